Context: an optimization exercise on an open-source flow, tuned for small area, a short achievable clock period and few clock cycles. The choices shown serve that exercise and are no tape-out recipe.
Where RTL was checked, it was by simulation tests only, not by an equivalence proof against the original.
The runs stand in the order in which they began. Some may have run side by side, so a run need not build on the results above it, and the first need not be the original design.
Some runs may be left out. An edit can pass the tests and still lose a function that they never use.
Only the layout flow was run in runs 1, 4 to 8, 10, 12 and 13; the RTL was not checked for function there.

<file path="flow/run.sh">
#!/bin/bash
# synth_recipe.tcl (not shown) runs the flow's synth.tcl, then flattens the netlist and writes it again
# the make line also repeats each setting of config.mk as NAME=value (left out here)
make -C /OpenROAD-flow-scripts/flow DESIGN_CONFIG=/design/flow/config.mk WORK_HOME=/design/flow/orfs CLKGATE_MAP_FILE= SYNTH_SCRIPT=/design/flow/synth_recipe.tcl finish
</file>
<file path="flow/config.mk">
export PLATFORM = sky130hd
export DESIGN_NAME = mdu_iter
export DESIGN_NICKNAME = mdu_iter
export VERILOG_FILES = /design/flow/design.v
export SDC_FILE = /design/flow/constraint.sdc
export NUM_CORES = 4
export LEC_CHECK = 0
export CAP_MARGIN = 20
export CORE_MARGIN = 2
export CORE_UTILIZATION = 40
export SLEW_MARGIN = 20
</file>
<file path="flow/constraint.sdc">
create_clock -name core_clock -period 10.0 [get_ports {clk}]
set_input_delay 2.0000 -clock core_clock [delete_from_list [all_inputs] [get_ports {clk}]]
set_output_delay 2.0000 -clock core_clock [all_outputs]
set_load 0.01 [all_outputs]
</file>
<file path="flow/design.v">
module mdu_iter #(
  parameter int XLEN = 64
) (
  input  logic            clk,
  input  logic            resetn,
  input  logic            in_valid,
  output logic            in_ready,
  input  logic [2:0]      op,
  input  logic            is_word,
  input  logic [XLEN-1:0] a,
  input  logic [XLEN-1:0] b,
  input  logic            flush,
  output logic            out_valid,
  input  logic            out_ready,
  output logic [XLEN-1:0] result
);
  localparam logic [1:0] M_MUL = 2'd0, M_DIV = 2'd1, M_FIN = 2'd2;
  logic        c_valid, c_mul, c_word, c_hi, c_rem, c_sa, c_sb, c_nega, c_negb, c_done;
  logic [63:0] ca, cb;
  logic         e_busy;
  logic [1:0]   e_mode;
  logic [5:0]   e_cnt;
  logic         e_word, e_hi, e_rem, e_neg;
  logic [127:0] acc;
  logic [65:0]  mq;
  logic [64:0]  xr;
  logic        acc_in;
  logic        i_mul, i_sgna, i_sgnb;
  logic [63:0] xa, xb;
  always_comb begin
    i_mul  = ~op[2];
    i_sgna = i_mul ? (op[1:0] != 2'd3) : ~op[0];
    i_sgnb = i_mul ? ~op[1] : ~op[0];
    if (is_word) begin
      i_sgna = i_mul | ~op[0];
      i_sgnb = i_mul | ~op[0];
    end
    xa = is_word ? {{32{i_sgna & a[31]}}, a[31:0]} : a;
    xb = is_word ? {{32{i_sgnb & b[31]}}, b[31:0]} : b;
  end
  logic        b_zero, c_ready, c_negcyc;
  logic [63:0] na, nb;
  assign b_zero   = (cb == 64'd0);
  assign c_negcyc = c_valid & ~c_mul & ~b_zero & (c_nega | c_negb) & ~c_done;
  assign c_ready  = c_valid & ~c_negcyc;
  assign na = -ca;
  assign nb = -cb;
  function automatic logic [6:0] lead(input logic [63:0] v, input logic s);
    logic [63:0] t;
    logic [6:0]  n;
    t = v ^ {64{s}};
    n = 7'd0;
    if (t == 64'd0) begin
      n = 7'd64;
    end else begin
      if (t[63:32] == 32'd0) begin n[5] = 1'b1; t = t << 32; end
      if (t[63:48] == 16'd0) begin n[4] = 1'b1; t = t << 16; end
      if (t[63:56] == 8'd0)  begin n[3] = 1'b1; t = t << 8;  end
      if (t[63:60] == 4'd0)  begin n[2] = 1'b1; t = t << 4;  end
      if (t[63:62] == 2'd0)  begin n[1] = 1'b1; t = t << 2;  end
      if (t[63] == 1'b0)     begin n[0] = 1'b1; end
    end
    lead = n;
  endfunction
  logic [6:0]  la, lb, lm, dsh, kk;
  logic        swap;
  logic [63:0] rin, rot, mhi;
  logic [7:0]  dd;
  logic [5:0]  mj;
  always_comb begin
    la   = lead(ca, c_sa);
    lb   = lead(cb, c_sb);
    swap = (la > lb);               
    lm   = swap ? la : lb;
    mj   = 6'((7'd64 - lm) >> 1);   
    dd   = {1'b0, lb} - {1'b0, la} + 8'd1;
    dsh  = (dd[7] || dd == 8'd0) ? 7'd1 : dd[6:0];
    kk   = c_mul ? (7'd64 - {mj, 1'b0}) : (7'd64 - dsh);
    rin  = (c_mul && !swap) ? cb : ca;
    rot  = rin;
    for (int i = 0; i < 6; i++)
      if (kk[i]) rot = (rot << (1 << i)) | (rot >> (64 - (1 << i)));
    mhi  = kk[6] ? 64'd0 : ({64{1'b1}} << kk[5:0]);
  end
  logic        last, step, r_free, consume, e_fin_next;
  logic [2:0]  bb;
  logic        p_one, p_two, p_neg;
  logic [67:0] add_a, sel, pp, sum;
  logic        cout, qbit;
  logic [59:0] up, up_n;
  logic [127:0] acc_mul;
  logic [63:0] rem_n, quo_n, res_raw, res_w;
  always_comb begin
    bb = mq[65:63];
    case (e_mode)
      M_MUL: begin
        p_one = bb[1] ^ bb[0];
        p_two = (bb == 3'b100) | (bb == 3'b011);
        p_neg = bb[2] & ~(bb[1] & bb[0]);
      end
      M_DIV: begin
        p_one = 1'b1; p_two = 1'b0; p_neg = 1'b1;
      end
      default: begin
        p_one = 1'b1; p_two = 1'b0; p_neg = e_neg;
      end
    endcase
    case (e_mode)
      M_MUL:   add_a = {acc[65:0], 2'b00};
      M_DIV:   add_a = {3'b000, acc[63:0], mq[63]};
      default: add_a = 68'd0;
    endcase
    sel = p_one ? {{3{xr[64]}}, xr} : p_two ? {{2{xr[64]}}, xr, 1'b0} : 68'd0;
    pp  = p_neg ? ~sel : sel;
    {cout, sum} = {1'b0, add_a} + {1'b0, pp} + {68'd0, p_neg};
    up = acc[125:66];
    case ({cout, pp[67]})
      2'b10:   up_n = up + 60'd1;
      2'b01:   up_n = up - 60'd1;
      default: up_n = up;
    endcase
    acc_mul = {up_n, sum};
    qbit  = ~sum[67];
    rem_n = qbit ? sum[63:0] : {acc[62:0], mq[63]};
    quo_n = {mq[62:0], qbit};
    case (e_mode)
      M_MUL:   res_raw = e_hi ? acc_mul[127:64] : acc_mul[63:0];
      M_DIV:   res_raw = e_rem ? rem_n : quo_n;
      default: res_raw = sum[63:0];
    endcase
    res_w = e_word ? {{32{res_raw[31]}}, res_raw[31:0]} : res_raw;
  end
  assign last    = e_busy & (e_cnt == 6'd0) & ~((e_mode == M_DIV) & e_neg);
  assign step    = e_busy & ~last;
  assign r_free  = ~out_valid | out_ready;
  assign consume = c_ready & (~e_busy | (last & r_free));
  logic c_valid_d, c_ready_d, e_busy_d, last_d, out_valid_d;
  logic accept, take, finish;
  assign accept = in_valid & in_ready;
  assign take   = out_valid & out_ready;
  assign finish = last & r_free;
  always_comb begin
    c_valid_d   = accept | (c_valid & ~consume);
    if (accept)
      c_ready_d = i_mul | ~(i_sgna & (xa[63] | xb[63])) | (xb == 64'd0);
    else
      c_ready_d = c_valid & ~consume;
    e_busy_d    = consume | (e_busy & ~finish);
    if (consume)
      last_d = 1'b0;   
    else
      last_d = e_busy & ~finish & (((e_cnt == 6'd1) & ~((e_mode == M_DIV) & e_neg)) |
                                   ((e_cnt == 6'd0) & ((e_mode == M_DIV) & e_neg)) |
                                   last);
    out_valid_d = finish | (out_valid & ~out_ready);
  end
  always_ff @(posedge clk or negedge resetn) begin
    if (!resetn) begin
      c_valid   <= 1'b0;
      c_done    <= 1'b0;
      e_busy    <= 1'b0;
      out_valid <= 1'b0;
      in_ready  <= 1'b1;
    end else if (flush) begin
      c_valid   <= 1'b0;
      c_done    <= 1'b0;
      e_busy    <= 1'b0;
      out_valid <= 1'b0;
      in_ready  <= 1'b1;
    end else begin
      c_valid   <= c_valid_d;
      e_busy    <= e_busy_d;
      out_valid <= out_valid_d;
      in_ready  <= ~c_valid_d | (c_ready_d & (~e_busy_d | (last_d & ~out_valid_d)));
      if (accept)        c_done <= 1'b0;
      else if (c_negcyc) c_done <= 1'b1;
    end
  end
  always_ff @(posedge clk) begin
    if (accept) begin
      ca     <= xa;
      cb     <= xb;
      c_mul  <= i_mul;
      c_word <= is_word;
      c_hi   <= ~is_word & (op[1:0] != 2'd0);
      c_rem  <= op[1];
      c_sa   <= i_sgna & xa[63];
      c_sb   <= i_sgnb & xb[63];
      c_nega <= ~i_mul & i_sgna & xa[63];
      c_negb <= ~i_mul & i_sgnb & xb[63];
    end else if (c_negcyc) begin
      if (c_nega) ca <= na;
      if (c_negb) cb <= nb;
      c_sa <= 1'b0;
      c_sb <= 1'b0;
    end
    if (consume) begin
      e_word <= c_word;
      e_hi   <= c_hi;
      e_rem  <= c_rem;
      if (c_mul) begin
        e_mode     <= M_MUL;
        e_cnt      <= mj;
        acc        <= '0;
        mq[63:0]   <= rot & mhi;
        mq[65:64]  <= (kk[5:0] == 6'd0 && !kk[6]) ? {2{swap ? c_sa : c_sb}} : rot[1:0];
        xr         <= swap ? {c_sb, cb} : {c_sa, ca};
        e_neg      <= 1'b0;
      end else if (b_zero) begin
        e_mode     <= M_FIN;
        e_cnt      <= 6'd0;
        xr         <= {1'b0, c_rem ? ca : {64{1'b1}}};
        e_neg      <= 1'b0;
      end else begin
        e_mode     <= M_DIV;
        e_cnt      <= 6'(dsh - 7'd1);
        acc[63:0]  <= rot & ~mhi;
        mq[63:0]   <= rot & mhi;
        xr         <= {1'b0, cb};
        e_neg      <= c_rem ? c_nega : (c_nega ^ c_negb);
      end
    end else if (step) begin
      case (e_mode)
        M_MUL: begin
          acc <= acc_mul;
          mq  <= {mq[63:0], 2'b00};
          e_cnt <= e_cnt - 6'd1;
        end
        M_DIV: begin
          acc[63:0] <= rem_n;
          mq[63:0]  <= quo_n;
          if (e_cnt == 6'd0) begin
            xr     <= {1'b0, e_rem ? rem_n : quo_n};
            e_mode <= M_FIN;
          end else begin
            e_cnt <= e_cnt - 6'd1;
          end
        end
        default: ;
      endcase
    end
    if (finish) result <= res_w;
  end
endmodule
</file>
==> reports/qor.tcl, run 1 <==
set qor(setup-violations-final) 1
set qor(grt_setup_unrepaired) {true}
set qor(ys_types) 101
set qor(critical-path-slowest-cell) {sky130_fd_sc_hd__edfxtp_1}
set qor(floorplan.die_area_um2) 117000
set qor(hp-class) {register to register}
set qor(area_growth_pct) 24.0
set qor(slew_headroom_pct) 14.8
set qor(synth.most_common_cell) {sky130_fd_sc_hd__nand2_1}
set qor(h-tree-depth) 2
set qor(setup_slack_ps) -102
set qor(max-clock-path-buffers) 3
set qor(ys_warn_count) 1
set qor(core_area_um2) 114000
set qor(wl_um) 215000
set qor(synth.mux.area_fraction_pct) 11.1
set qor(wl_per_cell_um) 28.1
set qor(synth_top_cells_by_area) {sky130_fd_sc_hd__edfxtp_1 31%, sky130_fd_sc_hd__mux2i_1 10%, sky130_fd_sc_hd__nand2_1 4.8%, sky130_fd_sc_hd__nor2_1 4.8%, sky130_fd_sc_hd__a21oi_1 4.6%}
set qor(global_route.overflow_total) 0
set qor(critical_path.reg2reg.endpoint) {result[63]}
set qor(worst-slew-pin-transition_ps) 1260
set qor(drt_drc_violations_left) 0
set qor(maxCapViolations) 0
set qor(number_of_enable_flip_flop_cells_after_synthesis) 469
set qor(globalplace.congestion) 1.04
set qor(hpwl_um) 168000
set qor(synthDominantCellAreaShare_pct) 30.8
set qor(min_path_cells) 0
set qor(endpoint_with_the_worst_hold_slack) {e_hi}
set qor(initial_core_utilization_pct) 40.2
set qor(antenna_violations_before_repair) 10
set qor(regToRegSetupSlack_ps) -100
set qor(final-max-slew-violation-count) 0
set qor(design.portCount) 203
set qor(skew_ps) 54.7
set qor(synth.avg_cell_area_um2) 8.25
set qor(fmax_ghz) 0.0990
set qor(place_inst) 7525
set qor(tritoncts) {done}
set qor(via_count_of_the_first_global_routing_pass) 45900
set qor(clock_buffers_created_by_tritoncts) 59
set qor(synth_xor_xnor_area_share_pct) 6.14
set qor(critical_path.startpoint_type) {register}
set qor(fraction_of_final_layout_cells_with_drive_strength_greater_than_1_pct) 17.5
set qor(count_of_vias_placed_by_the_detailed_router) 48500
set qor(status) {complete, but fails checks}
set qor(critical_path_arrival_ps) 10570
set qor(cts.reportedPaths.clkPinSlew_ps) 60
set qor(detail_route.iter0.violations) 6083
set qor(layoutNonFillerInstCount) 7658
set qor(nFillCells) 11100
set qor(synth_fa_ha_area_share_pct) 4.39
set qor(synth-async-reset-ratio_pct) 1.05
set qor(min_period_ps) 10100
set qor(finalNetCount) 6396
set qor(number_of_cells_traversed_by_the_worst_register_to_register_path) 47
set qor(post_synth_and_or_nand_nor_area_fraction_pct) 18.6
set qor(synth_compound_gate_area_share_pct) 23.8
set qor(grtUsageTotal_pct) 35.5
set qor(failed_checks) {negative setup slack}
set qor(cts_num_sinks) 474
set qor(buffers_on_ports) 202
set qor(synthTopCellsByCount) {588 x sky130_fd_sc_hd__nand2_1, 586 x sky130_fd_sc_hd__nor2_1, 469 x sky130_fd_sc_hd__edfxtp_1}
set qor(hold_violations) 0
set qor(multiInputGateArea_um2) 30000
set qor(std_cell_rows) 124
set qor(synthDominantAreaCellType) {sky130_fd_sc_hd__edfxtp_1}
set qor(min_period_over_period_pct) 101
set qor(final_core_utilization_pct) 49.9
set qor(synthesis.nets) 5844
set qor(setup.worst_path.end_class) {register}
set qor(area.sequential_um2) 14200
set qor(floorplan.die.width_um) 342
set qor(cp.required_ps) 10470
set qor(dieHeight_um) 342
set qor(tns_ps) -102
set qor(timing.critical_path.slowest_cell_delay_ps) 410
set qor(synthesis.area_um2) 45800
set qor(ws_path_type) {register to register}
set qor(antenna_violating_nets_post_route) 0
set qor(vias_per_cell) 6.33
set qor(clockRootBuffer) {sky130_fd_sc_hd__clkbuf_16}
set qor(critical_path.reg2reg.startpoint) {mq[64]}
set qor(holdCritStartpoint) {c_hi}
set qor(clk-insertion-delay-late_ps) 730
set qor(synth_flop_cell) {sky130_fd_sc_hd__edfxtp_1}
set qor(grt_max_degree) 134
set qor(yosys_register_bits) 474
set qor(worst-path-max-fanout) 9
set qor(seq_area_frac_synth_pct) 31.0
set qor(first_pass_iters) 7
set qor(postSynthCellCount) 5548
set qor(grt_pass1_wl_um) 311000
set qor(synth_comb_area_leader) {compound AO/OA/AOI/OAI gates}
set qor(cp_common_cell) {sky130_fd_sc_hd__a21o_1}
## registers in the layout (all words and copies together), names as in the netlist, 2 cells and up
name	cells
e_cnt	6
result	64
cb	64
e_mode	2
mq	66
ca	64
xr	65
acc	126
## routing by layer
metal	GRT usage, %	vias up	wire length [um]
li1	-	21900	-
met1	46.9	23300	87400
met2	56.5	2682	95100
met3	4.91	554	19000
met4	18.2	8	13400
met5	0	-	62
## cell usage in the layout, fill, tap and decap left out, types with 39 or more instances in the layout
| cell | count |
|---|---|
| sky130_fd_sc_hd__a211oi_1 | 46 |
| sky130_fd_sc_hd__nor3_1 | 91 |
| sky130_fd_sc_hd__nand3_1 | 135 |
| sky130_fd_sc_hd__clkdlybuf4s50_1 | 202 |
| sky130_fd_sc_hd__a22oi_1 | 106 |
| sky130_fd_sc_hd__nand2b_1 | 45 |
| sky130_fd_sc_hd__nor2_1 | 577 |
| sky130_fd_sc_hd__a21o_1 | 88 |
| sky130_fd_sc_hd__o221ai_1 | 41 |
| sky130_fd_sc_hd__or3_1 | 54 |
| sky130_fd_sc_hd__mux2i_1 | 454 |
| sky130_fd_sc_hd__mux2_2 | 45 |
| sky130_fd_sc_hd__edfxtp_1 | 469 |
| sky130_fd_sc_hd__nand2_1 | 583 |
| sky130_fd_sc_hd__buf_4 | 726 |
| sky130_fd_sc_hd__nor2b_1 | 39 |
| sky130_fd_sc_hd__xnor2_1 | 141 |
| sky130_fd_sc_hd__a32oi_1 | 41 |
| sky130_fd_sc_hd__or4_1 | 44 |
| sky130_fd_sc_hd__xor2_1 | 175 |
| sky130_fd_sc_hd__o22ai_1 | 87 |
| sky130_fd_sc_hd__nor4_1 | 65 |
| sky130_fd_sc_hd__o21ai_0 | 374 |
| sky130_fd_sc_hd__nand4_1 | 39 |
| sky130_fd_sc_hd__clkbuf_16 | 59 |
| sky130_fd_sc_hd__ha_1 | 151 |
| sky130_fd_sc_hd__a21oi_1 | 409 |
| sky130_fd_sc_hd__inv_1 | 85 |
## layout make-up
type	instances	share of cell area, %
timing repair buffer	978	14.7
antenna	2	0.00881
multi-input combinational	4496	52.9
clock inverter	31	0.707
inverter	91	0.610
clock buffer	74	2.70
sequential	474	25.0
tap	1512	3.33
## worst max-delay path by stage
stage / from / to / slack (ps)
after floorplan: mq[63] / result[63] / -380
after global placement: mq[63] / result[63] / -1030
after detailed placement: mq[63] / result[63] / -1220
after CTS: mq[63] / result[63] / -300
after global routing: mq[64] / result[63] / -350
final: mq[64] / result[63] / -100
## critical path, delay by kind of cell, from the launching register on
kind,cells,cell delay (ps)
flops,1,410
buf+inv,4,520
simple gates,5,850
compound gates,31,6580
xor+xnor,2,330
fa+ha+maj,4,960
mux,1,240
## per-stage QoR
stage	area (um2)	hold WS (ps)	setup WS (ps)
after floorplan	45900	400	-385
after CTS	56300	444	-296
final	56800	444	-102
after detailed placement	54100	429	-1220
after global routing	56800	451	-350
after global placement	54100	407	-1030
## cells by family (layout without fill, tap and decap cells)
kind of cell,count (synthesis),count (layout)
simple gates,1839,1839
compound gates,1674,1675
buf+inv,579,1174
mux,502,502
flops,474,474
xor+xnor,321,321
fa+ha+maj,159,159
other cells,0,2
## what timing repair did
action                                  CTS  global route
resized for setup                        43            76
cloned                                    0             1
endpoints found under the setup margin   53           180
pin swaps                                39            57
setup buffers                            12            21
hold buffers                              0             0
Power of run 1 is not shown: the default activity estimate is doubtful for this run.
==> run 2, diff against run 1 <==
==> flow/design.v (replaced) <==
module mdu_lzc64 (
  input  logic [63:0] t,
  output logic [6:0]  n     
);
  logic [31:0]      z1;
  logic [31:0]      c1;
  logic [15:0]      z2;
  logic [15:0][1:0] c2;
  logic [7:0]       z3;
  logic [7:0][2:0]  c3;
  logic [3:0]       z4;
  logic [3:0][3:0]  c4;
  logic [1:0]       z5;
  logic [1:0][4:0]  c5;
  always_comb begin
    for (int i = 0; i < 32; i++) begin
      z1[i] = ~t[2*i+1] & ~t[2*i];
      c1[i] = ~t[2*i+1];
    end
    for (int i = 0; i < 16; i++) begin
      z2[i] = z1[2*i+1] & z1[2*i];
      c2[i] = z1[2*i+1] ? {1'b1, c1[2*i]} : {1'b0, c1[2*i+1]};
    end
    for (int i = 0; i < 8; i++) begin
      z3[i] = z2[2*i+1] & z2[2*i];
      c3[i] = z2[2*i+1] ? {1'b1, c2[2*i]} : {1'b0, c2[2*i+1]};
    end
    for (int i = 0; i < 4; i++) begin
      z4[i] = z3[2*i+1] & z3[2*i];
      c4[i] = z3[2*i+1] ? {1'b1, c3[2*i]} : {1'b0, c3[2*i+1]};
    end
    for (int i = 0; i < 2; i++) begin
      z5[i] = z4[2*i+1] & z4[2*i];
      c5[i] = z4[2*i+1] ? {1'b1, c4[2*i]} : {1'b0, c4[2*i+1]};
    end
    if (z5[1] & z5[0]) n = 7'd64;
    else               n = z5[1] ? {2'b01, c5[0]} : {2'b00, c5[1]};
  end
endmodule
module mdu_iter #(
  parameter int XLEN = 64
) (
  input  logic            clk,
  input  logic            resetn,
  input  logic            in_valid,
  output logic            in_ready,
  input  logic [2:0]      op,
  input  logic            is_word,
  input  logic [XLEN-1:0] a,
  input  logic [XLEN-1:0] b,
  input  logic            flush,
  output logic            out_valid,
  input  logic            out_ready,
  output logic [XLEN-1:0] result
);
  localparam logic [1:0] M_MUL = 2'd0, M_DIV = 2'd1, M_FIN = 2'd2;
  logic        c_valid, c_mul, c_word, c_hi, c_rem, c_sa, c_sb, c_nega, c_bz;
  logic [63:0] ca, cb;
  logic [6:0]  c_la, c_lb;
  logic        c_prep, p_swap;       
  logic [6:0]  p_kk;
  logic [5:0]  p_cnt;
  logic         e_busy;
  logic [1:0]   e_mode;
  logic [5:0]   e_cnt;
  logic         e_word, e_hi, e_rem, e_neg;
  logic [127:0] acc;
  logic [65:0]  mq;
  logic [64:0]  xr;
  logic         b_one, b_two, b_neg;    
  logic        accept;
  logic        i_mul, i_sgna, i_sgnb, i_sa, i_sb;
  logic [63:0] xa, xb;
  logic [6:0]  i_la, i_lb;
  always_comb begin
    i_mul  = ~op[2];
    i_sgna = i_mul ? (op[1:0] != 2'd3) : ~op[0];
    i_sgnb = i_mul ? ~op[1] : ~op[0];
    if (is_word) begin
      i_sgna = i_mul | ~op[0];
      i_sgnb = i_mul | ~op[0];
    end
    xa   = is_word ? {{32{i_sgna & a[31]}}, a[31:0]} : a;
    xb   = is_word ? {{32{i_sgnb & b[31]}}, b[31:0]} : b;
    i_sa = i_sgna & xa[63];
    i_sb = i_sgnb & xb[63];
  end
  mdu_lzc64 u_lza (.t(xa ^ {64{i_sa}}), .n(i_la));
  mdu_lzc64 u_lzb (.t(xb ^ {64{i_sb}}), .n(i_lb));
  logic        c_negcyc, c_ready;
  logic [63:0] na;
  assign c_negcyc = c_valid & ~c_prep;
  assign c_ready  = c_valid & c_prep;
  assign na       = -ca;
  logic [6:0]  lm, dsh, kk;
  logic [7:0]  dd;
  logic [5:0]  mj;
  logic        swap;
  logic [63:0] rin, rot, mhi;
  always_comb begin
    swap = (c_la > c_lb);           
    lm   = swap ? c_la : c_lb;
    mj   = 6'((7'd64 - lm) >> 1);   
    dd   = {1'b0, c_lb} - {7'd0, c_lb[6]} - {1'b0, c_la} + {7'd0, c_sa} + 8'd1;
    dsh  = (dd[7] || dd == 8'd0) ? 7'd1 : dd[6:0];
    kk   = c_mul ? (7'd64 - {mj, 1'b0}) : (7'd64 - dsh);
    rin  = (c_mul && !p_swap) ? cb : ca;
    rot  = rin;
    for (int i = 0; i < 6; i++)
      if (p_kk[i]) rot = (rot << (1 << i)) | (rot >> (64 - (1 << i)));
    for (int i = 0; i < 64; i++)
      mhi[i] = ~p_kk[6] & (7'(i) >= p_kk);
    mq_ld = {(p_kk == 7'd0) ? {2{p_swap ? c_sa : c_sb}} : rot[1:0], rot & mhi};
  end
  logic         last, step, r_free, consume, finish;
  logic [2:0]   bb;
  logic [65:0]  mq_ld;
  logic         p_one, p_two, p_neg;
  logic [67:0]  add_a, sel, pp, sum;
  logic [69:0]  sum_c;
  logic         cout, qbit, ones, zeros;
  logic [59:0]  up, up_i, up_d, up_n;
  logic [127:0] acc_mul;
  logic [63:0]  rem_n, quo_n, res_raw, res_w;
  always_comb begin
    p_one = b_one;
    p_two = b_two;
    p_neg = b_neg;
    case (e_mode)
      M_MUL:   add_a = {acc[65:0], 2'b00};
      M_DIV:   add_a = {3'b000, acc[63:0], mq[63]};
      default: add_a = 68'd0;
    endcase
    sel = p_one ? {{3{xr[64]}}, xr} : p_two ? {{2{xr[64]}}, xr, 1'b0} : 68'd0;
    pp  = p_neg ? ~sel : sel;
    sum_c = {1'b0, add_a, 1'b1} + {1'b0, pp, p_neg};
    sum   = sum_c[68:1];
    cout  = sum_c[69];
    up = acc[125:66];
    up_i = up + 60'd1;
    up_d = up - 60'd1;
    up_n = cout ? (pp[67] ? up : up_i) : (pp[67] ? up_d : up);
    acc_mul = {up_n, sum};
    qbit  = ~sum[67];
    rem_n = qbit ? sum[63:0] : {acc[62:0], mq[63]};
    quo_n = {mq[62:0], qbit};
    case (e_mode)
      M_MUL:   res_raw = e_hi ? acc_mul[127:64] : acc_mul[63:0];
      M_DIV:   res_raw = e_rem ? rem_n : quo_n;
      default: res_raw = sum[63:0];
    endcase
    res_w = e_word ? {{32{res_raw[31]}}, res_raw[31:0]} : res_raw;
  end
  function automatic logic [2:0] booth(input logic [2:0] t);
    booth = {t[1] ^ t[0], (t == 3'b100) | (t == 3'b011), t[2] & ~(t[1] & t[0])};
  endfunction
  logic div_neg;
  assign div_neg = (e_mode == M_DIV) & e_neg;
  assign last    = e_busy & (e_cnt == 6'd0) & ~div_neg;
  assign step    = e_busy & ~last;
  assign r_free  = ~out_valid | out_ready;
  assign finish  = last & r_free;
  assign consume = c_ready & (~e_busy | finish);
  assign accept  = in_valid & in_ready;
  logic c_valid_d, c_ready_d, e_busy_d, last_d, out_valid_d;
  always_comb begin
    c_valid_d = accept | (c_valid & ~consume);
    c_ready_d = ~accept & c_valid & ~consume;
    e_busy_d  = consume | (e_busy & ~finish);
    last_d    = ~consume & e_busy & ~finish &
                (last | ((e_cnt == 6'd1) & ~div_neg) | ((e_cnt == 6'd0) & div_neg));
    out_valid_d = finish | (out_valid & ~out_ready);
  end
  always_ff @(posedge clk or negedge resetn) begin
    if (!resetn) begin
      c_prep    <= 1'b0;
      c_valid   <= 1'b0;
      e_busy    <= 1'b0;
      out_valid <= 1'b0;
      in_ready  <= 1'b1;
    end else if (flush) begin
      c_prep    <= 1'b0;
      c_valid   <= 1'b0;
      e_busy    <= 1'b0;
      out_valid <= 1'b0;
      in_ready  <= 1'b1;
    end else begin
      c_valid   <= c_valid_d;
      e_busy    <= e_busy_d;
      out_valid <= out_valid_d;
      in_ready  <= ~c_valid_d | (c_ready_d & (~e_busy_d | (last_d & ~out_valid_d)));
      if (accept)        c_prep <= 1'b0;
      else if (c_valid)  c_prep <= 1'b1;
    end
  end
  always_ff @(posedge clk) begin
    if (accept) begin
      ca     <= xa;
      cb     <= xb;
      c_la   <= i_la;
      c_lb   <= i_lb;
      c_mul  <= i_mul;
      c_word <= is_word;
      c_hi   <= ~is_word & (op[1:0] != 2'd0);
      c_rem  <= op[1];
      c_sa   <= i_sa;
      c_sb   <= i_sb;
      c_nega <= ~i_mul & i_sa;
      c_bz   <= (xb == 64'd0);
    end else if (c_negcyc) begin
      if (c_nega & ~c_bz) ca <= na;
      p_kk   <= kk;
      p_swap <= swap;
      p_cnt  <= c_mul ? mj : 6'(dsh - 7'd1);
    end
    if (consume) begin
      e_word <= c_word;
      e_hi   <= c_hi;
      e_rem  <= c_rem;
      if (c_mul) begin
        e_mode     <= M_MUL;
        e_cnt      <= p_cnt;
        acc        <= '0;
        mq         <= mq_ld;
        {b_one, b_two, b_neg} <= booth(mq_ld[65:63]);
        xr         <= p_swap ? {c_sb, cb} : {c_sa, ca};
        e_neg      <= 1'b0;
      end else if (c_bz) begin
        e_mode     <= M_FIN;
        e_cnt      <= 6'd0;
        xr         <= {1'b0, c_rem ? ca : {64{1'b1}}};
        e_neg      <= 1'b0;
        {b_one, b_two, b_neg} <= 3'b100;
      end else begin
        e_mode     <= M_DIV;
        e_cnt      <= p_cnt;
        acc[63:0]  <= rot & ~mhi;
        mq[63:0]   <= rot & mhi;
        xr         <= {c_sb, cb};
        {b_one, b_two, b_neg} <= {2'b10, ~c_sb};
        e_neg      <= c_rem ? c_sa : (c_sa ^ c_sb);
      end
    end else if (step) begin
      case (e_mode)
        M_MUL: begin
          acc   <= acc_mul;
          mq    <= {mq[63:0], 2'b00};
          {b_one, b_two, b_neg} <= booth(mq[63:61]);
          e_cnt <= e_cnt - 6'd1;
        end
        M_DIV: begin
          acc[63:0] <= rem_n;
          mq[63:0]  <= quo_n;
          if (e_cnt == 6'd0) begin
            xr     <= {1'b0, e_rem ? rem_n : quo_n};
            e_mode <= M_FIN;
            {b_one, b_two, b_neg} <= 3'b101;
          end else begin
            e_cnt <= e_cnt - 6'd1;
          end
        end
        default: ;
      endcase
    end
    if (finish) result <= res_w;
  end
endmodule
==> reports/qor.tcl, run 2 <==
set qor(critical-path-slowest-cell) {sky130_fd_sc_hd__nand2b_1}
set qor(synth.most_common_cell) {sky130_fd_sc_hd__mux2i_1}
set qor(layout.cells.most_common) {sky130_fd_sc_hd__mux2i_1}
set qor(buffers_on_ports) 202
set qor(std_cell_rows) 121
set qor(synthDominantCellAreaShare_pct) 34.1
set qor(final_cell_mix) {672 x sky130_fd_sc_hd__mux2i_1, 498 x sky130_fd_sc_hd__edfxtp_1, 457 x sky130_fd_sc_hd__nor2_1, 418 x sky130_fd_sc_hd__nand2_1, 388 x sky130_fd_sc_hd__a21oi_1}
set qor(grtUsageTotal_pct) 30.8
set qor(nFillCells) 10700
set qor(post_cts_resize_count) 0
set qor(grt_pass1_wl_um) 258000
set qor(ys_warn_count) 2
set qor(ws_path_type) {register to register}
set qor(grt_setup_unrepaired) {false}
set qor(area.sequential_um2) 15100
set qor(timing.critical_path.slowest_cell_delay_ps) 860
set qor(max-clock-path-buffers) 3
set qor(hp-class) {register to register}
set qor(tns_ps) 0
set qor(fraction_of_final_layout_cells_with_drive_strength_greater_than_1_pct) 5.58
set qor(worst-path-max-fanout) 55
set qor(finalNetCount) 5209
set qor(fmax_ghz) 0.132
set qor(min_period_over_period_pct) 75.5
set qor(synthesis.nets) 5216
set qor(antenna_violating_nets_post_route) 0
set qor(h-tree-depth) 2
set qor(postCtsSetupBuffers) 0
set qor(setup_slack_ps) 2450
set qor(critical_path.n_buffers_inverters) 2
set qor(clk-insertion-delay-late_ps) 740
set qor(dieHeight_um) 335
set qor(failed_checks) {max-capacitance violations, max-slew violations}
set qor(cts_num_sinks) 503
set qor(area_growth_pct) 12.2
set qor(globalplace.congestion) 1.02
set qor(skew_ps) 72.8
set qor(yosys_register_bits) 503
set qor(maxCapViolations) 1
set qor(critical_path.reg2reg.startpoint) {b_one}
set qor(tritoncts) {done}
set qor(floorplan.die_area_um2) 112000
set qor(min_path_cells) 0
set qor(worst-slew-pin-transition_ps) 1510
set qor(ys_types) 90
set qor(design.portCount) 203
set qor(number_of_enable_flip_flop_cells_after_synthesis) 498
set qor(initial_core_utilization_pct) 40.3
set qor(detail_route.iter0.violations) 5112
set qor(clock_buffers_created_by_tritoncts) 60
set qor(pre_cts_slack_ps) 2540
set qor(cts_hold_repair.buffers) 0
set qor(min_period_ps) 7550
set qor(final-max-slew-violation-count) 2
set qor(endpoint_with_the_worst_hold_slack) {e_word}
set qor(multiInputGateArea_um2) 27000
set qor(core_area_um2) 109000
set qor(critPathLaunch) {b_one}
set qor(synthesis.area_um2) 43800
set qor(synth_top_cells_by_area) {sky130_fd_sc_hd__edfxtp_1 34%, sky130_fd_sc_hd__mux2i_1 15%, sky130_fd_sc_hd__a21oi_1 4.4%, sky130_fd_sc_hd__nor2_1 4.0%, sky130_fd_sc_hd__nand2_1 3.6%}
set qor(setup.worst_path.end_class) {register}
set qor(hpwl_um) 139000
set qor(top_register) {acc}
set qor(status) {complete, but fails checks}
set qor(seq_area_frac_synth_pct) 34.4
set qor(floorplan.die.width_um) 335
set qor(setup-violations-final) 0
set qor(postSynthCellCount) 4974
set qor(via_count_of_the_first_global_routing_pass) 37700
set qor(wl_um) 179000
set qor(cpLargestDelayFamily) {simple AND/OR/NAND/NOR gates}
set qor(crit_chain) {buf_4, o21ai_0, xor2_1, inv_2, ha_1, nand3_1, or3_1, or4_1, a21o_1, a21oi_1, or2_2, o221ai_1, a221oi_1, nand2b_1, o21ai_0}
set qor(cts.reportedPaths.clkPinSlew_ps) 60
set qor(synth_flop_cell) {sky130_fd_sc_hd__edfxtp_1}
set qor(synthTopCellsByCount) {672 x sky130_fd_sc_hd__mux2i_1, 498 x sky130_fd_sc_hd__edfxtp_1, 463 x sky130_fd_sc_hd__nor2_1}
set qor(slew_headroom_pct) -1.18
set qor(cp_common_cell) {sky130_fd_sc_hd__o21ai_0}
set qor(cp.required_ps) 10350
set qor(first_pass_iters) 6
set qor(critical_path_arrival_ps) 7900
set qor(hold_violations) 0
set qor(synthDominantAreaCellType) {sky130_fd_sc_hd__edfxtp_1}
set qor(largest_register_ff_count) 126
set qor(global_route.overflow_total) 0
set qor(antenna_violations_before_repair) 4
set qor(clockRootBuffer) {sky130_fd_sc_hd__clkbuf_16}
set qor(number_of_cells_traversed_by_the_worst_register_to_register_path) 15
set qor(critical_path.startpoint_type) {register}
set qor(synth-async-reset-ratio_pct) 0.994
set qor(count_of_vias_placed_by_the_detailed_router) 41000
set qor(path_depth) 15
set qor(synth.avg_cell_area_um2) 8.81
set qor(reg_top3) {acc x126, xr x65}
set qor(drt_drc_violations_left) 0
set qor(wl_per_cell_um) 27.9
set qor(grt_max_degree) 165
set qor(vias_per_cell) 6.37
set qor(holdCritStartpoint) {c_word}
set qor(critical_path.reg2reg.endpoint) {result[63]}
set qor(regToRegSetupSlack_ps) 2450
-- run 2: cell types whose count changed in the layout (fill, tap and decap cells not counted), moves of 39 or more --
cell / change
sky130_fd_sc_hd__a31oi_1: +45
sky130_fd_sc_hd__nand2_1: -165
sky130_fd_sc_hd__mux2i_1: +218
sky130_fd_sc_hd__xnor2_1: +39
sky130_fd_sc_hd__ha_1: -51
sky130_fd_sc_hd__o21ai_0: -128
sky130_fd_sc_hd__nor2_1: -120
sky130_fd_sc_hd__buf_4: -630
sky130_fd_sc_hd__and2_1: +40
sky130_fd_sc_hd__xor2_1: -92
-- run 2: layer usage --
layer / part of all wire, % / vias to the layer above / wire length, um / global-route usage (%)
met2: 43 / 2212 / 77400 / 46.7
met1: 43 / 19700 / 77500 / 43.6
met3: 9.0 / 293 / 16100 / 4.80
li1: - / 18800 / - / -
met4: 4.6 / 6 / 8220 / 12.5
met5: 0.023 / - / 41 / 0
-- run 2: how the worst max path moves through the flow --
stage	slack, ps	end
2_1_floorplan	1990	acc[0]
3_3_place_gp	2860	result[54]
3_5_place_dp	2540	result[63]
4_1_cts	2510	result[63]
5_1_grt	2080	result[44]
6_report	2450	result[63]
-- run 2: cells by family after synthesis --
logic type / count (synthesis) / share of synthesized area (%)
simple gates: 1536 / 16.7
mux: 681 / 15.6
fa+ha+maj: 105 / 3.08
xor+xnor: 263 / 5.26
buf+inv: 497 / 4.34
flops: 503 / 34.4
compound gates: 1389 / 20.6
-- run 2: per-stage QoR --
step / util (%) / cell area (um2) / std cells / hold slack (ps)
after floorplan: - / 43800 / 4974 / 400
after global placement: 43.3 / 47100 / 6318 / 411
after global routing: 45.2 / 49200 / 6431 / 437
final: 45.2 / 49200 / 6433 / 429
after detailed placement: 43.3 / 47100 / 6318 / 415
after CTS: 45.2 / 49100 / 6430 / 435
-- run 2: area by class of cell --
cell class,instances,area share (%)
Multi-Input combinational cell,3974,54.9
Sequential cell,503,30.7
Timing Repair Buffer,301,5.71
Tap cell,1414,3.60
Clock buffer,73,3.15
Inverter,127,0.990
Clock inverter,39,0.942
Antenna cell,2,0.0102
Testbench counts for the RTL of run 2, summed over its fixed seeds: cycles 94,693.
Power of run 2 is not shown: the default activity estimate is doubtful for this run.
==> run 3, diff against run 2 <==
--- a/flow/config.mk
+++ b/flow/config.mk
@@ -8,4 +8,5 @@
 export CAP_MARGIN = 20
 export CORE_MARGIN = 2
 export CORE_UTILIZATION = 40
+export SETUP_SLACK_MARGIN = 5
 export SLEW_MARGIN = 20
==> reports/qor.tcl, run 3 <==
set qor(h-tree-depth) 3
set qor(tns_ps) 0
set qor(reg_top3) {acc x126, xr x65}
set qor(min_period_over_period_pct) 50.2
set qor(critical_path.startpoint_type) {register}
set qor(setup.worst_path.end_class) {register}
set qor(synthesis.nets) 5216
set qor(cts_hold_repair.buffers) 0
set qor(ys_warn_count) 2
set qor(synth_compound_gate_area_share_pct) 20.6
set qor(detail_route.iter0.violations) 5156
set qor(dieHeight_um) 335
set qor(finalInstanceArea_um2) 52000
set qor(skew_ps) 29.2
set qor(hp-class) {register to register}
set qor(synth_top_cells_by_area) {sky130_fd_sc_hd__edfxtp_1 34%, sky130_fd_sc_hd__mux2i_1 15%, sky130_fd_sc_hd__a21oi_1 4.4%, sky130_fd_sc_hd__nor2_1 4.0%, sky130_fd_sc_hd__nand2_1 3.6%}
set qor(largest_register_ff_count) 126
set qor(yosys_register_bits) 503
set qor(min_period_ps) 5020
set qor(hold_slack_ps) 426
set qor(synth_flop_cell) {sky130_fd_sc_hd__edfxtp_1}
set qor(synth.most_common_cell) {sky130_fd_sc_hd__mux2i_1}
set qor(place_inst) 6314
set qor(multiInputGateArea_um2) 28500
set qor(layoutNonFillerInstCount) 6543
set qor(antenna_violating_nets_post_route) 0
set qor(vias_per_cell) 6.39
set qor(floorplan.die_area_um2) 112000
set qor(synthTopCellsByCount) {672 x sky130_fd_sc_hd__mux2i_1, 498 x sky130_fd_sc_hd__edfxtp_1, 463 x sky130_fd_sc_hd__nor2_1}
set qor(setup-violations-final) 0
set qor(area_growth_pct) 18.7
set qor(grtUsageTotal_pct) 31.9
set qor(final-max-slew-violation-count) 0
set qor(drt_drc_violations_left) 0
set qor(worst-slew-pin-transition_ps) 1150
set qor(critical_path.n_buffers_inverters) 6
set qor(postSynthCellCount) 4974
set qor(synthesis.area_um2) 43800
set qor(fmax_ghz) 0.199
set qor(post_synth_and_or_nand_nor_area_fraction_pct) 16.7
set qor(grt_pass1_wl_um) 266000
set qor(maxCapViolations) 0
set qor(antenna_cells) 0
set qor(final_cell_mix) {664 x sky130_fd_sc_hd__mux2i_1, 498 x sky130_fd_sc_hd__edfxtp_1, 446 x sky130_fd_sc_hd__nor2_1, 413 x sky130_fd_sc_hd__nand2_1, 361 x sky130_fd_sc_hd__a21oi_1}
set qor(clk-insertion-delay-late_ps) 660
set qor(synth.mux.area_fraction_pct) 15.6
set qor(std_cell_rows) 121
set qor(hold_violations) 0
set qor(global_route.overflow_total) 0
set qor(via_count_of_the_first_global_routing_pass) 38400
set qor(max-clock-path-buffers) 3
set qor(clock_buffers_created_by_tritoncts) 66
set qor(critical-path-slowest-cell) {sky130_fd_sc_hd__a211oi_1}
set qor(status) {no timing/DRC/antenna violations}
set qor(number_of_enable_flip_flop_cells_after_synthesis) 498
set qor(cts_num_sinks) 503
set qor(initial_core_utilization_pct) 40.3
set qor(synth_comb_area_leader) {compound AO/OA/AOI/OAI gates}
set qor(top_register) {acc}
set qor(buffers_on_ports) 202
set qor(synth-async-reset-ratio_pct) 0.994
set qor(fraction_of_final_layout_cells_with_drive_strength_greater_than_1_pct) 11.8
set qor(hpwl_um) 140000
set qor(floorplan.die.width_um) 335
set qor(ws_path_type) {register to register}
set qor(tritoncts) {done}
set qor(grt_max_degree) 151
set qor(nFillCells) 10500
set qor(synthDominantCellAreaShare_pct) 34.1
set qor(clockRootBuffer) {sky130_fd_sc_hd__clkbuf_16}
set qor(worst-path-max-fanout) 18
set qor(first_pass_iters) 6
set qor(synth_xor_xnor_area_share_pct) 5.26
set qor(synth.avg_cell_area_um2) 8.81
set qor(seq_area_frac_synth_pct) 34.4
set qor(grt_setup_unrepaired) {true}
set qor(count_of_vias_placed_by_the_detailed_router) 41800
set qor(core_area_um2) 109000
set qor(postPlaceCellArea_um2) 47100
set qor(synthDominantAreaCellType) {sky130_fd_sc_hd__edfxtp_1}
set qor(wl_per_cell_um) 28.6
set qor(crit_chain) {buf_6, buf_12, buf_12, o21ai_4, xor2_2, inv_4, ha_4, nand3_1, or3_4, or4_4, a21o_1, a21oi_4, nor2_4, buf_6, clkbuf_16, nand2_1, o21ai_0, a211oi_1, a221oi_2}
set qor(design.portCount) 203
set qor(finalNetCount) 5322
set qor(ys_types) 90
set qor(cp.required_ps) 10330
set qor(synth_fa_ha_area_share_pct) 3.08
set qor(slew_headroom_pct) 23.4
set qor(area.sequential_um2) 15100
set qor(timing.critical_path.slowest_cell_delay_ps) 750
set qor(wl_um) 187000
set qor(critical_path_arrival_ps) 5350
set qor(cpLargestDelayFamily) {compound AO/OA/AOI/OAI gates}
set qor(antenna_violations_before_repair) 6
set qor(globalplace.congestion) 1.02
set qor(layout.cells.most_common) {sky130_fd_sc_hd__mux2i_1}
set qor(cts.reportedPaths.clkPinSlew_ps) 60
## run 3: cell counts after synthesis
Identical to the previous run, type by type.
## run 3: what timing repair did
| action | in CTS | in global routing |
|---|---|---|
| gates resized for setup | 204 | 156 |
| setup buffers | 58 | 39 |
| pin swaps | 35 | 48 |
| endpoints found under the setup margin | 271 | 194 |
| cloned | 7 | 8 |
| hold endpoints to repair | 0 | 0 |
## run 3: final timing paths
path | from | endpoint | slack [ps] | depth (start not counted)
setup reg to reg | b_one | result[6] | 4980 | 19
setup / recovery | b_one | result[6] | 4980 | 19
max in group asynchronous | resetn | in_ready | 8150 | 1
min in group asynchronous | resetn | c_valid | 1590 | 1
hold reg to reg | c_word | e_word | 430 | 0
hold / removal | c_word | e_word | 430 | 0
## run 3: area by class of cell
type / instances / share of cell area [%]
tap: 1414 / 3.40
clock buffer: 81 / 3.41
clock inverter: 36 / 0.621
inverter: 127 / 0.955
timing repair buffer: 403 / 7.82
sequential: 503 / 29.0
multi-input combinational: 3979 / 54.8
## run 3: metal layers
layer / up-vias / wire (um) / GRT usage [%]
met4: 8 / 8850 / 12.4
met5: - / 51 / 0
li1: 19000 / - / -
met3: 327 / 16100 / 5.01
met2: 2221 / 82900 / 49.7
met1: 20200 / 79000 / 44.2
## run 3: cell families (layout without fill, tap and decap cells)
family	count (synthesis)	in the layout
AO/OA/AOI/OAI	1389	1389
XOR/XNOR	263	263
adder cells (fa/ha/maj)	105	105
buffers and inverters	497	647
flip-flops	503	503
multiplexers	681	681
AND/OR/NAND/NOR	1536	1541
## run 3: worst reg2reg max path, stage by stage (launching register included)
cell	delay [ps]
sky130_fd_sc_hd__edfxtp_1	410
sky130_fd_sc_hd__buf_6	150
sky130_fd_sc_hd__buf_12	140
sky130_fd_sc_hd__buf_12	150
sky130_fd_sc_hd__o21ai_4	160
sky130_fd_sc_hd__xor2_2	280
sky130_fd_sc_hd__inv_4	120
sky130_fd_sc_hd__ha_4	330
sky130_fd_sc_hd__nand3_1	100
sky130_fd_sc_hd__or3_4	410
sky130_fd_sc_hd__or4_4	580
sky130_fd_sc_hd__a21o_1	230
sky130_fd_sc_hd__a21oi_4	220
sky130_fd_sc_hd__nor2_4	60
sky130_fd_sc_hd__buf_6	140
sky130_fd_sc_hd__clkbuf_16	160
sky130_fd_sc_hd__nand2_1	70
sky130_fd_sc_hd__o21ai_0	110
sky130_fd_sc_hd__a211oi_1	750
sky130_fd_sc_hd__a221oi_2	150
## run 3: per-stage QoR
stage	utilization [%]	setup WS [ps]
after global routing	47.8	4890
final	47.8	4980
after global placement	43.3	3250
after detailed placement	43.3	3110
after floorplan	-	5010
after CTS	46.8	4870
Power of run 3 is not shown: the default activity estimate is doubtful for this run.
==> run 4, diff against run 3 <==
--- a/flow/design.v
+++ b/flow/design.v
@@ -53,7 +53,7 @@
   input  logic            out_ready,
   output logic [XLEN-1:0] result
 );
-  localparam logic [1:0] M_MUL = 2'd0, M_DIV = 2'd1, M_FIN = 2'd2;
+  localparam logic [1:0] M_MUL = 2'd0, M_DIV = 2'd1, M_FIN = 2'd2, M_MFIN = 2'd3;
   logic        c_valid, c_mul, c_word, c_hi, c_rem, c_sa, c_sb, c_nega, c_bz;
   logic [63:0] ca, cb;
   logic [6:0]  c_la, c_lb;
@@ -64,10 +64,13 @@
   logic [1:0]   e_mode;
   logic [5:0]   e_cnt;
   logic         e_word, e_hi, e_rem, e_neg;
-  logic [127:0] acc;
-  logic [65:0]  mq;
-  logic [64:0]  xr;
-  logic         b_one, b_two, b_neg;    
+  logic [67:0]  hreg;                   
+  logic [63:0]  lreg;                   
+  logic         bm1, msgn;              
+  logic [3:0]   sn;                     
+  logic [64:0]  xr;                     
+  logic [11:0]  bctl;                   
+  logic         b_neg;                  
   logic        accept;
   logic        i_mul, i_sgna, i_sgnb, i_sa, i_sb;
   logic [63:0] xa, xb;
@@ -94,69 +97,105 @@
   assign na       = -ca;
   logic [6:0]  lm, dsh, kk;
   logic [7:0]  dd;
-  logic [5:0]  mj;
+  logic [3:0]  mc;
   logic        swap;
-  logic [63:0] rin, rot, mhi;
+  logic [63:0] rot, mhi, mld;
+  logic [64:0] xld;
+  function automatic logic [11:0] booth4(input logic [7:0] g, input logic p);
+    logic [8:0] t;
+    logic [3:0] one, two, neg;
+    t = {g, p};
+    for (int k = 0; k < 4; k++) begin
+      one[k] = t[2*k+1] ^ t[2*k];
+      two[k] = (t[2*k+2] & ~t[2*k+1] & ~t[2*k]) | (~t[2*k+2] & t[2*k+1] & t[2*k]);
+      neg[k] = t[2*k+2] & ~(t[2*k+1] & t[2*k]);
+    end
+    booth4 = {one, two, neg};
+  endfunction
   always_comb begin
     swap = (c_la > c_lb);           
     lm   = swap ? c_la : c_lb;
-    mj   = 6'((7'd64 - lm) >> 1);   
+    mc   = 4'((7'd72 - lm) >> 3);
     dd   = {1'b0, c_lb} - {7'd0, c_lb[6]} - {1'b0, c_la} + {7'd0, c_sa} + 8'd1;
     dsh  = (dd[7] || dd == 8'd0) ? 7'd1 : dd[6:0];
-    kk   = c_mul ? (7'd64 - {mj, 1'b0}) : (7'd64 - dsh);
-    rin  = (c_mul && !p_swap) ? cb : ca;
-    rot  = rin;
+    kk   = 7'd64 - dsh;
+    rot  = ca;
     for (int i = 0; i < 6; i++)
       if (p_kk[i]) rot = (rot << (1 << i)) | (rot >> (64 - (1 << i)));
     for (int i = 0; i < 64; i++)
       mhi[i] = ~p_kk[6] & (7'(i) >= p_kk);
-    mq_ld = {(p_kk == 7'd0) ? {2{p_swap ? c_sa : c_sb}} : rot[1:0], rot & mhi};
+    mld   = p_swap ? ca : cb;
+    xld   = (c_mul && !p_swap) ? {c_sa, ca} : {c_sb, cb};
   end
   logic         last, step, r_free, consume, finish;
-  logic [2:0]   bb;
-  logic [65:0]  mq_ld;
-  logic         p_one, p_two, p_neg;
-  logic [67:0]  add_a, sel, pp, sum;
-  logic [69:0]  sum_c;
-  logic         cout, qbit, ones, zeros;
-  logic [59:0]  up, up_i, up_d, up_n;
-  logic [127:0] acc_mul;
+  logic [67:0]  x1e, x2e, pp1, dsum;
+  logic [68:0]  dsum_c;
+  logic [75:0]  msum, op0, r0, r1, r2, r3, nrow;
+  logic [75:0]  t1s, t1c, t2s, t2c, t3s, t3c, t4s, t4c;
+  logic [76:0]  msum_c;
+  logic [67:0]  hn;
+  logic [63:0]  ln;
+  logic [131:0] tt;
+  logic [63:0]  mlo, mhi_r;
+  logic         qbit;
+  logic [64:0]  wd;
   logic [63:0]  rem_n, quo_n, res_raw, res_w;
-  always_comb begin
-    p_one = b_one;
-    p_two = b_two;
-    p_neg = b_neg;
+  logic [7:0]   gnext;
+  function automatic logic [67:0] bsel(input logic one, input logic two, input logic neg,
+                                       input logic [67:0] x1, input logic [67:0] x2);
+    logic [67:0] m;
+    m = one ? x1 : two ? x2 : 68'd0;
+    bsel = neg ? ~m : m;
+  endfunction
+  always_comb begin
+    x1e = {{3{xr[64]}}, xr};
+    x2e = {{2{xr[64]}}, xr, 1'b0};
+    op0  = {{8{hreg[67]}}, hreg};
+    r0   = 76'($signed(bsel(bctl[8], bctl[4], bctl[0], x1e, x2e)));
+    r1   = 76'($signed(bsel(bctl[9], bctl[5], bctl[1], x1e, x2e))) << 2;
+    r2   = 76'($signed(bsel(bctl[10], bctl[6], bctl[2], x1e, x2e))) << 4;
+    r3   = 76'($signed(bsel(bctl[11], bctl[7], bctl[3], x1e, x2e))) << 6;
+    nrow = {69'd0, bctl[3], 1'b0, bctl[2], 1'b0, bctl[1], 1'b0, bctl[0]};
+    t1s  = op0 ^ r0 ^ r1;
+    t1c  = ((op0 & r0) | (op0 & r1) | (r0 & r1)) << 1;
+    t2s  = r2 ^ r3 ^ nrow;
+    t2c  = ((r2 & r3) | (r2 & nrow) | (r3 & nrow)) << 1;
+    t3s  = t1s ^ t1c ^ t2s;
+    t3c  = ((t1s & t1c) | (t1s & t2s) | (t1c & t2s)) << 1;
+    t4s  = t3s ^ t3c ^ t2c;
+    t4c  = ((t3s & t3c) | (t3s & t2c) | (t3c & t2c)) << 1;
+    msum_c = {1'b0, t4s} + {1'b0, t4c};
+    msum   = msum_c[75:0];
+    wd   = {hreg[63:0], lreg[63]};
+    pp1  = b_neg ? ~x1e : x1e;
+    dsum_c = {1'b0, (e_mode == M_DIV) ? {3'b000, wd} : 68'd0, 1'b1} + {1'b0, pp1, b_neg};
+    dsum   = dsum_c[68:1];
+    qbit   = ~dsum[67];
+    rem_n  = qbit ? dsum[63:0] : wd[63:0];
+    quo_n = {lreg[62:0], qbit};
+    hn = msum[75:8];
+    ln = {msum[7:0], lreg[63:8]};
+    gnext = (sn >= 4'd7) ? {8{msgn}} : lreg[15:8];
+    tt = {hreg, lreg};
+    mlo = 64'd0;
+    mhi_r = 64'd0;
+    for (int c = 1; c <= 8; c++)
+      if (sn == 4'(c)) begin
+        mlo   = tt[64 - 8*c +: 64];
+        mhi_r = 64'($signed(hreg) >>> (64 - 8*c));
+      end
+    if (sn == 4'd9) mhi_r = tt[56 +: 64];
     case (e_mode)
-      M_MUL:   add_a = {acc[65:0], 2'b00};
-      M_DIV:   add_a = {3'b000, acc[63:0], mq[63]};
-      default: add_a = 68'd0;
-    endcase
-    sel = p_one ? {{3{xr[64]}}, xr} : p_two ? {{2{xr[64]}}, xr, 1'b0} : 68'd0;
-    pp  = p_neg ? ~sel : sel;
-    sum_c = {1'b0, add_a, 1'b1} + {1'b0, pp, p_neg};
-    sum   = sum_c[68:1];
-    cout  = sum_c[69];
-    up = acc[125:66];
-    up_i = up + 60'd1;
-    up_d = up - 60'd1;
-    up_n = cout ? (pp[67] ? up : up_i) : (pp[67] ? up_d : up);
-    acc_mul = {up_n, sum};
-    qbit  = ~sum[67];
-    rem_n = qbit ? sum[63:0] : {acc[62:0], mq[63]};
-    quo_n = {mq[62:0], qbit};
-    case (e_mode)
-      M_MUL:   res_raw = e_hi ? acc_mul[127:64] : acc_mul[63:0];
+      M_MFIN:  res_raw = e_hi ? mhi_r : mlo;
       M_DIV:   res_raw = e_rem ? rem_n : quo_n;
-      default: res_raw = sum[63:0];
+      default: res_raw = dsum[63:0];
     endcase
     res_w = e_word ? {{32{res_raw[31]}}, res_raw[31:0]} : res_raw;
   end
-  function automatic logic [2:0] booth(input logic [2:0] t);
-    booth = {t[1] ^ t[0], (t == 3'b100) | (t == 3'b011), t[2] & ~(t[1] & t[0])};
-  endfunction
   logic div_neg;
   assign div_neg = (e_mode == M_DIV) & e_neg;
-  assign last    = e_busy & (e_cnt == 6'd0) & ~div_neg;
+  assign last    = e_busy & ((e_mode == M_FIN) | (e_mode == M_MFIN) |
+                             ((e_mode == M_DIV) & (e_cnt == 6'd0) & ~e_neg));
   assign step    = e_busy & ~last;
   assign r_free  = ~out_valid | out_ready;
   assign finish  = last & r_free;
@@ -168,7 +207,9 @@
     c_ready_d = ~accept & c_valid & ~consume;
     e_busy_d  = consume | (e_busy & ~finish);
     last_d    = ~consume & e_busy & ~finish &
-                (last | ((e_cnt == 6'd1) & ~div_neg) | ((e_cnt == 6'd0) & div_neg));
+                (last | ((e_mode == M_MUL) & (e_cnt == 6'd0)) |
+                 ((e_mode == M_DIV) & (e_cnt == 6'd1) & ~e_neg) |
+                 ((e_mode == M_DIV) & (e_cnt == 6'd0) & e_neg));
     out_valid_d = finish | (out_valid & ~out_ready);
   end
   always_ff @(posedge clk or negedge resetn) begin
@@ -211,50 +252,55 @@
       if (c_nega & ~c_bz) ca <= na;
       p_kk   <= kk;
       p_swap <= swap;
-      p_cnt  <= c_mul ? mj : 6'(dsh - 7'd1);
+      p_cnt  <= c_mul ? 6'(mc - 4'd1) : 6'(dsh - 7'd1);
     end
     if (consume) begin
       e_word <= c_word;
       e_hi   <= c_hi;
       e_rem  <= c_rem;
+      e_cnt  <= p_cnt;
       if (c_mul) begin
-        e_mode     <= M_MUL;
-        e_cnt      <= p_cnt;
-        acc        <= '0;
-        mq         <= mq_ld;
-        {b_one, b_two, b_neg} <= booth(mq_ld[65:63]);
-        xr         <= p_swap ? {c_sb, cb} : {c_sa, ca};
-        e_neg      <= 1'b0;
+        e_mode <= M_MUL;
+        hreg   <= '0;
+        lreg   <= mld;
+        bm1    <= 1'b0;
+        msgn   <= p_swap ? c_sa : c_sb;
+        sn     <= 4'd0;
+        xr     <= xld;
+        bctl   <= booth4(mld[7:0], 1'b0);
+        e_neg  <= 1'b0;
       end else if (c_bz) begin
-        e_mode     <= M_FIN;
-        e_cnt      <= 6'd0;
-        xr         <= {1'b0, c_rem ? ca : {64{1'b1}}};
-        e_neg      <= 1'b0;
-        {b_one, b_two, b_neg} <= 3'b100;
+        e_mode <= M_FIN;
+        e_cnt  <= 6'd0;
+        xr     <= {1'b0, c_rem ? ca : {64{1'b1}}};
+        b_neg  <= 1'b0;
+        e_neg  <= 1'b0;
       end else begin
         e_mode     <= M_DIV;
-        e_cnt      <= p_cnt;
-        acc[63:0]  <= rot & ~mhi;
-        mq[63:0]   <= rot & mhi;
-        xr         <= {c_sb, cb};
-        {b_one, b_two, b_neg} <= {2'b10, ~c_sb};
+        hreg[63:0] <= rot & ~mhi;
+        lreg       <= rot & mhi;
+        xr         <= xld;
+        b_neg      <= ~c_sb;
         e_neg      <= c_rem ? c_sa : (c_sa ^ c_sb);
       end
     end else if (step) begin
       case (e_mode)
         M_MUL: begin
-          acc   <= acc_mul;
-          mq    <= {mq[63:0], 2'b00};
-          {b_one, b_two, b_neg} <= booth(mq[63:61]);
+          hreg  <= hn;
+          lreg  <= ln;
+          bm1   <= (sn >= 4'd8) ? msgn : lreg[7];
+          bctl  <= booth4(gnext, (sn >= 4'd8) ? msgn : lreg[7]);
+          sn    <= sn + 4'd1;
           e_cnt <= e_cnt - 6'd1;
+          if (e_cnt == 6'd0) e_mode <= M_MFIN;
         end
         M_DIV: begin
-          acc[63:0] <= rem_n;
-          mq[63:0]  <= quo_n;
+          hreg[63:0] <= rem_n;
+          lreg       <= quo_n;
           if (e_cnt == 6'd0) begin
             xr     <= {1'b0, e_rem ? rem_n : quo_n};
+            b_neg  <= 1'b1;
             e_mode <= M_FIN;
-            {b_one, b_two, b_neg} <= 3'b101;
           end else begin
             e_cnt <= e_cnt - 6'd1;
           end
--- a/flow/config.mk
+++ b/flow/config.mk
@@ -5,8 +5,8 @@
 export SDC_FILE = /design/flow/constraint.sdc
 export NUM_CORES = 4
 export LEC_CHECK = 0
-export CAP_MARGIN = 20
+export CAP_MARGIN = 30
 export CORE_MARGIN = 2
 export CORE_UTILIZATION = 40
 export SETUP_SLACK_MARGIN = 5
-export SLEW_MARGIN = 20
+export SLEW_MARGIN = 30
==> reports/qor.tcl, run 4 <==
set qor(synth_flop_cell) {sky130_fd_sc_hd__edfxtp_1}
set qor(critical_path_arrival_ps) 6370
set qor(global_route.overflow_total) 0
set qor(floorplan.die_area_um2) 157000
set qor(ys_warn_count) 2
set qor(cpLargestDelayFamily) {adder cells}
set qor(tritoncts) {done}
set qor(ws_path_type) {register to register}
set qor(synthDominantCellAreaShare_pct) 22.2
set qor(slew_headroom_pct) 16.1
set qor(nFillCells) 14700
set qor(synthTopCellsByCount) {723 x sky130_fd_sc_hd__nand2_1, 639 x sky130_fd_sc_hd__a21oi_1, 612 x sky130_fd_sc_hd__clkbuf_1}
set qor(timing.critical_path.slowest_cell_delay_ps) 550
set qor(grt_max_degree) 201
set qor(synthesis.nets) 8301
set qor(h-tree-depth) 3
set qor(count_of_vias_placed_by_the_detailed_router) 65800
set qor(wl_per_cell_um) 34.0
set qor(antenna_violating_nets_post_route) 0
set qor(largest_register_ff_count) 68
set qor(drt_drc_violations_left) 0
set qor(hpwl_um) 238000
set qor(multiInputGateArea_um2) 46500
set qor(clockRootBuffer) {sky130_fd_sc_hd__clkbuf_16}
set qor(floorplan.die.width_um) 396
set qor(critical-path-slowest-cell) {sky130_fd_sc_hd__fa_1}
set qor(final_cell_mix) {709 x sky130_fd_sc_hd__nand2_1, 578 x sky130_fd_sc_hd__a21oi_1, 513 x sky130_fd_sc_hd__nor2_1, 455 x sky130_fd_sc_hd__edfxtp_1, 451 x sky130_fd_sc_hd__inv_1}
set qor(setup-violations-final) 0
set qor(setup.worst_path.end_class) {register}
set qor(design.portCount) 203
set qor(crit_chain) {buf_12, buf_12, buf_16, a22oi_2, xor2_1, fa_1, fa_1, inv_1, fa_2, ha_4, or3_1, o211ai_1, buf_4, nand2_4, a221oi_4, o21ai_4, a31oi_4, buf_12, o41ai_4, buf_6, buf_4, a21oi_2, xor2_1, o221ai_1}
set qor(ys_types) 98
set qor(cp.required_ps) 10380
set qor(synth-async-reset-ratio_pct) 1.09
set qor(worst-path-max-fanout) 8
set qor(final-max-slew-violation-count) 0
set qor(antenna_violations_before_repair) 21
set qor(area.sequential_um2) 13800
set qor(globalplace.congestion) 1.07
set qor(critical_path.startpoint_type) {register}
set qor(core_area_um2) 152000
set qor(cp_common_cell) {sky130_fd_sc_hd__buf_12}
set qor(min_period_over_period_pct) 59.9
set qor(dieHeight_um) 396
set qor(critical_path.n_buffers_inverters) 8
set qor(max-clock-path-buffers) 3
set qor(grtUsageTotal_pct) 39.6
set qor(synth_top_cells_by_area) {sky130_fd_sc_hd__edfxtp_1 22%, sky130_fd_sc_hd__fa_1 6.8%, sky130_fd_sc_hd__a22oi_1 5.3%, sky130_fd_sc_hd__a21oi_1 5.2%, sky130_fd_sc_hd__ha_1 5.1%}
set qor(hold_violations) 0
set qor(vias_per_cell) 6.87
set qor(area_growth_pct) 18.0
set qor(grt_pass1_wl_um) 452000
set qor(maxCapViolations) 0
set qor(skew_ps) 36.7
set qor(synthDominantAreaCellType) {sky130_fd_sc_hd__edfxtp_1}
set qor(top_register) {hreg}
set qor(fmax_ghz) 0.167
set qor(seq_area_frac_synth_pct) 22.4
set qor(cts_num_sinks) 460
set qor(buffers_on_ports) 202
set qor(detail_route.iter0.violations) 10500
set qor(finalNetCount) 8085
set qor(clk-insertion-delay-late_ps) 710
set qor(hp-class) {register to register}
set qor(wl_um) 326000
set qor(yosys_register_bits) 460
set qor(status) {no timing/DRC/antenna violations}
set qor(std_cell_rows) 143
set qor(clock_buffers_created_by_tritoncts) 66
set qor(cts.reportedPaths.clkPinSlew_ps) 60
set qor(synth.avg_cell_area_um2) 7.97
set qor(synth.most_common_cell) {sky130_fd_sc_hd__nand2_1}
set qor(postSynthCellCount) 7707
set qor(number_of_enable_flip_flop_cells_after_synthesis) 455
set qor(min_period_ps) 5990
set qor(tns_ps) 0
set qor(initial_core_utilization_pct) 40.4
set qor(first_pass_iters) 10
set qor(fraction_of_final_layout_cells_with_drive_strength_greater_than_1_pct) 15.8
set qor(synthesis.area_um2) 61400
set qor(worst-slew-pin-transition_ps) 1250
set qor(via_count_of_the_first_global_routing_pass) 60600
set qor(grt_setup_unrepaired) {true}
set qor(reg_top3) {hreg x68, xr x65}
set qor(layout.cells.most_common) {sky130_fd_sc_hd__nand2_1}
run 4: cell count changes after synthesis, moves of 251 or more:
cell,change
sky130_fd_sc_hd__mux2i_1,-553
sky130_fd_sc_hd__a22oi_1,+363
sky130_fd_sc_hd__inv_1,+338
sky130_fd_sc_hd__clkbuf_1,+335
sky130_fd_sc_hd__nand2_1,+301
sky130_fd_sc_hd__o21ai_0,+268
sky130_fd_sc_hd__a21oi_1,+251
run 4: through the flow:
stage	setup WS [ps]	hold WS [ps]	instance area (um2)	cells	utilization [%]
after floorplan	4890	400	62100	7707	-
after global placement	2800	405	64700	9253	42.5
after detailed placement	2770	415	64900	9267	42.6
after CTS	4060	422	70200	9481	46.1
after global routing	3880	435	72500	9570	47.6
final	4010	421	72500	9580	47.6
run 4: cells by family (layout without fill, tap and decap cells):
family	count (synthesis)	in the layout	share of synthesized area, %
flip-flops	460	460	22.4
AO/OA/AOI/OAI	2761	2761	29.5
XOR/XNOR	529	529	7.54
multiplexers	311	311	6.70
adder cells (fa/ha/maj)	457	457	11.8
buffers and inverters	1311	1138	8.09
other	0	11	0
AND/OR/NAND/NOR	1878	1883	13.8
run 4: worst paths after layout:
path | depth (start not counted) | startpoint | endpoint | slack [ps]
min in group asynchronous | 1 | resetn | out_valid | 1530
worst min register to register | 0 | c_word | e_word | 420
max in group asynchronous | 1 | resetn | in_ready | 8220
worst max register to register | 24 | bctl[8] | hreg[59] | 4010
worst min-delay path | 0 | c_word | e_word | 420
worst max-delay path | 24 | bctl[8] | hreg[59] | 4010
run 4: layout make-up:
cell class / instances / share of cell area, %
diodes: 11 / 0.0380
clock inverters: 42 / 0.726
inverters: 468 / 2.46
clock buffers: 74 / 2.32
repair buffers: 554 / 7.88
multi-input cells: 5941 / 64.1
flip-flops and latches: 460 / 19.0
well taps: 2030 / 3.50
run 4: metal layers:
layer  global-route usage (%)  part of all wire [%]  vias up
met5                   0.0616                  0.15        -
met4                     25.2                   8.4       26
met3                     15.2                    14     1106
met2                     57.2                    41     4686
met1                     49.1                    37    32100
li1                         -                     -    27900
run 4: what timing repair did:
item / in CTS / in global routing
endpoints found under the hold margin: 0 / 0
hold buffers: 0 / 0
gates resized for setup: 388 / 313
pin swaps: 112 / 173
endpoints found under the setup margin: 331 / 265
setup buffers: 89 / 76
cloned: 9 / 11
run 4: worst reg2reg max path, delay by kind of cell (launching register included):
kind	cells	cell delay [ps]
fa+ha+maj	4	1710
compound gates	8	1420
buf+inv	8	1220
flops	1	500
simple gates	2	430
xor+xnor	2	410
Power of run 4 is not shown: the default activity estimate is doubtful for this run.
==> run 5, diff against run 4 <==
==> flow/design.v (replaced) <==
module mdu_lzc64 (
  input  logic [63:0] t,
  output logic [6:0]  n     
);
  logic [31:0]      z1;
  logic [31:0]      c1;
  logic [15:0]      z2;
  logic [15:0][1:0] c2;
  logic [7:0]       z3;
  logic [7:0][2:0]  c3;
  logic [3:0]       z4;
  logic [3:0][3:0]  c4;
  logic [1:0]       z5;
  logic [1:0][4:0]  c5;
  always_comb begin
    for (int i = 0; i < 32; i++) begin
      z1[i] = ~t[2*i+1] & ~t[2*i];
      c1[i] = ~t[2*i+1];
    end
    for (int i = 0; i < 16; i++) begin
      z2[i] = z1[2*i+1] & z1[2*i];
      c2[i] = z1[2*i+1] ? {1'b1, c1[2*i]} : {1'b0, c1[2*i+1]};
    end
    for (int i = 0; i < 8; i++) begin
      z3[i] = z2[2*i+1] & z2[2*i];
      c3[i] = z2[2*i+1] ? {1'b1, c2[2*i]} : {1'b0, c2[2*i+1]};
    end
    for (int i = 0; i < 4; i++) begin
      z4[i] = z3[2*i+1] & z3[2*i];
      c4[i] = z3[2*i+1] ? {1'b1, c3[2*i]} : {1'b0, c3[2*i+1]};
    end
    for (int i = 0; i < 2; i++) begin
      z5[i] = z4[2*i+1] & z4[2*i];
      c5[i] = z4[2*i+1] ? {1'b1, c4[2*i]} : {1'b0, c4[2*i+1]};
    end
    if (z5[1] & z5[0]) n = 7'd64;
    else               n = z5[1] ? {2'b01, c5[0]} : {2'b00, c5[1]};
  end
endmodule
module mdu_iter #(
  parameter int XLEN = 64
) (
  input  logic            clk,
  input  logic            resetn,
  input  logic            in_valid,
  output logic            in_ready,
  input  logic [2:0]      op,
  input  logic            is_word,
  input  logic [XLEN-1:0] a,
  input  logic [XLEN-1:0] b,
  input  logic            flush,
  output logic            out_valid,
  input  logic            out_ready,
  output logic [XLEN-1:0] result
);
  localparam logic [1:0] M_MUL = 2'd0, M_DIV = 2'd1, M_FIN = 2'd2;
  logic        c_valid, c_mul, c_word, c_hi, c_rem, c_sa, c_sb, c_nega, c_bz;
  logic [63:0] ca, cb;
  logic [6:0]  c_la, c_lb;
  logic        c_prep, p_swap;       
  logic [6:0]  p_kk;
  logic [5:0]  p_cnt;
  logic         e_busy;
  logic [1:0]   e_mode;
  logic [5:0]   e_cnt;
  logic         e_word, e_hi, e_rem, e_neg;
  logic [127:0] acc;
  logic [65:0]  mq;
  logic [64:0]  xr;
  logic [66:0]  x3;                     
  logic         b_one, b_two, b_thr, b_four, b_neg;    
  logic        accept;
  logic        i_mul, i_sgna, i_sgnb, i_sa, i_sb;
  logic [63:0] xa, xb;
  logic [6:0]  i_la, i_lb;
  always_comb begin
    i_mul  = ~op[2];
    i_sgna = i_mul ? (op[1:0] != 2'd3) : ~op[0];
    i_sgnb = i_mul ? ~op[1] : ~op[0];
    if (is_word) begin
      i_sgna = i_mul | ~op[0];
      i_sgnb = i_mul | ~op[0];
    end
    xa   = is_word ? {{32{i_sgna & a[31]}}, a[31:0]} : a;
    xb   = is_word ? {{32{i_sgnb & b[31]}}, b[31:0]} : b;
    i_sa = i_sgna & xa[63];
    i_sb = i_sgnb & xb[63];
  end
  mdu_lzc64 u_lza (.t(xa ^ {64{i_sa}}), .n(i_la));
  mdu_lzc64 u_lzb (.t(xb ^ {64{i_sb}}), .n(i_lb));
  logic        c_negcyc, c_ready;
  logic [63:0] na;
  assign c_negcyc = c_valid & ~c_prep;
  assign c_ready  = c_valid & c_prep;
  assign na       = -ca;
  function automatic logic [4:0] mdig(input logic [6:0] l);
    mdig = 5'd0;
    for (int i = 0; i <= 64; i++)
      if (l == 7'(i)) mdig = (i >= 62) ? 5'd0 : 5'((62 - i + 2) / 3);
  endfunction
  logic [6:0]  lm, dsh, kk;
  logic [7:0]  dd;
  logic [5:0]  mj;
  logic        swap;
  logic [63:0] rin, rot, mhi;
  logic [65:0] mq_ld;
  logic [64:0] xld;
  logic [66:0] x3ld;
  always_comb begin
    swap = (c_la > c_lb);           
    lm   = swap ? c_la : c_lb;
    mj   = 6'(mdig(lm));            
    dd   = {1'b0, c_lb} - {7'd0, c_lb[6]} - {1'b0, c_la} + {7'd0, c_sa} + 8'd1;
    dsh  = (dd[7] || dd == 8'd0) ? 7'd1 : dd[6:0];
    kk   = c_mul ? (7'd63 - 7'(mj) - {mj, 1'b0}) : (7'd64 - dsh);
    rin  = (c_mul && !p_swap) ? cb : ca;
    rot  = rin;
    for (int i = 0; i < 6; i++)
      if (p_kk[i]) rot = (rot << (1 << i)) | (rot >> (64 - (1 << i)));
    for (int i = 0; i < 64; i++)
      mhi[i] = ~p_kk[6] & (7'(i) >= p_kk);
    mq_ld = {(p_kk == 7'd0) ? {2{p_swap ? c_sa : c_sb}} : rot[1:0], rot & mhi};
    xld   = (c_mul && !p_swap) ? {c_sa, ca} : {c_sb, cb};
    x3ld  = {{2{xld[64]}}, xld} + {xld[64], xld, 1'b0};
  end
  logic         last, step, r_free, consume, finish;
  logic [67:0]  add_a, sel, pp, sum, x1e, x2e, x3e, x4e;
  logic [69:0]  sum_c;
  logic         cout, qbit;
  logic [59:0]  up, up_i, up_d, up_n;
  logic [127:0] acc_mul;
  logic [64:0]  wd;
  logic [63:0]  rem_n, quo_n, res_raw, res_w;
  always_comb begin
    x1e = {{3{xr[64]}}, xr};
    x2e = {{2{xr[64]}}, xr, 1'b0};
    x3e = {x3[66], x3};
    x4e = {xr[64], xr, 2'b00};
    wd  = {acc[63:0], mq[63]};
    case (e_mode)
      M_MUL:   add_a = {acc[64:0], 3'b000};
      M_DIV:   add_a = {3'b000, wd};
      default: add_a = 68'd0;
    endcase
    sel = b_one ? x1e : b_two ? x2e : b_thr ? x3e : b_four ? x4e : 68'd0;
    pp  = b_neg ? ~sel : sel;
    sum_c = {1'b0, add_a, 1'b1} + {1'b0, pp, b_neg};
    sum   = sum_c[68:1];
    cout  = sum_c[69];
    up   = acc[124:65];
    up_i = up + 60'd1;
    up_d = up - 60'd1;
    up_n = cout ? (pp[67] ? up : up_i) : (pp[67] ? up_d : up);
    acc_mul = {up_n, sum};
    qbit  = ~sum[67];
    rem_n = qbit ? sum[63:0] : wd[63:0];
    quo_n = {mq[62:0], qbit};
    case (e_mode)
      M_MUL:   res_raw = e_hi ? acc_mul[127:64] : acc_mul[63:0];
      M_DIV:   res_raw = e_rem ? rem_n : quo_n;
      default: res_raw = sum[63:0];
    endcase
    res_w = e_word ? {{32{res_raw[31]}}, res_raw[31:0]} : res_raw;
  end
  function automatic logic [4:0] booth(input logic [3:0] t);
    logic [2:0] m;
    m = t[3] ? 3'(4 - (2 * t[2] + t[1] + t[0])) : 3'(2 * t[2] + t[1] + t[0]);
    booth = {m == 3'd1, m == 3'd2, m == 3'd3, m == 3'd4, t[3] & (m != 3'd0)};
  endfunction
  logic div_neg;
  assign div_neg = (e_mode == M_DIV) & e_neg;
  assign last    = e_busy & (e_cnt == 6'd0) & ~div_neg;
  assign step    = e_busy & ~last;
  assign r_free  = ~out_valid | out_ready;
  assign finish  = last & r_free;
  assign consume = c_ready & (~e_busy | finish);
  assign accept  = in_valid & in_ready;
  logic c_valid_d, c_ready_d, e_busy_d, last_d, out_valid_d;
  always_comb begin
    c_valid_d = accept | (c_valid & ~consume);
    c_ready_d = ~accept & c_valid & ~consume;
    e_busy_d  = consume | (e_busy & ~finish);
    last_d    = ~consume & e_busy & ~finish &
                (last | ((e_cnt == 6'd1) & ~div_neg) | ((e_cnt == 6'd0) & div_neg));
    out_valid_d = finish | (out_valid & ~out_ready);
  end
  always_ff @(posedge clk or negedge resetn) begin
    if (!resetn) begin
      c_prep    <= 1'b0;
      c_valid   <= 1'b0;
      e_busy    <= 1'b0;
      out_valid <= 1'b0;
      in_ready  <= 1'b1;
    end else if (flush) begin
      c_prep    <= 1'b0;
      c_valid   <= 1'b0;
      e_busy    <= 1'b0;
      out_valid <= 1'b0;
      in_ready  <= 1'b1;
    end else begin
      c_valid   <= c_valid_d;
      e_busy    <= e_busy_d;
      out_valid <= out_valid_d;
      in_ready  <= ~c_valid_d | (c_ready_d & (~e_busy_d | (last_d & ~out_valid_d)));
      if (accept)        c_prep <= 1'b0;
      else if (c_valid)  c_prep <= 1'b1;
    end
  end
  always_ff @(posedge clk) begin
    if (accept) begin
      ca     <= xa;
      cb     <= xb;
      c_la   <= i_la;
      c_lb   <= i_lb;
      c_mul  <= i_mul;
      c_word <= is_word;
      c_hi   <= ~is_word & (op[1:0] != 2'd0);
      c_rem  <= op[1];
      c_sa   <= i_sa;
      c_sb   <= i_sb;
      c_nega <= ~i_mul & i_sa;
      c_bz   <= (xb == 64'd0);
    end else if (c_negcyc) begin
      if (c_nega & ~c_bz) ca <= na;
      p_kk   <= kk;
      p_swap <= swap;
      p_cnt  <= c_mul ? mj : 6'(dsh - 7'd1);
    end
    if (consume) begin
      e_word <= c_word;
      e_hi   <= c_hi;
      e_rem  <= c_rem;
      if (c_mul) begin
        e_mode     <= M_MUL;
        e_cnt      <= p_cnt;
        acc        <= '0;
        mq         <= mq_ld;
        {b_one, b_two, b_thr, b_four, b_neg} <= booth(mq_ld[65:62]);
        xr         <= xld;
        x3         <= x3ld;
        e_neg      <= 1'b0;
      end else if (c_bz) begin
        e_mode     <= M_FIN;
        e_cnt      <= 6'd0;
        xr         <= {1'b0, c_rem ? ca : {64{1'b1}}};
        e_neg      <= 1'b0;
        {b_one, b_two, b_thr, b_four, b_neg} <= 5'b10000;
      end else begin
        e_mode     <= M_DIV;
        e_cnt      <= p_cnt;
        acc[63:0]  <= rot & ~mhi;
        mq[63:0]   <= rot & mhi;
        xr         <= xld;
        {b_one, b_two, b_thr, b_four, b_neg} <= {4'b1000, ~c_sb};
        e_neg      <= c_rem ? c_sa : (c_sa ^ c_sb);
      end
    end else if (step) begin
      case (e_mode)
        M_MUL: begin
          acc   <= acc_mul;
          mq    <= {mq[62:0], 3'b000};
          {b_one, b_two, b_thr, b_four, b_neg} <= booth(mq[62:59]);
          e_cnt <= e_cnt - 6'd1;
        end
        M_DIV: begin
          acc[63:0] <= rem_n;
          mq[63:0]  <= quo_n;
          if (e_cnt == 6'd0) begin
            xr     <= {1'b0, e_rem ? rem_n : quo_n};
            e_mode <= M_FIN;
            {b_one, b_two, b_thr, b_four, b_neg} <= 5'b10001;
          end else begin
            e_cnt <= e_cnt - 6'd1;
          end
        end
        default: ;
      endcase
    end
    if (finish) result <= res_w;
  end
endmodule
==> reports/qor.tcl, run 5 <==
set qor(status) {no timing/DRC/antenna violations}
set qor(hp-class) {register to register}
set qor(critical_path.reg2reg.startpoint) {b_four}
set qor(number_of_enable_flip_flop_cells_after_synthesis) 566
set qor(design.portCount) 203
set qor(cts_num_sinks) 571
set qor(grt_max_degree) 129
set qor(synth-async-reset-ratio_pct) 0.876
set qor(postPlaceCellArea_um2) 55600
set qor(finalNetCount) 6580
set qor(grt_pass1_wl_um) 333000
set qor(floorplan.die_area_um2) 133000
set qor(buffers_on_ports) 202
set qor(cp.required_ps) 10400
set qor(tns_ps) 0
set qor(synthesis.nets) 6405
set qor(std_cell_rows) 132
set qor(wl_um) 237000
set qor(grtUsageTotal_pct) 33.8
set qor(holdCritStartpoint) {c_hi}
set qor(ys_types) 95
set qor(clock_buffers_created_by_tritoncts) 71
set qor(synth_top_cells_by_area) {sky130_fd_sc_hd__edfxtp_1 33%, sky130_fd_sc_hd__mux2i_1 9.4%, sky130_fd_sc_hd__a21oi_1 5.2%, sky130_fd_sc_hd__nand2_1 4.9%, sky130_fd_sc_hd__ha_1 4.2%}
set qor(antenna_violations_before_repair) 3
set qor(setup-violations-final) 0
set qor(antenna_violating_nets_post_route) 0
set qor(critical_path_arrival_ps) 5580
set qor(ws_path_type) {register to register}
set qor(min_period_over_period_pct) 51.8
set qor(top_signal_layer_used) {met5}
set qor(clk-insertion-delay-late_ps) 680
set qor(floorplan.die.width_um) 365
set qor(area_growth_pct) 24.7
set qor(routed_metal_1_wirelength_um) 94000
set qor(synthDominantCellAreaShare_pct) 32.6
set qor(synth_comb_area_leader) {compound AO/OA/AOI/OAI gates}
set qor(globalplace.congestion) 1.00
set qor(synth_fa_ha_area_share_pct) 4.44
set qor(tritoncts) {done}
set qor(global_route.overflow_total) 0
set qor(synth_compound_gate_area_share_pct) 21.3
set qor(critical_path.startpoint_type) {register}
set qor(ys_warn_count) 2
set qor(max-clock-path-buffers) 3
set qor(finalInstanceArea_um2) 65100
set qor(hold_violations) 0
set qor(reg_top3) {acc x125, x3 x67, xr x65}
set qor(synth_xor_xnor_area_share_pct) 5.50
set qor(postSynthCellCount) 6087
set qor(drt_drc_violations_left) 0
set qor(endpoint_with_the_worst_hold_slack) {e_hi}
set qor(synthesis.area_um2) 52200
set qor(cts.reportedPaths.clkPinSlew_ps) 60
set qor(via_count_of_the_first_global_routing_pass) 47700
set qor(count_of_vias_placed_by_the_detailed_router) 52300
set qor(synthTopCellsByCount) {683 x sky130_fd_sc_hd__nand2_1, 567 x sky130_fd_sc_hd__nor2_1, 566 x sky130_fd_sc_hd__edfxtp_1}
set qor(synth.mux.area_fraction_pct) 12.9
set qor(wl_per_cell_um) 29.4
set qor(skew_ps) 36.7
set qor(setup.worst_path.end_class) {register}
set qor(worst-slew-pin-transition_ps) 1160
set qor(number_of_cells_traversed_by_the_worst_register_to_register_path) 24
set qor(min_period_ps) 5180
set qor(hpwl_um) 172000
set qor(final_core_utilization_pct) 50.3
set qor(synthDominantAreaCellType) {sky130_fd_sc_hd__edfxtp_1}
set qor(final-max-slew-violation-count) 0
set qor(h-tree-depth) 3
set qor(synth_flop_cell) {sky130_fd_sc_hd__edfxtp_1}
set qor(layout.cells.most_common) {sky130_fd_sc_hd__nand2_1}
set qor(critical_path.reg2reg.endpoint) {result[46]}
set qor(largest_register_ff_count) 125
set qor(core_area_um2) 129000
set qor(top_register) {acc}
set qor(yosys_register_bits) 571
set qor(vias_per_cell) 6.48
set qor(grt_setup_unrepaired) {true}
set qor(final_cell_mix) {639 x sky130_fd_sc_hd__nand2_1, 566 x sky130_fd_sc_hd__edfxtp_1, 525 x sky130_fd_sc_hd__nor2_1, 466 x sky130_fd_sc_hd__a21oi_1, 409 x sky130_fd_sc_hd__mux2i_1}
set qor(worst-path-max-fanout) 6
set qor(post_synth_and_or_nand_nor_area_fraction_pct) 18.8
set qor(synth.avg_cell_area_um2) 8.58
set qor(routed-wl-met3_um) 25000
set qor(hold_slack_ps) 435
set qor(met2_length_um) 104000
set qor(seq_area_frac_synth_pct) 32.8
set qor(fraction_of_final_layout_cells_with_drive_strength_greater_than_1_pct) 18.3
set qor(initial_core_utilization_pct) 40.3
set qor(detail_route.iter0.violations) 7266
set qor(slew_headroom_pct) 22.8
set qor(synth.most_common_cell) {sky130_fd_sc_hd__nand2_1}
set qor(maxCapViolations) 0
set qor(dieHeight_um) 365
set qor(min_path_cells) 0
set qor(fmax_ghz) 0.193
set qor(regToRegSetupSlack_ps) 4820
set qor(first_pass_iters) 7
set qor(clockRootBuffer) {sky130_fd_sc_hd__clkbuf_16}
[run 5: critical path: stages, from the launching register on]
cell and delay [ps]:
sky130_fd_sc_hd__edfxtp_1 420, sky130_fd_sc_hd__nor2b_4 180, sky130_fd_sc_hd__buf_12 150, sky130_fd_sc_hd__buf_6 110, sky130_fd_sc_hd__buf_4 130, sky130_fd_sc_hd__a22oi_1 150
sky130_fd_sc_hd__nor2_1 60, sky130_fd_sc_hd__a21oi_1 120, sky130_fd_sc_hd__o21ai_1 90, sky130_fd_sc_hd__xor2_1 160, sky130_fd_sc_hd__ha_1 310, sky130_fd_sc_hd__and4_1 200
sky130_fd_sc_hd__o21a_1 180, sky130_fd_sc_hd__a211oi_2 100, sky130_fd_sc_hd__a211oi_4 220, sky130_fd_sc_hd__buf_6 160, sky130_fd_sc_hd__nand4_1 80, sky130_fd_sc_hd__buf_4 170
sky130_fd_sc_hd__a211o_4 360, sky130_fd_sc_hd__a211o_4 450, sky130_fd_sc_hd__buf_12 190, sky130_fd_sc_hd__buf_16 150, sky130_fd_sc_hd__mux2_4 370, sky130_fd_sc_hd__a221oi_4 300
sky130_fd_sc_hd__nor2_2 50
[run 5: worst max path at each step]
| stage | from | endpoint | slack (ps) |
|---|---|---|---|
| final | b_four | result[46] | 4820 |
| after global routing | b_thr | result[15] | 4700 |
| after CTS | b_thr | result[7] | 4840 |
| after detailed placement | b_thr | result[45] | 3100 |
| after global placement | b_thr | result[45] | 3140 |
| after floorplan | b_thr | xr[51] | 5000 |
[run 5: metrics by stage]
step / setup slack (ps) / std cells
after floorplan: 5000 / 6087
after global placement: 3140 / 7675
after detailed placement: 3100 / 7675
after CTS: 4840 / 7962
after global routing: 4700 / 8061
final: 4820 / 8064
[run 5: logic make-up after synthesis]
family,count (synthesis)
AOI/OAI and AO/OA,1766
buffers and inverters,578
and+or+nand+nor,2085
DFF,571
muxes,578
adders and majority gates,181
xor gates and xnor gates,328
[run 5: what timing repair did]
| action | in CTS | in global routing |
|---|---|---|
| cloned | 25 | 11 |
| hold buffers | 0 | 0 |
| pin swaps | 96 | 176 |
| setup buffers | 133 | 85 |
| setup endpoints to repair | 300 | 262 |
| gates resized for setup | 499 | 521 |
[run 5: layout make-up]
cell class	instances	area (um2)
timing repair buffer	541	5800
antenna	4	10.0
sequential	571	17100
clock inverter	41	409
fill	12000	64400
multi-input combinational	4942	37100
clock buffer	88	1880
tap	1742	2180
inverter	135	528
[run 5: per-layer routing]
layer / up-vias / track usage (%)
met1: 25200 / 45.2
met4: 2 / 16.1
met2: 3234 / 52.2
met3: 591 / 7.01
li1: 23200 / -
met5: - / 0
Power of run 5 is not shown: the default activity estimate is doubtful for this run.
==> run 6, diff against run 5 <==
==> flow/design.v (replaced) <==
module mdu_lzc64 (
  input  logic [63:0] t,
  output logic [6:0]  n     
);
  logic [31:0]      z1;
  logic [31:0]      c1;
  logic [15:0]      z2;
  logic [15:0][1:0] c2;
  logic [7:0]       z3;
  logic [7:0][2:0]  c3;
  logic [3:0]       z4;
  logic [3:0][3:0]  c4;
  logic [1:0]       z5;
  logic [1:0][4:0]  c5;
  always_comb begin
    for (int i = 0; i < 32; i++) begin
      z1[i] = ~t[2*i+1] & ~t[2*i];
      c1[i] = ~t[2*i+1];
    end
    for (int i = 0; i < 16; i++) begin
      z2[i] = z1[2*i+1] & z1[2*i];
      c2[i] = z1[2*i+1] ? {1'b1, c1[2*i]} : {1'b0, c1[2*i+1]};
    end
    for (int i = 0; i < 8; i++) begin
      z3[i] = z2[2*i+1] & z2[2*i];
      c3[i] = z2[2*i+1] ? {1'b1, c2[2*i]} : {1'b0, c2[2*i+1]};
    end
    for (int i = 0; i < 4; i++) begin
      z4[i] = z3[2*i+1] & z3[2*i];
      c4[i] = z3[2*i+1] ? {1'b1, c3[2*i]} : {1'b0, c3[2*i+1]};
    end
    for (int i = 0; i < 2; i++) begin
      z5[i] = z4[2*i+1] & z4[2*i];
      c5[i] = z4[2*i+1] ? {1'b1, c4[2*i]} : {1'b0, c4[2*i+1]};
    end
    if (z5[1] & z5[0]) n = 7'd64;
    else               n = z5[1] ? {2'b01, c5[0]} : {2'b00, c5[1]};
  end
endmodule
module mdu_iter #(
  parameter int XLEN = 64
) (
  input  logic            clk,
  input  logic            resetn,
  input  logic            in_valid,
  output logic            in_ready,
  input  logic [2:0]      op,
  input  logic            is_word,
  input  logic [XLEN-1:0] a,
  input  logic [XLEN-1:0] b,
  input  logic            flush,
  output logic            out_valid,
  input  logic            out_ready,
  output logic [XLEN-1:0] result
);
  localparam logic [1:0] M_MUL = 2'd0, M_DIV = 2'd1, M_FIN = 2'd2, M_MFIN = 2'd3;
  logic        c_valid, c_mul, c_word, c_hi, c_rem, c_sa, c_sb, c_nega, c_bz;
  logic [63:0] ca, cb;
  logic [6:0]  c_la, c_lb;
  logic        c_prep, p_swap;       
  logic [6:0]  p_kk;
  logic [5:0]  p_cnt;
  logic         e_busy;
  logic [1:0]   e_mode;
  logic [5:0]   e_cnt;
  logic         e_word, e_hi, e_rem, e_neg;
  logic [67:0]  hreg;                   
  logic [63:0]  lreg;                   
  logic         bm1, msgn;              
  logic [3:0]   sn;                     
  logic [64:0]  xr;                     
  logic [11:0]  bctl;                   
  logic         b_neg;                  
  logic        accept;
  logic        i_mul, i_sgna, i_sgnb, i_sa, i_sb;
  logic [63:0] xa, xb;
  logic [6:0]  i_la, i_lb;
  always_comb begin
    i_mul  = ~op[2];
    i_sgna = i_mul ? (op[1:0] != 2'd3) : ~op[0];
    i_sgnb = i_mul ? ~op[1] : ~op[0];
    if (is_word) begin
      i_sgna = i_mul | ~op[0];
      i_sgnb = i_mul | ~op[0];
    end
    xa   = is_word ? {{32{i_sgna & a[31]}}, a[31:0]} : a;
    xb   = is_word ? {{32{i_sgnb & b[31]}}, b[31:0]} : b;
    i_sa = i_sgna & xa[63];
    i_sb = i_sgnb & xb[63];
  end
  mdu_lzc64 u_lza (.t(xa ^ {64{i_sa}}), .n(i_la));
  mdu_lzc64 u_lzb (.t(xb ^ {64{i_sb}}), .n(i_lb));
  logic        c_negcyc, c_ready;
  logic [63:0] na;
  assign c_negcyc = c_valid & ~c_prep;
  assign c_ready  = c_valid & c_prep;
  assign na       = -ca;
  logic [6:0]  lm, dsh, kk;
  logic [7:0]  dd;
  logic [3:0]  mc;
  logic        swap;
  logic [63:0] rot, mhi, mld;
  logic [64:0] xld;
  function automatic logic [11:0] booth4(input logic [7:0] g, input logic p);
    logic [8:0] t;
    logic [3:0] one, two, neg;
    t = {g, p};
    for (int k = 0; k < 4; k++) begin
      one[k] = t[2*k+1] ^ t[2*k];
      two[k] = (t[2*k+2] & ~t[2*k+1] & ~t[2*k]) | (~t[2*k+2] & t[2*k+1] & t[2*k]);
      neg[k] = t[2*k+2] & ~(t[2*k+1] & t[2*k]);
    end
    booth4 = {one, two, neg};
  endfunction
  always_comb begin
    swap = (c_la > c_lb);           
    lm   = swap ? c_la : c_lb;
    mc   = 4'((7'd72 - lm) >> 3);
    dd   = {1'b0, c_lb} - {7'd0, c_lb[6]} - {1'b0, c_la} + {7'd0, c_sa} + 8'd1;
    dsh  = (dd[7] || dd == 8'd0) ? 7'd2 : (dd[6:0] + {6'd0, dd[0]});    
    kk   = 7'd64 - dsh;
    rot  = ca;
    for (int i = 0; i < 6; i++)
      if (p_kk[i]) rot = (rot << (1 << i)) | (rot >> (64 - (1 << i)));
    for (int i = 0; i < 64; i++)
      mhi[i] = ~p_kk[6] & (7'(i) >= p_kk);
    mld   = p_swap ? ca : cb;
    xld   = (c_mul && !p_swap) ? {c_sa, ca} : {c_sb, cb};
  end
  logic         last, step, r_free, consume, finish;
  logic [67:0]  x1e, x2e, pp1, pp2, dsum, s2;
  logic [68:0]  dsum_c, s2_c;
  logic [75:0]  msum, op0, r0, r1, r2, r3, nrow;
  logic [75:0]  t1s, t1c, t2s, t2c, t3s, t3c, t4s, t4c;
  logic [76:0]  msum_c;
  logic [67:0]  hn;
  logic [63:0]  ln;
  logic [131:0] tt;
  logic [63:0]  mlo, mhi_r;
  logic [1:0]   qd;
  logic [65:0]  wd;
  logic [63:0]  rem_n, quo_n, res_raw, res_w;
  logic [7:0]   gnext;
  function automatic logic [67:0] bsel(input logic one, input logic two, input logic neg,
                                       input logic [67:0] x1, input logic [67:0] x2);
    logic [67:0] m;
    m = one ? x1 : two ? x2 : 68'd0;
    bsel = neg ? ~m : m;
  endfunction
  always_comb begin
    x1e = {{3{xr[64]}}, xr};
    x2e = {{2{xr[64]}}, xr, 1'b0};
    wd   = {hreg[63:0], lreg[63:62]};
    op0  = (e_mode == M_DIV) ? {10'd0, wd} : {{8{hreg[67]}}, hreg};
    r0   = 76'($signed(bsel(bctl[8], bctl[4], bctl[0], x1e, x2e)));
    r1   = 76'($signed(bsel(bctl[9], bctl[5], bctl[1], x1e, x2e))) << 2;
    r2   = 76'($signed(bsel(bctl[10], bctl[6], bctl[2], x1e, x2e))) << 4;
    r3   = 76'($signed(bsel(bctl[11], bctl[7], bctl[3], x1e, x2e))) << 6;
    nrow = {69'd0, bctl[3], 1'b0, bctl[2], 1'b0, bctl[1], 1'b0, bctl[0]};
    t1s  = op0 ^ r0 ^ r1;
    t1c  = ((op0 & r0) | (op0 & r1) | (r0 & r1)) << 1;
    t2s  = r2 ^ r3 ^ nrow;
    t2c  = ((r2 & r3) | (r2 & nrow) | (r3 & nrow)) << 1;
    t3s  = t1s ^ t1c ^ t2s;
    t3c  = ((t1s & t1c) | (t1s & t2s) | (t1c & t2s)) << 1;
    t4s  = t3s ^ t3c ^ t2c;
    t4c  = ((t3s & t3c) | (t3s & t2c) | (t3c & t2c)) << 1;
    msum_c = {1'b0, t4s} + {1'b0, t4c};
    msum   = msum_c[75:0];
    pp1  = b_neg ? ~x1e : x1e;
    pp2  = b_neg ? ~x2e : x2e;
    dsum_c = {1'b0, (e_mode == M_DIV) ? {2'b00, wd} : 68'd0, 1'b1} + {1'b0, pp1, b_neg};
    dsum   = dsum_c[68:1];
    s2_c   = {1'b0, 2'b00, wd, 1'b1} + {1'b0, pp2, b_neg};
    s2     = s2_c[68:1];
    if (!msum[67]) begin
      qd = 2'd3; rem_n = msum[63:0];
    end else if (!s2[67]) begin
      qd = 2'd2; rem_n = s2[63:0];
    end else if (!dsum[67]) begin
      qd = 2'd1; rem_n = dsum[63:0];
    end else begin
      qd = 2'd0; rem_n = wd[63:0];
    end
    quo_n = {lreg[61:0], qd};
    hn = msum[75:8];
    ln = {msum[7:0], lreg[63:8]};
    gnext = (sn >= 4'd7) ? {8{msgn}} : lreg[15:8];
    tt = {hreg, lreg};
    mlo = 64'd0;
    mhi_r = 64'd0;
    for (int c = 1; c <= 8; c++)
      if (sn == 4'(c)) begin
        mlo   = tt[64 - 8*c +: 64];
        mhi_r = 64'($signed(hreg) >>> (64 - 8*c));
      end
    if (sn == 4'd9) mhi_r = tt[56 +: 64];
    case (e_mode)
      M_MFIN:  res_raw = e_hi ? mhi_r : mlo;
      M_DIV:   res_raw = e_rem ? rem_n : quo_n;
      default: res_raw = dsum[63:0];
    endcase
    res_w = e_word ? {{32{res_raw[31]}}, res_raw[31:0]} : res_raw;
  end
  logic div_neg;
  assign div_neg = (e_mode == M_DIV) & e_neg;
  assign last    = e_busy & ((e_mode == M_FIN) | (e_mode == M_MFIN) |
                             ((e_mode == M_DIV) & (e_cnt == 6'd0) & ~e_neg));
  assign step    = e_busy & ~last;
  assign r_free  = ~out_valid | out_ready;
  assign finish  = last & r_free;
  assign consume = c_ready & (~e_busy | finish);
  assign accept  = in_valid & in_ready;
  logic c_valid_d, c_ready_d, e_busy_d, last_d, out_valid_d;
  always_comb begin
    c_valid_d = accept | (c_valid & ~consume);
    c_ready_d = ~accept & c_valid & ~consume;
    e_busy_d  = consume | (e_busy & ~finish);
    last_d    = ~consume & e_busy & ~finish &
                (last | ((e_mode == M_MUL) & (e_cnt == 6'd0)) |
                 ((e_mode == M_DIV) & (e_cnt == 6'd1) & ~e_neg) |
                 ((e_mode == M_DIV) & (e_cnt == 6'd0) & e_neg));
    out_valid_d = finish | (out_valid & ~out_ready);
  end
  always_ff @(posedge clk or negedge resetn) begin
    if (!resetn) begin
      c_prep    <= 1'b0;
      c_valid   <= 1'b0;
      e_busy    <= 1'b0;
      out_valid <= 1'b0;
      in_ready  <= 1'b1;
    end else if (flush) begin
      c_prep    <= 1'b0;
      c_valid   <= 1'b0;
      e_busy    <= 1'b0;
      out_valid <= 1'b0;
      in_ready  <= 1'b1;
    end else begin
      c_valid   <= c_valid_d;
      e_busy    <= e_busy_d;
      out_valid <= out_valid_d;
      in_ready  <= ~c_valid_d | (c_ready_d & (~e_busy_d | (last_d & ~out_valid_d)));
      if (accept)        c_prep <= 1'b0;
      else if (c_valid)  c_prep <= 1'b1;
    end
  end
  always_ff @(posedge clk) begin
    if (accept) begin
      ca     <= xa;
      cb     <= xb;
      c_la   <= i_la;
      c_lb   <= i_lb;
      c_mul  <= i_mul;
      c_word <= is_word;
      c_hi   <= ~is_word & (op[1:0] != 2'd0);
      c_rem  <= op[1];
      c_sa   <= i_sa;
      c_sb   <= i_sb;
      c_nega <= ~i_mul & i_sa;
      c_bz   <= (xb == 64'd0);
    end else if (c_negcyc) begin
      if (c_nega & ~c_bz) ca <= na;
      p_kk   <= kk;
      p_swap <= swap;
      p_cnt  <= c_mul ? 6'(mc - 4'd1) : 6'(dsh[6:1] - 6'd1);
    end
    if (consume) begin
      e_word <= c_word;
      e_hi   <= c_hi;
      e_rem  <= c_rem;
      e_cnt  <= p_cnt;
      if (c_mul) begin
        e_mode <= M_MUL;
        hreg   <= '0;
        lreg   <= mld;
        bm1    <= 1'b0;
        msgn   <= p_swap ? c_sa : c_sb;
        sn     <= 4'd0;
        xr     <= xld;
        bctl   <= booth4(mld[7:0], 1'b0);
        e_neg  <= 1'b0;
      end else if (c_bz) begin
        e_mode <= M_FIN;
        e_cnt  <= 6'd0;
        xr     <= {1'b0, c_rem ? ca : {64{1'b1}}};
        b_neg  <= 1'b0;
        e_neg  <= 1'b0;
      end else begin
        e_mode     <= M_DIV;
        hreg[63:0] <= rot & ~mhi;
        lreg       <= rot & mhi;
        xr         <= xld;
        b_neg      <= ~c_sb;
        bctl       <= {4'b0011, 4'b0000, 2'b00, ~c_sb, c_sb};
        e_neg      <= c_rem ? c_sa : (c_sa ^ c_sb);
      end
    end else if (step) begin
      case (e_mode)
        M_MUL: begin
          hreg  <= hn;
          lreg  <= ln;
          bm1   <= (sn >= 4'd8) ? msgn : lreg[7];
          bctl  <= booth4(gnext, (sn >= 4'd8) ? msgn : lreg[7]);
          sn    <= sn + 4'd1;
          e_cnt <= e_cnt - 6'd1;
          if (e_cnt == 6'd0) e_mode <= M_MFIN;
        end
        M_DIV: begin
          hreg[63:0] <= rem_n;
          lreg       <= quo_n;
          if (e_cnt == 6'd0) begin
            xr     <= {1'b0, e_rem ? rem_n : quo_n};
            b_neg  <= 1'b1;
            e_mode <= M_FIN;
          end else begin
            e_cnt <= e_cnt - 6'd1;
          end
        end
        default: ;
      endcase
    end
    if (finish) result <= res_w;
  end
endmodule
==> reports/qor.tcl, run 6 <==
set qor(status) {no timing/DRC/antenna violations}
set qor(synthesis.nets) 9385
set qor(setup.worst_path.end_class) {register}
set qor(global_route.overflow_total) 0
set qor(min_period_over_period_pct) 69.7
set qor(worst-slew-pin-transition_ps) 1260
set qor(synth_top_cells_by_area) {sky130_fd_sc_hd__edfxtp_1 20%, sky130_fd_sc_hd__fa_1 6.2%, sky130_fd_sc_hd__ha_1 5.9%, sky130_fd_sc_hd__a22oi_1 5.2%, sky130_fd_sc_hd__a21oi_1 5.0%}
set qor(cts_num_sinks) 459
set qor(design.portCount) 203
set qor(critical_path.startpoint_type) {register}
set qor(clock_buffers_created_by_tritoncts) 56
set qor(grtUsageTotal_pct) 50.8
set qor(buffers_on_ports) 202
set qor(synth-async-reset-ratio_pct) 1.09
set qor(synthTopCellsByCount) {803 x sky130_fd_sc_hd__nand2_1, 693 x sky130_fd_sc_hd__nor2_1, 670 x sky130_fd_sc_hd__a21oi_1}
set qor(synth.avg_cell_area_um2) 7.73
set qor(critical_path_arrival_ps) 7570
set qor(hp-class) {register to register}
set qor(via_count_of_the_first_global_routing_pass) 72600
set qor(cts.reportedPaths.clkPinSlew_ps) 60
set qor(detail_route.iter0.violations) 13300
set qor(slew_headroom_pct) 15.6
set qor(h-tree-depth) 2
set qor(postSynthCellCount) 8722
set qor(initial_core_utilization_pct) 40.3
set qor(number_of_enable_flip_flop_cells_after_synthesis) 454
set qor(finalNetCount) 9340
set qor(layout.cells.most_common) {sky130_fd_sc_hd__nand2_1}
set qor(antenna_violations_before_repair) 52
set qor(maxCapViolations) 0
set qor(cp.required_ps) 10600
set qor(worst-path-max-fanout) 33
set qor(antenna_violating_nets_post_route) 0
set qor(floorplan.die.width_um) 415
set qor(fraction_of_final_layout_cells_with_drive_strength_greater_than_1_pct) 16.7
set qor(first_pass_iters) 10
set qor(dieHeight_um) 415
set qor(floorplan.die_area_um2) 172000
set qor(core_area_um2) 167000
set qor(seq_area_frac_synth_pct) 20.4
set qor(final-max-slew-violation-count) 0
set qor(synthDominantCellAreaShare_pct) 20.2
set qor(hpwl_um) 337000
set qor(yosys_register_bits) 459
set qor(synthDominantAreaCellType) {sky130_fd_sc_hd__edfxtp_1}
set qor(reg_top3) {hreg x68, xr x65}
set qor(wl_per_cell_um) 41.9
set qor(hold_violations) 0
set qor(ys_warn_count) 2
set qor(drt_drc_violations_left) 0
set qor(synthesis.area_um2) 67400
set qor(cts_hold_repair.buffers) 0
set qor(fmax_ghz) 0.143
set qor(area_growth_pct) 19.8
set qor(synth_flop_cell) {sky130_fd_sc_hd__edfxtp_1}
set qor(largest_register_ff_count) 68
set qor(grt_pass1_wl_um) 613000
set qor(min_period_ps) 6970
set qor(setup-violations-final) 0
set qor(ws_path_type) {register to register}
set qor(ys_types) 107
set qor(clk-insertion-delay-late_ps) 750
set qor(top_register) {hreg}
set qor(vias_per_cell) 7.27
set qor(tns_ps) 0
set qor(skew_ps) 44.9
set qor(final_cell_mix) {764 x sky130_fd_sc_hd__nand2_1, 641 x sky130_fd_sc_hd__nor2_1, 591 x sky130_fd_sc_hd__a21oi_1, 524 x sky130_fd_sc_hd__inv_1, 506 x sky130_fd_sc_hd__o21ai_0}
set qor(wl_um) 459000
set qor(grt_max_degree) 182
set qor(tritoncts) {done}
set qor(std_cell_rows) 150
set qor(grt_setup_unrepaired) {true}
set qor(synth.most_common_cell) {sky130_fd_sc_hd__nand2_1}
set qor(clockRootBuffer) {sky130_fd_sc_hd__clkbuf_16}
set qor(max-clock-path-buffers) 3
set qor(globalplace.congestion) 1.12
set qor(count_of_vias_placed_by_the_detailed_router) 79800
run 6: changes by cell type in the layout (fill, tap and decap cells not counted), sizes merged, moves of 137 or more:
cell    before  now
inv        135  549
o211ai      59  257
a21oi      538  675
o21ai      390  644
fa           7  208
buf        323  546
mux2i      489  131
ha         174  318
a22oi       74  466
xnor2      151  378
run 6: kinds of logic after synthesis:
| family | Yosys count | share of synthesized area [%] |
|---|---|---|
| buffers and inverters | 1420 | 8.12 |
| XOR/XNOR | 574 | 7.46 |
| multiplexers | 261 | 5.19 |
| adder cells (fa/ha/maj) | 526 | 12.1 |
| AO/OA/AOI/OAI | 3134 | 30.8 |
| flip-flops | 459 | 20.4 |
| AND/OR/NAND/NOR | 2348 | 16.0 |
run 6: path summary, 6_finish.rpt:
path	start	end	slack, ps	depth (start not counted)
worst max-delay path	bctl[8]	result[58]	3030	23
worst min-delay path	c_word	e_word	430	0
worst max register to register	bctl[8]	result[58]	3030	23
worst min register to register	c_word	e_word	430	0
max in group asynchronous	resetn	in_ready	8190	1
min in group asynchronous	resetn	out_valid	1520	1
run 6: critical path, cell delays in order (launching register included):
cell                       delay [ps]
sky130_fd_sc_hd__edfxtp_1         370
sky130_fd_sc_hd__buf_6            140
sky130_fd_sc_hd__buf_4            130
sky130_fd_sc_hd__buf_12           150
sky130_fd_sc_hd__a22oi_2          420
sky130_fd_sc_hd__xnor2_2          130
sky130_fd_sc_hd__fa_1             490
sky130_fd_sc_hd__inv_1             50
sky130_fd_sc_hd__fa_2             520
sky130_fd_sc_hd__inv_2             40
sky130_fd_sc_hd__fa_2             450
sky130_fd_sc_hd__ha_4             310
sky130_fd_sc_hd__nand4_1          300
sky130_fd_sc_hd__nor4_4           390
sky130_fd_sc_hd__o211ai_1         460
sky130_fd_sc_hd__a31oi_4          420
sky130_fd_sc_hd__a22oi_2          180
sky130_fd_sc_hd__mux2_4           270
sky130_fd_sc_hd__and2_4           310
sky130_fd_sc_hd__buf_12           160
sky130_fd_sc_hd__buf_12           130
sky130_fd_sc_hd__o31ai_4           90
sky130_fd_sc_hd__o211ai_1         520
sky130_fd_sc_hd__o311a_1          270
run 6: cell type report:
cell class              instances  area [um2]
diodes                         48         120
multi-input cells            6852       52500
fillers                     16400       86500
clock buffers                  66        1470
well taps                    2204        2760
clock inverters                35         433
flip-flops and latches        459       13800
repair buffers                761        7670
inverters                     547        2070
run 6: routing by layer:
metal	up-vias	GRT usage, %	wire length, um
met1	38500	57.4	156000
met4	38	45.0	53000
met5	-	2.06	630
met3	2264	21.4	63200
met2	6884	72.8	186000
li1	32000	-	-
run 6: what timing repair did:
item / CTS / global route
endpoints found under the setup margin: 358 / 268
gates cloned: 16 / 9
resized for setup: 386 / 348
setup buffers: 143 / 97
pin swaps: 117 / 177
endpoints found under the hold margin: 0 / 0
run 6: per-stage QoR:
step                cells  worst slack [ps]  area [um2]  util (%)  hold WS [ps]
finish              11000              3030       80800      48.3           433
global route        10900              3220       80700      48.2           453
CTS                 10800              3320       77700      46.4           431
detailed placement  10500              1560       72300      43.2           411
global placement    10500              1710       72200      43.2           403
floorplan            8722              4150       68600         -           400
Power of run 6 is not shown: the default activity estimate is doubtful for this run.
==> run 7, diff against run 6 <==
==> flow/design.v (replaced) <==
module mdu_lzc64 (
  input  logic [63:0] t,
  output logic [6:0]  n     
);
  logic [31:0]      z1;
  logic [31:0]      c1;
  logic [15:0]      z2;
  logic [15:0][1:0] c2;
  logic [7:0]       z3;
  logic [7:0][2:0]  c3;
  logic [3:0]       z4;
  logic [3:0][3:0]  c4;
  logic [1:0]       z5;
  logic [1:0][4:0]  c5;
  always_comb begin
    for (int i = 0; i < 32; i++) begin
      z1[i] = ~t[2*i+1] & ~t[2*i];
      c1[i] = ~t[2*i+1];
    end
    for (int i = 0; i < 16; i++) begin
      z2[i] = z1[2*i+1] & z1[2*i];
      c2[i] = z1[2*i+1] ? {1'b1, c1[2*i]} : {1'b0, c1[2*i+1]};
    end
    for (int i = 0; i < 8; i++) begin
      z3[i] = z2[2*i+1] & z2[2*i];
      c3[i] = z2[2*i+1] ? {1'b1, c2[2*i]} : {1'b0, c2[2*i+1]};
    end
    for (int i = 0; i < 4; i++) begin
      z4[i] = z3[2*i+1] & z3[2*i];
      c4[i] = z3[2*i+1] ? {1'b1, c3[2*i]} : {1'b0, c3[2*i+1]};
    end
    for (int i = 0; i < 2; i++) begin
      z5[i] = z4[2*i+1] & z4[2*i];
      c5[i] = z4[2*i+1] ? {1'b1, c4[2*i]} : {1'b0, c4[2*i+1]};
    end
    if (z5[1] & z5[0]) n = 7'd64;
    else               n = z5[1] ? {2'b01, c5[0]} : {2'b00, c5[1]};
  end
endmodule
module mdu_iter #(
  parameter int XLEN = 64
) (
  input  logic            clk,
  input  logic            resetn,
  input  logic            in_valid,
  output logic            in_ready,
  input  logic [2:0]      op,
  input  logic            is_word,
  input  logic [XLEN-1:0] a,
  input  logic [XLEN-1:0] b,
  input  logic            flush,
  output logic            out_valid,
  input  logic            out_ready,
  output logic [XLEN-1:0] result
);
  localparam logic [1:0] M_MUL = 2'd0, M_DIV = 2'd1, M_FIN = 2'd2, M_NDIV = 2'd3;
  logic        c_valid, c_mul, c_word, c_hi, c_rem, c_sa, c_sb, c_nega, c_bz;
  logic [63:0] ca, cb;
  logic [6:0]  c_la, c_lb;
  logic        c_prep, p_swap, p_nar;    
  logic [6:0]  p_kk;
  logic [5:0]  p_cnt;
  logic         e_busy;
  logic [1:0]   e_mode;
  logic [5:0]   e_cnt;
  logic         e_word, e_hi, e_rem, e_neg;
  logic [127:0] acc;
  logic [65:0]  mq;
  logic [64:0]  xr;
  logic         b_one, b_two, b_neg;    
  logic        accept;
  logic        i_mul, i_sgna, i_sgnb, i_sa, i_sb;
  logic [63:0] xa, xb;
  logic [6:0]  i_la, i_lb;
  always_comb begin
    i_mul  = ~op[2];
    i_sgna = i_mul ? (op[1:0] != 2'd3) : ~op[0];
    i_sgnb = i_mul ? ~op[1] : ~op[0];
    if (is_word) begin
      i_sgna = i_mul | ~op[0];
      i_sgnb = i_mul | ~op[0];
    end
    xa   = is_word ? {{32{i_sgna & a[31]}}, a[31:0]} : a;
    xb   = is_word ? {{32{i_sgnb & b[31]}}, b[31:0]} : b;
    i_sa = i_sgna & xa[63];
    i_sb = i_sgnb & xb[63];
  end
  mdu_lzc64 u_lza (.t(xa ^ {64{i_sa}}), .n(i_la));
  mdu_lzc64 u_lzb (.t(xb ^ {64{i_sb}}), .n(i_lb));
  logic        c_negcyc, c_ready;
  logic [63:0] na;
  assign c_negcyc = c_valid & ~c_prep;
  assign c_ready  = c_valid & c_prep;
  assign na       = -ca;
  logic        nar;
  logic [5:0]  n3;
  logic [6:0]  lm, dsh, kk;
  logic [7:0]  dd;
  logic [5:0]  mj;
  logic        swap;
  logic [63:0] rin, rot, mhi;
  always_comb begin
    swap = (c_la > c_lb);           
    lm   = swap ? c_la : c_lb;
    mj   = 6'((7'd64 - lm) >> 1);   
    dd   = {1'b0, c_lb} - {7'd0, c_lb[6]} - {1'b0, c_la} + {7'd0, c_sa} + 8'd1;
    dsh  = (dd[7] || dd == 8'd0) ? 7'd1 : dd[6:0];
    nar  = ({1'b0, c_lb} - {7'd0, c_lb[6]} >= 8'd48);
    n3   = 6'((dsh + 7'd1) >> 1);
    kk   = c_mul ? (7'd64 - {mj, 1'b0}) : nar ? (7'd64 - {n3, 1'b0}) : (7'd64 - dsh);
    rin  = (c_mul && !p_swap) ? cb : ca;
    rot  = rin;
    for (int i = 0; i < 6; i++)
      if (p_kk[i]) rot = (rot << (1 << i)) | (rot >> (64 - (1 << i)));
    for (int i = 0; i < 64; i++)
      mhi[i] = ~p_kk[6] & (7'(i) >= p_kk);
    mq_ld = {(p_kk == 7'd0) ? {2{p_swap ? c_sa : c_sb}} : rot[1:0], rot & mhi};
  end
  logic         last, step, r_free, consume, finish;
  logic [2:0]   bb;
  logic [65:0]  mq_ld;
  logic         p_one, p_two, p_neg;
  logic [67:0]  add_a, sel, pp, sum;
  logic [69:0]  sum_c;
  logic         cout, qbit, ones, zeros;
  logic [59:0]  up, up_i, up_d, up_n;
  logic [127:0] acc_mul;
  logic [63:0]  rem_n, quo_n, res_raw, res_w;
  logic [17:0]  nd, ns0, ns1;
  logic [15:0]  nr0, nr1;
  logic [1:0]   nq;
  always_comb begin
    p_one = b_one;
    p_two = b_two;
    p_neg = b_neg;
    case (e_mode)
      M_MUL:   add_a = {acc[65:0], 2'b00};
      M_DIV:   add_a = {3'b000, acc[63:0], mq[63]};
      default: add_a = 68'd0;
    endcase
    sel = p_one ? {{3{xr[64]}}, xr} : p_two ? {{2{xr[64]}}, xr, 1'b0} : 68'd0;
    pp  = p_neg ? ~sel : sel;
    sum_c = {1'b0, add_a, 1'b1} + {1'b0, pp, p_neg};
    sum   = sum_c[68:1];
    cout  = sum_c[69];
    up = acc[125:66];
    up_i = up + 60'd1;
    up_d = up - 60'd1;
    up_n = cout ? (pp[67] ? up : up_i) : (pp[67] ? up_d : up);
    acc_mul = {up_n, sum};
    qbit  = ~sum[67];
    rem_n = qbit ? sum[63:0] : {acc[62:0], mq[63]};
    quo_n = {mq[62:0], qbit};
    nd  = xr[64] ? xr[17:0] : ~xr[17:0];
    ns0 = 18'(({1'b0, acc[15:0], mq[63], 1'b1} + {nd, ~xr[64]}) >> 1);
    nq[1] = ~ns0[17];
    nr0 = nq[1] ? ns0[15:0] : {acc[14:0], mq[63]};
    ns1 = 18'(({1'b0, nr0, mq[62], 1'b1} + {nd, ~xr[64]}) >> 1);
    nq[0] = ~ns1[17];
    nr1 = nq[0] ? ns1[15:0] : {nr0[14:0], mq[62]};
    if (e_mode == M_NDIV) begin
      rem_n = {48'd0, nr1};
      quo_n = {mq[61:0], nq};
    end
    case (e_mode)
      M_MUL:   res_raw = e_hi ? acc_mul[127:64] : acc_mul[63:0];
      M_NDIV,
      M_DIV:   res_raw = e_rem ? rem_n : quo_n;
      default: res_raw = sum[63:0];
    endcase
    res_w = e_word ? {{32{res_raw[31]}}, res_raw[31:0]} : res_raw;
  end
  function automatic logic [2:0] booth(input logic [2:0] t);
    booth = {t[1] ^ t[0], (t == 3'b100) | (t == 3'b011), t[2] & ~(t[1] & t[0])};
  endfunction
  logic div_neg;
  assign div_neg = ((e_mode == M_DIV) | (e_mode == M_NDIV)) & e_neg;
  assign last    = e_busy & (e_cnt == 6'd0) & ~div_neg;
  assign step    = e_busy & ~last;
  assign r_free  = ~out_valid | out_ready;
  assign finish  = last & r_free;
  assign consume = c_ready & (~e_busy | finish);
  assign accept  = in_valid & in_ready;
  logic c_valid_d, c_ready_d, e_busy_d, last_d, out_valid_d;
  always_comb begin
    c_valid_d = accept | (c_valid & ~consume);
    c_ready_d = ~accept & c_valid & ~consume;
    e_busy_d  = consume | (e_busy & ~finish);
    last_d    = ~consume & e_busy & ~finish &
                (last | ((e_cnt == 6'd1) & ~div_neg) | ((e_cnt == 6'd0) & div_neg));
    out_valid_d = finish | (out_valid & ~out_ready);
  end
  always_ff @(posedge clk or negedge resetn) begin
    if (!resetn) begin
      c_prep    <= 1'b0;
      c_valid   <= 1'b0;
      e_busy    <= 1'b0;
      out_valid <= 1'b0;
      in_ready  <= 1'b1;
    end else if (flush) begin
      c_prep    <= 1'b0;
      c_valid   <= 1'b0;
      e_busy    <= 1'b0;
      out_valid <= 1'b0;
      in_ready  <= 1'b1;
    end else begin
      c_valid   <= c_valid_d;
      e_busy    <= e_busy_d;
      out_valid <= out_valid_d;
      in_ready  <= ~c_valid_d | (c_ready_d & (~e_busy_d | (last_d & ~out_valid_d)));
      if (accept)        c_prep <= 1'b0;
      else if (c_valid)  c_prep <= 1'b1;
    end
  end
  always_ff @(posedge clk) begin
    if (accept) begin
      ca     <= xa;
      cb     <= xb;
      c_la   <= i_la;
      c_lb   <= i_lb;
      c_mul  <= i_mul;
      c_word <= is_word;
      c_hi   <= ~is_word & (op[1:0] != 2'd0);
      c_rem  <= op[1];
      c_sa   <= i_sa;
      c_sb   <= i_sb;
      c_nega <= ~i_mul & i_sa;
      c_bz   <= (xb == 64'd0);
    end else if (c_negcyc) begin
      if (c_nega & ~c_bz) ca <= na;
      p_kk   <= kk;
      p_swap <= swap;
      p_cnt  <= c_mul ? mj : nar ? (n3 - 6'd1) : 6'(dsh - 7'd1);
      p_nar  <= nar;
    end
    if (consume) begin
      e_word <= c_word;
      e_hi   <= c_hi;
      e_rem  <= c_rem;
      if (c_mul) begin
        e_mode     <= M_MUL;
        e_cnt      <= p_cnt;
        acc        <= '0;
        mq         <= mq_ld;
        {b_one, b_two, b_neg} <= booth(mq_ld[65:63]);
        xr         <= p_swap ? {c_sb, cb} : {c_sa, ca};
        e_neg      <= 1'b0;
      end else if (c_bz) begin
        e_mode     <= M_FIN;
        e_cnt      <= 6'd0;
        xr         <= {1'b0, c_rem ? ca : {64{1'b1}}};
        e_neg      <= 1'b0;
        {b_one, b_two, b_neg} <= 3'b100;
      end else begin
        e_mode     <= p_nar ? M_NDIV : M_DIV;
        e_cnt      <= p_cnt;
        acc[63:0]  <= rot & ~mhi;
        mq[63:0]   <= rot & mhi;
        xr         <= {c_sb, cb};
        {b_one, b_two, b_neg} <= {2'b10, ~c_sb};
        e_neg      <= c_rem ? c_sa : (c_sa ^ c_sb);
      end
    end else if (step) begin
      case (e_mode)
        M_MUL: begin
          acc   <= acc_mul;
          mq    <= {mq[63:0], 2'b00};
          {b_one, b_two, b_neg} <= booth(mq[63:61]);
          e_cnt <= e_cnt - 6'd1;
        end
        M_DIV, M_NDIV: begin
          acc[63:0] <= rem_n;
          mq[63:0]  <= quo_n;
          if (e_cnt == 6'd0) begin
            xr     <= {1'b0, e_rem ? rem_n : quo_n};
            e_mode <= M_FIN;
            {b_one, b_two, b_neg} <= 3'b101;
          end else begin
            e_cnt <= e_cnt - 6'd1;
          end
        end
        default: ;
      endcase
    end
    if (finish) result <= res_w;
  end
endmodule
==> reports/qor.tcl, run 7 <==
set qor(antenna_violations_before_repair) 2
set qor(slew_headroom_pct) 23.2
set qor(floorplan.die_area_um2) 123000
set qor(min_period_over_period_pct) 60.1
set qor(worst-slew-pin-transition_ps) 1150
set qor(layout.cells.most_common) {sky130_fd_sc_hd__nand2_1}
set qor(first_pass_iters) 6
set qor(min_period_ps) 6010
set qor(synthDominantAreaCellType) {sky130_fd_sc_hd__edfxtp_1}
set qor(fmax_ghz) 0.166
set qor(antenna_violating_nets_post_route) 0
set qor(std_cell_rows) 127
set qor(min_path_cells) 0
set qor(final_core_utilization_pct) 49.4
set qor(cts_num_sinks) 504
set qor(area_growth_pct) 22.8
set qor(clock_buffers_created_by_tritoncts) 68
set qor(seq_area_frac_synth_pct) 31.4
set qor(grt_setup_unrepaired) {true}
set qor(synth.avg_cell_area_um2) 8.79
set qor(clockRootBuffer) {sky130_fd_sc_hd__clkbuf_16}
set qor(regToRegSetupSlack_ps) 3990
set qor(cts.reportedPaths.clkPinSlew_ps) 60
set qor(hpwl_um) 159000
set qor(status) {no timing/DRC/antenna violations}
set qor(via_count_of_the_first_global_routing_pass) 43800
set qor(synthesis.nets) 5760
set qor(initial_core_utilization_pct) 40.3
set qor(design.portCount) 203
set qor(met2_usage_pct) 50.2
set qor(top_register) {acc}
set qor(max-clock-path-buffers) 3
set qor(wl_um) 216000
set qor(wl_per_cell_um) 29.6
set qor(worst-path-max-fanout) 7
set qor(largest_register_ff_count) 126
set qor(nFillCells) 11200
set qor(gr-usage-met3_pct) 6.77
set qor(fraction_of_final_layout_cells_with_drive_strength_greater_than_1_pct) 18.0
set qor(ws_path_type) {register to register}
set qor(skew_ps) 39.9
set qor(grt_util_met1_pct) 46.4
set qor(ys_types) 110
set qor(tritoncts) {done}
set qor(final_cell_mix) {503 x sky130_fd_sc_hd__nand2_1, 502 x sky130_fd_sc_hd__mux2i_1, 499 x sky130_fd_sc_hd__edfxtp_1, 413 x sky130_fd_sc_hd__nor2_1, 359 x sky130_fd_sc_hd__a21oi_1}
set qor(synthDominantCellAreaShare_pct) 31.1
set qor(count_of_vias_placed_by_the_detailed_router) 47500
set qor(floorplan.die.width_um) 351
set qor(vias_per_cell) 6.50
set qor(grt_pass1_wl_um) 305000
set qor(critical_path_arrival_ps) 6380
set qor(synthesis.area_um2) 48200
set qor(finalNetCount) 5923
set qor(yosys_register_bits) 504
set qor(globalplace.congestion) 1.03
set qor(synthTopCellsByCount) {524 x sky130_fd_sc_hd__mux2i_1, 519 x sky130_fd_sc_hd__nand2_1, 499 x sky130_fd_sc_hd__edfxtp_1}
set qor(postSynthCellCount) 5483
set qor(grt_max_degree) 125
set qor(setup-violations-final) 0
set qor(number_of_enable_flip_flop_cells_after_synthesis) 499
set qor(reg_top3) {acc x126, xr x65}
set qor(dieHeight_um) 351
set qor(cts_hold_repair.buffers) 0
set qor(ys_warn_count) 2
set qor(number_of_cells_traversed_by_the_worst_register_to_register_path) 23
set qor(grt_busiest_layer) {met2}
set qor(hp-class) {register to register}
set qor(place_inst) 7001
set qor(hold_violations) 0
set qor(synth.most_common_cell) {sky130_fd_sc_hd__mux2i_1}
set qor(clk-insertion-delay-late_ps) 670
set qor(final-max-slew-violation-count) 0
set qor(cp.required_ps) 10370
set qor(tns_ps) 0
set qor(synth-async-reset-ratio_pct) 0.992
set qor(detail_route.iter0.violations) 5933
set qor(buffers_on_ports) 202
set qor(grtUsageTotal_pct) 33.5
set qor(setup.worst_path.end_class) {register}
set qor(core_area_um2) 120000
set qor(synth_top_cells_by_area) {sky130_fd_sc_hd__edfxtp_1 31%, sky130_fd_sc_hd__mux2i_1 11%, sky130_fd_sc_hd__a21oi_1 4.4%, sky130_fd_sc_hd__nand2_1 4.0%, sky130_fd_sc_hd__mux4_2 3.9%}
set qor(h-tree-depth) 3
set qor(layoutNonFillerInstCount) 7311
set qor(global_route.overflow_total) 0
set qor(maxCapViolations) 0
set qor(synth_flop_cell) {sky130_fd_sc_hd__edfxtp_1}
set qor(critical_path.startpoint_type) {register}
set qor(drt_drc_violations_left) 0
-- run 7: logic make-up (layout without fill, tap and decap cells) --
kind of cell	count (synthesis)	in the layout	synth area share, %
AND/OR/NAND/NOR	1768	1769	17.8
AO/OA/AOI/OAI	1535	1536	20.8
multiplexers	661	661	16.1
buffers and inverters	552	764	4.50
flip-flops	504	504	31.4
XOR/XNOR	323	323	5.88
adder cells (fa/ha/maj)	140	140	3.67
other	0	2	0
-- run 7: cell type report --
class / count / area (um2) / share of cell area [%]
Multi-Input combinational cell: 4429 / 34200 / 57.8
Inverter: 161 / 636 / 1.07
Tap cell: 1612 / 2020 / 3.41
Timing Repair Buffer: 482 / 4980 / 8.42
Sequential cell: 504 / 15100 / 25.5
Antenna cell: 2 / 5.00 / 0.00846
Clock inverter: 34 / 335 / 0.567
Clock buffer: 87 / 1890 / 3.19
-- run 7: timing repair --
item                                    CTS  global route
gates resized for setup                 324           339
setup buffers                            87            79
pin swaps                                75            84
endpoints found under the setup margin  290           298
gates cloned                             14             6
-- run 7: metrics by stage --
step	setup WS [ps]	cell area [um2]	hold WS, ps
after floorplan	4070	48400	400
after global placement	3300	51700	472
after detailed placement	3230	51800	465
after CTS	4130	56700	475
after global routing	3920	59200	484
final	3990	59200	478
-- run 7: path summary, 6_finish.rpt --
path | from | to
hold reg to reg | c_word | e_word
min in group asynchronous | resetn | e_busy
hold / removal | c_word | e_word
max in group asynchronous | resetn | in_ready
setup / recovery | xr[2] | result[6]
setup reg to reg | xr[2] | result[6]
-- run 7: critical path, stage by stage, from the launching register on --
cell and delay, ps:
sky130_fd_sc_hd__edfxtp_1 570, sky130_fd_sc_hd__xnor2_4 300, sky130_fd_sc_hd__ha_4 250, sky130_fd_sc_hd__a21o_1 180, sky130_fd_sc_hd__nand2_1 140, sky130_fd_sc_hd__or4b_4 490
sky130_fd_sc_hd__and2_4 170, sky130_fd_sc_hd__a31oi_4 270, sky130_fd_sc_hd__xnor2_4 240, sky130_fd_sc_hd__mux2_4 360, sky130_fd_sc_hd__ha_4 280, sky130_fd_sc_hd__nand3_2 60
sky130_fd_sc_hd__or3_4 360, sky130_fd_sc_hd__a31oi_4 190, sky130_fd_sc_hd__o211ai_1 180, sky130_fd_sc_hd__buf_4 190, sky130_fd_sc_hd__a211oi_4 240, sky130_fd_sc_hd__a211oi_4 70
sky130_fd_sc_hd__buf_4 150, sky130_fd_sc_hd__buf_8 130, sky130_fd_sc_hd__buf_16 140, sky130_fd_sc_hd__o211ai_1 260, sky130_fd_sc_hd__o211ai_1 220, sky130_fd_sc_hd__a22o_1 280
-- run 7: metal layers --
metal	up-vias	wire length, um	part of all wire [%]
li1	21200	-	-
met1	23100	89600	41
met2	2804	92900	43
met3	463	21500	9.9
met4	0	12100	5.6
met5	-	0	0
Power of run 7 is not shown: the default activity estimate is doubtful for this run.
==> run 8, diff against run 7 <==
--- a/flow/design.v
+++ b/flow/design.v
@@ -53,11 +53,11 @@
   input  logic            out_ready,
   output logic [XLEN-1:0] result
 );
-  localparam logic [1:0] M_MUL = 2'd0, M_DIV = 2'd1, M_FIN = 2'd2, M_NDIV = 2'd3;
+  localparam logic [1:0] M_MUL = 2'd0, M_DIV = 2'd1, M_FIN = 2'd2;
   logic        c_valid, c_mul, c_word, c_hi, c_rem, c_sa, c_sb, c_nega, c_bz;
   logic [63:0] ca, cb;
   logic [6:0]  c_la, c_lb;
-  logic        c_prep, p_swap, p_nar;    
+  logic        c_prep, p_swap;       
   logic [6:0]  p_kk;
   logic [5:0]  p_cnt;
   logic         e_busy;
@@ -65,9 +65,10 @@
   logic [5:0]   e_cnt;
   logic         e_word, e_hi, e_rem, e_neg;
   logic [127:0] acc;
-  logic [65:0]  mq;
+  logic [67:0]  mq;
   logic [64:0]  xr;
   logic         b_one, b_two, b_neg;    
+  logic         h_one, h_two, h_neg;    
   logic        accept;
   logic        i_mul, i_sgna, i_sgnb, i_sa, i_sb;
   logic [63:0] xa, xb;
@@ -92,79 +93,63 @@
   assign c_negcyc = c_valid & ~c_prep;
   assign c_ready  = c_valid & c_prep;
   assign na       = -ca;
-  logic        nar;
-  logic [5:0]  n3;
   logic [6:0]  lm, dsh, kk;
   logic [7:0]  dd;
-  logic [5:0]  mj;
+  logic [5:0]  mj, m16;
   logic        swap;
   logic [63:0] rin, rot, mhi;
   always_comb begin
     swap = (c_la > c_lb);           
     lm   = swap ? c_la : c_lb;
     mj   = 6'((7'd64 - lm) >> 1);   
+    m16  = (mj + 6'd2) >> 1;        
     dd   = {1'b0, c_lb} - {7'd0, c_lb[6]} - {1'b0, c_la} + {7'd0, c_sa} + 8'd1;
     dsh  = (dd[7] || dd == 8'd0) ? 7'd1 : dd[6:0];
-    nar  = ({1'b0, c_lb} - {7'd0, c_lb[6]} >= 8'd48);
-    n3   = 6'((dsh + 7'd1) >> 1);
-    kk   = c_mul ? (7'd64 - {mj, 1'b0}) : nar ? (7'd64 - {n3, 1'b0}) : (7'd64 - dsh);
+    kk   = c_mul ? (7'd68 - {m16[4:0], 2'b00}) : (7'd64 - dsh);
     rin  = (c_mul && !p_swap) ? cb : ca;
     rot  = rin;
     for (int i = 0; i < 6; i++)
       if (p_kk[i]) rot = (rot << (1 << i)) | (rot >> (64 - (1 << i)));
     for (int i = 0; i < 64; i++)
       mhi[i] = ~p_kk[6] & (7'(i) >= p_kk);
-    mq_ld = {(p_kk == 7'd0) ? {2{p_swap ? c_sa : c_sb}} : rot[1:0], rot & mhi};
+    mq_ld = {(p_kk == 7'd0) ? {4{p_swap ? c_sa : c_sb}} : rot[3:0], rot & mhi};
   end
   logic         last, step, r_free, consume, finish;
-  logic [2:0]   bb;
-  logic [65:0]  mq_ld;
-  logic         p_one, p_two, p_neg;
-  logic [67:0]  add_a, sel, pp, sum;
-  logic [69:0]  sum_c;
-  logic         cout, qbit, ones, zeros;
-  logic [59:0]  up, up_i, up_d, up_n;
+  logic [67:0]  mq_ld;
+  logic [67:0]  sel0, sel1, pp0, pp1;
+  logic [73:0]  wa, wb, wc, cs_s, cs_c, in_a, in_b, sum;
+  logic [75:0]  sum_c;
+  logic         cin, qbit;
+  logic [55:0]  up, up_i, up_d, up_n;
   logic [127:0] acc_mul;
   logic [63:0]  rem_n, quo_n, res_raw, res_w;
-  logic [17:0]  nd, ns0, ns1;
-  logic [15:0]  nr0, nr1;
-  logic [1:0]   nq;
-  always_comb begin
-    p_one = b_one;
-    p_two = b_two;
-    p_neg = b_neg;
+  always_comb begin
+    sel0 = b_one ? {{3{xr[64]}}, xr} : b_two ? {{2{xr[64]}}, xr, 1'b0} : 68'd0;
+    pp0  = b_neg ? ~sel0 : sel0;
+    sel1 = h_one ? {{3{xr[64]}}, xr} : h_two ? {{2{xr[64]}}, xr, 1'b0} : 68'd0;
+    pp1  = h_neg ? ~sel1 : sel1;
+    wa   = {2'b00, acc[67:0], 1'b0, h_neg, 1'b0, b_neg};
+    wb   = {{4{pp1[67]}}, pp1, 2'b00};
+    wc   = {{6{pp0[67]}}, pp0};
+    cs_s = wa ^ wb ^ wc;
+    cs_c = ((wa & wb) | (wa & wc) | (wb & wc)) << 1;
     case (e_mode)
-      M_MUL:   add_a = {acc[65:0], 2'b00};
-      M_DIV:   add_a = {3'b000, acc[63:0], mq[63]};
-      default: add_a = 68'd0;
+      M_MUL: begin in_a = cs_s; in_b = cs_c; cin = 1'b0; end
+      M_DIV: begin in_a = {9'd0, acc[63:0], mq[63]}; in_b = wc; cin = b_neg; end
+      default: begin in_a = 74'd0; in_b = wc; cin = b_neg; end
     endcase
-    sel = p_one ? {{3{xr[64]}}, xr} : p_two ? {{2{xr[64]}}, xr, 1'b0} : 68'd0;
-    pp  = p_neg ? ~sel : sel;
-    sum_c = {1'b0, add_a, 1'b1} + {1'b0, pp, p_neg};
-    sum   = sum_c[68:1];
-    cout  = sum_c[69];
-    up = acc[125:66];
-    up_i = up + 60'd1;
-    up_d = up - 60'd1;
-    up_n = cout ? (pp[67] ? up : up_i) : (pp[67] ? up_d : up);
-    acc_mul = {up_n, sum};
+    sum_c = {1'b0, in_a, 1'b1} + {1'b0, in_b, cin};
+    sum   = sum_c[74:1];
+    up   = acc[123:68];
+    up_i = up + 56'd1;
+    up_d = up - 56'd1;
+    up_n = sum[73] ? up_d : sum[72] ? up_i : up;
+    acc_mul = {up_n, sum[71:0]};
     qbit  = ~sum[67];
     rem_n = qbit ? sum[63:0] : {acc[62:0], mq[63]};
     quo_n = {mq[62:0], qbit};
-    nd  = xr[64] ? xr[17:0] : ~xr[17:0];
-    ns0 = 18'(({1'b0, acc[15:0], mq[63], 1'b1} + {nd, ~xr[64]}) >> 1);
-    nq[1] = ~ns0[17];
-    nr0 = nq[1] ? ns0[15:0] : {acc[14:0], mq[63]};
-    ns1 = 18'(({1'b0, nr0, mq[62], 1'b1} + {nd, ~xr[64]}) >> 1);
-    nq[0] = ~ns1[17];
-    nr1 = nq[0] ? ns1[15:0] : {nr0[14:0], mq[62]};
-    if (e_mode == M_NDIV) begin
-      rem_n = {48'd0, nr1};
-      quo_n = {mq[61:0], nq};
-    end
     case (e_mode)
       M_MUL:   res_raw = e_hi ? acc_mul[127:64] : acc_mul[63:0];
-      M_NDIV,
       M_DIV:   res_raw = e_rem ? rem_n : quo_n;
       default: res_raw = sum[63:0];
     endcase
@@ -174,7 +159,7 @@
     booth = {t[1] ^ t[0], (t == 3'b100) | (t == 3'b011), t[2] & ~(t[1] & t[0])};
   endfunction
   logic div_neg;
-  assign div_neg = ((e_mode == M_DIV) | (e_mode == M_NDIV)) & e_neg;
+  assign div_neg = (e_mode == M_DIV) & e_neg;
   assign last    = e_busy & (e_cnt == 6'd0) & ~div_neg;
   assign step    = e_busy & ~last;
   assign r_free  = ~out_valid | out_ready;
@@ -230,8 +215,7 @@
       if (c_nega & ~c_bz) ca <= na;
       p_kk   <= kk;
       p_swap <= swap;
-      p_cnt  <= c_mul ? mj : nar ? (n3 - 6'd1) : 6'(dsh - 7'd1);
-      p_nar  <= nar;
+      p_cnt  <= c_mul ? (m16 - 6'd1) : 6'(dsh - 7'd1);
     end
     if (consume) begin
       e_word <= c_word;
@@ -242,6 +226,7 @@
         e_cnt      <= p_cnt;
         acc        <= '0;
         mq         <= mq_ld;
+        {h_one, h_two, h_neg} <= booth(mq_ld[67:65]);
         {b_one, b_two, b_neg} <= booth(mq_ld[65:63]);
         xr         <= p_swap ? {c_sb, cb} : {c_sa, ca};
         e_neg      <= 1'b0;
@@ -252,7 +237,7 @@
         e_neg      <= 1'b0;
         {b_one, b_two, b_neg} <= 3'b100;
       end else begin
-        e_mode     <= p_nar ? M_NDIV : M_DIV;
+        e_mode     <= M_DIV;
         e_cnt      <= p_cnt;
         acc[63:0]  <= rot & ~mhi;
         mq[63:0]   <= rot & mhi;
@@ -264,11 +249,12 @@
       case (e_mode)
         M_MUL: begin
           acc   <= acc_mul;
-          mq    <= {mq[63:0], 2'b00};
-          {b_one, b_two, b_neg} <= booth(mq[63:61]);
+          mq    <= {mq[63:0], 4'b0000};
+          {h_one, h_two, h_neg} <= booth(mq[63:61]);
+          {b_one, b_two, b_neg} <= booth(mq[61:59]);
           e_cnt <= e_cnt - 6'd1;
         end
-        M_DIV, M_NDIV: begin
+        M_DIV: begin
           acc[63:0] <= rem_n;
           mq[63:0]  <= quo_n;
           if (e_cnt == 6'd0) begin
==> reports/qor.tcl, run 8 <==
set qor(status) {no timing/DRC/antenna violations}
set qor(synthTopCellsByCount) {661 x sky130_fd_sc_hd__mux2i_1, 626 x sky130_fd_sc_hd__nand2_1, 499 x sky130_fd_sc_hd__edfxtp_1}
set qor(count_of_vias_placed_by_the_detailed_router) 51000
set qor(hp-class) {register to register}
set qor(cp.required_ps) 10390
set qor(global_route.overflow_total) 0
set qor(h-tree-depth) 2
set qor(antenna_violations_before_repair) 10
set qor(max-clock-path-buffers) 3
set qor(number_of_cells_traversed_by_the_worst_register_to_register_path) 25
set qor(top_register) {acc}
set qor(grtUsageTotal_pct) 37.4
set qor(worst-path-max-fanout) 10
set qor(initial_core_utilization_pct) 40.3
set qor(floorplan.die_area_um2) 123000
set qor(grt_busiest_layer) {met2}
set qor(gr-usage-met3_pct) 10.4
set qor(detail_route.iter0.violations) 7713
set qor(synthDominantCellAreaShare_pct) 31.1
set qor(seq_area_frac_synth_pct) 31.4
set qor(buffers_on_ports) 202
set qor(slew_headroom_pct) 19.6
set qor(tritoncts) {done}
set qor(yosys_register_bits) 504
set qor(multiInputGateArea_um2) 37000
set qor(clock_buffers_created_by_tritoncts) 60
set qor(std_cell_rows) 127
set qor(fmax_ghz) 0.165
set qor(floorplan.die.width_um) 351
set qor(vias_per_cell) 6.65
set qor(final-max-slew-violation-count) 0
set qor(ys_types) 95
set qor(setup.worst_path.end_class) {register}
set qor(wl_um) 241000
set qor(drt_drc_violations_left) 0
set qor(globalplace.congestion) 1.05
set qor(pre_cts_slack_ps) 2680
set qor(critical_path.startpoint_type) {register}
set qor(synthDominantAreaCellType) {sky130_fd_sc_hd__edfxtp_1}
set qor(maxCapViolations) 0
set qor(via_count_of_the_first_global_routing_pass) 47600
set qor(core_area_um2) 120000
set qor(grt_max_degree) 141
set qor(grt_pass1_wl_um) 336000
set qor(met2_usage_pct) 55.6
set qor(finalNetCount) 6323
set qor(area_growth_pct) 34.1
set qor(number_of_enable_flip_flop_cells_after_synthesis) 499
set qor(postSynthCellCount) 5602
set qor(wl_per_cell_um) 31.4
set qor(ws_path_type) {register to register}
set qor(fraction_of_final_layout_cells_with_drive_strength_greater_than_1_pct) 24.2
set qor(tns_ps) 0
set qor(clk-insertion-delay-late_ps) 740
set qor(nFillCells) 10500
set qor(layout.cells.most_common) {sky130_fd_sc_hd__mux2i_1}
set qor(min_path_cells) 0
set qor(synth_top_cells_by_area) {sky130_fd_sc_hd__edfxtp_1 31%, sky130_fd_sc_hd__mux2i_1 14%, sky130_fd_sc_hd__nand2_1 4.9%, sky130_fd_sc_hd__a21oi_1 4.4%, sky130_fd_sc_hd__xnor2_1 4.1%}
set qor(critical_path_arrival_ps) 6450
set qor(synth-async-reset-ratio_pct) 0.992
set qor(hpwl_um) 167000
set qor(first_pass_iters) 7
set qor(cts_hold_repair.buffers) 0
set qor(min_period_ps) 6060
set qor(synth_flop_cell) {sky130_fd_sc_hd__edfxtp_1}
set qor(clockRootBuffer) {sky130_fd_sc_hd__clkbuf_16}
set qor(setup_slack_ps) 3940
set qor(skew_ps) 46.4
set qor(setup-violations-final) 0
set qor(grt_setup_unrepaired) {true}
set qor(synth.avg_cell_area_um2) 8.60
set qor(antenna_violating_nets_post_route) 0
set qor(dieHeight_um) 351
set qor(synthesis.nets) 5927
set qor(hold_slack_ps) 428
set qor(reg_top3) {acc x124, xr x65}
set qor(synth.most_common_cell) {sky130_fd_sc_hd__mux2i_1}
set qor(ys_warn_count) 2
set qor(cts_num_sinks) 504
set qor(area.sequential_um2) 15100
set qor(cts.reportedPaths.clkPinSlew_ps) 60
set qor(hold_violations) 0
set qor(min_period_over_period_pct) 60.6
set qor(largest_register_ff_count) 124
set qor(grt_util_met1_pct) 44.3
set qor(design.portCount) 203
set qor(final_cell_mix) {610 x sky130_fd_sc_hd__mux2i_1, 583 x sky130_fd_sc_hd__nand2_1, 499 x sky130_fd_sc_hd__edfxtp_1, 439 x sky130_fd_sc_hd__nor2_1, 355 x sky130_fd_sc_hd__buf_4}
set qor(synthesis.area_um2) 48200
set qor(worst-slew-pin-transition_ps) 1200
set qor(final_core_utilization_pct) 54.0
[run 8: cell count changes in the layout (fill, tap and decap cells not counted), moves of 65 or more]
cell	before	now
sky130_fd_sc_hd__fa_1	1	73
sky130_fd_sc_hd__mux4_2	84	0
sky130_fd_sc_hd__buf_4	192	355
sky130_fd_sc_hd__nand2_1	503	583
sky130_fd_sc_hd__mux2i_1	502	610
sky130_fd_sc_hd__o21ai_0	275	196
sky130_fd_sc_hd__nor3_1	152	87
[run 8: kinds of logic (layout without fill, tap and decap cells)]
logic type               Yosys count  in the layout  synth area share [%]
AND/OR/NAND/NOR                 1820           1824                  17.7
adder cells (fa/ha/maj)          188            188                  6.02
flip-flops                       504            504                  31.4
other                              0              1                     0
buffers and inverters            572           1008                  4.51
multiplexers                     674            675                  14.0
AO/OA/AOI/OAI                   1521           1524                  20.4
XOR/XNOR                         323            323                  5.90
[run 8: stage by stage]
step                      instance area [um2]  cells
after floorplan                         48800   5602
after global placement                  51900   7079
after detailed placement                52000   7080
after CTS                               62000   7561
after global routing                    64600   7659
final                                   64600   7659
[run 8: worst paths after layout]
path	start	end	slack, ps
setup / recovery	b_one	result[5]	3940
max in group asynchronous	resetn	in_ready	8200
hold reg to reg	c_hi	e_hi	430
setup reg to reg	b_one	result[5]	3940
hold / removal	c_hi	e_hi	430
min in group asynchronous	resetn	out_valid	1530
[run 8: per-layer routing]
metal	up-vias	wire length (um)
li1	21800	-
met1	24400	83700
met2	3784	101000
met3	983	29800
met4	10	26300
met5	-	71
[run 8: area by class of cell]
cell class | instances | area share (%)
diodes | 1 | 0.00387
clock buffers | 74 | 2.41
clock inverters | 36 | 0.647
inverters | 145 | 0.895
multi-input cells | 4534 | 57.4
flip-flops and latches | 504 | 23.4
well taps | 1612 | 3.12
repair buffers | 752 | 12.2
repair inverters | 1 | 0.00775
[run 8: timing repair]
item                                    in CTS  in global routing
pin swaps                                  277                197
setup buffers                              334                 92
gates cloned                                37                  2
gates resized for setup                    922                340
endpoints found under the setup margin     415                409
[run 8: critical path: stages (launching register included)]
cell	delay (ps)
sky130_fd_sc_hd__edfxtp_1	450
sky130_fd_sc_hd__buf_12	160
sky130_fd_sc_hd__nor2b_4	120
sky130_fd_sc_hd__buf_6	170
sky130_fd_sc_hd__buf_16	160
sky130_fd_sc_hd__a22oi_1	90
sky130_fd_sc_hd__xnor2_1	310
sky130_fd_sc_hd__fa_1	460
sky130_fd_sc_hd__mux2i_1	140
sky130_fd_sc_hd__nor2_1	70
sky130_fd_sc_hd__ha_2	310
sky130_fd_sc_hd__buf_4	160
sky130_fd_sc_hd__nand4_1	210
sky130_fd_sc_hd__nor4_4	80
sky130_fd_sc_hd__buf_4	150
sky130_fd_sc_hd__a2bb2oi_4	250
sky130_fd_sc_hd__a21oi_4	100
sky130_fd_sc_hd__or4_4	560
sky130_fd_sc_hd__buf_6	140
sky130_fd_sc_hd__a211oi_4	250
sky130_fd_sc_hd__buf_4	180
sky130_fd_sc_hd__buf_12	140
sky130_fd_sc_hd__nand2_1	60
sky130_fd_sc_hd__o211ai_1	130
sky130_fd_sc_hd__o21ai_2	150
sky130_fd_sc_hd__a222oi_1	690
Power of run 8 is not shown: the default activity estimate is doubtful for this run.
==> run 9, diff against run 8 <==
--- a/flow/design.v
+++ b/flow/design.v
@@ -53,11 +53,11 @@
   input  logic            out_ready,
   output logic [XLEN-1:0] result
 );
-  localparam logic [1:0] M_MUL = 2'd0, M_DIV = 2'd1, M_FIN = 2'd2;
+  localparam logic [1:0] M_MUL = 2'd0, M_DIV = 2'd1, M_FIN = 2'd2, M_NDIV = 2'd3;
   logic        c_valid, c_mul, c_word, c_hi, c_rem, c_sa, c_sb, c_nega, c_bz;
   logic [63:0] ca, cb;
   logic [6:0]  c_la, c_lb;
-  logic        c_prep, p_swap;       
+  logic        c_prep, p_swap, p_nar;    
   logic [6:0]  p_kk;
   logic [5:0]  p_cnt;
   logic         e_busy;
@@ -67,6 +67,8 @@
   logic [127:0] acc;
   logic [67:0]  mq;
   logic [64:0]  xr;
+  logic [16:0]  dm1;                    
+  logic [18:0]  dm3;                    
   logic         b_one, b_two, b_neg;    
   logic         h_one, h_two, h_neg;    
   logic        accept;
@@ -93,6 +95,8 @@
   assign c_negcyc = c_valid & ~c_prep;
   assign c_ready  = c_valid & c_prep;
   assign na       = -ca;
+  logic        nar;
+  logic [5:0]  n2;
   logic [6:0]  lm, dsh, kk;
   logic [7:0]  dd;
   logic [5:0]  mj, m16;
@@ -105,24 +109,34 @@
     m16  = (mj + 6'd2) >> 1;        
     dd   = {1'b0, c_lb} - {7'd0, c_lb[6]} - {1'b0, c_la} + {7'd0, c_sa} + 8'd1;
     dsh  = (dd[7] || dd == 8'd0) ? 7'd1 : dd[6:0];
-    kk   = c_mul ? (7'd68 - {m16[4:0], 2'b00}) : (7'd64 - dsh);
+    nar  = ({1'b0, c_lb} - {7'd0, c_lb[6]} >= 8'd48);
+    n2   = 6'((dsh + 7'd1) >> 1);
+    kk   = c_mul ? (7'd68 - {m16[4:0], 2'b00}) : nar ? (7'd64 - {n2, 1'b0}) : (7'd64 - dsh);
     rin  = (c_mul && !p_swap) ? cb : ca;
     rot  = rin;
     for (int i = 0; i < 6; i++)
       if (p_kk[i]) rot = (rot << (1 << i)) | (rot >> (64 - (1 << i)));
     for (int i = 0; i < 64; i++)
       mhi[i] = ~p_kk[6] & (7'(i) >= p_kk);
+    dmld  = c_sb ? 17'(-cb[16:0]) : cb[16:0];
     mq_ld = {(p_kk == 7'd0) ? {4{p_swap ? c_sa : c_sb}} : rot[3:0], rot & mhi};
   end
   logic         last, step, r_free, consume, finish;
   logic [67:0]  mq_ld;
   logic [67:0]  sel0, sel1, pp0, pp1;
-  logic [73:0]  wa, wb, wc, cs_s, cs_c, in_a, in_b, sum;
-  logic [75:0]  sum_c;
-  logic         cin, qbit;
+  logic [73:0]  wa, wb, wc, cs_s, cs_c, sum;
+  logic [74:0]  sum_c;
+  logic [67:0]  dsum;
+  logic [69:0]  dsum_c;
+  logic         qbit;
   logic [55:0]  up, up_i, up_d, up_n;
   logic [127:0] acc_mul;
   logic [63:0]  rem_n, quo_n, res_raw, res_w;
+  logic [17:0]  nw;
+  logic [19:0]  ns1, ns2, ns3;
+  logic [1:0]   nq;
+  logic [15:0]  nr;
+  logic [16:0]  dmld;
   always_comb begin
     sel0 = b_one ? {{3{xr[64]}}, xr} : b_two ? {{2{xr[64]}}, xr, 1'b0} : 68'd0;
     pp0  = b_neg ? ~sel0 : sel0;
@@ -133,25 +147,41 @@
     wc   = {{6{pp0[67]}}, pp0};
     cs_s = wa ^ wb ^ wc;
     cs_c = ((wa & wb) | (wa & wc) | (wb & wc)) << 1;
-    case (e_mode)
-      M_MUL: begin in_a = cs_s; in_b = cs_c; cin = 1'b0; end
-      M_DIV: begin in_a = {9'd0, acc[63:0], mq[63]}; in_b = wc; cin = b_neg; end
-      default: begin in_a = 74'd0; in_b = wc; cin = b_neg; end
-    endcase
-    sum_c = {1'b0, in_a, 1'b1} + {1'b0, in_b, cin};
-    sum   = sum_c[74:1];
+    sum_c = {1'b0, cs_s} + {1'b0, cs_c};
+    sum   = sum_c[73:0];
+    dsum_c = {1'b0, (e_mode == M_DIV) ? {3'b000, acc[63:0], mq[63]} : 68'd0, 1'b1} +
+             {1'b0, pp0, b_neg};
+    dsum   = dsum_c[68:1];
     up   = acc[123:68];
     up_i = up + 56'd1;
     up_d = up - 56'd1;
     up_n = sum[73] ? up_d : sum[72] ? up_i : up;
     acc_mul = {up_n, sum[71:0]};
-    qbit  = ~sum[67];
-    rem_n = qbit ? sum[63:0] : {acc[62:0], mq[63]};
+    qbit  = ~dsum[67];
+    rem_n = qbit ? dsum[63:0] : {acc[62:0], mq[63]};
     quo_n = {mq[62:0], qbit};
+    nw  = {acc[15:0], mq[63:62]};
+    ns1 = 20'(({2'b00, nw, 1'b1} + {~{3'b000, dm1}, 1'b1}) >> 1);
+    ns2 = 20'(({2'b00, nw, 1'b1} + {~{2'b00, dm1, 1'b0}, 1'b1}) >> 1);
+    ns3 = 20'(({2'b00, nw, 1'b1} + {~{1'b0, dm3}, 1'b1}) >> 1);
+    if (!ns3[19]) begin
+      nq = 2'd3; nr = ns3[15:0];
+    end else if (!ns2[19]) begin
+      nq = 2'd2; nr = ns2[15:0];
+    end else if (!ns1[19]) begin
+      nq = 2'd1; nr = ns1[15:0];
+    end else begin
+      nq = 2'd0; nr = nw[15:0];
+    end
+    if (e_mode == M_NDIV) begin
+      rem_n = {48'd0, nr};
+      quo_n = {mq[61:0], nq};
+    end
     case (e_mode)
       M_MUL:   res_raw = e_hi ? acc_mul[127:64] : acc_mul[63:0];
+      M_NDIV,
       M_DIV:   res_raw = e_rem ? rem_n : quo_n;
-      default: res_raw = sum[63:0];
+      default: res_raw = dsum[63:0];
     endcase
     res_w = e_word ? {{32{res_raw[31]}}, res_raw[31:0]} : res_raw;
   end
@@ -159,7 +189,7 @@
     booth = {t[1] ^ t[0], (t == 3'b100) | (t == 3'b011), t[2] & ~(t[1] & t[0])};
   endfunction
   logic div_neg;
-  assign div_neg = (e_mode == M_DIV) & e_neg;
+  assign div_neg = ((e_mode == M_DIV) | (e_mode == M_NDIV)) & e_neg;
   assign last    = e_busy & (e_cnt == 6'd0) & ~div_neg;
   assign step    = e_busy & ~last;
   assign r_free  = ~out_valid | out_ready;
@@ -215,7 +245,8 @@
       if (c_nega & ~c_bz) ca <= na;
       p_kk   <= kk;
       p_swap <= swap;
-      p_cnt  <= c_mul ? (m16 - 6'd1) : 6'(dsh - 7'd1);
+      p_cnt  <= c_mul ? (m16 - 6'd1) : nar ? (n2 - 6'd1) : 6'(dsh - 7'd1);
+      p_nar  <= nar;
     end
     if (consume) begin
       e_word <= c_word;
@@ -237,7 +268,9 @@
         e_neg      <= 1'b0;
         {b_one, b_two, b_neg} <= 3'b100;
       end else begin
-        e_mode     <= M_DIV;
+        e_mode     <= p_nar ? M_NDIV : M_DIV;
+        dm1        <= dmld;
+        dm3        <= {2'b00, dmld} + {1'b0, dmld, 1'b0};
         e_cnt      <= p_cnt;
         acc[63:0]  <= rot & ~mhi;
         mq[63:0]   <= rot & mhi;
@@ -254,7 +287,7 @@
           {b_one, b_two, b_neg} <= booth(mq[61:59]);
           e_cnt <= e_cnt - 6'd1;
         end
-        M_DIV: begin
+        M_DIV, M_NDIV: begin
           acc[63:0] <= rem_n;
           mq[63:0]  <= quo_n;
           if (e_cnt == 6'd0) begin
==> reports/qor.tcl, run 9 <==
set qor(via_count_of_the_first_global_routing_pass) 55200
set qor(status) {no timing/DRC/antenna violations}
set qor(ys_warn_count) 2
set qor(slew_headroom_pct) 23.5
set qor(drt_drc_violations_left) 0
set qor(fraction_of_final_layout_cells_with_drive_strength_greater_than_1_pct) 22.9
set qor(worst-slew-pin-transition_ps) 1140
set qor(critPathLaunch) {b_one}
set qor(hp-class) {register to register}
set qor(final-max-slew-violation-count) 0
set qor(tritoncts) {done}
set qor(cts.reportedPaths.clkPinSlew_ps) 60
set qor(synth-async-reset-ratio_pct) 0.926
set qor(yosys_register_bits) 540
set qor(postSynthCellCount) 6713
set qor(synthTopCellsByCount) {709 x sky130_fd_sc_hd__nand2_1, 623 x sky130_fd_sc_hd__mux2i_1, 567 x sky130_fd_sc_hd__a21oi_1}
set qor(maxCapViolations) 0
set qor(dieHeight_um) 379
set qor(synthDominantCellAreaShare_pct) 28.5
set qor(wl_per_cell_um) 33.1
set qor(crit_path_end) {result[5]}
set qor(std_cell_rows) 137
set qor(synth_top_cells_by_area) {sky130_fd_sc_hd__edfxtp_1 29%, sky130_fd_sc_hd__mux2i_1 11%, sky130_fd_sc_hd__ha_1 5.6%, sky130_fd_sc_hd__a21oi_1 5.0%, sky130_fd_sc_hd__nand2_1 4.7%}
set qor(core_area_um2) 140000
set qor(antenna_violating_nets_post_route) 0
set qor(max-clock-path-buffers) 3
set qor(regToRegSetupSlack_ps) 4120
set qor(seq_area_frac_synth_pct) 28.8
set qor(area.sequential_um2) 16200
set qor(nFillCells) 12600
set qor(finalNetCount) 7608
set qor(cts_num_sinks) 540
set qor(global_route.overflow_total) 0
set qor(layout.cells.most_common) {sky130_fd_sc_hd__nand2_1}
set qor(detail_route.iter0.violations) 8599
set qor(grtUsageTotal_pct) 39.9
set qor(floorplan.die.width_um) 379
set qor(hpwl_um) 222000
set qor(h-tree-depth) 3
set qor(wl_um) 300000
set qor(synthDominantAreaCellType) {sky130_fd_sc_hd__edfxtp_1}
set qor(min_period_ps) 5880
set qor(design.portCount) 203
set qor(top_register) {acc}
set qor(hold_violations) 0
set qor(floorplan.die_area_um2) 144000
set qor(initial_core_utilization_pct) 40.3
set qor(count_of_vias_placed_by_the_detailed_router) 59700
set qor(ys_types) 98
set qor(critical_path.startpoint_type) {register}
set qor(largest_register_ff_count) 124
set qor(grt_setup_unrepaired) {true}
set qor(clockRootBuffer) {sky130_fd_sc_hd__clkbuf_16}
set qor(grt_pass1_wl_um) 412000
set qor(synthesis.area_um2) 56300
set qor(grt_max_degree) 87
set qor(multiInputGateArea_um2) 44500
set qor(number_of_cells_traversed_by_the_worst_register_to_register_path) 23
set qor(vias_per_cell) 6.57
set qor(synth.most_common_cell) {sky130_fd_sc_hd__nand2_1}
set qor(ws_path_type) {register to register}
set qor(synthesis.nets) 7176
set qor(reg_top3) {acc x124, xr x65}
set qor(tns_ps) 0
set qor(final_cell_mix) {674 x sky130_fd_sc_hd__nand2_1, 569 x sky130_fd_sc_hd__mux2i_1, 535 x sky130_fd_sc_hd__edfxtp_1, 478 x sky130_fd_sc_hd__a21oi_1, 467 x sky130_fd_sc_hd__nor2_1}
set qor(globalplace.congestion) 1.06
set qor(fmax_ghz) 0.170
set qor(setup-violations-final) 0
set qor(skew_ps) 50.0
set qor(synth.avg_cell_area_um2) 8.39
set qor(number_of_enable_flip_flop_cells_after_synthesis) 535
set qor(clock_buffers_created_by_tritoncts) 71
set qor(area_growth_pct) 32.7
set qor(first_pass_iters) 11
set qor(worst-path-max-fanout) 6
set qor(antenna_violations_before_repair) 23
set qor(clk-insertion-delay-late_ps) 720
set qor(cp.required_ps) 10350
set qor(critical_path_arrival_ps) 6230
set qor(synth_flop_cell) {sky130_fd_sc_hd__edfxtp_1}
set qor(critical_path.reg2reg.endpoint) {result[5]}
set qor(setup.worst_path.end_class) {register}
set qor(min_period_over_period_pct) 58.8
set qor(critical_path.reg2reg.startpoint) {b_one}
set qor(buffers_on_ports) 202
[run 9: changes by cell type after synthesis, sizes merged, moves of 80 or more]
cell,before,now
o21ai,294,475
a21oi,427,567
ha,115,251
inv,143,237
xor2,96,185
nand2,627,709
nor3,105,185
[run 9: cell type report]
class,instances,share of cell area [%]
inverters,241,1.24
repair buffers,795,11.2
flip-flops and latches,540,21.7
diodes,13,0.0435
well taps,1876,3.14
clock buffers,86,2.52
multi-input cells,5496,59.6
clock inverters,44,0.668
[run 9: cell families (layout without fill, tap and decap cells)]
kind of cell    count (synthesis)  in the layout  synth area share [%]
other cells                     0             13                     0
fa+ha+maj                     328            328                  8.28
mux                           641            641                  11.5
flops                         540            540                  28.8
buf+inv                       684           1166                  4.70
simple gates                 2085           2092                  17.3
xor+xnor                      470            470                  7.33
compound gates               1965           1965                  22.2
[run 9: metrics by stage]
step / utilization (%) / hold slack (ps) / setup WS (ps) / area [um2] / std cells
2_1_floorplan: - / 400 / 4410 / 56600 / 6713
3_3_place_gp: 43.1 / 433 / 2270 / 60200 / 8459
3_5_place_dp: 43.2 / 442 / 2160 / 60300 / 8460
4_1_cts: 50.1 / 455 / 4380 / 70000 / 8899
5_1_grt: 53.5 / 461 / 4060 / 74700 / 9087
6_report: 53.5 / 456 / 4120 / 74800 / 9091
[run 9: worst min-delay path by stage]
stage	from	cells after the start	endpoint
finish	c_hi	0	e_hi
global placement	c_word	0	e_word
detailed placement	c_word	0	e_word
global route	c_word	0	e_word
CTS	c_word	0	e_word
floorplan	c_hi	0	e_hi
[run 9: layer usage]
| metal | share of wire [%] | GRT usage, % |
|---|---|---|
| met5 | 0.085 | 0 |
| met4 | 7.9 | 24.3 |
| met2 | 41 | 58.6 |
| met3 | 12 | 10.1 |
| met1 | 39 | 52.6 |
[run 9: repair_timing]
action,CTS,global route
gates resized for setup,854,636
setup endpoints to repair,307,310
endpoints found under the hold margin,0,0
setup buffers,281,169
gates cloned,28,8
pin swaps,180,272
hold buffers,0,0
[run 9: critical path, stage by stage (launching register included)]
cell and delay [ps]:
sky130_fd_sc_hd__edfxtp_1 470, sky130_fd_sc_hd__nor2b_4 230, sky130_fd_sc_hd__buf_12 170, sky130_fd_sc_hd__buf_12 130
sky130_fd_sc_hd__buf_16 130, sky130_fd_sc_hd__a22oi_1 80, sky130_fd_sc_hd__xnor2_1 290, sky130_fd_sc_hd__fa_1 520
sky130_fd_sc_hd__ha_4 360, sky130_fd_sc_hd__nand4_1 160, sky130_fd_sc_hd__nor4_1 260, sky130_fd_sc_hd__nand2_1 240
sky130_fd_sc_hd__buf_4 190, sky130_fd_sc_hd__nor2_1 100, sky130_fd_sc_hd__nand2_2 100, sky130_fd_sc_hd__buf_4 160
sky130_fd_sc_hd__buf_4 120, sky130_fd_sc_hd__nand2_2 100, sky130_fd_sc_hd__a21oi_2 110, sky130_fd_sc_hd__o21bai_4 250
sky130_fd_sc_hd__a311oi_2 140, sky130_fd_sc_hd__xor2_1 180, sky130_fd_sc_hd__buf_6 180, sky130_fd_sc_hd__o211ai_1 810
Testbench counts for the RTL of run 9, summed over its fixed seeds: cycles 55,286.
Power of run 9 is not shown: the default activity estimate is doubtful for this run.
==> run 10, diff against run 9 <==
--- a/flow/design.v
+++ b/flow/design.v
@@ -65,12 +65,11 @@
   logic [5:0]   e_cnt;
   logic         e_word, e_hi, e_rem, e_neg;
   logic [127:0] acc;
-  logic [67:0]  mq;
+  logic [65:0]  mq;
   logic [64:0]  xr;
   logic [16:0]  dm1;                    
   logic [18:0]  dm3;                    
   logic         b_one, b_two, b_neg;    
-  logic         h_one, h_two, h_neg;    
   logic        accept;
   logic        i_mul, i_sgna, i_sgnb, i_sa, i_sb;
   logic [63:0] xa, xb;
@@ -97,21 +96,21 @@
   assign na       = -ca;
   logic        nar;
   logic [5:0]  n2;
+  logic [16:0] dmld;
   logic [6:0]  lm, dsh, kk;
   logic [7:0]  dd;
-  logic [5:0]  mj, m16;
+  logic [5:0]  mj;
   logic        swap;
   logic [63:0] rin, rot, mhi;
   always_comb begin
     swap = (c_la > c_lb);           
     lm   = swap ? c_la : c_lb;
     mj   = 6'((7'd64 - lm) >> 1);   
-    m16  = (mj + 6'd2) >> 1;        
     dd   = {1'b0, c_lb} - {7'd0, c_lb[6]} - {1'b0, c_la} + {7'd0, c_sa} + 8'd1;
     dsh  = (dd[7] || dd == 8'd0) ? 7'd1 : dd[6:0];
     nar  = ({1'b0, c_lb} - {7'd0, c_lb[6]} >= 8'd48);
     n2   = 6'((dsh + 7'd1) >> 1);
-    kk   = c_mul ? (7'd68 - {m16[4:0], 2'b00}) : nar ? (7'd64 - {n2, 1'b0}) : (7'd64 - dsh);
+    kk   = c_mul ? (7'd64 - {mj, 1'b0}) : nar ? (7'd64 - {n2, 1'b0}) : (7'd64 - dsh);
     rin  = (c_mul && !p_swap) ? cb : ca;
     rot  = rin;
     for (int i = 0; i < 6; i++)
@@ -119,46 +118,43 @@
     for (int i = 0; i < 64; i++)
       mhi[i] = ~p_kk[6] & (7'(i) >= p_kk);
     dmld  = c_sb ? 17'(-cb[16:0]) : cb[16:0];
-    mq_ld = {(p_kk == 7'd0) ? {4{p_swap ? c_sa : c_sb}} : rot[3:0], rot & mhi};
+    mq_ld = {(p_kk == 7'd0) ? {2{p_swap ? c_sa : c_sb}} : rot[1:0], rot & mhi};
   end
   logic         last, step, r_free, consume, finish;
-  logic [67:0]  mq_ld;
-  logic [67:0]  sel0, sel1, pp0, pp1;
-  logic [73:0]  wa, wb, wc, cs_s, cs_c, sum;
-  logic [74:0]  sum_c;
-  logic [67:0]  dsum;
-  logic [69:0]  dsum_c;
-  logic         qbit;
-  logic [55:0]  up, up_i, up_d, up_n;
+  logic [2:0]   bb;
+  logic [65:0]  mq_ld;
+  logic         p_one, p_two, p_neg;
+  logic [67:0]  add_a, sel, pp, sum;
+  logic [69:0]  sum_c;
+  logic         cout, qbit, ones, zeros;
+  logic [59:0]  up, up_i, up_d, up_n;
   logic [127:0] acc_mul;
   logic [63:0]  rem_n, quo_n, res_raw, res_w;
   logic [17:0]  nw;
   logic [19:0]  ns1, ns2, ns3;
   logic [1:0]   nq;
   logic [15:0]  nr;
-  logic [16:0]  dmld;
   always_comb begin
-    sel0 = b_one ? {{3{xr[64]}}, xr} : b_two ? {{2{xr[64]}}, xr, 1'b0} : 68'd0;
-    pp0  = b_neg ? ~sel0 : sel0;
-    sel1 = h_one ? {{3{xr[64]}}, xr} : h_two ? {{2{xr[64]}}, xr, 1'b0} : 68'd0;
-    pp1  = h_neg ? ~sel1 : sel1;
-    wa   = {2'b00, acc[67:0], 1'b0, h_neg, 1'b0, b_neg};
-    wb   = {{4{pp1[67]}}, pp1, 2'b00};
-    wc   = {{6{pp0[67]}}, pp0};
-    cs_s = wa ^ wb ^ wc;
-    cs_c = ((wa & wb) | (wa & wc) | (wb & wc)) << 1;
-    sum_c = {1'b0, cs_s} + {1'b0, cs_c};
-    sum   = sum_c[73:0];
-    dsum_c = {1'b0, (e_mode == M_DIV) ? {3'b000, acc[63:0], mq[63]} : 68'd0, 1'b1} +
-             {1'b0, pp0, b_neg};
-    dsum   = dsum_c[68:1];
-    up   = acc[123:68];
-    up_i = up + 56'd1;
-    up_d = up - 56'd1;
-    up_n = sum[73] ? up_d : sum[72] ? up_i : up;
-    acc_mul = {up_n, sum[71:0]};
-    qbit  = ~dsum[67];
-    rem_n = qbit ? dsum[63:0] : {acc[62:0], mq[63]};
+    p_one = b_one;
+    p_two = b_two;
+    p_neg = b_neg;
+    case (e_mode)
+      M_MUL:   add_a = {acc[65:0], 2'b00};
+      M_DIV:   add_a = {3'b000, acc[63:0], mq[63]};
+      default: add_a = 68'd0;
+    endcase
+    sel = p_one ? {{3{xr[64]}}, xr} : p_two ? {{2{xr[64]}}, xr, 1'b0} : 68'd0;
+    pp  = p_neg ? ~sel : sel;
+    sum_c = {1'b0, add_a, 1'b1} + {1'b0, pp, p_neg};
+    sum   = sum_c[68:1];
+    cout  = sum_c[69];
+    up = acc[125:66];
+    up_i = up + 60'd1;
+    up_d = up - 60'd1;
+    up_n = cout ? (pp[67] ? up : up_i) : (pp[67] ? up_d : up);
+    acc_mul = {up_n, sum};
+    qbit  = ~sum[67];
+    rem_n = qbit ? sum[63:0] : {acc[62:0], mq[63]};
     quo_n = {mq[62:0], qbit};
     nw  = {acc[15:0], mq[63:62]};
     ns1 = 20'(({2'b00, nw, 1'b1} + {~{3'b000, dm1}, 1'b1}) >> 1);
@@ -181,7 +177,7 @@
       M_MUL:   res_raw = e_hi ? acc_mul[127:64] : acc_mul[63:0];
       M_NDIV,
       M_DIV:   res_raw = e_rem ? rem_n : quo_n;
-      default: res_raw = dsum[63:0];
+      default: res_raw = sum[63:0];
     endcase
     res_w = e_word ? {{32{res_raw[31]}}, res_raw[31:0]} : res_raw;
   end
@@ -245,7 +241,7 @@
       if (c_nega & ~c_bz) ca <= na;
       p_kk   <= kk;
       p_swap <= swap;
-      p_cnt  <= c_mul ? (m16 - 6'd1) : nar ? (n2 - 6'd1) : 6'(dsh - 7'd1);
+      p_cnt  <= c_mul ? mj : nar ? (n2 - 6'd1) : 6'(dsh - 7'd1);
       p_nar  <= nar;
     end
     if (consume) begin
@@ -257,7 +253,6 @@
         e_cnt      <= p_cnt;
         acc        <= '0;
         mq         <= mq_ld;
-        {h_one, h_two, h_neg} <= booth(mq_ld[67:65]);
         {b_one, b_two, b_neg} <= booth(mq_ld[65:63]);
         xr         <= p_swap ? {c_sb, cb} : {c_sa, ca};
         e_neg      <= 1'b0;
@@ -282,9 +277,8 @@
       case (e_mode)
         M_MUL: begin
           acc   <= acc_mul;
-          mq    <= {mq[63:0], 4'b0000};
-          {h_one, h_two, h_neg} <= booth(mq[63:61]);
-          {b_one, b_two, b_neg} <= booth(mq[61:59]);
+          mq    <= {mq[63:0], 2'b00};
+          {b_one, b_two, b_neg} <= booth(mq[63:61]);
           e_cnt <= e_cnt - 6'd1;
         end
         M_DIV, M_NDIV: begin
==> reports/qor.tcl, run 10 <==
set qor(status) {no timing/DRC/antenna violations}
set qor(final-max-slew-violation-count) 0
set qor(via_count_of_the_first_global_routing_pass) 46000
set qor(tns_ps) 0
set qor(hp-class) {register to register}
set qor(ws_path_type) {register to register}
set qor(antenna_violations_before_repair) 4
set qor(synth_top_cells_by_area) {sky130_fd_sc_hd__edfxtp_1 32%, sky130_fd_sc_hd__mux2i_1 13%, sky130_fd_sc_hd__a21oi_1 4.5%, sky130_fd_sc_hd__ha_1 4.4%, sky130_fd_sc_hd__nand2_1 4.3%}
set qor(first_pass_iters) 9
set qor(yosys_register_bits) 539
set qor(fmax_ghz) 0.194
set qor(hold_violations) 0
set qor(critical_path_arrival_ps) 5560
set qor(wl_per_cell_um) 28.7
set qor(reg_top3) {acc x126, xr x65}
set qor(maxCapViolations) 0
set qor(global_route.overflow_total) 0
set qor(core_area_um2) 124000
set qor(setup.worst_path.end_class) {register}
set qor(seq_area_frac_synth_pct) 32.3
set qor(cp.required_ps) 10420
set qor(finalNetCount) 6312
set qor(clockRootBuffer) {sky130_fd_sc_hd__clkbuf_16}
set qor(wl_um) 220000
set qor(grt_pass1_wl_um) 313000
set qor(dieHeight_um) 358
set qor(initial_core_utilization_pct) 40.4
set qor(synth-async-reset-ratio_pct) 0.928
set qor(min_period_ps) 5140
set qor(synth.avg_cell_area_um2) 8.62
set qor(antenna_cells) 0
set qor(globalplace.congestion) 1.08
set qor(antenna_violating_nets_post_route) 0
set qor(grt_setup_unrepaired) {true}
set qor(skew_ps) 36.3
set qor(top_register) {acc}
set qor(nFillCells) 11700
set qor(synthDominantCellAreaShare_pct) 32.1
set qor(synthesis.nets) 6116
set qor(tritoncts) {done}
set qor(worst-slew-pin-transition_ps) 1100
set qor(floorplan.die.width_um) 358
set qor(floorplan.die_area_um2) 128000
set qor(design.portCount) 203
set qor(grtUsageTotal_pct) 32.9
set qor(buffers_on_ports) 202
set qor(synthDominantAreaCellType) {sky130_fd_sc_hd__edfxtp_1}
set qor(clock_buffers_created_by_tritoncts) 69
set qor(synth_flop_cell) {sky130_fd_sc_hd__edfxtp_1}
set qor(detail_route.iter0.violations) 6377
set qor(cts.reportedPaths.clkPinSlew_ps) 60
set qor(hpwl_um) 162000
set qor(setup-violations-final) 0
set qor(h-tree-depth) 3
set qor(final_cell_mix) {647 x sky130_fd_sc_hd__mux2i_1, 555 x sky130_fd_sc_hd__nand2_1, 534 x sky130_fd_sc_hd__edfxtp_1, 456 x sky130_fd_sc_hd__nor2_1, 389 x sky130_fd_sc_hd__a21oi_1}
set qor(vias_per_cell) 6.52
set qor(synth.most_common_cell) {sky130_fd_sc_hd__mux2i_1}
set qor(regToRegSetupSlack_ps) 4860
set qor(synthesis.area_um2) 50000
set qor(ys_types) 102
set qor(clk-insertion-delay-late_ps) 670
set qor(fraction_of_final_layout_cells_with_drive_strength_greater_than_1_pct) 15.2
set qor(count_of_vias_placed_by_the_detailed_router) 50100
set qor(cts_hold_repair.buffers) 0
set qor(grt_max_degree) 105
set qor(cts_num_sinks) 539
set qor(number_of_enable_flip_flop_cells_after_synthesis) 534
set qor(largest_register_ff_count) 126
set qor(postSynthCellCount) 5799
set qor(synthTopCellsByCount) {673 x sky130_fd_sc_hd__mux2i_1, 572 x sky130_fd_sc_hd__nand2_1, 534 x sky130_fd_sc_hd__edfxtp_1}
set qor(drt_drc_violations_left) 0
set qor(min_period_over_period_pct) 51.4
set qor(ys_warn_count) 2
set qor(max-clock-path-buffers) 3
set qor(slew_headroom_pct) 26.7
set qor(critical_path.startpoint_type) {register}
set qor(area_growth_pct) 21.2
set qor(layout.cells.most_common) {sky130_fd_sc_hd__mux2i_1}
set qor(worst-path-max-fanout) 37
set qor(std_cell_rows) 129
run 10: changes by cell type after synthesis, sizes merged, moves of 50 or more:
cell,previous run,this run
o21ai,475,305
nand2,709,573
a21oi,567,448
ha,251,174
xnor2,284,213
fa,75,6
xor2,185,127
and2,112,57
mux2i,623,673
run 10: cell type report:
class | instances | area (um2) | share of cell area, %
Tap cell | 1637 | 2050 | 3.38
Inverter | 198 | 773 | 1.28
Sequential cell | 539 | 16200 | 26.7
Clock inverter | 37 | 427 | 0.704
Clock buffer | 80 | 1810 | 2.99
Timing Repair Buffer | 500 | 4870 | 8.03
Timing Repair inverter | 1 | 8.76 | 0.0145
Multi-Input combinational cell | 4686 | 34500 | 56.9
run 10: metrics by stage:
stage	utilization [%]	instances	hold slack, ps	instance area, um2	setup WS, ps
3_3_place_gp	43.2	7345	477	53500	3510
5_1_grt	49.0	7678	496	60600	4770
3_5_place_dp	43.2	7346	475	53500	3380
4_1_cts	47.0	7595	489	58100	4940
6_report	49.0	7678	481	60600	4860
2_1_floorplan	-	5799	400	50100	4520
run 10: path summary, 6_finish.rpt:
| check | end | from | cells past startpoint |
|---|---|---|---|
| hold / removal | e_word | c_word | 0 |
| setup reg to reg | b_one | c_mul | 14 |
| setup / recovery | b_one | c_mul | 14 |
| min in group asynchronous | out_valid | resetn | 1 |
| hold reg to reg | e_word | c_word | 0 |
| max in group asynchronous | in_ready | resetn | 1 |
run 10: what timing repair did:
item                       4_1_cts  5_1_grt
cloned                          13        3
setup buffers                  119       79
gates resized for setup        250      350
setup endpoints to repair      420      231
pin swaps                       85      142
run 10: logic make-up after synthesis:
group                      count (synthesis)  synth area share (%)
AOI/OAI and AO/OA                       1623                  21.1
adders and majority gates                180                  4.60
muxes                                    717                  14.5
xor gates and xnor gates                 340                  5.96
DFF                                      539                  32.3
and+or+nand+nor                         1825                  17.1
buffers and inverters                    575                  4.36
run 10: metal layers:
| metal | up-vias | wire length [um] | GRT usage (%) |
|---|---|---|---|
| met3 | 535 | 27500 | 8.64 |
| li1 | 22200 | - | - |
| met2 | 3268 | 91300 | 48.1 |
| met4 | 6 | 11800 | 14.7 |
| met5 | - | 46 | 0 |
| met1 | 24000 | 89400 | 45.5 |
run 10: critical path, stage by stage (launching register included):
cell	delay (ps)
sky130_fd_sc_hd__edfxtp_1	320
sky130_fd_sc_hd__buf_4	410
sky130_fd_sc_hd__nor2b_4	330
sky130_fd_sc_hd__buf_4	180
sky130_fd_sc_hd__mux2i_1	600
sky130_fd_sc_hd__mux2i_1	230
sky130_fd_sc_hd__mux2i_1	400
sky130_fd_sc_hd__mux2i_1	230
sky130_fd_sc_hd__mux2i_2	420
sky130_fd_sc_hd__mux2i_1	230
sky130_fd_sc_hd__mux2i_2	580
sky130_fd_sc_hd__nor2_1	200
sky130_fd_sc_hd__ha_1	340
sky130_fd_sc_hd__inv_1	40
sky130_fd_sc_hd__a31oi_1	350
Power of run 10 is not shown: the default activity estimate is doubtful for this run.
==> run 11, diff against run 10 <==
==> flow/design.v: back to that of run 2 <==
--- a/flow/config.mk
+++ b/flow/config.mk
@@ -10,3 +10,4 @@
 export CORE_UTILIZATION = 40
 export SETUP_SLACK_MARGIN = 5
 export SLEW_MARGIN = 30
+export TNS_END_PERCENT = 5
==> reports/qor.tcl, run 11 <==
set qor(maxCapViolations) 0
set qor(worst-path-max-fanout) 29
set qor(status) {no timing/DRC/antenna violations}
set qor(synthTopCellsByCount) {672 x sky130_fd_sc_hd__mux2i_1, 498 x sky130_fd_sc_hd__edfxtp_1, 463 x sky130_fd_sc_hd__nor2_1}
set qor(synth.mux.area_fraction_pct) 15.6
set qor(global_route.overflow_total) 0
set qor(number_of_cells_traversed_by_the_worst_register_to_register_path) 19
set qor(critPathLaunch) {b_one}
set qor(std_cell_rows) 121
set qor(largest_register_ff_count) 126
set qor(clk-insertion-delay-late_ps) 710
set qor(core_area_um2) 109000
set qor(seq_area_frac_synth_pct) 34.4
set qor(antenna_violating_nets_post_route) 0
set qor(antenna_cells) 0
set qor(cts.reportedPaths.clkPinSlew_ps) 60
set qor(postSynthCellCount) 4974
set qor(initial_core_utilization_pct) 40.3
set qor(grt_pass1_wl_um) 261000
set qor(wl_per_cell_um) 28.3
set qor(finalNetCount) 5270
set qor(grtUsageTotal_pct) 31.2
set qor(synth_compound_gate_area_share_pct) 20.6
set qor(hpwl_um) 139000
set qor(synth_flop_cell) {sky130_fd_sc_hd__edfxtp_1}
set qor(clockRootBuffer) {sky130_fd_sc_hd__clkbuf_16}
set qor(critical_path.reg2reg.startpoint) {b_one}
set qor(tns_ps) 0
set qor(h-tree-depth) 2
set qor(synthDominantCellAreaShare_pct) 34.1
set qor(final-max-slew-violation-count) 0
set qor(drt_drc_violations_left) 0
set qor(setup.worst_path.end_class) {register}
set qor(synth_xor_xnor_area_share_pct) 5.26
set qor(tritoncts) {done}
set qor(vias_per_cell) 6.43
set qor(synth_top_cells_by_area) {sky130_fd_sc_hd__edfxtp_1 34%, sky130_fd_sc_hd__mux2i_1 15%, sky130_fd_sc_hd__a21oi_1 4.4%, sky130_fd_sc_hd__nor2_1 4.0%, sky130_fd_sc_hd__nand2_1 3.6%}
set qor(top_register) {acc}
set qor(min_period_over_period_pct) 52.6
set qor(floorplan.die_area_um2) 112000
set qor(skew_ps) 22.7
set qor(worst-slew-pin-transition_ps) 1090
set qor(cts_num_sinks) 503
set qor(hp-class) {register to register}
set qor(clock_buffers_created_by_tritoncts) 60
set qor(synth_comb_area_leader) {compound AO/OA/AOI/OAI gates}
set qor(synth_fa_ha_area_share_pct) 3.08
set qor(synthesis.area_um2) 43800
set qor(design.portCount) 203
set qor(synth.most_common_cell) {sky130_fd_sc_hd__mux2i_1}
set qor(holdCritStartpoint) {c_word}
set qor(cp.required_ps) 10400
set qor(reg_top3) {acc x126, xr x65}
set qor(grt_max_degree) 156
set qor(count_of_vias_placed_by_the_detailed_router) 41700
set qor(synthDominantAreaCellType) {sky130_fd_sc_hd__edfxtp_1}
set qor(min_period_ps) 5260
set qor(via_count_of_the_first_global_routing_pass) 38200
set qor(detail_route.iter0.violations) 5038
set qor(slew_headroom_pct) 27.4
set qor(first_pass_iters) 6
set qor(number_of_enable_flip_flop_cells_after_synthesis) 498
set qor(dieHeight_um) 335
set qor(grt_setup_unrepaired) {true}
set qor(wl_um) 184000
set qor(max-clock-path-buffers) 3
set qor(synth.avg_cell_area_um2) 8.81
set qor(fmax_ghz) 0.190
set qor(post_synth_and_or_nand_nor_area_fraction_pct) 16.7
set qor(ws_path_type) {register to register}
set qor(synth-async-reset-ratio_pct) 0.994
set qor(ys_warn_count) 2
set qor(setup-violations-final) 0
set qor(yosys_register_bits) 503
set qor(hold_violations) 0
set qor(critical_path.startpoint_type) {register}
set qor(fraction_of_final_layout_cells_with_drive_strength_greater_than_1_pct) 10.2
set qor(floorplan.die.width_um) 335
set qor(ys_types) 90
set qor(buffers_on_ports) 202
set qor(min_path_cells) 0
set qor(final_cell_mix) {663 x sky130_fd_sc_hd__mux2i_1, 498 x sky130_fd_sc_hd__edfxtp_1, 452 x sky130_fd_sc_hd__nor2_1, 413 x sky130_fd_sc_hd__nand2_1, 362 x sky130_fd_sc_hd__a21oi_1}
set qor(antenna_violations_before_repair) 3
set qor(layout.cells.most_common) {sky130_fd_sc_hd__mux2i_1}
set qor(globalplace.congestion) 1.04
set qor(area_growth_pct) 16.5
set qor(critical_path_arrival_ps) 5650
set qor(synthesis.nets) 5216
==> run 11: cell types whose count changed in the layout (fill, tap and decap cells not counted), sizes merged, moves of 33 or more <==
| cell | previous run | this run |
|---|---|---|
| nand2 | 573 | 422 |
| a21oi | 448 | 388 |
| nor3 | 168 | 116 |
| ha | 174 | 100 |
| xnor2 | 213 | 180 |
| inv | 199 | 126 |
| buf | 293 | 148 |
| mux2 | 43 | 9 |
| a31oi | 121 | 81 |
| edfxtp | 534 | 498 |
| xor2 | 127 | 83 |
| o21ai | 305 | 256 |
| o32ai | 29 | 66 |
==> run 11: per-layer routing <==
metal	GRT usage (%)	routed length, um
met1	43.3	78000
met3	5.63	16800
met5	0	175
met4	14.0	9900
met2	47.3	79000
==> run 11: cells by family (layout without fill, tap and decap cells) <==
family / after synthesis / after routing
DFF: 503 / 503
and+or+nand+nor: 1536 / 1543
xor gates and xnor gates: 263 / 263
buffers and inverters: 497 / 589
muxes: 681 / 681
AOI/OAI and AO/OA: 1389 / 1390
adders and majority gates: 105 / 105
==> run 11: area by class of cell <==
class | count | area (um2)
clock buffers | 73 | 1570
clock inverters | 35 | 324
fillers | 10500 | 57700
multi-input cells | 3982 | 28300
well taps | 1414 | 1770
flip-flops and latches | 503 | 15100
repair buffers | 354 | 3500
inverters | 127 | 502
==> run 11: worst max-delay path: stages, from the launching register on <==
cell	delay, ps
sky130_fd_sc_hd__edfxtp_1	480
sky130_fd_sc_hd__buf_6	160
sky130_fd_sc_hd__nor2b_4	120
sky130_fd_sc_hd__buf_12	140
sky130_fd_sc_hd__buf_12	130
sky130_fd_sc_hd__a22oi_2	60
sky130_fd_sc_hd__xnor2_1	140
sky130_fd_sc_hd__ha_1	400
sky130_fd_sc_hd__nand4_1	200
sky130_fd_sc_hd__or4_4	580
sky130_fd_sc_hd__a221oi_4	320
sky130_fd_sc_hd__o211ai_1	250
sky130_fd_sc_hd__a21o_1	250
sky130_fd_sc_hd__a21oi_2	230
sky130_fd_sc_hd__or2_4	250
sky130_fd_sc_hd__buf_12	250
sky130_fd_sc_hd__mux2i_1	290
sky130_fd_sc_hd__a21oi_2	190
sky130_fd_sc_hd__o21ai_0	360
sky130_fd_sc_hd__a21oi_1	120
==> run 11: per-stage QoR <==
step / instances / setup slack (ps) / area, um2 / hold slack [ps] / util, %
global placement: 6305 / 3430 / 47000 / 405 / 43.2
floorplan: 4974 / 4300 / 43800 / 400 / -
CTS: 6441 / 4800 / 49800 / 441 / 45.8
finish: 6488 / 4740 / 51000 / 435 / 47.0
detailed placement: 6306 / 3360 / 47100 / 426 / 43.3
global route: 6488 / 4750 / 51000 / 449 / 47.0
==> run 11: path summary, 6_finish.rpt <==
kind,endpoint,slack [ps]
worst max-delay path,result[37],4740
worst min-delay path,e_word,430
worst max register to register,result[37],4740
worst min register to register,e_word,430
max in group asynchronous,in_ready,8220
min in group asynchronous,c_valid,1520
==> run 11: what timing repair did <==
action / 4_1_cts / 5_1_grt
cloned: 5 / 7
setup buffers: 22 / 39
endpoints found under the hold margin: 0 / 0
hold buffers: 0 / 0
resized for setup: 113 / 174
setup endpoints to repair: 415 / 405
pin swaps: 9 / 24
Testbench counts for the RTL of run 11, summed over its fixed seeds: cycles 94,693.
Power of run 11 is not shown: the default activity estimate is doubtful for this run.
==> run 12, diff against run 11 <==
==> flow/design.v: back to that of run 6 <==
==> reports/qor.tcl, run 12 <==
set qor(status) {no timing/DRC/antenna violations}
set qor(grt_util_met1_pct) 58.0
set qor(grt_max_degree) 162
set qor(wl_per_cell_um) 41.7
set qor(largest_register_ff_count) 68
set qor(worst-path-max-fanout) 43
set qor(max-clock-path-buffers) 3
set qor(vias_per_cell) 7.27
set qor(tritoncts) {done}
set qor(clock_buffers_created_by_tritoncts) 59
set qor(buffers_on_ports) 202
set qor(cts_num_sinks) 459
set qor(nFillCells) 16600
set qor(floorplan.die_area_um2) 172000
set qor(antenna_violating_nets_post_route) 0
set qor(hp-class) {register to register}
set qor(top_register) {hreg}
set qor(synthesis.nets) 9385
set qor(clockRootBuffer) {sky130_fd_sc_hd__clkbuf_16}
set qor(ws_path_type) {register to register}
set qor(area_growth_pct) 17.6
set qor(maxCapViolations) 0
set qor(synthesis.area_um2) 67400
set qor(setup-violations-final) 0
set qor(hold_violations) 0
set qor(slew_headroom_pct) 12.2
set qor(ys_types) 107
set qor(floorplan.die.width_um) 415
set qor(design.portCount) 203
set qor(synth-async-reset-ratio_pct) 1.09
set qor(timing.critical_path.slowest_cell_delay_ps) 690
set qor(layout.cells.most_common) {sky130_fd_sc_hd__nand2_1}
set qor(ys_warn_count) 2
set qor(first_pass_iters) 8
set qor(synth_top_cells_by_area) {sky130_fd_sc_hd__edfxtp_1 20%, sky130_fd_sc_hd__fa_1 6.2%, sky130_fd_sc_hd__ha_1 5.9%, sky130_fd_sc_hd__a22oi_1 5.2%, sky130_fd_sc_hd__a21oi_1 5.0%}
set qor(min_period_over_period_pct) 69.4
set qor(cp_common_cell) {sky130_fd_sc_hd__buf_4}
set qor(critical_path_arrival_ps) 7530
set qor(globalplace.congestion) 1.12
set qor(final_cell_mix) {781 x sky130_fd_sc_hd__nand2_1, 668 x sky130_fd_sc_hd__nor2_1, 625 x sky130_fd_sc_hd__a21oi_1, 582 x sky130_fd_sc_hd__o21ai_0, 527 x sky130_fd_sc_hd__inv_1}
set qor(postSynthCellCount) 8722
set qor(reg_top3) {hreg x68, xr x65}
set qor(critical-path-slowest-cell) {sky130_fd_sc_hd__nand4_1}
set qor(final-max-slew-violation-count) 0
set qor(min_period_ps) 6940
set qor(cts_hold_repair.buffers) 0
set qor(synth_flop_cell) {sky130_fd_sc_hd__edfxtp_1}
set qor(initial_core_utilization_pct) 40.3
set qor(fmax_ghz) 0.144
set qor(std_cell_rows) 150
set qor(wl_um) 457000
set qor(detail_route.iter0.violations) 13200
set qor(synthDominantCellAreaShare_pct) 20.2
set qor(count_of_vias_placed_by_the_detailed_router) 79600
set qor(grt_setup_unrepaired) {true}
set qor(cts.reportedPaths.clkPinSlew_ps) 70
set qor(critical_path.startpoint_type) {register}
set qor(worst-slew-pin-transition_ps) 1320
set qor(dieHeight_um) 415
set qor(met2_usage_pct) 71.6
set qor(seq_area_frac_synth_pct) 20.4
set qor(hpwl_um) 333000
set qor(setup.worst_path.end_class) {register}
set qor(crit_chain) {buf_4, buf_6, xor2_1, ha_1, a21oi_1, o21ai_0, a221oi_1, o21ai_0, nand3_1, nand4_1, nor2_4, buf_4, nand2_1, a311oi_1, a21oi_1, buf_4, o21ai_4, buf_4}
set qor(finalNetCount) 9328
set qor(clk-insertion-delay-late_ps) 750
set qor(grtUsageTotal_pct) 50.4
set qor(fraction_of_final_layout_cells_with_drive_strength_greater_than_1_pct) 14.4
set qor(tns_ps) 0
set qor(yosys_register_bits) 459
set qor(drt_drc_violations_left) 0
set qor(synthTopCellsByCount) {803 x sky130_fd_sc_hd__nand2_1, 693 x sky130_fd_sc_hd__nor2_1, 670 x sky130_fd_sc_hd__a21oi_1}
set qor(core_area_um2) 167000
set qor(cp.required_ps) 10600
set qor(number_of_enable_flip_flop_cells_after_synthesis) 454
set qor(h-tree-depth) 2
set qor(gr-usage-met3_pct) 20.8
set qor(synthDominantAreaCellType) {sky130_fd_sc_hd__edfxtp_1}
set qor(synth.most_common_cell) {sky130_fd_sc_hd__nand2_1}
set qor(synth.avg_cell_area_um2) 7.73
set qor(via_count_of_the_first_global_routing_pass) 73400
set qor(skew_ps) 37.5
set qor(global_route.overflow_total) 0
set qor(grt_pass1_wl_um) 611000
set qor(antenna_violations_before_repair) 56
set qor(grt_busiest_layer) {met2}
[run 12: final timing paths]
check / start / end / slack, ps / cells after the start
max reg2reg: b_neg / xr[29] / 3060 / 18
min reg2reg: c_word / e_word / 430 / 0
max: b_neg / xr[29] / 3060 / 18
min: c_word / e_word / 430 / 0
max in group asynchronous: resetn / in_ready / 8230 / 1
min in group asynchronous: resetn / out_valid / 1500 / 1
[run 12: per-stage QoR]
step                      setup slack [ps]  instance area (um2)  cells  hold WS, ps  util, %
after floorplan                       3780                68100   8722          400        -
after global placement                 123                72100  10600          405     43.1
after detailed placement              1440                72200  10600          414     43.2
after CTS                             3290                77200  10800          430     46.1
after global routing                  3180                79200  10900          441     47.4
final                                 3060                79300  11000          425     47.4
[run 12: repair_timing]
item                                    in CTS  in global routing
pin swaps                                   62                119
endpoints found under the hold margin        0                  0
gates cloned                                19                 13
endpoints found under the setup margin     394                441
setup buffers                              117                 75
resized for setup                          252                216
[run 12: layout make-up]
class	instances	area (um2)	area share (%)
Multi-Input combinational cell	6853	51000	64.3
Sequential cell	459	13800	17.3
Timing Repair Buffer	745	7490	9.44
Tap cell	2204	2760	3.48
Inverter	547	2060	2.60
Clock buffer	72	1620	2.04
Clock inverter	40	539	0.680
Antenna cell	38	95.1	0.120
[run 12: critical path, delay by kind of cell, from the launching register on]
kind | cells | cell delay (ps)
adder cells (fa/ha/maj) | 1 | 400
buffers and inverters | 5 | 1600
AO/OA/AOI/OAI | 7 | 1990
AND/OR/NAND/NOR | 4 | 1570
XOR/XNOR | 1 | 360
flip-flops | 1 | 640
[run 12: cells by family (layout without fill, tap and decap cells)]
group	count (synthesis)	after routing	synth area share (%)
AO/OA/AOI/OAI	3134	3135	30.8
XOR/XNOR	574	574	7.46
adder cells (fa/ha/maj)	526	526	12.1
buffers and inverters	1420	1404	8.12
flip-flops	459	459	20.4
multiplexers	261	261	5.19
other	0	38	0
AND/OR/NAND/NOR	2348	2357	16.0
[run 12: per-layer routing]
metal | up-vias | wire length [um]
met5 | - | 759
met1 | 38500 | 157000
met2 | 6851 | 181000
li1 | 32000 | -
met4 | 50 | 54100
met3 | 2260 | 64000
Power of run 12 is not shown: the default activity estimate is doubtful for this run.
==> run 13, diff against run 12 <==
==> flow/design.v: back to that of run 8 <==
==> reports/qor.tcl, run 13 <==
set qor(vias_per_cell) 6.47
set qor(min_period_over_period_pct) 59.8
set qor(ys_warn_count) 2
set qor(floorplan.die_area_um2) 123000
set qor(pre_cts_slack_ps) 2030
set qor(grtUsageTotal_pct) 36.5
set qor(cp.required_ps) 10490
set qor(largest_register_ff_count) 124
set qor(min_period_ps) 5980
set qor(wl_per_cell_um) 32.0
set qor(area_growth_pct) 19.4
set qor(cts_num_sinks) 504
set qor(h-tree-depth) 2
set qor(status) {no timing/DRC/antenna violations}
set qor(synth_xor_xnor_area_share_pct) 5.90
set qor(synth_fa_ha_area_share_pct) 6.02
set qor(grt_max_degree) 104
set qor(drt_drc_violations_left) 0
set qor(globalplace.congestion) 1.08
set qor(tritoncts) {done}
set qor(critical_path_arrival_ps) 6470
set qor(setup_slack_ps) 4020
set qor(synth_flop_cell) {sky130_fd_sc_hd__edfxtp_1}
set qor(maxCapViolations) 0
set qor(cp_common_cell) {sky130_fd_sc_hd__buf_4}
set qor(synth.avg_cell_area_um2) 8.60
set qor(grt_setup_unrepaired) {true}
set qor(area.sequential_um2) 15100
set qor(critical-path-slowest-cell) {sky130_fd_sc_hd__a21oi_1}
set qor(antenna_violating_nets_post_route) 0
set qor(buffers_on_ports) 202
set qor(fmax_ghz) 0.167
set qor(clockRootBuffer) {sky130_fd_sc_hd__clkbuf_16}
set qor(final_cell_mix) {661 x sky130_fd_sc_hd__mux2i_1, 613 x sky130_fd_sc_hd__nand2_1, 499 x sky130_fd_sc_hd__edfxtp_1, 475 x sky130_fd_sc_hd__nor2_1, 385 x sky130_fd_sc_hd__a21oi_1}
set qor(slew_headroom_pct) 21.1
set qor(multiInputGateArea_um2) 33000
set qor(grt_pass1_wl_um) 325000
set qor(seq_area_frac_synth_pct) 31.4
set qor(clock_buffers_created_by_tritoncts) 61
set qor(via_count_of_the_first_global_routing_pass) 44500
set qor(final-max-slew-violation-count) 0
set qor(synth_top_cells_by_area) {sky130_fd_sc_hd__edfxtp_1 31%, sky130_fd_sc_hd__mux2i_1 14%, sky130_fd_sc_hd__nand2_1 4.9%, sky130_fd_sc_hd__a21oi_1 4.4%, sky130_fd_sc_hd__xnor2_1 4.1%}
set qor(yosys_register_bits) 504
set qor(hold_violations) 0
set qor(max-clock-path-buffers) 3
set qor(ys_types) 95
set qor(ws_path_type) {register to register}
set qor(synthesis.nets) 5927
set qor(worst-path-max-fanout) 8
set qor(synthesis.area_um2) 48200
set qor(synth-async-reset-ratio_pct) 0.992
set qor(postPlaceCellArea_um2) 51800
set qor(core_area_um2) 120000
set qor(reg_top3) {acc x124, xr x65}
set qor(crit_chain) {nor2b_4, buf_12, buf_12, buf_16, a22oi_2, xnor2_1, fa_1, mux2i_1, nor2_2, ha_4, buf_4, nand4_1, or3_1, a2bb2oi_4, a21oi_2, or4_4, a211o_4, buf_4, buf_4, mux2i_1, a21oi_1, nor2_1, a41oi_1}
set qor(synthDominantCellAreaShare_pct) 31.1
set qor(synth.mux.area_fraction_pct) 14.0
set qor(synth_comb_area_leader) {compound AO/OA/AOI/OAI gates}
set qor(setup-violations-final) 0
set qor(setup.worst_path.end_class) {register}
set qor(global_route.overflow_total) 0
set qor(post_synth_and_or_nand_nor_area_fraction_pct) 17.7
set qor(worst-slew-pin-transition_ps) 1180
set qor(count_of_vias_placed_by_the_detailed_router) 47800
set qor(design.portCount) 203
set qor(nFillCells) 11500
set qor(dieHeight_um) 351
set qor(finalNetCount) 6045
set qor(floorplan.die.width_um) 351
set qor(detail_route.iter0.violations) 6118
set qor(wl_um) 236000
set qor(clk-insertion-delay-late_ps) 720
set qor(critical_path.startpoint_type) {register}
set qor(tns_ps) 0
set qor(first_pass_iters) 9
set qor(layout.cells.most_common) {sky130_fd_sc_hd__mux2i_1}
set qor(cts.reportedPaths.clkPinSlew_ps) 70
set qor(initial_core_utilization_pct) 40.3
set qor(synthTopCellsByCount) {661 x sky130_fd_sc_hd__mux2i_1, 626 x sky130_fd_sc_hd__nand2_1, 499 x sky130_fd_sc_hd__edfxtp_1}
set qor(hp-class) {register to register}
set qor(number_of_enable_flip_flop_cells_after_synthesis) 499
set qor(top_register) {acc}
set qor(synth_compound_gate_area_share_pct) 20.4
set qor(std_cell_rows) 127
set qor(hpwl_um) 179000
set qor(skew_ps) 63.5
set qor(synthDominantAreaCellType) {sky130_fd_sc_hd__edfxtp_1}
set qor(finalInstanceArea_um2) 57500
set qor(antenna_violations_before_repair) 7
set qor(timing.critical_path.slowest_cell_delay_ps) 620
set qor(postSynthCellCount) 5602
set qor(fraction_of_final_layout_cells_with_drive_strength_greater_than_1_pct) 12.8
set qor(synth.most_common_cell) {sky130_fd_sc_hd__mux2i_1}
[run 13: cell count changes after synthesis, moves of 199 or more]
cell                       delta
sky130_fd_sc_hd__a21oi_1    -243
sky130_fd_sc_hd__a22oi_1    -320
sky130_fd_sc_hd__clkbuf_1   -327
sky130_fd_sc_hd__ha_1       -203
sky130_fd_sc_hd__inv_1      -400
sky130_fd_sc_hd__mux2i_1    +530
sky130_fd_sc_hd__nor2_1     -199
sky130_fd_sc_hd__o211ai_1   -219
sky130_fd_sc_hd__o21ai_0    -340
[run 13: final timing paths]
path | startpoint | slack [ps] | to | depth (start not counted)
max | b_one | 4020 | xr[36] | 23
min | c_word | 420 | e_word | 0
max reg2reg | b_one | 4020 | xr[36] | 23
min reg2reg | c_word | 420 | e_word | 0
max in group asynchronous | resetn | 8180 | in_ready | 1
min in group asynchronous | resetn | 1560 | e_busy | 1
[run 13: final cells by class]
class	count	area share, %
Tap cell	1612	3.51
Antenna cell	4	0.0174
Clock inverter	46	0.718
Multi-Input combinational cell	4528	57.4
Inverter	145	0.964
Sequential cell	504	26.3
Clock buffer	69	2.71
Timing Repair Buffer	480	8.38
[run 13: cells by family (layout without fill, tap and decap cells)]
kind of cell             count (synthesis)  in the layout
AND/OR/NAND/NOR                       1820           1821
other                                    0              4
multiplexers                           674            674
AO/OA/AOI/OAI                         1521           1522
flip-flops                             504            504
XOR/XNOR                               323            323
buffers and inverters                  572            740
adder cells (fa/ha/maj)                188            188
[run 13: worst max-delay path, delay by kind of cell (launching register included)]
kind / cells / cell delay (ps)
AO/OA/AOI/OAI: 6 / 1690
flip-flops: 1 / 440
XOR/XNOR: 1 / 280
multiplexers: 2 / 290
AND/OR/NAND/NOR: 6 / 1280
adder cells (fa/ha/maj): 2 / 760
buffers and inverters: 6 / 1000
[run 13: through the flow]
step	instances	util, %	hold slack [ps]
finish	7388	48.1	419
CTS	7312	46.7	420
global placement	7110	43.3	404
detailed placement	7110	43.3	405
floorplan	5602	-	400
global route	7387	48.1	430
[run 13: metal layers]
layer	share of wire (%)	wire, um	global-route usage (%)	vias to the layer above
met3	9.5	22400	7.34	569
met4	8.5	20100	24.6	4
met5	0.0093	22	0	-
met2	44	103000	56.8	2707
li1	-	-	-	21200
met1	38	90700	45.9	23400
[run 13: repair_timing]
item,CTS,global route
pin swaps,65,105
gates resized for setup,239,192
endpoints found under the setup margin,422,465
setup buffers,81,62
hold buffers,0,0
cloned,6,10
Power of run 13 is not shown: the default activity estimate is doubtful for this run.
==> run 14, diff against run 13 <==
==> flow/design.v: back to that of run 9 <==
==> reports/qor.tcl, run 14 <==
set qor(count_of_vias_placed_by_the_detailed_router) 57200
set qor(critical_path_arrival_ps) 6420
set qor(via_count_of_the_first_global_routing_pass) 53100
set qor(critical_path.startpoint_type) {register}
set qor(globalplace.congestion) 1.06
set qor(postPlaceCellArea_um2) 60000
set qor(design.portCount) 203
set qor(synth.most_common_cell) {sky130_fd_sc_hd__nand2_1}
set qor(skew_ps) 43.2
set qor(final-max-slew-violation-count) 0
set qor(pre_cts_slack_ps) 2540
set qor(postSynthCellCount) 6713
set qor(synthDominantAreaCellType) {sky130_fd_sc_hd__edfxtp_1}
set qor(critical_path.reg2reg.startpoint) {b_one}
set qor(nFillCells) 13500
set qor(layout.cells.most_common) {sky130_fd_sc_hd__nand2_1}
set qor(min_period_ps) 5950
set qor(synth-async-reset-ratio_pct) 0.926
set qor(seq_area_frac_synth_pct) 28.8
set qor(place_inst) 8455
set qor(cts_num_sinks) 540
set qor(synthTopCellsByCount) {709 x sky130_fd_sc_hd__nand2_1, 623 x sky130_fd_sc_hd__mux2i_1, 567 x sky130_fd_sc_hd__a21oi_1}
set qor(max-clock-path-buffers) 3
set qor(maxCapViolations) 0
set qor(clockRootBuffer) {sky130_fd_sc_hd__clkbuf_16}
set qor(grt_pass1_wl_um) 390000
set qor(slew_headroom_pct) 23.8
set qor(floorplan.die_area_um2) 144000
set qor(synth_top_cells_by_area) {sky130_fd_sc_hd__edfxtp_1 29%, sky130_fd_sc_hd__mux2i_1 11%, sky130_fd_sc_hd__ha_1 5.6%, sky130_fd_sc_hd__a21oi_1 5.0%, sky130_fd_sc_hd__nand2_1 4.7%}
set qor(clock_buffers_created_by_tritoncts) 71
set qor(setup-violations-final) 0
set qor(synthesis.nets) 7176
set qor(ws_path_type) {register to register}
set qor(cts_hold_repair.buffers) 0
set qor(min_period_over_period_pct) 59.5
set qor(grt_setup_unrepaired) {true}
set qor(timing.critical_path.slowest_cell_delay_ps) 580
set qor(synth_flop_cell) {sky130_fd_sc_hd__edfxtp_1}
set qor(synthesis.area_um2) 56300
set qor(yosys_register_bits) 540
set qor(finalInstanceArea_um2) 67300
set qor(ys_types) 98
set qor(detail_route.iter0.violations) 7596
set qor(grt_max_degree) 135
set qor(synthDominantCellAreaShare_pct) 28.5
set qor(cpLargestDelayFamily) {compound AO/OA/AOI/OAI gates}
set qor(setup.worst_path.end_class) {register}
set qor(fraction_of_final_layout_cells_with_drive_strength_greater_than_1_pct) 12.9
set qor(wl_um) 279000
set qor(floorplan.die.width_um) 379
set qor(antenna_violating_nets_post_route) 0
set qor(h-tree-depth) 3
set qor(std_cell_rows) 137
set qor(dieHeight_um) 379
set qor(worst-path-max-fanout) 7
set qor(fmax_ghz) 0.168
set qor(largest_register_ff_count) 124
set qor(critPathLaunch) {b_one}
set qor(core_area_um2) 140000
set qor(cts.reportedPaths.clkPinSlew_ps) 60
set qor(first_pass_iters) 10
set qor(critical_path.n_buffers_inverters) 7
set qor(top_register) {acc}
set qor(wl_per_cell_um) 31.6
set qor(final_cell_mix) {692 x sky130_fd_sc_hd__nand2_1, 617 x sky130_fd_sc_hd__mux2i_1, 535 x sky130_fd_sc_hd__edfxtp_1, 524 x sky130_fd_sc_hd__a21oi_1, 507 x sky130_fd_sc_hd__nor2_1}
set qor(crit_chain) {buf_6, nor2b_4, buf_8, buf_12, buf_12, buf_16, a22oi_2, xnor2_2, buf_4, buf_4, ha_1, and3_1, nand2_1, nor3_1, a31oi_1, o21ai_0, a41oi_1, xnor2_1, mux2i_1, o22ai_1, nor2_1, a31oi_1}
set qor(grtUsageTotal_pct) 37.6
set qor(buffers_on_ports) 202
set qor(area_growth_pct) 19.5
set qor(reg_top3) {acc x124, xr x65}
set qor(cp.required_ps) 10470
set qor(initial_core_utilization_pct) 40.3
set qor(hpwl_um) 216000
set qor(global_route.overflow_total) 0
set qor(drt_drc_violations_left) 0
set qor(status) {no timing/DRC/antenna violations}
set qor(ys_warn_count) 2
set qor(worst-slew-pin-transition_ps) 1130
set qor(synth.avg_cell_area_um2) 8.39
set qor(holdCritStartpoint) {c_word}
set qor(hold_violations) 0
set qor(layoutNonFillerInstCount) 8802
set qor(critical-path-slowest-cell) {sky130_fd_sc_hd__nor3_1}
set qor(hp-class) {register to register}
set qor(clk-insertion-delay-late_ps) 690
set qor(tritoncts) {done}
set qor(finalNetCount) 7321
set qor(antenna_violations_before_repair) 19
set qor(number_of_enable_flip_flop_cells_after_synthesis) 535
set qor(vias_per_cell) 6.50
set qor(setup_slack_ps) 4050
set qor(tns_ps) 0
-- run 14: area by class of cell --
class	count	area, um2	share of cell area [%]
inverters	241	922	1.37
flip-flops and latches	540	16200	24.1
multi-input cells	5493	40500	60.1
repair buffers	511	5010	7.44
diodes	12	30.0	0.0446
clock inverters	43	448	0.666
well taps	1876	2350	3.49
clock buffers	86	1890	2.81
-- run 14: final timing paths --
check,end,slack [ps],cells past startpoint
max,xr[44],4050,22
min,e_word,490,0
min in group asynchronous,e_busy,1560,1
max reg2reg,xr[44],4050,22
min reg2reg,e_word,490,0
max in group asynchronous,in_ready,8190,1
-- run 14: logic make-up after synthesis --
kind of cell | Yosys count | share of synthesized area (%)
compound gates | 1965 | 22.2
xor+xnor | 470 | 7.33
buf+inv | 684 | 4.70
flops | 540 | 28.8
mux | 641 | 11.5
simple gates | 2085 | 17.3
fa+ha+maj | 328 | 8.28
-- run 14: repair_timing --
item | in CTS | in global routing
setup endpoints to repair | 306 | 314
setup buffers | 142 | 43
pin swaps | 131 | 59
gates resized for setup | 421 | 154
cloned | 16 | 2
-- run 14: per-layer routing --
layer / global-route usage (%) / vias up / part of all wire (%)
met5: 0.172 / - / 0.018
met4: 20.7 / 8 / 6.8
met3: 9.08 / 684 / 12
met2: 56.2 / 3522 / 42
met1: 49.7 / 27800 / 39
li1: - / 25200 / -
-- run 14: per-stage QoR --
stage	util (%)	hold WS, ps
3_5_place_dp	43.0	485
5_1_grt	48.2	506
6_report	48.2	488
4_1_cts	47.2	495
3_3_place_gp	42.9	484
2_1_floorplan	-	400
Testbench counts for the RTL of run 14, summed over its fixed seeds: cycles 55,286.
Power of run 14 is not shown: the default activity estimate is doubtful for this run.
==> run 15, diff against run 14 <==
--- a/flow/config.mk
+++ b/flow/config.mk
@@ -8,6 +8,6 @@
 export CAP_MARGIN = 30
 export CORE_MARGIN = 2
 export CORE_UTILIZATION = 40
-export SETUP_SLACK_MARGIN = 5
+export SETUP_SLACK_MARGIN = 4
 export SLEW_MARGIN = 30
 export TNS_END_PERCENT = 5
==> reports/qor.tcl, run 15 <==
set qor(setup.worst_path.end_class) {register}
set qor(tns_ps) 0
set qor(setup-violations-final) 0
set qor(cts_num_sinks) 540
set qor(clk-insertion-delay-late_ps) 700
set qor(synthDominantCellAreaShare_pct) 28.5
set qor(grtUsageTotal_pct) 35.5
set qor(synth.avg_cell_area_um2) 8.39
set qor(regToRegSetupSlack_ps) 3900
set qor(largest_register_ff_count) 124
set qor(grt_setup_unrepaired) {true}
set qor(ys_types) 98
set qor(final_cell_mix) {703 x sky130_fd_sc_hd__nand2_1, 622 x sky130_fd_sc_hd__mux2i_1, 562 x sky130_fd_sc_hd__a21oi_1, 535 x sky130_fd_sc_hd__edfxtp_1, 512 x sky130_fd_sc_hd__nor2_1}
set qor(synth_compound_gate_area_share_pct) 22.2
set qor(min_path_cells) 0
set qor(critical_path.reg2reg.startpoint) {e_mode[1]}
set qor(grt_max_degree) 157
set qor(cts_hold_repair.buffers) 0
set qor(synth_top_cells_by_area) {sky130_fd_sc_hd__edfxtp_1 29%, sky130_fd_sc_hd__mux2i_1 11%, sky130_fd_sc_hd__ha_1 5.6%, sky130_fd_sc_hd__a21oi_1 5.0%, sky130_fd_sc_hd__nand2_1 4.7%}
set qor(std_cell_rows) 137
set qor(floorplan.die.width_um) 379
set qor(number_of_enable_flip_flop_cells_after_synthesis) 535
set qor(synth-async-reset-ratio_pct) 0.926
set qor(min_period_over_period_pct) 61.0
set qor(globalplace.congestion) 1.10
set qor(seq_area_frac_synth_pct) 28.8
set qor(skew_ps) 31.1
set qor(synth.most_common_cell) {sky130_fd_sc_hd__nand2_1}
set qor(yosys_register_bits) 540
set qor(hold_slack_ps) 458
set qor(drt_drc_violations_left) 0
set qor(slew_headroom_pct) 21.6
set qor(antenna_violations_before_repair) 22
set qor(synth_comb_area_leader) {compound AO/OA/AOI/OAI gates}
set qor(synthDominantAreaCellType) {sky130_fd_sc_hd__edfxtp_1}
set qor(clockRootBuffer) {sky130_fd_sc_hd__clkbuf_16}
set qor(global_route.overflow_total) 0
set qor(postSynthCellCount) 6713
set qor(wl_um) 264000
set qor(core_area_um2) 140000
set qor(timing.critical_path.slowest_cell_delay_ps) 790
set qor(wl_per_cell_um) 30.6
set qor(cp_common_cell) {sky130_fd_sc_hd__o21ai_0}
set qor(synthesis.nets) 7176
set qor(synth_fa_ha_area_share_pct) 8.28
set qor(count_of_vias_placed_by_the_detailed_router) 56300
set qor(fraction_of_final_layout_cells_with_drive_strength_greater_than_1_pct) 6.89
set qor(reg_top3) {acc x124, xr x65}
set qor(synth_flop_cell) {sky130_fd_sc_hd__edfxtp_1}
set qor(dieHeight_um) 379
set qor(critical_path.reg2reg.endpoint) {result[20]}
set qor(synth.mux.area_fraction_pct) 11.5
set qor(max-clock-path-buffers) 3
set qor(grt_pass1_wl_um) 372000
set qor(hold_violations) 0
set qor(h-tree-depth) 3
set qor(antenna_violating_nets_post_route) 0
set qor(crit_chain) {buf_6, nor2b_4, buf_6, and2_1, ha_1, a21oi_1, o21ai_0, a221oi_1, o21bai_1, a21oi_1, o21ai_0, a211oi_4, buf_4, buf_12, mux2i_1, o22ai_1, a222oi_1, o21ai_0}
set qor(critical-path-slowest-cell) {sky130_fd_sc_hd__a222oi_1}
set qor(first_pass_iters) 7
set qor(clock_buffers_created_by_tritoncts) 72
set qor(finalNetCount) 7158
set qor(ws_path_type) {register to register}
set qor(layout.cells.most_common) {sky130_fd_sc_hd__nand2_1}
set qor(worst-slew-pin-transition_ps) 1170
set qor(nFillCells) 13700
set qor(detail_route.iter0.violations) 7796
set qor(cts.reportedPaths.clkPinSlew_ps) 60
set qor(critical_path.startpoint_type) {register}
set qor(synthesis.area_um2) 56300
set qor(final_core_utilization_pct) 45.5
set qor(synthTopCellsByCount) {709 x sky130_fd_sc_hd__nand2_1, 623 x sky130_fd_sc_hd__mux2i_1, 567 x sky130_fd_sc_hd__a21oi_1}
set qor(min_period_ps) 6100
set qor(area_growth_pct) 13.0
set qor(cpLargestDelayFamily) {compound AO/OA/AOI/OAI gates}
set qor(holdCritStartpoint) {c_word}
set qor(vias_per_cell) 6.52
set qor(floorplan.die_area_um2) 144000
set qor(post_synth_and_or_nand_nor_area_fraction_pct) 17.3
set qor(initial_core_utilization_pct) 40.3
set qor(endpoint_with_the_worst_hold_slack) {e_word}
set qor(top_register) {acc}
set qor(hpwl_um) 208000
set qor(final-max-slew-violation-count) 0
set qor(maxCapViolations) 0
set qor(cp.required_ps) 10370
set qor(number_of_cells_traversed_by_the_worst_register_to_register_path) 18
set qor(fmax_ghz) 0.164
set qor(design.portCount) 203
set qor(critical_path_arrival_ps) 6480
set qor(buffers_on_ports) 202
set qor(status) {no timing/DRC/antenna violations}
set qor(worst-path-max-fanout) 45
set qor(synth_xor_xnor_area_share_pct) 7.33
set qor(tritoncts) {done}
set qor(ys_warn_count) 2
set qor(critical_path.n_buffers_inverters) 4
set qor(hp-class) {register to register}
set qor(via_count_of_the_first_global_routing_pass) 51700
run 15: what timing repair did:
| item | CTS | global route |
|---|---|---|
| gates resized for setup | 62 | 75 |
| cloned | 3 | 2 |
| setup buffers | 26 | 14 |
| endpoints found under the setup margin | 245 | 129 |
| pin swaps | 13 | 16 |
run 15: worst max path at each step:
stage                     cells after the start    endpoint  startpoint
after global placement                       18   result[3]       b_two
after global routing                         21  result[19]       b_one
after floorplan                               8      acc[0]   out_ready
final                                        18  result[20]   e_mode[1]
after detailed placement                     18   result[3]       b_two
after CTS                                    18  result[25]       b_one
run 15: metrics by stage:
stage               std cells  setup slack (ps)  instance area, um2
finish                   8636              3900               63600
global route             8633              3790               63600
CTS                      8610              3960               63000
detailed placement       8451              2640               60000
global placement         8447              2680               59900
floorplan                6713              3650               56300
run 15: area by class of cell:
class	instances	area, um2	share of cell area [%]
diodes	9	22.5	0.0354
clock buffers	86	1880	2.95
clock inverters	44	539	0.848
inverters	241	916	1.44
well taps	1876	2350	3.69
repair buffers	348	3380	5.31
multi-input cells	5492	38300	60.3
flip-flops and latches	540	16200	25.5
run 15: worst register-to-register path, stage by stage, from the launching register on:
cell and delay [ps]:
sky130_fd_sc_hd__edfxtp_1 410, sky130_fd_sc_hd__buf_6 250, sky130_fd_sc_hd__nor2b_4 340, sky130_fd_sc_hd__buf_6 410
sky130_fd_sc_hd__and2_1 270, sky130_fd_sc_hd__ha_1 310, sky130_fd_sc_hd__a21oi_1 210, sky130_fd_sc_hd__o21ai_0 370
sky130_fd_sc_hd__a221oi_1 430, sky130_fd_sc_hd__o21bai_1 170, sky130_fd_sc_hd__a21oi_1 270, sky130_fd_sc_hd__o21ai_0 220
sky130_fd_sc_hd__a211oi_4 210, sky130_fd_sc_hd__buf_4 190, sky130_fd_sc_hd__buf_12 240, sky130_fd_sc_hd__mux2i_1 320
sky130_fd_sc_hd__o22ai_1 170, sky130_fd_sc_hd__a222oi_1 790, sky130_fd_sc_hd__o21ai_0 230
run 15: cells by family (layout without fill, tap and decap cells):
logic type               Yosys count  in the layout
AO/OA/AOI/OAI                   1965           1965
XOR/XNOR                         470            470
adder cells (fa/ha/maj)          328            328
buffers and inverters            684            719
flip-flops                       540            540
multiplexers                     641            641
other                              0              9
AND/OR/NAND/NOR                 2085           2088
run 15: layer usage:
metal  vias to the layer above  track usage (%)  routed length, um  part of all wire (%)
met3                       669             9.18              31100                    12
li1                      24900                -                  -                     -
met4                        26             20.1              17800                   6.8
met2                      3583             52.2             110000                    42
met1                     27100             47.0             105000                    40
met5                         -            0.652                365                  0.14
Power of run 15 is not shown: the default activity estimate is doubtful for this run.
==> run 16, diff against run 15 <==
--- a/flow/config.mk
+++ b/flow/config.mk
@@ -8,6 +8,6 @@
 export CAP_MARGIN = 30
 export CORE_MARGIN = 2
 export CORE_UTILIZATION = 40
-export SETUP_SLACK_MARGIN = 4
+export SETUP_SLACK_MARGIN = 3
 export SLEW_MARGIN = 30
 export TNS_END_PERCENT = 5
==> reports/qor.tcl, run 16 <==
set qor(top_register) {acc}
set qor(globalplace.congestion) 1.13
set qor(grt_pass1_wl_um) 366000
set qor(critical_path.startpoint_type) {register}
set qor(status) {no timing/DRC/antenna violations}
set qor(maxCapViolations) 0
set qor(wl_per_cell_um) 29.9
set qor(seq_area_frac_synth_pct) 28.8
set qor(via_count_of_the_first_global_routing_pass) 51400
set qor(fmax_ghz) 0.144
set qor(yosys_register_bits) 540
set qor(fraction_of_final_layout_cells_with_drive_strength_greater_than_1_pct) 5.52
set qor(vias_per_cell) 6.47
set qor(critical_path.reg2reg.startpoint) {e_mode[0]}
set qor(cp.required_ps) 10400
set qor(min_period_ps) 6970
set qor(drt_drc_violations_left) 0
set qor(tns_ps) 0
set qor(floorplan.die.width_um) 379
set qor(final_cell_mix) {703 x sky130_fd_sc_hd__nand2_1, 621 x sky130_fd_sc_hd__mux2i_1, 565 x sky130_fd_sc_hd__a21oi_1, 535 x sky130_fd_sc_hd__edfxtp_1, 516 x sky130_fd_sc_hd__nor2_1}
set qor(final-max-slew-violation-count) 0
set qor(grt_setup_unrepaired) {true}
set qor(wl_um) 258000
set qor(first_pass_iters) 8
set qor(setup-violations-final) 0
set qor(hp-class) {register to register}
set qor(critical_path_arrival_ps) 7370
set qor(synth_flop_cell) {sky130_fd_sc_hd__edfxtp_1}
set qor(grt_max_degree) 132
set qor(max-clock-path-buffers) 3
set qor(hpwl_um) 203000
set qor(global_route.overflow_total) 0
set qor(ws_path_type) {register to register}
set qor(synth.avg_cell_area_um2) 8.39
set qor(number_of_enable_flip_flop_cells_after_synthesis) 535
set qor(ys_warn_count) 2
set qor(synthTopCellsByCount) {709 x sky130_fd_sc_hd__nand2_1, 623 x sky130_fd_sc_hd__mux2i_1, 567 x sky130_fd_sc_hd__a21oi_1}
set qor(antenna_violating_nets_post_route) 0
set qor(worst-path-max-fanout) 23
set qor(grtUsageTotal_pct) 34.9
set qor(postSynthCellCount) 6713
set qor(synthDominantCellAreaShare_pct) 28.5
set qor(synthesis.nets) 7176
set qor(regToRegSetupSlack_ps) 3030
set qor(hold_violations) 0
set qor(cts.reportedPaths.clkPinSlew_ps) 70
set qor(synth_top_cells_by_area) {sky130_fd_sc_hd__edfxtp_1 29%, sky130_fd_sc_hd__mux2i_1 11%, sky130_fd_sc_hd__ha_1 5.6%, sky130_fd_sc_hd__a21oi_1 5.0%, sky130_fd_sc_hd__nand2_1 4.7%}
set qor(critical_path.reg2reg.endpoint) {result[54]}
set qor(std_cell_rows) 137
set qor(cts_num_sinks) 540
set qor(synthDominantAreaCellType) {sky130_fd_sc_hd__edfxtp_1}
set qor(dieHeight_um) 379
set qor(cts_hold_repair.buffers) 0
set qor(worst-slew-pin-transition_ps) 1090
set qor(clk-insertion-delay-late_ps) 710
set qor(buffers_on_ports) 202
set qor(detail_route.iter0.violations) 8488
set qor(slew_headroom_pct) 26.8
set qor(clockRootBuffer) {sky130_fd_sc_hd__clkbuf_16}
set qor(endpoint_with_the_worst_hold_slack) {e_hi}
set qor(holdCritStartpoint) {c_hi}
set qor(synth-async-reset-ratio_pct) 0.926
set qor(layout.cells.most_common) {sky130_fd_sc_hd__nand2_1}
set qor(ys_types) 98
set qor(finalNetCount) 7143
set qor(hold_slack_ps) 418
set qor(count_of_vias_placed_by_the_detailed_router) 55800
set qor(number_of_cells_traversed_by_the_worst_register_to_register_path) 16
set qor(skew_ps) 36.6
set qor(setup.worst_path.end_class) {register}
set qor(synth_comb_area_leader) {compound AO/OA/AOI/OAI gates}
set qor(synthesis.area_um2) 56300
set qor(synth.most_common_cell) {sky130_fd_sc_hd__nand2_1}
set qor(min_path_cells) 0
set qor(h-tree-depth) 3
set qor(clock_buffers_created_by_tritoncts) 70
set qor(largest_register_ff_count) 124
set qor(tritoncts) {done}
set qor(initial_core_utilization_pct) 40.3
set qor(reg_top3) {acc x124, xr x65}
set qor(floorplan.die_area_um2) 144000
set qor(antenna_violations_before_repair) 16
set qor(final_core_utilization_pct) 44.9
set qor(synth_xor_xnor_area_share_pct) 7.33
set qor(area_growth_pct) 11.4
set qor(design.portCount) 203
set qor(post_synth_and_or_nand_nor_area_fraction_pct) 17.3
set qor(synth_compound_gate_area_share_pct) 22.2
set qor(min_period_over_period_pct) 69.7
set qor(synth.mux.area_fraction_pct) 11.5
set qor(core_area_um2) 140000
set qor(synth_fa_ha_area_share_pct) 8.28
## run 16: layout make-up
| type | instances | area [um2] |
|---|---|---|
| Fill cell | 13700 | 77000 |
| Multi-Input combinational cell | 5491 | 37800 |
| Sequential cell | 540 | 16200 |
| Timing Repair Buffer | 336 | 3100 |
| Tap cell | 1876 | 2350 |
| Clock buffer | 81 | 1810 |
| Inverter | 241 | 918 |
| Clock inverter | 47 | 561 |
| Antenna cell | 11 | 27.5 |
## run 16: metrics by stage
stage                     setup WS (ps)  cells  area, um2
final                              3030   8623      62700
after global routing               2980   8620      62700
after CTS                          2900   8598      62500
after detailed placement           2610   8467      60100
after global placement             2690   8464      60000
after floorplan                    3620   6713      56300
## run 16: per-layer routing
metal	up-vias	GRT usage, %	routed length, um	part of all wire (%)
li1	24900	-	-	-
met1	26800	45.4	101000	39
met2	3490	50.7	107000	41
met3	656	9.90	31500	12
met4	16	22.0	19400	7.5
met5	-	0	93	0.036
## run 16: worst max-delay path, cell delays in order, from the launching register on
cell and delay [ps]:
sky130_fd_sc_hd__edfxtp_1 340, sky130_fd_sc_hd__buf_4 390, sky130_fd_sc_hd__nor2b_4 680, sky130_fd_sc_hd__and2_1 220, sky130_fd_sc_hd__ha_1 310, sky130_fd_sc_hd__nand4_1 280, sky130_fd_sc_hd__nor4_1 640, sky130_fd_sc_hd__nand2_1 150
sky130_fd_sc_hd__a211oi_1 790, sky130_fd_sc_hd__o211ai_1 320, sky130_fd_sc_hd__a31oi_1 570, sky130_fd_sc_hd__o21ai_0 400, sky130_fd_sc_hd__xnor2_1 250, sky130_fd_sc_hd__mux2_2 310, sky130_fd_sc_hd__and3_1 190, sky130_fd_sc_hd__o21ai_0 600
sky130_fd_sc_hd__a31oi_1 170
## run 16: logic make-up after synthesis
family	after synthesis
and+or+nand+nor	2085
AOI/OAI and AO/OA	1965
DFF	540
muxes	641
xor gates and xnor gates	470
buffers and inverters	684
adders and majority gates	328
## run 16: repair_timing
item,in CTS,in global routing
pin swaps,0,2
setup endpoints to repair,58,83
resized for setup,4,15
setup buffers,2,11
cloned,1,1
## run 16: worst max-delay path by stage
stage	start	end	slack, ps	cells past startpoint
after floorplan	in_valid	p_cnt[0]	3620	4
after global placement	h_two	result[33]	2690	18
after detailed placement	h_two	result[33]	2610	18
after CTS	h_two	result[33]	2900	18
after global routing	b_one	result[41]	2980	17
final	e_mode[0]	result[54]	3030	16
Power of run 16 is not shown: the default activity estimate is doubtful for this run.
==> run 17, diff against run 16 <==
--- a/flow/config.mk
+++ b/flow/config.mk
@@ -7,7 +7,7 @@
 export LEC_CHECK = 0
 export CAP_MARGIN = 30
 export CORE_MARGIN = 2
-export CORE_UTILIZATION = 40
-export SETUP_SLACK_MARGIN = 3
+export CORE_UTILIZATION = 50
+export SETUP_SLACK_MARGIN = 4
 export SLEW_MARGIN = 30
 export TNS_END_PERCENT = 5
==> reports/qor.tcl, run 17 <==
set qor(fmax_ghz) 0.159
set qor(final-max-slew-violation-count) 0
set qor(slew_headroom_pct) 24.6
set qor(synth_flop_cell) {sky130_fd_sc_hd__edfxtp_1}
set qor(endpoint_with_the_worst_hold_slack) {e_word}
set qor(synthesis.nets) 7176
set qor(globalplace.congestion) 1.15
set qor(antenna_violations_before_repair) 29
set qor(vias_per_cell) 6.93
set qor(core_area_um2) 112000
set qor(clockRootBuffer) {sky130_fd_sc_hd__clkbuf_16}
set qor(min_path_cells) 0
set qor(grtUsageTotal_pct) 44.9
set qor(min_period_over_period_pct) 62.9
set qor(synth_top_cells_by_area) {sky130_fd_sc_hd__edfxtp_1 29%, sky130_fd_sc_hd__mux2i_1 11%, sky130_fd_sc_hd__ha_1 5.6%, sky130_fd_sc_hd__a21oi_1 5.0%, sky130_fd_sc_hd__nand2_1 4.7%}
set qor(number_of_enable_flip_flop_cells_after_synthesis) 535
set qor(drt_drc_violations_left) 0
set qor(cts_num_sinks) 540
set qor(synthDominantAreaCellType) {sky130_fd_sc_hd__edfxtp_1}
set qor(first_pass_iters) 16
set qor(fraction_of_final_layout_cells_with_drive_strength_greater_than_1_pct) 7.08
set qor(via_count_of_the_first_global_routing_pass) 52600
set qor(critical_path_arrival_ps) 6790
set qor(regToRegSetupSlack_ps) 3710
set qor(layout.cells.most_common) {sky130_fd_sc_hd__nand2_1}
set qor(synth.avg_cell_area_um2) 8.39
set qor(dieHeight_um) 340
set qor(antenna_violating_nets_post_route) 0
set qor(seq_area_frac_synth_pct) 28.8
set qor(std_cell_rows) 123
set qor(initial_core_utilization_pct) 50.3
set qor(final_cell_mix) {701 x sky130_fd_sc_hd__nand2_1, 622 x sky130_fd_sc_hd__mux2i_1, 562 x sky130_fd_sc_hd__a21oi_1, 535 x sky130_fd_sc_hd__edfxtp_1, 513 x sky130_fd_sc_hd__nor2_1}
set qor(critical_path.reg2reg.endpoint) {xr[57]}
set qor(hold_violations) 0
set qor(top_register) {acc}
set qor(buffers_on_ports) 202
set qor(place_inst) 8079
set qor(hold_slack_ps) 440
set qor(grt_setup_unrepaired) {true}
set qor(nFillCells) 10500
set qor(tns_ps) 0
set qor(critical_path.reg2reg.startpoint) {e_mode[0]}
set qor(design.portCount) 203
set qor(holdCritStartpoint) {c_word}
set qor(synth-async-reset-ratio_pct) 0.926
set qor(critical_path.startpoint_type) {register}
set qor(timing.critical_path.slowest_cell_delay_ps) 930
set qor(final_core_utilization_pct) 56.2
set qor(reg_top3) {acc x124, xr x65}
set qor(h-tree-depth) 3
set qor(maxCapViolations) 0
set qor(global_route.overflow_total) 0
set qor(wl_um) 269000
set qor(setup-violations-final) 0
set qor(grt_pass1_wl_um) 380000
set qor(ws_path_type) {register to register}
set qor(crit_chain) {buf_4, nor2b_4, buf_4, and2_1, ha_1, nand2_1, nor2_1, and3_1, nand3_1, o21ai_0, o31ai_1, o41ai_1, xor2_1, a211oi_1, a41oi_1}
set qor(finalNetCount) 7158
set qor(worst-path-max-fanout) 44
set qor(ys_types) 98
set qor(setup.worst_path.end_class) {register}
set qor(skew_ps) 36.8
set qor(floorplan.die_area_um2) 115000
set qor(synthesis.area_um2) 56300
set qor(hpwl_um) 211000
set qor(area_growth_pct) 11.9
set qor(cp_common_cell) {sky130_fd_sc_hd__buf_4}
set qor(synthDominantCellAreaShare_pct) 28.5
set qor(hp-class) {register to register}
set qor(yosys_register_bits) 540
set qor(worst-slew-pin-transition_ps) 1120
set qor(postSynthCellCount) 6713
set qor(status) {no timing/DRC/antenna violations}
set qor(number_of_cells_traversed_by_the_worst_register_to_register_path) 15
set qor(cts.reportedPaths.clkPinSlew_ps) 60
set qor(largest_register_ff_count) 124
set qor(min_period_ps) 6290
set qor(max-clock-path-buffers) 3
set qor(layoutNonFillerInstCount) 8260
set qor(clk-insertion-delay-late_ps) 690
set qor(synth.most_common_cell) {sky130_fd_sc_hd__nand2_1}
set qor(detail_route.iter0.violations) 9399
set qor(synthTopCellsByCount) {709 x sky130_fd_sc_hd__nand2_1, 623 x sky130_fd_sc_hd__mux2i_1, 567 x sky130_fd_sc_hd__a21oi_1}
set qor(cp.required_ps) 10500
set qor(grt_max_degree) 130
set qor(ys_warn_count) 2
set qor(floorplan.die.width_um) 340
set qor(count_of_vias_placed_by_the_detailed_router) 57300
set qor(tritoncts) {done}
set qor(critical-path-slowest-cell) {sky130_fd_sc_hd__o21ai_0}
set qor(wl_per_cell_um) 32.6
set qor(clock_buffers_created_by_tritoncts) 70
==> run 17: cell counts after synthesis <==
No cell type changed its count.
==> run 17: cell type report <==
class | instances | area, um2 | share of cell area (%)
Clock buffer | 81 | 1810 | 2.88
Clock inverter | 45 | 469 | 0.745
Sequential cell | 540 | 16200 | 25.7
Timing Repair Buffer | 352 | 3380 | 5.36
Multi-Input combinational cell | 5490 | 38300 | 60.8
Antenna cell | 11 | 27.5 | 0.0437
Inverter | 241 | 917 | 1.46
Tap cell | 1500 | 1880 | 2.98
==> run 17: timing repair <==
action / 4_1_cts / 5_1_grt
cloned: 3 / 1
setup buffers: 18 / 22
resized for setup: 46 / 96
hold buffers: 0 / 0
endpoints found under the hold margin: 0 / 0
pin swaps: 9 / 14
setup endpoints to repair: 246 / 159
==> run 17: metal layers <==
| metal | up-vias | GRT usage (%) | wire [um] |
|---|---|---|---|
| met2 | 4169 | 64.1 | 109000 |
| met1 | 27300 | 59.4 | 104000 |
| met4 | 36 | 24.5 | 18400 |
| met3 | 840 | 15.6 | 37600 |
| met5 | - | 0 | 253 |
| li1 | 24900 | - | - |
==> run 17: how the worst max path moves through the flow <==
stage,start,end,slack (ps),depth (start not counted)
after CTS,b_one,result[30],3820,19
after floorplan,out_ready,acc[0],3650,8
after detailed placement,b_one,result[41],2720,19
after global routing,b_one,result[22],3810,19
after global placement,b_two,result[41],2680,18
final,e_mode[0],xr[57],3710,15
==> run 17: cell families (layout without fill, tap and decap cells) <==
| group | Yosys count | in the layout | synth area share, % |
|---|---|---|---|
| compound gates | 1965 | 1965 | 22.2 |
| xor+xnor | 470 | 470 | 7.33 |
| fa+ha+maj | 328 | 328 | 8.28 |
| buf+inv | 684 | 719 | 4.70 |
| flops | 540 | 540 | 28.8 |
| mux | 641 | 641 | 11.5 |
| other cells | 0 | 11 | 0 |
| simple gates | 2085 | 2086 | 17.3 |
==> run 17: critical path: cells and delay by family (launching register included) <==
family | cells | cell delay, ps
AO/OA/AOI/OAI | 5 | 1990
AND/OR/NAND/NOR | 6 | 1830
buffers and inverters | 2 | 800
XOR/XNOR | 1 | 660
flip-flops | 1 | 450
adder cells (fa/ha/maj) | 1 | 310
==> run 17: per-stage QoR <==
step / setup slack, ps / area [um2]
after floorplan: 3650 / 56300
after global placement: 2680 / 59500
after detailed placement: 2720 / 59600
after CTS: 3820 / 62300
after global routing: 3810 / 63000
final: 3710 / 63000
Power of run 17 is not shown: the default activity estimate is doubtful for this run.
==> run 18, diff against run 17 <==
==> flow/config.mk (replaced) <==
export PLATFORM = sky130hd
export DESIGN_NAME = mdu_iter
export DESIGN_NICKNAME = mdu_iter
export VERILOG_FILES = /design/flow/design.v
export SDC_FILE = /design/flow/constraint.sdc
export NUM_CORES = 4
export LEC_CHECK = 0
export CAP_MARGIN = 20
export CORE_MARGIN = 2
export CORE_UTILIZATION = 40
export SETUP_SLACK_MARGIN = 4
export SLEW_MARGIN = 20
export TNS_END_PERCENT = 5
==> reports/qor.tcl, run 18 <==
set qor(synthTopCellsByCount) {709 x sky130_fd_sc_hd__nand2_1, 623 x sky130_fd_sc_hd__mux2i_1, 567 x sky130_fd_sc_hd__a21oi_1}
set qor(routed-wl-met3_um) 31400
set qor(cts.reportedPaths.clkPinSlew_ps) 60
set qor(critical_path.n_buffers_inverters) 1
set qor(std_cell_rows) 137
set qor(setup-violations-final) 0
set qor(synth.most_common_cell) {sky130_fd_sc_hd__nand2_1}
set qor(synthesis.nets) 7176
set qor(fraction_of_final_layout_cells_with_drive_strength_greater_than_1_pct) 7.63
set qor(place_inst) 8448
set qor(grtUsageTotal_pct) 35.5
set qor(buffers_on_ports) 202
set qor(synth_top_cells_by_area) {sky130_fd_sc_hd__edfxtp_1 29%, sky130_fd_sc_hd__mux2i_1 11%, sky130_fd_sc_hd__ha_1 5.6%, sky130_fd_sc_hd__a21oi_1 5.0%, sky130_fd_sc_hd__nand2_1 4.7%}
set qor(critical-path-slowest-cell) {sky130_fd_sc_hd__a31oi_1}
set qor(worst-slew-pin-transition_ps) 1300
set qor(synthDominantAreaCellType) {sky130_fd_sc_hd__edfxtp_1}
set qor(maxCapViolations) 0
set qor(skew_ps) 70.4
set qor(final_cell_mix) {702 x sky130_fd_sc_hd__nand2_1, 621 x sky130_fd_sc_hd__mux2i_1, 555 x sky130_fd_sc_hd__a21oi_1, 535 x sky130_fd_sc_hd__edfxtp_1, 515 x sky130_fd_sc_hd__nor2_1}
set qor(layoutNonFillerInstCount) 8654
set qor(setup.worst_path.end_class) {register}
set qor(pre_cts_slack_ps) 2640
set qor(grt_max_degree) 157
set qor(setup_slack_ps) 3760
set qor(synthesis.area_um2) 56300
set qor(wl_um) 264000
set qor(ws_path_type) {register to register}
set qor(ys_types) 98
set qor(cts_num_sinks) 540
set qor(antenna_violations_before_repair) 21
set qor(h-tree-depth) 3
set qor(cpLargestDelayFamily) {compound AO/OA/AOI/OAI gates}
set qor(timing.critical_path.slowest_cell_delay_ps) 930
set qor(wl_per_cell_um) 30.5
set qor(worst-path-max-fanout) 16
set qor(detail_route.iter0.violations) 8310
set qor(met2_length_um) 110000
set qor(design.portCount) 203
set qor(synth-async-reset-ratio_pct) 0.926
set qor(hpwl_um) 208000
set qor(hp-class) {register to register}
set qor(slew_headroom_pct) 12.7
set qor(floorplan.die_area_um2) 144000
set qor(largest_register_ff_count) 124
set qor(routed_metal_1_wirelength_um) 105000
set qor(finalNetCount) 7171
set qor(synth_flop_cell) {sky130_fd_sc_hd__edfxtp_1}
set qor(grt_pass1_wl_um) 371000
set qor(seq_area_frac_synth_pct) 28.8
set qor(clockRootBuffer) {sky130_fd_sc_hd__clkbuf_16}
set qor(drt_drc_violations_left) 0
set qor(fmax_ghz) 0.160
set qor(cp.required_ps) 10430
set qor(crit_chain) {inv_2, nand2_4, nor2_1, ha_2, and2_1, and3_1, a221o_1, a31o_2, a31oi_1, o21ai_0, o31ai_1, xor2_1, nor2_1, a21oi_1, o221a_2, a31oi_1}
set qor(first_pass_iters) 10
set qor(synthDominantCellAreaShare_pct) 28.5
set qor(postSynthCellCount) 6713
set qor(max-clock-path-buffers) 3
set qor(core_area_um2) 140000
set qor(nFillCells) 13700
set qor(initial_core_utilization_pct) 40.3
set qor(clk-insertion-delay-late_ps) 700
set qor(ys_warn_count) 2
set qor(yosys_register_bits) 540
set qor(critical_path_arrival_ps) 6670
set qor(top_signal_layer_used) {met5}
set qor(vias_per_cell) 6.52
set qor(layout.cells.most_common) {sky130_fd_sc_hd__nand2_1}
set qor(tns_ps) 0
set qor(count_of_vias_placed_by_the_detailed_router) 56400
set qor(clock_buffers_created_by_tritoncts) 72
set qor(final-max-slew-violation-count) 0
set qor(antenna_violating_nets_post_route) 0
set qor(dieHeight_um) 379
set qor(reg_top3) {acc x124, xr x65}
set qor(status) {no timing/DRC/antenna violations}
set qor(globalplace.congestion) 1.10
set qor(min_period_ps) 6240
set qor(min_period_over_period_pct) 62.4
set qor(hold_violations) 0
set qor(global_route.overflow_total) 0
set qor(grt_setup_unrepaired) {true}
set qor(area_growth_pct) 13.6
set qor(critical_path.startpoint_type) {register}
set qor(synth.avg_cell_area_um2) 8.39
set qor(tritoncts) {done}
set qor(number_of_enable_flip_flop_cells_after_synthesis) 535
set qor(final_core_utilization_pct) 45.8
set qor(floorplan.die.width_um) 379
set qor(top_register) {acc}
set qor(via_count_of_the_first_global_routing_pass) 51800
-- run 18: cell families (layout without fill, tap and decap cells) --
| family | Yosys count | after routing | share of synthesized area [%] |
|---|---|---|---|
| and+or+nand+nor | 2085 | 2088 | 17.3 |
| AOI/OAI and AO/OA | 1965 | 1965 | 22.2 |
| buffers and inverters | 684 | 734 | 4.70 |
| muxes | 641 | 641 | 11.5 |
| DFF | 540 | 540 | 28.8 |
| xor gates and xnor gates | 470 | 470 | 7.33 |
| adders and majority gates | 328 | 328 | 8.28 |
| other | 0 | 12 | 0 |
-- run 18: worst paths after layout --
path	cells past startpoint	slack, ps	endpoint	from
worst max register to register	16	3760	result[53]	e_mode[1]
worst max-delay path	16	3760	result[53]	e_mode[1]
worst min-delay path	0	430	e_word	c_word
worst min register to register	0	430	e_word	c_word
max in group asynchronous	1	8150	in_ready	resetn
min in group asynchronous	1	1560	e_busy	resetn
-- run 18: per-layer routing --
layer	up-vias	track usage, %
met5	-	0
met2	3583	52.1
met1	27200	46.5
met3	709	10.4
met4	20	20.0
li1	25000	-
-- run 18: area by class of cell --
cell class / count / area [um2] / area share, %
Tap cell: 1876 / 2350 / 3.67
Clock inverter: 47 / 547 / 0.855
Inverter: 241 / 916 / 1.43
Multi-Input combinational cell: 5492 / 38600 / 60.3
Antenna cell: 12 / 30.0 / 0.0470
Clock buffer: 85 / 1870 / 2.93
Sequential cell: 540 / 16200 / 25.3
Timing Repair Buffer: 361 / 3450 / 5.40
-- run 18: through the flow --
| step | hold slack, ps | instance area (um2) |
|---|---|---|
| after global routing | 452 | 63900 |
| after global placement | 424 | 59900 |
| after CTS | 438 | 63000 |
| after floorplan | 400 | 56300 |
| after detailed placement | 423 | 60000 |
| final | 432 | 63900 |
-- run 18: worst register-to-register path: cells and delay by family, from the launching register on --
kind	cells	cell delay, ps
flops	1	410
compound gates	8	3350
buf+inv	1	430
xor+xnor	1	370
simple gates	5	1070
fa+ha+maj	1	340
-- run 18: repair_timing --
item                       CTS  global route
setup endpoints to repair  246           132
gates resized for setup     66           122
hold buffers                 0             0
gates cloned                 3             2
pin swaps                   10            33
setup buffers               24            33
Power of run 18 is not shown: the default activity estimate is doubtful for this run.
==> run 19, diff against run 18 <==
==> flow/config.mk (replaced) <==
export PLATFORM = sky130hd
export DESIGN_NAME = mdu_iter
export DESIGN_NICKNAME = mdu_iter
export VERILOG_FILES = /design/flow/design.v
export SDC_FILE = /design/flow/constraint.sdc
export NUM_CORES = 4
export LEC_CHECK = 0
export CAP_MARGIN = 30
export CORE_MARGIN = 2
export CORE_UTILIZATION = 40
export SETUP_SLACK_MARGIN = 4.5
export SLEW_MARGIN = 30
export TNS_END_PERCENT = 5
==> reports/qor.tcl, run 19 <==
set qor(status) {no timing/DRC/antenna violations}
set qor(floorplan.die_area_um2) 144000
set qor(grt_setup_unrepaired) {true}
set qor(synth_comb_area_leader) {compound AO/OA/AOI/OAI gates}
set qor(layout.cells.most_common) {sky130_fd_sc_hd__nand2_1}
set qor(crit_path_end) {xr[57]}
set qor(via_count_of_the_first_global_routing_pass) 52900
set qor(hold_violations) 0
set qor(number_of_enable_flip_flop_cells_after_synthesis) 535
set qor(setup.worst_path.end_class) {register}
set qor(skew_ps) 29.7
set qor(initial_core_utilization_pct) 40.3
set qor(setup_slack_ps) 4220
set qor(std_cell_rows) 137
set qor(critical-path-slowest-cell) {sky130_fd_sc_hd__o21ai_0}
set qor(nFillCells) 13400
set qor(tns_ps) 0
set qor(final_cell_mix) {692 x sky130_fd_sc_hd__nand2_1, 615 x sky130_fd_sc_hd__mux2i_1, 540 x sky130_fd_sc_hd__a21oi_1, 535 x sky130_fd_sc_hd__edfxtp_1, 511 x sky130_fd_sc_hd__nor2_1}
set qor(postSynthCellCount) 6713
set qor(timing.critical_path.slowest_cell_delay_ps) 590
set qor(max-clock-path-buffers) 3
set qor(yosys_register_bits) 540
set qor(hp-class) {register to register}
set qor(synth_flop_cell) {sky130_fd_sc_hd__edfxtp_1}
set qor(worst-slew-pin-transition_ps) 1130
set qor(pre_cts_slack_ps) 2640
set qor(antenna_violating_nets_post_route) 0
set qor(synthDominantCellAreaShare_pct) 28.5
set qor(wl_um) 272000
set qor(ys_types) 98
set qor(ys_warn_count) 2
set qor(final-max-slew-violation-count) 0
set qor(count_of_vias_placed_by_the_detailed_router) 57500
set qor(dieHeight_um) 379
set qor(hold_slack_ps) 456
set qor(core_area_um2) 140000
set qor(tritoncts) {done}
set qor(synth-async-reset-ratio_pct) 0.926
set qor(detail_route.iter0.violations) 8098
set qor(cts.reportedPaths.clkPinSlew_ps) 60
set qor(slew_headroom_pct) 22.8
set qor(critical_path.startpoint_type) {register}
set qor(first_pass_iters) 7
set qor(min_period_over_period_pct) 57.8
set qor(setup-violations-final) 0
set qor(min_period_ps) 5780
set qor(grtUsageTotal_pct) 36.4
set qor(fmax_ghz) 0.173
set qor(global_route.overflow_total) 0
set qor(finalNetCount) 7295
set qor(floorplan.die.width_um) 379
set qor(crit_chain) {buf_4, buf_6, buf_16, a22oi_1, xnor2_1, buf_4, ha_1, and2_1, and4_1, and3_1, nand3_1, o21ai_0, o31ai_1, o41ai_1, xor2_1, a211oi_2, a41oi_1}
set qor(h-tree-depth) 3
set qor(synth.most_common_cell) {sky130_fd_sc_hd__nand2_1}
set qor(clockRootBuffer) {sky130_fd_sc_hd__clkbuf_16}
set qor(ws_path_type) {register to register}
set qor(top_register) {acc}
set qor(synthesis.nets) 7176
set qor(cp_common_cell) {sky130_fd_sc_hd__buf_4}
set qor(synthesis.area_um2) 56300
set qor(synth_xor_xnor_area_share_pct) 7.33
set qor(synth_fa_ha_area_share_pct) 8.28
set qor(critPathLaunch) {b_one}
set qor(synth.avg_cell_area_um2) 8.39
set qor(fraction_of_final_layout_cells_with_drive_strength_greater_than_1_pct) 12.0
set qor(design.portCount) 203
set qor(buffers_on_ports) 202
set qor(maxCapViolations) 0
set qor(regToRegSetupSlack_ps) 4220
set qor(area_growth_pct) 18.4
set qor(synth.mux.area_fraction_pct) 11.5
set qor(seq_area_frac_synth_pct) 28.8
set qor(worst-path-max-fanout) 36
set qor(drt_drc_violations_left) 0
set qor(reg_top3) {acc x124, xr x65}
set qor(antenna_violations_before_repair) 20
set qor(synth_top_cells_by_area) {sky130_fd_sc_hd__edfxtp_1 29%, sky130_fd_sc_hd__mux2i_1 11%, sky130_fd_sc_hd__ha_1 5.6%, sky130_fd_sc_hd__a21oi_1 5.0%, sky130_fd_sc_hd__nand2_1 4.7%}
set qor(post_synth_and_or_nand_nor_area_fraction_pct) 17.3
set qor(critical_path.reg2reg.startpoint) {b_one}
set qor(globalplace.congestion) 1.10
set qor(synthDominantAreaCellType) {sky130_fd_sc_hd__edfxtp_1}
set qor(hpwl_um) 208000
set qor(cts_num_sinks) 540
set qor(cp.required_ps) 10500
set qor(grt_max_degree) 157
set qor(critical_path.reg2reg.endpoint) {xr[57]}
set qor(number_of_cells_traversed_by_the_worst_register_to_register_path) 17
set qor(critical_path_arrival_ps) 6280
set qor(synth_compound_gate_area_share_pct) 22.2
set qor(synthTopCellsByCount) {709 x sky130_fd_sc_hd__nand2_1, 623 x sky130_fd_sc_hd__mux2i_1, 567 x sky130_fd_sc_hd__a21oi_1}
set qor(grt_pass1_wl_um) 380000
set qor(clock_buffers_created_by_tritoncts) 72
set qor(vias_per_cell) 6.55
set qor(wl_per_cell_um) 31.0
set qor(largest_register_ff_count) 124
set qor(clk-insertion-delay-late_ps) 700
## run 19: cell count changes in the layout (fill, tap and decap cells not counted), moves of 24 or more
cell / before / now
sky130_fd_sc_hd__buf_4: 137 / 223
sky130_fd_sc_hd__a22oi_1: 88 / 64
sky130_fd_sc_hd__o21ai_0: 452 / 395
sky130_fd_sc_hd__a22oi_2: 4 / 28
sky130_fd_sc_hd__ha_4: 2 / 47
sky130_fd_sc_hd__o21ai_1: 17 / 56
sky130_fd_sc_hd__ha_1: 229 / 180
## run 19: metrics by stage
stage | cell area, um2 | std cells | utilization (%)
finish | 66700 | 8773 | 47.7
global route | 66700 | 8770 | 47.7
CTS | 65600 | 8724 | 46.9
detailed placement | 60000 | 8451 | 43.0
global placement | 59900 | 8447 | 42.9
floorplan | 56300 | 6713 | -
## run 19: layer usage
layer	vias to the layer above	part of all wire (%)	global-route usage, %
li1	25200	-	-
met1	27600	39	47.2
met2	3856	41	53.5
met3	826	12	10.2
met4	18	7.7	21.9
met5	-	0.089	0.652
## run 19: area by class of cell
cell class	count	area [um2]	area share, %
inverter	241	918	1.38
sequential	540	16200	24.3
clock inverter	44	539	0.809
multi-input combinational	5494	40100	60.1
tap	1876	2350	3.52
antenna	9	22.5	0.0338
timing repair buffer	483	4730	7.09
clock buffer	86	1880	2.81
## run 19: worst min path at each step
stage                     cells after the start     end   start  slack, ps
after floorplan                               0    e_hi    c_hi        400
after CTS                                     0  e_word  c_word        460
final                                         0  e_word  c_word        460
after detailed placement                      0  e_word  c_word        440
after global placement                        0  e_word  c_word        420
after global routing                          0  e_word  c_word        470
## run 19: cell families after synthesis
logic type | count (synthesis)
buffers and inverters | 684
xor gates and xnor gates | 470
DFF | 540
and+or+nand+nor | 2085
adders and majority gates | 328
muxes | 641
AOI/OAI and AO/OA | 1965
## run 19: critical path: cells and delay by family (launching register included)
family	cells	cell delay [ps]
adder cells (fa/ha/maj)	1	470
AND/OR/NAND/NOR	4	1130
buffers and inverters	4	680
flip-flops	1	450
AO/OA/AOI/OAI	6	2110
XOR/XNOR	2	710
## run 19: timing repair
item	CTS	global route
hold buffers	0	0
pin swaps	90	60
endpoints found under the setup margin	268	195
resized for setup	368	163
setup buffers	130	34
cloned	13	4
Power of run 19 is not shown: the default activity estimate is doubtful for this run.
==> run 20, diff against run 19 <==
--- a/flow/config.mk
+++ b/flow/config.mk
@@ -5,9 +5,9 @@
 export SDC_FILE = /design/flow/constraint.sdc
 export NUM_CORES = 4
 export LEC_CHECK = 0
-export CAP_MARGIN = 30
+export CAP_MARGIN = 20
 export CORE_MARGIN = 2
 export CORE_UTILIZATION = 40
 export SETUP_SLACK_MARGIN = 4.5
-export SLEW_MARGIN = 30
+export SLEW_MARGIN = 20
 export TNS_END_PERCENT = 5
==> reports/qor.tcl, run 20 <==
set qor(ws_path_type) {register to register}
set qor(dieHeight_um) 379
set qor(path_depth) 22
set qor(cts_hold_repair.buffers) 0
set qor(finalNetCount) 7296
set qor(critical_path.startpoint_type) {register}
set qor(reg_top3) {acc x124, xr x65}
set qor(synth_top_cells_by_area) {sky130_fd_sc_hd__edfxtp_1 29%, sky130_fd_sc_hd__mux2i_1 11%, sky130_fd_sc_hd__ha_1 5.6%, sky130_fd_sc_hd__a21oi_1 5.0%, sky130_fd_sc_hd__nand2_1 4.7%}
set qor(synth.avg_cell_area_um2) 8.39
set qor(tritoncts) {done}
set qor(critical_path_arrival_ps) 6390
set qor(antenna_violations_before_repair) 24
set qor(cts.reportedPaths.clkPinSlew_ps) 60
set qor(floorplan.die.width_um) 379
set qor(finalInstanceArea_um2) 66500
set qor(ys_warn_count) 2
set qor(grt_max_degree) 157
set qor(cpLargestDelayFamily) {compound AO/OA/AOI/OAI gates}
set qor(synthesis.nets) 7176
set qor(wl_um) 270000
set qor(min_path_cells) 0
set qor(drt_drc_violations_left) 0
set qor(buffers_on_ports) 202
set qor(detail_route.iter0.violations) 8456
set qor(grt_pass1_wl_um) 381000
set qor(critical-path-slowest-cell) {sky130_fd_sc_hd__xnor2_1}
set qor(postSynthCellCount) 6713
set qor(clk-insertion-delay-late_ps) 700
set qor(synthesis.area_um2) 56300
set qor(timing.critical_path.slowest_cell_delay_ps) 880
set qor(first_pass_iters) 7
set qor(grt_util_met1_pct) 46.9
set qor(setup-violations-final) 0
set qor(fraction_of_final_layout_cells_with_drive_strength_greater_than_1_pct) 11.5
set qor(worst-slew-pin-transition_ps) 1290
set qor(met2_usage_pct) 53.3
set qor(core_area_um2) 140000
set qor(global_route.overflow_total) 0
set qor(tns_ps) 0
set qor(seq_area_frac_synth_pct) 28.8
set qor(maxCapViolations) 0
set qor(hpwl_um) 208000
set qor(cp.required_ps) 10530
set qor(globalplace.congestion) 1.10
set qor(crit_chain) {nor2b_4, buf_8, buf_12, a22oi_1, xnor2_1, inv_1, fa_1, inv_1, ha_4, nand2_2, nor4_4, nand2_1, o2111ai_4, buf_4, nor2_2, o31ai_4, a21boi_1, nor3_1, nor2_1, xnor2_1, nand2_1, a31oi_1}
set qor(synth_compound_gate_area_share_pct) 22.2
set qor(cts_num_sinks) 540
set qor(gr-usage-met3_pct) 11.1
set qor(worst-path-max-fanout) 11
set qor(number_of_cells_traversed_by_the_worst_register_to_register_path) 22
set qor(antenna_violating_nets_post_route) 0
set qor(wl_per_cell_um) 30.8
set qor(final-max-slew-violation-count) 0
set qor(synthDominantAreaCellType) {sky130_fd_sc_hd__edfxtp_1}
set qor(hp-class) {register to register}
set qor(hold_violations) 0
set qor(post_synth_and_or_nand_nor_area_fraction_pct) 17.3
set qor(grt_setup_unrepaired) {true}
set qor(area_growth_pct) 18.1
set qor(top_register) {acc}
set qor(h-tree-depth) 3
set qor(floorplan.die_area_um2) 144000
set qor(fmax_ghz) 0.171
set qor(slew_headroom_pct) 13.3
set qor(vias_per_cell) 6.55
set qor(std_cell_rows) 137
set qor(ys_types) 98
set qor(postPlaceCellArea_um2) 60000
set qor(count_of_vias_placed_by_the_detailed_router) 57500
set qor(synthTopCellsByCount) {709 x sky130_fd_sc_hd__nand2_1, 623 x sky130_fd_sc_hd__mux2i_1, 567 x sky130_fd_sc_hd__a21oi_1}
set qor(clockRootBuffer) {sky130_fd_sc_hd__clkbuf_16}
set qor(critical_path.n_buffers_inverters) 5
set qor(status) {no timing/DRC/antenna violations}
set qor(grt_busiest_layer) {met2}
set qor(synth.most_common_cell) {sky130_fd_sc_hd__nand2_1}
set qor(max-clock-path-buffers) 3
set qor(skew_ps) 70.7
set qor(final_cell_mix) {696 x sky130_fd_sc_hd__nand2_1, 617 x sky130_fd_sc_hd__mux2i_1, 539 x sky130_fd_sc_hd__a21oi_1, 535 x sky130_fd_sc_hd__edfxtp_1, 514 x sky130_fd_sc_hd__nor2_1}
set qor(synthDominantCellAreaShare_pct) 28.5
set qor(design.portCount) 203
set qor(number_of_enable_flip_flop_cells_after_synthesis) 535
set qor(synth-async-reset-ratio_pct) 0.926
set qor(layout.cells.most_common) {sky130_fd_sc_hd__nand2_1}
set qor(yosys_register_bits) 540
set qor(via_count_of_the_first_global_routing_pass) 53300
set qor(initial_core_utilization_pct) 40.3
set qor(clock_buffers_created_by_tritoncts) 72
set qor(synth_flop_cell) {sky130_fd_sc_hd__edfxtp_1}
set qor(largest_register_ff_count) 124
set qor(min_period_ps) 5860
set qor(synth_fa_ha_area_share_pct) 8.28
set qor(synth_comb_area_leader) {compound AO/OA/AOI/OAI gates}
set qor(setup.worst_path.end_class) {register}
set qor(synth.mux.area_fraction_pct) 11.5
set qor(grtUsageTotal_pct) 36.5
set qor(min_period_over_period_pct) 58.6
set qor(synth_xor_xnor_area_share_pct) 7.33
==> run 20: cell counts after synthesis <==
Identical to the previous run, type by type.
==> run 20: worst paths after layout <==
kind	from	end	slack [ps]
setup / recovery	b_one	result[53]	4140
min in group asynchronous	resetn	e_busy	1550
hold reg to reg	c_word	e_word	440
hold / removal	c_word	e_word	440
setup reg to reg	b_one	result[53]	4140
max in group asynchronous	resetn	in_ready	8160
==> run 20: final cells by class <==
class / count / area (um2)
timing repair buffer: 485 / 4740
tap: 1876 / 2350
multi-input combinational: 5493 / 39800
antenna: 14 / 35.0
inverter: 241 / 918
clock inverter: 47 / 547
clock buffer: 85 / 1870
sequential: 540 / 16200
fill: 13400 / 73200
==> run 20: repair_timing <==
item	in CTS	in global routing
setup buffers	157	13
hold endpoints to repair	0	0
setup endpoints to repair	268	216
pin swaps	110	40
gates resized for setup	394	76
cloned	17	0
==> run 20: metrics by stage <==
| stage | cells | setup WS (ps) | hold slack, ps | util, % |
|---|---|---|---|---|
| after floorplan | 6713 | 3650 | 400 | - |
| after global placement | 8447 | 2680 | 424 | 42.9 |
| after detailed placement | 8448 | 2640 | 423 | 42.9 |
| after CTS | 8754 | 4330 | 438 | 47.2 |
| after global routing | 8774 | 4140 | 452 | 47.6 |
| final | 8781 | 4140 | 438 | 47.6 |
==> run 20: metal layers <==
| metal | wire length [um] | vias to the layer above |
|---|---|---|
| met3 | 32800 | 756 |
| met5 | 391 | - |
| met4 | 19700 | 26 |
| met2 | 112000 | 3814 |
| li1 | - | 25200 |
| met1 | 105000 | 27700 |
==> run 20: worst register-to-register path: cells and delay by family (launching register included) <==
kind                       cells  cell delay [ps]
AOI/OAI and AO/OA              5             1340
DFF                            1              510
buffers and inverters          5              690
xor gates and xnor gates       2             1130
and+or+nand+nor                8             1230
adders and majority gates      2              810
==> run 20: logic make-up (layout without fill, tap and decap cells) <==
logic type | count (synthesis) | after routing
buf+inv | 684 | 858
flops | 540 | 540
mux | 641 | 641
compound gates | 1965 | 1965
fa+ha+maj | 328 | 328
other cells | 0 | 14
simple gates | 2085 | 2089
xor+xnor | 470 | 470
Power of run 20 is not shown: the default activity estimate is doubtful for this run.
==> run 21, diff against run 20 <==
==> flow/config.mk (replaced) <==
export PLATFORM = sky130hd
export DESIGN_NAME = mdu_iter
export DESIGN_NICKNAME = mdu_iter
export VERILOG_FILES = /design/flow/design.v
export SDC_FILE = /design/flow/constraint.sdc
export NUM_CORES = 4
export LEC_CHECK = 0
export CAP_MARGIN = 30
export CORE_MARGIN = 2
export CORE_UTILIZATION = 40
export SETUP_SLACK_MARGIN = 4.75
export SLEW_MARGIN = 30
export TNS_END_PERCENT = 5
==> reports/qor.tcl, run 21 <==
set qor(finalNetCount) 7353
set qor(final_cell_mix) {691 x sky130_fd_sc_hd__nand2_1, 614 x sky130_fd_sc_hd__mux2i_1, 535 x sky130_fd_sc_hd__edfxtp_1, 526 x sky130_fd_sc_hd__a21oi_1, 511 x sky130_fd_sc_hd__nor2_1}
set qor(slew_headroom_pct) 23.2
set qor(area_growth_pct) 20.6
set qor(critical_path.reg2reg.startpoint) {c_mul}
set qor(vias_per_cell) 6.54
set qor(grt_max_degree) 157
set qor(dieHeight_um) 379
set qor(min_period_over_period_pct) 57.7
set qor(maxCapViolations) 0
set qor(antenna_violating_nets_post_route) 0
set qor(first_pass_iters) 9
set qor(gr-usage-met3_pct) 10.2
set qor(critical_path_arrival_ps) 6170
set qor(critical-path-slowest-cell) {sky130_fd_sc_hd__o32ai_1}
set qor(wl_per_cell_um) 31.0
set qor(antenna_violations_before_repair) 21
set qor(reg_top3) {acc x124, xr x65}
set qor(fraction_of_final_layout_cells_with_drive_strength_greater_than_1_pct) 13.6
set qor(postPlaceCellArea_um2) 60000
set qor(cpLargestDelayFamily) {multiplexers}
set qor(endpoint_with_the_worst_hold_slack) {e_word}
set qor(drt_drc_violations_left) 0
set qor(synthDominantAreaCellType) {sky130_fd_sc_hd__edfxtp_1}
set qor(largest_register_ff_count) 124
set qor(synthTopCellsByCount) {709 x sky130_fd_sc_hd__nand2_1, 623 x sky130_fd_sc_hd__mux2i_1, 567 x sky130_fd_sc_hd__a21oi_1}
set qor(max-clock-path-buffers) 3
set qor(synth.avg_cell_area_um2) 8.39
set qor(global_route.overflow_total) 0
set qor(grtUsageTotal_pct) 36.7
set qor(initial_core_utilization_pct) 40.3
set qor(clk-insertion-delay-late_ps) 690
set qor(min_period_ps) 5770
set qor(hold_violations) 0
set qor(via_count_of_the_first_global_routing_pass) 53400
set qor(critical_path.startpoint_type) {register}
set qor(ys_types) 98
set qor(synthesis.nets) 7176
set qor(synth.most_common_cell) {sky130_fd_sc_hd__nand2_1}
set qor(floorplan.die_area_um2) 144000
set qor(final-max-slew-violation-count) 0
set qor(cts.reportedPaths.clkPinSlew_ps) 60
set qor(cts_hold_repair.buffers) 0
set qor(synth_flop_cell) {sky130_fd_sc_hd__edfxtp_1}
set qor(clock_buffers_created_by_tritoncts) 72
set qor(globalplace.congestion) 1.10
set qor(grt_util_met1_pct) 47.6
set qor(synth-async-reset-ratio_pct) 0.926
set qor(synthDominantCellAreaShare_pct) 28.5
set qor(critical_path.reg2reg.endpoint) {b_two}
set qor(pre_cts_slack_ps) 2640
set qor(buffers_on_ports) 202
set qor(core_area_um2) 140000
set qor(hp-class) {register to register}
set qor(crit_chain) {buf_4, inv_1, nor2_4, buf_6, mux2i_1, mux2i_1, mux2i_1, mux2i_1, mux2i_1, mux2i_1, mux2i_1, a21oi_1, inv_1, ha_1, mux2i_1, o32ai_1}
set qor(top_register) {acc}
set qor(grt_pass1_wl_um) 383000
set qor(layout.cells.most_common) {sky130_fd_sc_hd__nand2_1}
set qor(synth_top_cells_by_area) {sky130_fd_sc_hd__edfxtp_1 29%, sky130_fd_sc_hd__mux2i_1 11%, sky130_fd_sc_hd__ha_1 5.6%, sky130_fd_sc_hd__a21oi_1 5.0%, sky130_fd_sc_hd__nand2_1 4.7%}
set qor(yosys_register_bits) 540
set qor(number_of_enable_flip_flop_cells_after_synthesis) 535
set qor(holdCritStartpoint) {c_word}
set qor(wl_um) 274000
set qor(skew_ps) 25.8
set qor(min_path_cells) 0
set qor(cts_num_sinks) 540
set qor(std_cell_rows) 137
set qor(timing.critical_path.slowest_cell_delay_ps) 550
set qor(critical_path.n_buffers_inverters) 4
set qor(worst-slew-pin-transition_ps) 1140
set qor(h-tree-depth) 3
set qor(setup.worst_path.end_class) {register}
set qor(seq_area_frac_synth_pct) 28.8
set qor(grt_busiest_layer) {met2}
set qor(design.portCount) 203
set qor(worst-path-max-fanout) 44
set qor(detail_route.iter0.violations) 8214
set qor(layoutNonFillerInstCount) 8838
set qor(nFillCells) 13300
set qor(count_of_vias_placed_by_the_detailed_router) 57800
set qor(regToRegSetupSlack_ps) 4230
set qor(setup-violations-final) 0
set qor(met2_usage_pct) 53.3
set qor(setup_slack_ps) 4230
set qor(status) {no timing/DRC/antenna violations}
set qor(clockRootBuffer) {sky130_fd_sc_hd__clkbuf_16}
set qor(synthesis.area_um2) 56300
set qor(fmax_ghz) 0.173
set qor(ys_warn_count) 2
set qor(grt_setup_unrepaired) {true}
set qor(number_of_cells_traversed_by_the_worst_register_to_register_path) 16
set qor(tns_ps) 0
set qor(postSynthCellCount) 6713
set qor(hpwl_um) 208000
set qor(place_inst) 8451
set qor(ws_path_type) {register to register}
set qor(floorplan.die.width_um) 379
set qor(cp_common_cell) {sky130_fd_sc_hd__mux2i_1}
set qor(cp.required_ps) 10390
set qor(finalInstanceArea_um2) 67900
set qor(tritoncts) {done}
-- run 21: changes by cell type in the layout (fill, tap and decap cells not counted), sizes merged --
cell / change
buf: +57
inv: +1
clkbuf: +1
diode: +2
clkinvlp: +1
bufinv: +2
clkinv: -7
clkdlybuf4s15: -1
bufbuf: +1
-- run 21: metrics by stage --
step	utilization [%]	hold WS (ps)
3_3_place_gp	42.9	424
5_1_grt	48.6	470
3_5_place_dp	43.0	442
6_report	48.6	458
2_1_floorplan	-	400
4_1_cts	47.6	459
-- run 21: worst max-delay path by stage --
stage | startpoint | to | slack [ps] | depth (start not counted)
2_1_floorplan | out_ready | acc[0] | 3650 | 8
3_3_place_gp | b_two | result[3] | 2680 | 18
3_5_place_dp | b_two | result[3] | 2640 | 18
4_1_cts | a[31] | c_la[3] | 4490 | 13
5_1_grt | b_one | result[28] | 4180 | 23
6_report | c_mul | b_two | 4230 | 16
-- run 21: repair_timing --
action	in CTS	in global routing
gates resized for setup	457	203
cloned	19	0
setup endpoints to repair	269	254
pin swaps	127	75
setup buffers	172	47
-- run 21: routing by layer --
| layer | routed length, um | share of wire (%) |
|---|---|---|
| met1 | 105000 | 38 |
| met2 | 113000 | 41 |
| met3 | 34200 | 12 |
| met4 | 21600 | 7.9 |
| met5 | 439 | 0.16 |
-- run 21: final cells by class --
type | count | area (um2) | area share, %
Antenna cell | 16 | 40.0 | 0.0590
Clock buffer | 86 | 1880 | 2.76
Clock inverter | 44 | 539 | 0.794
Inverter | 241 | 918 | 1.35
Multi-Input combinational cell | 5493 | 40700 | 59.9
Sequential cell | 540 | 16200 | 23.8
Tap cell | 1876 | 2350 | 3.46
Timing Repair Buffer | 542 | 5320 | 7.83
-- run 21: cells by family (layout without fill, tap and decap cells) --
| family | Yosys count | after routing | synth area share (%) |
|---|---|---|---|
| AND/OR/NAND/NOR | 2085 | 2089 | 17.3 |
| flip-flops | 540 | 540 | 28.8 |
| XOR/XNOR | 470 | 470 | 7.33 |
| adder cells (fa/ha/maj) | 328 | 328 | 8.28 |
| buffers and inverters | 684 | 913 | 4.70 |
| AO/OA/AOI/OAI | 1965 | 1965 | 22.2 |
| multiplexers | 641 | 641 | 11.5 |
| other | 0 | 16 | 0 |
Power of run 21 is not shown: the default activity estimate is doubtful for this run.

-- re-timing with driven ports --
No port has a modelled driver above. Below, the same layouts with a new extraction and two added sets of constraints. Step 1, drivers: a clkbuf_16 drives clk and a buf_2 each remaining input, both assumed. Step 2 times the ports against the registers' clock, not the clock port: input delays grow and output delays shrink by t, the midpoint of the rising clock arrivals with the driver on. Three values: ideal, step 1, step 2; two values: the first two.
run	shift t [ns]	setup WS [ns]	hold WS [ns]	pins driven straight from the clock port
run 1	0.772	-0.102 / -0.102 / -0.102	0.444 / 0.444 / 0.444	1
run 2	0.764	2.446 / 2.446 / 2.446	0.429 / 0.429 / 0.429	1
run 3	0.714	4.978 / 4.978 / 4.441	0.426 / 0.426 / 0.426	1
run 4	0.786	4.011 / 4.011 / 4.011	0.421 / 0.421 / 0.421	1
run 5	0.738	4.823 / 4.823 / 4.341	0.435 / 0.435 / 0.435	1
run 6	0.805	3.027 / 3.027 / 3.027	0.433 / 0.433 / 0.433	1
run 7	0.724	3.992 / 3.992 / 3.992	0.478 / 0.478 / 0.478	1
run 8	0.796	3.940 / 3.940 / 3.940	0.428 / 0.428 / 0.428	1
run 9	0.792	4.115 / 4.115 / 4.115	0.456 / 0.456 / 0.456	1
run 10	0.734	4.855 / 4.855 / 4.434	0.481 / 0.481 / 0.481	1
run 11	0.767	4.744 / 4.744 / 4.294	0.435 / 0.435 / 0.435	1
run 12	0.824	3.061 / 3.061 / 2.695	0.425 / 0.425 / 0.425	1
run 13	0.771	4.016 / 4.016 / 3.477	0.419 / 0.419 / 0.419	1
run 14	0.760	4.054 / 4.054 / 3.481	0.488 / 0.488 / 0.488	1
run 15	0.765	3.896 / 3.896 / 3.493	0.458 / 0.458 / 0.458	1
run 16	0.776	3.032 / 3.032 / 3.032	0.418 / 0.418 / 0.418	1
run 17	0.756	3.714 / 3.714 / 3.390	0.440 / 0.440 / 0.440	1
run 18	0.753	3.761 / 3.761 / 3.361	0.432 / 0.432 / 0.432	1
run 19	0.768	4.220 / 4.220 / 3.629	0.456 / 0.456 / 0.456	1
run 20	0.759	4.135 / 4.135 / 3.486	0.438 / 0.438 / 0.438	1
run 21	0.768	4.228 / 4.228 / 3.629	0.458 / 0.458 / 0.458	1
The setup slack of run 20, which loses most, moves by 0.000 ns with the drivers and by -0.649 ns with both steps.
